Context: an optimization exercise on an open-source flow, tuned for small area and a short achievable clock period. The choices shown serve that exercise and are no tape-out recipe.
At most, simulation tests tie the RTL to the original design; equivalence was not proved.
Runs are listed by start time; runs that overlapped did not see each other's results, and the first one shown may already differ from the original design.
Some runs may be left out. An edit can pass the tests and still lose a function that they never use.
The RTL of runs 6 to 9, 11, 13, 14, 19, 23 and 24 was laid out without a check of its function.
No activity file was given, so power comes from the tool's default toggle rates.

--- config.mk ---
export PLATFORM = sky130hd
export DESIGN_NAME = mem_responder
export DESIGN_NICKNAME = mem_responder
export VERILOG_FILES = /design/flow/design.v
export SDC_FILE = /design/flow/constraint.sdc
export NUM_CORES = 4
export LEC_CHECK = 0
export CAP_MARGIN = 20
export CORE_MARGIN = 2
export CORE_UTILIZATION = 40
export SLEW_MARGIN = 20
--- constraint.sdc ---
create_clock -name core_clock -period 6.0 [get_ports {clk}]
set_input_delay 1.2000 -clock core_clock [delete_from_list [all_inputs] [get_ports {clk}]]
set_output_delay 1.2000 -clock core_clock [all_outputs]
set_load 0.01 [all_outputs]
--- design.v ---
package mem_resp_pkg;
  localparam int unsigned MR_ADDR_W = 8;
  localparam int unsigned MR_DATA_W = 8;
  localparam int unsigned MR_DEPTH  = 200;
  localparam int unsigned MR_RD_LAT = 2;
  localparam int unsigned             MR_FILL_W   = 64;
  localparam logic [MR_FILL_W-1:0]    MR_OOR_FILL = '1;
endpackage
module mem_resp_pipe #(
  parameter int unsigned W      = 8,
  parameter int unsigned RD_LAT = 2
) (
  input  logic         clk,
  input  logic         rst_n,
  input  logic         i_valid,
  input  logic         i_err,
  input  logic [W-1:0] i_data,
  input  logic         i_side_err,
  output logic         o_valid,
  output logic         o_err,
  output logic [W-1:0] o_data
);
  logic [RD_LAT-1:0]        r_valid;
  logic [RD_LAT-1:0]        r_err;
  logic [RD_LAT-1:0][W-1:0] r_data;
  logic [RD_LAT:0]          w_valid;
  logic [RD_LAT:0]          w_err;
  logic [RD_LAT:0][W-1:0]   w_data;
  logic [RD_LAT-1:0]        w_err_nxt;
  assign w_valid = {r_valid, i_valid};
  assign w_err   = {r_err, i_err};
  assign w_data  = {r_data, i_data};
  assign w_err_nxt = (w_valid[RD_LAT-1:0] & w_err[RD_LAT-1:0]) |
                     (RD_LAT'(i_side_err) << (RD_LAT - 1));
  always_ff @(posedge clk or negedge rst_n) begin
    if (!rst_n) begin
      r_valid <= '0;
      r_err   <= '0;
      r_data  <= '0;
    end else begin
      r_valid <= w_valid[RD_LAT-1:0];
      r_err   <= w_err_nxt;
      for (int unsigned s = 0; s < RD_LAT; s++) begin
        if (w_valid[s]) r_data[s] <= w_data[s];
      end
    end
  end
  assign o_valid = r_valid[RD_LAT-1];
  assign o_err   = r_err[RD_LAT-1];
  assign o_data  = r_data[RD_LAT-1];
endmodule
module mem_responder #(
  parameter int unsigned ADDR_W = mem_resp_pkg::MR_ADDR_W,
  parameter int unsigned DATA_W = mem_resp_pkg::MR_DATA_W,
  parameter int unsigned DEPTH  = mem_resp_pkg::MR_DEPTH,
  parameter int unsigned RD_LAT = mem_resp_pkg::MR_RD_LAT
) (
  input  logic              clk,
  input  logic              rst_n,
  input  logic              enable,
  input  logic              read,
  input  logic [ADDR_W-1:0] addr,
  input  logic [DATA_W-1:0] wdata,
  output logic [DATA_W-1:0] data,
  output logic              data_valid,
  output logic              err
);
  localparam int unsigned       IDX_W = (DEPTH > 1) ? $clog2(DEPTH) : 1;
  localparam logic [DATA_W-1:0] FILL  = DATA_W'(mem_resp_pkg::MR_OOR_FILL);
  logic [DATA_W-1:0] r_mem [DEPTH];
  logic              w_in_range;
  logic [IDX_W-1:0]  w_idx;
  logic              w_wr_en;
  logic              w_rd_req;
  logic              w_wr_oor;
  logic [DATA_W-1:0] w_rd_data;
  assign w_in_range = 32'(addr) < DEPTH;
  assign w_idx      = IDX_W'(addr);
  assign w_wr_en    = enable & ~read & w_in_range;
  assign w_rd_req   = enable & read;
  assign w_wr_oor   = enable & ~read & ~w_in_range;
  assign w_rd_data  = w_in_range ? r_mem[w_idx] : FILL;
  always_ff @(posedge clk or negedge rst_n) begin
    if (!rst_n) begin
      for (int unsigned i = 0; i < DEPTH; i++) r_mem[i] <= '0;
    end else if (w_wr_en) begin
      r_mem[w_idx] <= wdata;
    end
  end
  mem_resp_pipe #(
    .W      (DATA_W),
    .RD_LAT (RD_LAT)
  ) u_pipe (
    .clk        (clk),
    .rst_n      (rst_n),
    .i_valid    (w_rd_req),
    .i_err      (~w_in_range),
    .i_data     (w_rd_data),
    .i_side_err (w_wr_oor),
    .o_valid    (data_valid),
    .o_err      (err),
    .o_data     (data)
  );
endmodule
--- run.sh ---
#!/bin/bash
# synth_recipe.tcl (not shown) runs the flow's synth.tcl, then flattens the netlist and writes it again
# the make line also repeats each setting of config.mk as NAME=value (left out here)
make -C /OpenROAD-flow-scripts/flow DESIGN_CONFIG=/design/flow/config.mk WORK_HOME=/design/flow/orfs CLKGATE_MAP_FILE= SYNTH_SCRIPT=/design/flow/synth_recipe.tcl finish
==> impl_metrics.yaml, run 1 <==
critical_path:
  cp.required_ns: 6.71
  endpoint_kind: "register"
  path_cells: "buf_2, buf_4, or4b_2, buf_12, nor2_1, buf_4, a22oi_1, nand4_1, nor4_1, a41oi_1"
  max_stage_delay_ns: 0.97
  critPathMostFrequentCell: "buf_4"
  worst-path-buf-inv: 4
  crit_fanout: 22
  worstPathArrival_ns: 5.77
  crit_type: "primary input to register"
  critPathTopFamily: "simple AND/OR/NAND/NOR gates"
  worst_setup_path_start_kind: "primary input"
  cp_slowest_cell: "a22oi_1"
detailed_routing:
  maxUsedRoutingLayer: "met5"
  vias: 61400
  wl_met2_um: 183000
  drt_wl_total_um: 461000
  viasPerCell: 7.21
  wl_per_cell_um: 54.1
  route.detailed.drc: 0
  postRouteAntennaNets: 0
  first_pass_iters: 7
  wl_met3_um: 62600
  wl_met1_um: 172000
  drt_iter0_drc: 10600
final_layout:
  post-route-util: 0.472
  fin_nets: 5949
  synthToLayoutAreaGrowth_pct: 17.5
  drive_above_1_share: 0.422
synth:
  synthFlopType: "dfrtp_1"
  synthDistinctLibCells: 83
  yosysWarningCount: 3
  synth_top_cell_area_share: 0.552
  syn-instance-count: 5615
  ys_top_cells_by_count: "1,620 x dfrtp_1, 1,564 x mux2_2, 367 x a22oi_1"
  synth_edf_count: 0
  syn_area_per_cell_um2: 13.1
  synth-async-reset-ratio: 1.00
  yosys-top-cells-area: "dfrtp_1 55%, mux2_2 24%, a22oi_1 3.8%"
  syn-cell-area_um2: 73400
  synth-seq-cells: 1620
  seq_area_frac_synth: 0.552
  yosys.cell_count.top_type: "dfrtp_1"
  syn-num-nets: 5635
  synthDominantAreaCellType: "dfrtp_1"
timing:
  min_period_ns: 5.06
  final_hold_viol_count: 0
  slew_headroom: 0.0802
  finalSetupViolCount: 0
  max_freq_mhz: 198
  fin_crit_sh: 0.843
  slew_viol_final: 0
  grt_setup_unrepaired: "no"
  finClkSkew_ns: 0.0312
  fin_tns_setup_ns: 0
  worst_pin_slew_ns: 1.38
pwr:
  powerDensity_nw_per_um2: 282
  leakagePower_uw: 0.0411
  ir_drop_uv: 253
placed_design:
  port-buffer-count: 29
  place_hpwl_um: 325000
  gp_congestion: 1.08
clock_tree:
  ctsHoldBuffers: 0
  cts_tree: "built"
  cts_root_buffer: "clkbuf_16"
  cts_buffer_depth: 3
  cts_max_level: 4
  path_clk_slew_ns: 0.06
  insertion_delay_ns: 0.90
  cts.sinks: 1620
  cts_setup_buffers: 0
  ctsResizeCount: 0
  cts_made_buffers: 181
floorplanning:
  die_h_um: 432
  rows: 157
  die_area_um2: 187000
  io-pin-count: 30
  initial_core_util: 0.402
  die_w_um: 432
  core_area_um2: 183000
grt:
  grt_pass1_vias: 56800
  grt_max_degree: 165
  groute.usage.overall: 0.487
  overflow: 0
  grt_first_pass_wirelength_um: 591000
  antenna_found_initial: 74
worst_hold_path:
  hold_class: "primary input to asynchronous set/reset pin"
outcome:
  outcome: "finished clean"
job:
  max_cap_violations: 0
## routing by layer
| metal | vias up | GRT usage |
|---|---|---|
| met5 | - | 0 |
| met4 | 52 | 0.371 |
| met3 | 1399 | 0.216 |
| met2 | 5116 | 0.655 |
| met1 | 32800 | 0.608 |
| li1 | 22000 | - |
## cell usage in the layout, fill, tap and decap left out, types with 79 or more instances in the layout
master and n:
nand2_1 208, clkbuf_16 182, mux2_2 1564, a32oi_1 141, nand4_1 79, nor2_1 110, buf_4 515, a22oi_1 367
o22ai_1 134, dfrtp_1 1620, nand3_1 211
## final cells by class
class | count | area, µm²
Antenna cell | 51 | 128
Clock buffer | 280 | 5350
Clock inverter | 50 | 574
Fill cell | 16500 | 96500
Inverter | 4 | 15.0
Multi-Input combinational cell | 3502 | 31000
Sequential cell | 1620 | 40500
Tap cell | 2385 | 2980
Timing Repair Buffer | 620 | 5670
## stage by stage
| stage | setup slack [ns] | total power (µW) | cells | hold slack, ns | instance area [µm²] |
|---|---|---|---|---|---|
| finish | 0.939 | 24300 | 8512 | 0.279 | 86200 |
| CTS | 1.33 | 24300 | 8457 | 0.345 | 86100 |
| global route | 1.13 | 24800 | 8464 | 0.321 | 86100 |
| global placement | 0.0819 | 13000 | 8123 | 0.447 | 80100 |
| floorplan | 2.66 | 12100 | 5615 | 0.352 | 73400 |
| detailed placement | 0.409 | 13000 | 8127 | 0.460 | 80100 |
## report_power, final
part           switching [µW]  internal [µW]
Sequential                207          11200
Clock                    5020           6410
Combinational            1110            406
## logic make-up (layout without fill, tap and decap cells)
group           after synthesis  count (layout)  synth area share
buf+inv                     493             954            0.0312
simple gates                931             931            0.0704
compound gates              958             958            0.0989
mux                        1612            1612             0.247
other cells                   0              51                 0
xor+xnor                      1               1          0.000119
flops                      1620            1620             0.552
## state kept, by name, indices dropped and copies added, names as in the netlist
name,count
r_mem,1600
u_pipe.r_data,16
u_pipe.r_err,2
u_pipe.r_valid,2
## worst paths after layout
check,end,startpoint,cells past startpoint,slack [ns]
max,u_pipe.r_data[4],addr[5],10,0.94
min,r_mem[149][1],rst_n,1,0.28
max reg2reg,u_pipe.r_data[6],r_mem[83][6],6,2.63
min reg2reg,u_pipe.r_err[1],u_pipe.r_err[0],2,0.48
max in group asynchronous,r_mem[19][5],rst_n,2,4.02
min in group core_clock,u_pipe.r_err[1],u_pipe.r_err[0],2,0.48
==> run 2, diff against run 1 <==
==> design.v (replaced) <==
package mem_resp_pkg;
  localparam int unsigned MR_ADDR_W = 8;
  localparam int unsigned MR_DATA_W = 8;
  localparam int unsigned MR_DEPTH  = 200;
  localparam int unsigned MR_RD_LAT = 2;
  localparam int unsigned             MR_FILL_W   = 64;
  localparam logic [MR_FILL_W-1:0]    MR_OOR_FILL = '1;
endpackage
module mem_resp_pipe;
endmodule
module mem_responder #(
  parameter int unsigned ADDR_W = mem_resp_pkg::MR_ADDR_W,
  parameter int unsigned DATA_W = mem_resp_pkg::MR_DATA_W,
  parameter int unsigned DEPTH  = mem_resp_pkg::MR_DEPTH
) (
  input  logic              clk,
  input  logic              rst_n,
  input  logic              enable,
  input  logic              read,
  input  logic [ADDR_W-1:0] addr,
  input  logic [DATA_W-1:0] wdata,
  output logic [DATA_W-1:0] data,
  output logic              data_valid,
  output logic              err
);
  localparam logic [DATA_W-1:0] FILL = DATA_W'(mem_resp_pkg::MR_OOR_FILL);
  logic [ADDR_W-1:0] r_addr;
  logic [DATA_W-1:0] r_wdata;
  logic              r_wr;
  logic              r_rd;
  logic              r_clr;
  logic              w_in_range;
  assign w_in_range = 32'(addr) < DEPTH;
  always_ff @(posedge clk) begin
    r_addr  <= addr;
    r_wdata <= wdata;
  end
  always_ff @(posedge clk or negedge rst_n) begin
    if (!rst_n) begin
      r_wr <= 1'b0;
      r_rd <= 1'b0;
    end else begin
      r_wr <= enable & ~read & w_in_range;
      r_rd <= enable & read;
    end
  end
  always_ff @(posedge clk or negedge rst_n) begin
    if (!rst_n) r_clr <= 1'b1;
    else        r_clr <= 1'b0;
  end
  logic [DATA_W-1:0] r_mem [DEPTH];
  logic [DATA_W-1:0] w_wd;
  assign w_wd = r_clr ? '0 : r_wdata;
  for (genvar b = 0; b < DEPTH; b++) begin : g_mem
    always_ff @(posedge clk) begin
      if (r_clr || (r_wr && r_addr == ADDR_W'(b))) r_mem[b] <= w_wd;
    end
  end
  logic              w_rd_in_range;
  logic [DATA_W-1:0] w_rd_data;
  assign w_rd_in_range = 32'(r_addr) < DEPTH;
  assign w_rd_data     = w_rd_in_range ? r_mem[r_addr] : FILL;
  logic              r_valid;
  logic              r_err;
  logic [DATA_W-1:0] r_data;
  always_ff @(posedge clk or negedge rst_n) begin
    if (!rst_n) begin
      r_valid <= 1'b0;
      r_err   <= 1'b0;
      r_data  <= '0;
    end else begin
      r_valid <= r_rd;
      r_err   <= (r_rd & ~w_rd_in_range) | (enable & ~read & ~w_in_range);
      if (r_rd) r_data <= w_rd_data;
    end
  end
  assign data       = r_data;
  assign data_valid = r_valid;
  assign err        = r_err;
endmodule
==> run 2 against run 1 <==
Fmax down 2.7%. Via count fell by 18%. Synthesized area fell by 14%. Sequential share of layout area grew 19 points. Die area is 13% lower. Sequential power is 23% higher. Synthesized cell count is 26% lower. Flip-flop and latch count rose by 9. Global-route usage decreased by 6.0 points. Cell count down 23%. Count of clock-buffer cells in the layout fell by 72. Critical path depth decreased by 2. Critical endpoint is now r_data[4].
==> impl_metrics.yaml, run 2 <==
synth:
  synthMuxAreaShare: 0.000651
  synthDominantAreaCellType: "edfxtp_1"
  ys_top_cells_by_count: "1,600 x edfxtp_1, 725 x nand3_1, 381 x a22oi_1"
  synthDistinctLibCells: 69
  syn-num-nets: 4163
  synth-async-reset-ratio: 0.00798
  syn-instance-count: 4143
  synth-adder-area-share: 0
  synth_top_cell_area_share: 0.757
  synth_comb_area_leader: "simple AND/OR/NAND/NOR gates"
  syn-cell-area_um2: 63400
  synth-seq-cells: 1629
  syn_area_per_cell_um2: 15.3
  synthFlopType: "edfxtp_1"
  yosys.area_share.simple: 0.105
  yosysWarningCount: 2
  seq_area_frac_synth: 0.768
  yosys.cell_count.top_type: "edfxtp_1"
  synth-xor-area-share: 0
  synth_compound_area_frac: 0.103
  synth_edf_count: 1600
  yosys-top-cells-area: "edfxtp_1 76%, nand3_1 5.7%, a22oi_1 4.5%"
critical_path:
  cp.required_ns: 6.71
  endpoint_kind: "register"
  worst_setup_path_start_kind: "register"
  crit_end: "r_data[4]"
  r2r_cells: 8
  r2r_setup_slack_ns: 0.80
  crit_type: "register to register"
  max_stage_delay_ns: 1.08
  critPathMostFrequentCell: "nor2_1"
  cp_slowest_cell: "dfxtp_2"
  crit_fanout: 43
  r2r-start: "r_addr[0]"
  path_cells: "buf_4, nor2_1, nand2_1, nor2_1, a2111oi_1, nand3b_1, nor4_1, o2bb2ai_1"
  startpoint: "r_addr[0]"
  worstPathArrival_ns: 5.91
  worstReg2RegEnd: "r_data[4]"
final_layout:
  fin_cells: 6528
  post-route-util: 0.470
  top_register: "r_mem"
  n_fill_cell: 13500
  final_common_cell: "edfxtp_1"
  largest_reg_flops: 1600
  fin_nets: 4316
  drive_above_1_share: 0.172
  synthToLayoutAreaGrowth_pct: 17.1
  fin_area_um2: 74300
  final_cell_mix: "1,600 x edfxtp_1, 723 x nand3_1, 380 x a22oi_1"
pwr:
  leakagePower_uw: 0.0235
  clockPowerShare: 0.405
  p_switching_uw: 6720
  combPwrFrac: 0.070
  p_seq_frac: 0.525
  ir_drop_uv: 331
  powerDensity_nw_per_um2: 359
  p_sw_frac: 0.252
  internal_power_uw: 19900
grt:
  grt_max_degree: 201
  grt_first_pass_wirelength_um: 450000
  groute.usage.overall: 0.427
  antenna_found_initial: 32
  overflow: 0
  grt_pass1_vias: 44400
timing:
  fin_crit_sh: 0.866
  fin_tns_setup_ns: 0
  min_period_ns: 5.20
  finalSetupViolCount: 0
  slew_viol_final: 0
  worst_pin_slew_ns: 1.36
  max_freq_mhz: 192
  grt_setup_unrepaired: "no"
  finClkSkew_ns: 0.0369
  final_hold_viol_count: 0
  slew_headroom: 0.0825
placed_design:
  gp_congestion: 1.10
  place_hpwl_um: 222000
  port-buffer-count: 29
  dp_cells: 6185
  placed_area_um2: 68500
clock_tree:
  cts.sinks: 1629
  cts_setup_buffers: 0
  cts_root_buffer: "clkbuf_16"
  cts_max_level: 4
  ctsResizeCount: 0
  insertion_delay_ns: 0.87
  cts_tree: "built"
  cts_made_buffers: 170
  ctsHoldBuffers: 0
  path_clk_slew_ns: 0.06
  cts_buffer_depth: 3
floorplanning:
  die_h_um: 402
  initial_core_util: 0.401
  die_w_um: 402
  core_area_um2: 158000
  rows: 146
  die_area_um2: 162000
  io-pin-count: 30
detailed_routing:
  wl_per_cell_um: 53.8
  drt_wl_total_um: 351000
  viasPerCell: 7.72
  route.detailed.drc: 0
  vias: 50400
  postRouteAntennaNets: 0
  drt_iter0_drc: 12300
  first_pass_iters: 10
outcome:
  outcome: "finished clean"
job:
  max_cap_violations: 0
worst_hold_path:
  hold_class: "register to register"
-- run 2: cell families after synthesis --
| group | count (synthesis) |
|---|---|
| AOI/OAI and AO/OA | 903 |
| buffers and inverters | 387 |
| DFF | 1629 |
| muxes | 4 |
| other | 1 |
| and+or+nand+nor | 1219 |
-- run 2: worst min path at each step --
stage,to,cells past startpoint,from,slack [ns]
final,r_data[1],1,r_mem[0][1],0.45
after global routing,r_data[7],1,r_mem[0][7],0.48
after CTS,r_data[1],1,r_mem[0][1],0.45
after detailed placement,r_data[7],1,r_mem[0][7],0.44
after global placement,r_data[6],1,r_mem[0][6],0.44
after floorplan,r_valid,0,r_rd,0.36
-- run 2: layer usage --
layer,up-vias,track usage,share of wire
met2,6470,0.560,0.38
met3,1593,0.263,0.20
li1,17300,-,-
met1,25000,0.502,0.32
met5,-,0.0128,0.0021
met4,34,0.313,0.10
-- run 2: worst max-delay path: cells and delay by family, from the launching register on --
kind                   cells  cell delay, ns
AND/OR/NAND/NOR            5            2.38
AO/OA/AOI/OAI              2            1.20
flip-flops                 1            1.08
buffers and inverters      1            0.36
-- run 2: metrics by stage --
stage / hold slack (ns) / setup WS [ns] / total power (µW)
after CTS: 0.455 / 1.13 / 26300
after floorplan: 0.365 / -0.792 / 14600
after global placement: 0.444 / 0.622 / 15800
after detailed placement: 0.440 / 1.17 / 15800
after global routing: 0.482 / 1.08 / 26900
final: 0.454 / 0.801 / 26700
-- run 2: power groups by stage --
| stage | registers (µW) | logic [µW] | clock network, µW |
|---|---|---|---|
| 4_1_cts | 13900 | 1690 | 10700 |
| 3_3_place_gp | 14100 | 1690 | 0 |
| 5_1_grt | 14000 | 1770 | 11100 |
| 6_report | 14000 | 1870 | 10800 |
| 3_5_place_dp | 14200 | 1690 | 0 |
| 2_1_floorplan | 14000 | 621 | 0 |
-- run 2: final cells by class --
type / instances / area (µm²) / share of cell area
Tap cell: 2072 / 2590 / 0.0349
Sequential cell: 1629 / 48700 / 0.656
Clock inverter: 104 / 1080 / 0.0145
Antenna cell: 20 / 50.0 / 0.000674
Clock buffer: 208 / 4440 / 0.0598
Multi-Input combinational cell: 2127 / 14000 / 0.189
Inverter: 2 / 7.51 / 0.000101
Timing Repair Buffer: 366 / 3350 / 0.0450
==> run 3, diff against run 2 <==
--- a/design.v
+++ b/design.v
@@ -26,12 +26,17 @@
   localparam logic [DATA_W-1:0] FILL = DATA_W'(mem_resp_pkg::MR_OOR_FILL);
-  logic [ADDR_W-1:0] r_addr;
+  localparam int unsigned       NCOL = 16;
+  localparam int unsigned       NROW = (DEPTH + NCOL - 1) / NCOL;
+  logic w_in_range, w_wr_req, w_rd_req;
+  assign w_in_range = 32'(addr) < DEPTH;
+  assign w_wr_req   = enable & ~read;
+  assign w_rd_req   = enable & read;
+  logic [NCOL-1:0]   r_col;      
+  logic [NROW-1:0]   r_row;      
+  logic [NROW-1:0]   r_row_wr;   
   logic [DATA_W-1:0] r_wdata;
-  logic              r_wr;
   logic              r_rd;
-  logic              r_clr;
-  logic              w_in_range;
-  assign w_in_range = 32'(addr) < DEPTH;
+  logic              r_oor;      
   always_ff @(posedge clk) begin
-    r_addr  <= addr;
-    r_wdata <= wdata;
+    for (int unsigned i = 0; i < NROW; i++) r_row[i] <= addr[7:4] == 4'(i);
+    r_oor <= ~w_in_range;
   end
@@ -39,25 +44,32 @@
     if (!rst_n) begin
-      r_wr <= 1'b0;
-      r_rd <= 1'b0;
+      r_col    <= '1;
+      r_row_wr <= '1;
+      r_wdata  <= '0;
+      r_rd     <= 1'b0;
     end else begin
-      r_wr <= enable & ~read & w_in_range;
-      r_rd <= enable & read;
+      for (int unsigned j = 0; j < NCOL; j++) r_col[j] <= addr[3:0] == 4'(j);
+      for (int unsigned i = 0; i < NROW; i++) r_row_wr[i] <= w_wr_req & (addr[7:4] == 4'(i));
+      r_wdata  <= wdata;
+      r_rd     <= w_rd_req;
     end
   end
-  always_ff @(posedge clk or negedge rst_n) begin
-    if (!rst_n) r_clr <= 1'b1;
-    else        r_clr <= 1'b0;
-  end
   logic [DATA_W-1:0] r_mem [DEPTH];
-  logic [DATA_W-1:0] w_wd;
-  assign w_wd = r_clr ? '0 : r_wdata;
   for (genvar b = 0; b < DEPTH; b++) begin : g_mem
     always_ff @(posedge clk) begin
-      if (r_clr || (r_wr && r_addr == ADDR_W'(b))) r_mem[b] <= w_wd;
+      if (r_row_wr[b / NCOL] & r_col[b % NCOL]) r_mem[b] <= r_wdata;
     end
   end
-  logic              w_rd_in_range;
+  logic [DATA_W-1:0] w_row_data [NROW];
   logic [DATA_W-1:0] w_rd_data;
-  assign w_rd_in_range = 32'(r_addr) < DEPTH;
-  assign w_rd_data     = w_rd_in_range ? r_mem[r_addr] : FILL;
+  always_comb begin
+    for (int unsigned i = 0; i < NROW; i++) begin
+      w_row_data[i] = '0;
+      for (int unsigned j = 0; j < NCOL; j++)
+        if (i * NCOL + j < DEPTH)
+          w_row_data[i] = w_row_data[i] | ({DATA_W{r_col[j]}} & r_mem[i * NCOL + j]);
+    end
+    w_rd_data = r_oor ? FILL : '0;
+    for (int unsigned i = 0; i < NROW; i++)
+      w_rd_data = w_rd_data | ({DATA_W{r_row[i]}} & w_row_data[i]);
+  end
   logic              r_valid;
@@ -72,3 +84,3 @@
       r_valid <= r_rd;
-      r_err   <= (r_rd & ~w_rd_in_range) | (enable & ~read & ~w_in_range);
+      r_err   <= (r_rd & r_oor) | (w_wr_req & ~w_in_range);
       if (r_rd) r_data <= w_rd_data;
--- a/config.mk
+++ b/config.mk
@@ -9,3 +9,5 @@
 export CORE_MARGIN = 2
-export CORE_UTILIZATION = 40
+export CORE_UTILIZATION = 65
+export PLACE_DENSITY_LB_ADDON = 0.1
+export SETUP_SLACK_MARGIN = 3.0
 export SLEW_MARGIN = 20
==> run 3 against run 2 <==
Synthesized area decreased by 4.1%. Sequential power decreased by 8%. Synthesized cell count down 24%. Final area decreased by 9.8%. First-iteration DRC count decreased by 56%. Critical endpoint is now r_data[3]. Largest cell class unchanged.
==> impl_metrics.yaml, run 3 <==
outcome:
  outcome: "finished clean"
detailed_routing:
  drt_wl_total_um: 153000
  postRouteAntennaNets: 0
  vias: 32800
  first_pass_iters: 9
  wl_per_cell_um: 33.8
  viasPerCell: 7.25
  drt_iter0_drc: 5423
  route.detailed.drc: 0
grt:
  groute.usage.overall: 0.315
  grt_first_pass_wirelength_um: 216000
  grt_max_degree: 201
  grt_pass1_vias: 31500
  overflow: 0
  antenna_found_initial: 3
critical_path:
  max_stage_delay_ns: 0.67
  crit_fanout: 71
  crit_type: "register to register"
  worst_setup_path_start_kind: "register"
  critPathTopFamily: "compound AO/OA/AOI/OAI gates"
  worst-path-buf-inv: 1
  path_cells: "buf_12, a22o_1, a221oi_1, nand4_1, a221oi_2, a31oi_1"
  r2r_setup_slack_ns: 2.94
  endpoint_kind: "register"
  worstPathArrival_ns: 3.68
  cp_slowest_cell: "dfstp_4"
  cp.required_ns: 6.62
job:
  max_cap_violations: 0
placed_design:
  port-buffer-count: 29
  gp_congestion: 0.852
  place_hpwl_um: 84600
  dp_cells: 4225
floorplanning:
  die_w_um: 310
  rows: 112
  core_area_um2: 93000
  initial_core_util: 0.654
  io-pin-count: 30
  die_h_um: 310
  die_area_um2: 96100
timing:
  slew_viol_final: 0
  grt_setup_unrepaired: "yes"
  max_freq_mhz: 327
  finalSetupViolCount: 0
  finClkSkew_ns: 0.0282
  final_hold_viol_count: 0
  slew_headroom: 0.244
  worst_pin_slew_ns: 1.13
  fin_tns_setup_ns: 0
  min_period_ns: 3.06
  fin_crit_sh: 0.510
pwr:
  leakagePower_uw: 0.0209
  powerDensity_nw_per_um2: 343
  p_sw_frac: 0.204
  total_power_uw: 23000
  p_switching_uw: 4690
  combPwrFrac: 0.031
  ir_drop_uv: 271
  p_seq_frac: 0.561
  clockPowerShare: 0.408
  internal_power_uw: 18300
clock_tree:
  ctsHoldBuffers: 0
  insertion_delay_ns: 0.77
  cts_max_level: 4
  path_clk_slew_ns: 0.07
  cts_root_buffer: "clkbuf_16"
  cts_buffer_depth: 3
  cts_tree: "built"
  cts.sinks: 1662
  cts_made_buffers: 156
worst_hold_path:
  hold_class: "register to register"
final_layout:
  top_register: "r_mem"
  multi_input_area_um2: 9930
  reg_top3: "r_mem x1600, r_col x16"
  fin_cells: 4525
  final_common_cell: "edfxtp_1"
  seqCellArea_um2: 49700
  final_cell_mix: "1,600 x edfxtp_1, 392 x a22o_1, 373 x a221oi_1"
  drive_above_1_share: 0.105
  largest_reg_flops: 1600
  n_fill_cell: 5466
  synthToLayoutAreaGrowth_pct: 10.1
  fin_nets: 3162
synth:
  seq_area_frac_synth: 0.814
  synth_edf_count: 1600
  synth_top_cell_area_share: 0.789
  synthDominantAreaCellType: "edfxtp_1"
  yosys-top-cells-area: "edfxtp_1 79%, a22o_1 5.6%, a221oi_1 5.6%"
  syn_area_per_cell_um2: 19.4
  syn-instance-count: 3135
  synth-async-reset-ratio: 0.0289
  synth-seq-cells: 1662
  yosysWarningCount: 3
  synthFlopType: "edfxtp_1"
  synthDistinctLibCells: 26
  syn-cell-area_um2: 60900
  yosys.cell_count.top_type: "edfxtp_1"
  ys_top_cells_by_count: "1,600 x edfxtp_1, 392 x a22o_1, 388 x a221oi_1"
  syn-num-nets: 3155
[run 3: changes by cell type in the layout (fill, tap and decap cells not counted), moves of 88 or more]
cell	delta
a21oi_1	-93
a22o_1	+388
buf_4	-267
and2_1	+199
o21bai_1	-90
a221oi_1	+367
a22oi_1	-333
nand4_1	-88
nand3_1	-723
o22ai_1	-110
[run 3: path summary, 6_finish.rpt]
kind,to,cells after the start,from
worst max-delay path,r_data[3],6,r_col[2]
worst min-delay path,r_data[2],2,r_data[2]
worst min register to register,r_data[2],2,r_data[2]
max in group asynchronous,r_wdata[0],2,rst_n
min in group asynchronous,r_wdata[1],2,rst_n
worst max register to register,r_data[3],6,r_col[2]
[run 3: per-stage QoR]
| stage | utilization | instance area, µm² | hold slack (ns) | worst slack, ns |
|---|---|---|---|---|
| global route | 0.720 | 67000 | 0.633 | 2.98 |
| global placement | 0.663 | 61700 | 0.584 | 2.56 |
| finish | 0.720 | 67000 | 0.590 | 2.94 |
| floorplan | - | 60900 | 0.352 | 3.90 |
| CTS | 0.718 | 66800 | 0.593 | 2.96 |
| detailed placement | 0.663 | 61700 | 0.585 | 2.54 |
[run 3: worst register-to-register path: stages (launching register included)]
cell and delay [ns]:
dfstp_4 0.67, buf_12 0.35, a22o_1 0.42, a221oi_1 0.40, nand4_1 0.33, a221oi_2 0.61, a31oi_1 0.16
[run 3: timing repair]
action                                  CTS  global route
resized for setup                        36            17
pin swaps                                 1             3
setup buffers                             8             5
endpoints found under the setup margin   23             8
[run 3: routing by layer]
metal | part of all wire | track usage | wire [µm]
met4 | 0.033 | 0.113 | 5070
met2 | 0.47 | 0.488 | 72400
met3 | 0.11 | 0.0567 | 17100
met5 | 0.000085 | 0 | 13
met1 | 0.38 | 0.459 | 58300
[run 3: layout make-up]
| class | instances | share of cell area |
|---|---|---|
| Antenna cell | 1 | 0.0000374 |
| Clock buffer | 213 | 0.0652 |
| Clock inverter | 73 | 0.00717 |
| Multi-Input combinational cell | 1241 | 0.148 |
| Sequential cell | 1662 | 0.741 |
| Tap cell | 1254 | 0.0234 |
| Timing Repair Buffer | 81 | 0.0147 |
[run 3: power groups by stage]
stage | Clock (µW) | Combinational (µW) | Sequential, µW
floorplan | 0 | 341 | 13100
global placement | 0 | 640 | 13100
detailed placement | 0 | 653 | 13100
CTS | 9440 | 684 | 12900
global route | 9880 | 745 | 12900
finish | 9370 | 711 | 12900
[run 3: kinds of logic after synthesis]
kind of cell,synth area share
compound gates,0.123
simple gates,0.0374
flops,0.814
buf+inv,0.0248
==> run 4, diff against run 3 <==
--- a/config.mk
+++ b/config.mk
@@ -7,2 +7,3 @@
 export LEC_CHECK = 0
+export ABC_CLOCK_PERIOD_IN_PS = 2500
 export CAP_MARGIN = 20
@@ -10,2 +11,4 @@
 export CORE_UTILIZATION = 65
+export CTS_BUF_LIST = sky130_fd_sc_hd__clkbuf_8
+export CTS_CLUSTER_SIZE = 20
 export PLACE_DENSITY_LB_ADDON = 0.1
==> run 4 against run 3 <==
Synthesized cell count unchanged. Power decreased by 4.8%. Final area decreased by 0.63%. Synthesized area unchanged. Clock skew about the same. Via count increased by 0.93%. Register-to-register slack about the same. Combinational power about the same. Clock power decreased by 12%. Critical path type unchanged.
==> impl_metrics.yaml, run 4 <==
outcome:
  outcome: "finished clean"
timing:
  min_period_ns: 3.07
  finClkSkew_ns: 0.0280
  layout_setup_ws_ns: 2.93
  finalSetupViolCount: 0
  fin_tns_setup_ns: 0
  grt_setup_unrepaired: "no"
  final_hold_viol_count: 0
  max_freq_mhz: 326
  fin_crit_sh: 0.512
  worst_hold_slack_ns: 0.468
  worst_pin_slew_ns: 1.12
  slew_headroom: 0.254
  slew_viol_final: 0
pwr:
  p_sw_frac: 0.216
  clockPowerShare: 0.378
  internal_power_uw: 17100
  leakagePower_uw: 0.0211
  powerDensity_nw_per_um2: 328
  ir_drop_uv: 279
  p_seq_frac: 0.590
  p_switching_uw: 4720
  combPwrFrac: 0.032
detailed_routing:
  vias: 33100
  viasPerCell: 7.08
  drt_wl_total_um: 154000
  wl_per_cell_um: 32.9
  drt_iter0_drc: 5096
  postRouteAntennaNets: 0
  first_pass_iters: 8
  route.detailed.drc: 0
worst_hold_path:
  hold_class: "primary input to asynchronous set/reset pin"
final_layout:
  synthToLayoutAreaGrowth_pct: 9.40
  n_fill_cell: 5619
  drive_above_1_share: 0.125
  fin_area_um2: 66600
  reg_top3: "r_mem x1600, r_col x16"
  fin_nets: 3246
  seqCellArea_um2: 49700
  top_register: "r_mem"
  final_common_cell: "edfxtp_1"
  multi_input_area_um2: 9920
  largest_reg_flops: 1600
  fin_cells: 4678
  final_cell_mix: "1,600 x edfxtp_1, 392 x a22o_1, 374 x a221oi_1"
placed_design:
  gp_congestion: 0.852
  port-buffer-count: 29
  place_hpwl_um: 84600
  dp_worst_setup_slack_ns: 2.54
  dp_cells: 4225
  placed_area_um2: 61700
synth:
  synthDominantAreaCellType: "edfxtp_1"
  synth_top_cell_area_share: 0.789
  synthFlopType: "edfxtp_1"
  syn_area_per_cell_um2: 19.4
  synth-seq-cells: 1662
  yosys-top-cells-area: "edfxtp_1 79%, a22o_1 5.6%, a221oi_1 5.6%"
  syn-instance-count: 3135
  syn-num-nets: 3155
  synthDistinctLibCells: 26
  yosysWarningCount: 3
  yosys.cell_count.top_type: "edfxtp_1"
  ys_top_cells_by_count: "1,600 x edfxtp_1, 392 x a22o_1, 388 x a221oi_1"
  synth-async-reset-ratio: 0.0289
  syn-cell-area_um2: 60900
  synth_edf_count: 1600
  seq_area_frac_synth: 0.814
critical_path:
  r2r_setup_slack_ns: 2.93
  endpoint_kind: "register"
  crit_fanout: 53
  worst_setup_path_start_kind: "register"
  cp.required_ns: 6.71
  crit_type: "register to register"
  worstPathArrival_ns: 3.78
grt:
  antenna_found_initial: 5
  grt_max_degree: 201
  overflow: 0
  grt_pass1_vias: 32100
  grt_first_pass_wirelength_um: 217000
  groute.usage.overall: 0.317
job:
  max_cap_violations: 0
floorplanning:
  die_h_um: 310
  initial_core_util: 0.654
  die_area_um2: 96100
  io-pin-count: 30
  die_w_um: 310
  rows: 112
  core_area_um2: 93000
clock_tree:
  insertion_delay_ns: 0.89
  path_clk_slew_ns: 0.07
  cts_buffer_depth: 3
  cts.sinks: 1662
  cts_max_level: 4
  cts_made_buffers: 239
  cts_tree: "built"
  ctsHoldBuffers: 0
  cts_root_buffer: "clkbuf_8"
-- run 4: metrics by stage --
stage | util | total power [µW]
after global placement | 0.663 | 13800
after global routing | 0.716 | 22400
after detailed placement | 0.663 | 13800
final | 0.716 | 21900
after CTS | 0.714 | 21900
after floorplan | - | 13400
-- run 4: worst paths after layout --
| kind | from | cells past startpoint | endpoint |
|---|---|---|---|
| max in group asynchronous | rst_n | 2 | r_data[0] |
| setup / recovery | r_col[8] | 7 | r_data[0] |
| setup reg to reg | r_col[8] | 7 | r_data[0] |
| min in group core_clock | r_data[2] | 2 | r_data[2] |
| hold / removal | rst_n | 2 | r_wdata[5] |
| hold reg to reg | r_data[2] | 2 | r_data[2] |
-- run 4: cells by family after synthesis --
| kind of cell | after synthesis | share of synthesized area |
|---|---|---|
| AND/OR/NAND/NOR | 384 | 0.0374 |
| flip-flops | 1662 | 0.814 |
| AO/OA/AOI/OAI | 857 | 0.123 |
| buffers and inverters | 232 | 0.0248 |
-- run 4: metal layers --
metal	vias up	wire, µm	global-route usage
met3	274	17100	0.0570
li1	13600	-	-
met1	17000	58900	0.458
met5	-	0	0
met4	0	4420	0.108
met2	2270	73400	0.497
-- run 4: area by class of cell --
cell class | count | share of cell area
antenna | 1 | 0.0000376
tap | 1254 | 0.0236
clock buffer | 264 | 0.0546
timing repair buffer | 82 | 0.0148
sequential | 1662 | 0.746
clock inverter | 174 | 0.0121
multi-input combinational | 1241 | 0.149
-- run 4: power groups by stage --
stage | clock network (µW) | registers (µW) | logic (µW)
floorplan | 0 | 13100 | 341
global placement | 0 | 13100 | 640
detailed placement | 0 | 13100 | 653
CTS | 8300 | 12900 | 686
global route | 8800 | 12900 | 743
finish | 8260 | 12900 | 710
-- run 4: critical path, stage by stage, from the launching register on --
cell,delay (ns)
dfstp_4,0.64
buf_8,0.26
a22o_1,0.30
a221oi_1,0.36
nand4_1,0.29
a221oi_1,0.45
and3_2,0.33
a31oi_1,0.11
-- run 4: timing repair --
action	in CTS	in global routing
setup buffers	10	4
pin swaps	1	1
setup endpoints to repair	33	9
endpoints found under the hold margin	0	0
resized for setup	38	16
==> run 5, diff against run 4 <==
--- a/config.mk
+++ b/config.mk
@@ -7,3 +7,2 @@
 export LEC_CHECK = 0
-export ABC_CLOCK_PERIOD_IN_PS = 2500
 export CAP_MARGIN = 20
@@ -11,6 +10,4 @@
 export CORE_UTILIZATION = 65
-export CTS_BUF_LIST = sky130_fd_sc_hd__clkbuf_8
-export CTS_CLUSTER_SIZE = 20
 export PLACE_DENSITY_LB_ADDON = 0.1
-export SETUP_SLACK_MARGIN = 3.0
+export SETUP_SLACK_MARGIN = 3.5
 export SLEW_MARGIN = 20
==> run 5 against run 4 <==
Synthesized cell count is the same. Clock power grew 14%. Largest cell class unchanged. Critical endpoint unchanged. Power grew 6.1%. Fmax grew 16%. Still clean. Via count grew 3.7%. Final area grew 4.2%. First-iteration DRC count grew 21%. Global-route usage grew 4.5 points. Combinational power grew 27%. Non-clock buffer count grew 87. Critical path depth is the same. Largest power group unchanged.
==> impl_metrics.yaml, run 5 <==
outcome:
  outcome: "finished clean"
clock_tree:
  cts_root_buffer: "clkbuf_16"
  cts_made_buffers: 156
  insertion_delay_ns: 0.77
  cts_max_level: 4
  path_clk_slew_ns: 0.07
  cts.sinks: 1662
  cts_buffer_depth: 3
  ctsHoldBuffers: 0
  cts_tree: "built"
detailed_routing:
  drt_iter0_drc: 6172
  wl_per_cell_um: 37.3
  postRouteAntennaNets: 0
  first_pass_iters: 7
  viasPerCell: 7.43
  route.detailed.drc: 0
  drt_wl_total_um: 172000
  vias: 34300
worst_hold_path:
  hold_class: "register to register"
  holdPathStages: 2
  min-delay-start: "r_oor"
floorplanning:
  initial_core_util: 0.654
  die_h_um: 310
  rows: 112
  core_area_um2: 93000
  die_w_um: 310
  io-pin-count: 30
  die_area_um2: 96100
synth:
  syn_area_per_cell_um2: 19.4
  yosys.cell_count.top_type: "edfxtp_1"
  syn-cell-area_um2: 60900
  synth_edf_count: 1600
  synth-seq-cells: 1662
  syn-num-nets: 3155
  syn-instance-count: 3135
  ys_top_cells_by_count: "1,600 x edfxtp_1, 392 x a22o_1, 388 x a221oi_1"
  synth-async-reset-ratio: 0.0289
  yosysWarningCount: 3
  yosys-top-cells-area: "edfxtp_1 79%, a22o_1 5.6%, a221oi_1 5.6%"
  synthFlopType: "edfxtp_1"
  synthDominantAreaCellType: "edfxtp_1"
  synth_top_cell_area_share: 0.789
  seq_area_frac_synth: 0.814
  synthDistinctLibCells: 26
grt:
  overflow: 0
  grt_max_degree: 201
  grt_pass1_vias: 33200
  groute.usage.overall: 0.361
  grt_first_pass_wirelength_um: 241000
  antenna_found_initial: 9
placed_design:
  dp_cells: 4225
  gp_congestion: 0.852
  port-buffer-count: 29
  place_hpwl_um: 84600
pwr:
  leakagePower_uw: 0.0219
  p_seq_frac: 0.554
  combPwrFrac: 0.039
  internal_power_uw: 18400
  ir_drop_uv: 267
  p_sw_frac: 0.209
  clockPowerShare: 0.407
  p_switching_uw: 4850
  powerDensity_nw_per_um2: 334
critical_path:
  r2r_cells: 7
  worst_setup_path_start_kind: "register"
  r2r-start: "r_col[11]"
  worstPathArrival_ns: 3.25
  cp.required_ns: 6.60
  startpoint: "r_col[11]"
  endpoint_kind: "register"
  crit_type: "register to register"
  crit_fanout: 4
timing:
  slew_viol_final: 0
  fin_tns_setup_ns: 0
  min_period_ns: 2.65
  slew_headroom: 0.232
  max_freq_mhz: 377
  final_hold_viol_count: 0
  worst_pin_slew_ns: 1.15
  finClkSkew_ns: 0.0283
  grt_setup_unrepaired: "yes"
  finalSetupViolCount: 0
  fin_crit_sh: 0.442
  worst_hold_slack_ns: 0.604
final_layout:
  largest_reg_flops: 1600
  fin_cells: 4618
  synthToLayoutAreaGrowth_pct: 14.0
  drive_above_1_share: 0.164
  reg_top3: "r_mem x1600, r_col x16"
  final_cell_mix: "1,600 x edfxtp_1, 388 x a22o_1, 277 x a221oi_1"
  top_register: "r_mem"
  final_common_cell: "edfxtp_1"
  fin_nets: 3250
job:
  max_cap_violations: 0
-- run 5: cell counts after synthesis --
No cell type changed its count.
-- run 5: through the flow --
stage          instance area, µm²  utilization  setup slack (ns)  power (µW)
2_1_floorplan               60900            -              3.90       13400
3_3_place_gp                61700        0.663              2.56       13800
3_5_place_dp                61700        0.663              2.54       13800
4_1_cts                     69000        0.742              3.38       23200
5_1_grt                     69400        0.746              3.35       23700
6_report                    69400        0.746              3.35       23200
-- run 5: worst max-delay path: stages (launching register included) --
cell      delay (ns)
dfstp_4         0.51
buf_12          0.16
buf_12          0.14
a22o_1          0.21
a221oi_2        0.26
nand4_1         0.22
a222oi_1        0.78
a31oi_1         0.19
-- run 5: path summary, 6_finish.rpt --
check / endpoint / slack, ns
worst max-delay path: r_data[0] / 3.35
worst min-delay path: r_err / 0.60
worst max register to register: r_data[0] / 3.35
worst min register to register: r_err / 0.60
max in group asynchronous: r_data[0] / 4.71
min in group asynchronous: r_wdata[1] / 0.63
-- run 5: final cells by class --
class | count | area, µm²
Timing Repair Buffer | 169 | 2540
Antenna cell | 6 | 15.0
Sequential cell | 1662 | 49700
Clock inverter | 73 | 480
Fill cell | 5169 | 23700
Multi-Input combinational cell | 1241 | 10800
Clock buffer | 213 | 4370
Tap cell | 1254 | 1570
-- run 5: power groups by stage --
stage | combinational [µW] | clock [µW] | sequential (µW)
6_report | 904 | 9440 | 12900
5_1_grt | 929 | 9900 | 12900
4_1_cts | 863 | 9440 | 12900
3_5_place_dp | 653 | 0 | 13100
3_3_place_gp | 640 | 0 | 13100
2_1_floorplan | 341 | 0 | 13100
-- run 5: kinds of logic after synthesis --
| kind of cell | after synthesis | synth area share |
|---|---|---|
| flops | 1662 | 0.814 |
| compound gates | 857 | 0.123 |
| simple gates | 384 | 0.0374 |
| buf+inv | 232 | 0.0248 |
-- run 5: what timing repair did --
item | 4_1_cts | 5_1_grt
pin swaps | 50 | 15
setup endpoints to repair | 538 | 16
cloned | 10 | 0
setup buffers | 83 | 8
resized for setup | 231 | 36
-- run 5: routing by layer --
layer | global-route usage | part of all wire
met1 | 0.509 | 0.36
met2 | 0.544 | 0.46
met3 | 0.0964 | 0.14
met4 | 0.152 | 0.043
met5 | 0 | 0.000075
==> run 6, diff against run 5 <==
--- a/design.v
+++ b/design.v
@@ -32,8 +32,11 @@
   assign w_rd_req   = enable & read;
-  logic [NCOL-1:0]   r_col;      
-  logic [NROW-1:0]   r_row;      
-  logic [NROW-1:0]   r_row_wr;   
+  logic [NCOL-1:0]   r_col;       
+  logic [NCOL-1:0]   r_col_n;     
+  logic [NROW-1:0]   r_row;       
+  logic [NROW-1:0]   r_row_wr;    
+  logic [NROW-1:0]   r_row_wr_n;  
   logic [DATA_W-1:0] r_wdata;
   logic              r_rd;
-  logic              r_oor;      
+  logic              r_oor;       
+  logic              r_ph;        
   always_ff @(posedge clk) begin
@@ -44,11 +47,21 @@
     if (!rst_n) begin
-      r_col    <= '1;
-      r_row_wr <= '1;
-      r_wdata  <= '0;
-      r_rd     <= 1'b0;
+      r_col      <= '1;
+      r_col_n    <= '0;
+      r_row_wr   <= '1;
+      r_row_wr_n <= '0;
+      r_wdata    <= '0;
+      r_rd       <= 1'b0;
+      r_ph       <= 1'b0;
     end else begin
-      for (int unsigned j = 0; j < NCOL; j++) r_col[j] <= addr[3:0] == 4'(j);
-      for (int unsigned i = 0; i < NROW; i++) r_row_wr[i] <= w_wr_req & (addr[7:4] == 4'(i));
-      r_wdata  <= wdata;
-      r_rd     <= w_rd_req;
+      for (int unsigned j = 0; j < NCOL; j++) begin
+        r_col[j]   <= addr[3:0] == 4'(j);
+        r_col_n[j] <= addr[3:0] != 4'(j);
+      end
+      for (int unsigned i = 0; i < NROW; i++) begin
+        r_row_wr[i]   <= w_wr_req & (addr[7:4] == 4'(i));
+        r_row_wr_n[i] <= ~(w_wr_req & (addr[7:4] == 4'(i)));
+      end
+      r_wdata <= wdata;
+      r_rd    <= w_rd_req;
+      r_ph    <= ~r_ph;
     end
@@ -56,5 +69,10 @@
   logic [DATA_W-1:0] r_mem [DEPTH];
+  logic [DATA_W-1:0] w_wd;    
+  assign w_wd = r_wdata ^ {DATA_W{r_ph}};
   for (genvar b = 0; b < DEPTH; b++) begin : g_mem
+    logic w_we, w_hold;
+    assign w_we   = ~(r_row_wr_n[b / NCOL] | r_col_n[b % NCOL]);
+    assign w_hold = ~(r_row_wr[b / NCOL] & r_col[b % NCOL]);
     always_ff @(posedge clk) begin
-      if (r_row_wr[b / NCOL] & r_col[b % NCOL]) r_mem[b] <= r_wdata;
+      r_mem[b] <= ~(({DATA_W{w_we}} & w_wd) | ({DATA_W{w_hold}} & r_mem[b]));
     end
@@ -70,5 +88,6 @@
     end
-    w_rd_data = r_oor ? FILL : '0;
+    w_rd_data = '0;
     for (int unsigned i = 0; i < NROW; i++)
       w_rd_data = w_rd_data | ({DATA_W{r_row[i]}} & w_row_data[i]);
+    w_rd_data = r_oor ? FILL : (w_rd_data ^ {DATA_W{r_ph}});
   end
==> run 6 against run 5 <==
Synthesized area fell by 3.3%. Register-to-register slack lost 0.35 ns. Final area shrank 1.2%. Sequential share of layout area decreased by 21 points. Sequential power shrank 6%. Combinational power grew 87%. Die area is 3.2% lower. Power up 4.4%. Highest routed layer unchanged.
==> impl_metrics.yaml, run 6 <==
detailed_routing:
  postRouteAntennaNets: 0
  drt_iter0_drc: 12000
  wl_per_cell_um: 36.4
  vias: 54200
  first_pass_iters: 14
  viasPerCell: 8.23
  route.detailed.drc: 0
  drt_wl_total_um: 239000
synth:
  syn-instance-count: 5307
  syn_area_per_cell_um2: 11.1
  yosys.cell_count.top_type: "a22oi_1"
  synth-seq-cells: 1692
  syn-cell-area_um2: 58900
  synthDistinctLibCells: 34
  yosys-top-cells-area: "dfxtp_1 55%, a22oi_1 23%, a22o_1 4.7%"
  synthDominantAreaCellType: "dfxtp_1"
  yosysWarningCount: 3
  synth-async-reset-ratio: 0.0461
  synth_edf_count: 0
  seq_area_frac_synth: 0.583
  syn-num-nets: 5327
  synth_top_cell_area_share: 0.549
  synthFlopType: "dfxtp_1"
  ys_top_cells_by_count: "1,808 x a22oi_1, 1,614 x dfxtp_1, 315 x a22o_1"
pwr:
  clockPowerShare: 0.432
  total_power_uw: 24200
  p_sw_frac: 0.242
  p_switching_uw: 5860
  p_seq_frac: 0.498
  powerDensity_nw_per_um2: 353
  leakagePower_uw: 0.0337
  combPwrFrac: 0.070
  ir_drop_uv: 257
  internal_power_uw: 18400
timing:
  fin_crit_sh: 0.501
  finalSetupViolCount: 0
  layout_setup_ws_ns: 3.00
  final_hold_viol_count: 0
  slew_viol_final: 0
  max_freq_mhz: 333
  slew_headroom: 0.212
  fin_tns_setup_ns: 0
  grt_setup_unrepaired: "yes"
  worst_pin_slew_ns: 1.18
  finClkSkew_ns: 0.0308
  min_period_ns: 3.00
final_layout:
  fin_nets: 5272
  final_common_cell: "a22oi_1"
  drive_above_1_share: 0.127
  largest_reg_flops: 1600
  fin_cells: 6583
  reg_top3: "r_mem x1600, r_col x16, r_col_n x16"
  synthToLayoutAreaGrowth_pct: 16.5
  top_register: "r_mem"
  final_cell_mix: "1,778 x a22oi_1, 1,614 x dfxtp_1, 314 x a22o_1"
grt:
  busiest_layer: "met2"
  grt_max_degree: 170
  grt_first_pass_wirelength_um: 341000
  grtUsageMet2: 0.658
  groute.usage.overall: 0.489
  use_met3: 0.226
  overflow: 0
  grt_pass1_vias: 49400
  antenna_found_initial: 23
  met1_usage: 0.624
clock_tree:
  insertion_delay_ns: 0.79
  cts_made_buffers: 159
  cts_tree: "built"
  cts_root_buffer: "clkbuf_16"
  cts_buffer_depth: 3
  ctsHoldBuffers: 0
  path_clk_slew_ns: 0.07
  cts.sinks: 1692
  cts_max_level: 4
placed_design:
  gp_congestion: 0.961
  place_hpwl_um: 119000
  dp_worst_setup_slack_ns: 2.34
  dp_cells: 6114
  port-buffer-count: 29
critical_path:
  crit_fanout: 15
  endpoint_kind: "register"
  crit_end: "r_data[2]"
  worstReg2RegEnd: "r_data[2]"
  worst_setup_path_start_kind: "register"
  crit_type: "register to register"
  startpoint: "r_col[4]"
  r2r_setup_slack_ns: 3.00
  cp.required_ns: 6.68
  r2r_cells: 8
  r2r-start: "r_col[4]"
  worstPathArrival_ns: 3.69
worst_hold_path:
  hold_class: "primary input to asynchronous set/reset pin"
outcome:
  outcome: "finished clean"
job:
  max_cap_violations: 0
floorplanning:
  core_area_um2: 89900
  die_w_um: 305
  io-pin-count: 30
  initial_core_util: 0.655
  die_h_um: 305
  die_area_um2: 93000
  rows: 110
run 6: cell types whose count changed after synthesis, moves of 35 or more:
| cell | delta |
|---|---|
| dfxtp_1 | +1600 |
| a22o_1 | -77 |
| buf_1 | +35 |
| a221oi_1 | -80 |
| clkbuf_1 | +235 |
| nor2_1 | +187 |
| edfxtp_1 | -1600 |
| nand3_1 | +45 |
| a22oi_1 | +1760 |
| nand2_1 | +232 |
| and2_1 | -200 |
run 6: how the worst min path moves through the flow:
stage,from,to,slack [ns],cells past startpoint
after detailed placement,r_mem[147][0],r_mem[147][0],0.43,1
final,rst_n,r_row_wr_n[8],0.34,1
after floorplan,r_rd,r_valid,0.35,0
after CTS,rst_n,r_row_wr_n[8],0.31,1
after global routing,rst_n,r_row_wr_n[6],0.33,1
after global placement,r_mem[16][3],r_mem[16][3],0.43,1
run 6: worst max-delay path, stage by stage, from the launching register on:
cell and delay (ns):
dfstp_4 0.56, buf_12 0.20, a22o_1 0.21, a221oi_2 0.25, nand4_1 0.34, a22oi_2 0.61
and4_4 0.39, nand4_1 0.10, and3b_1 0.24
run 6: kinds of logic after synthesis:
group	Yosys count	synth area share
AO/OA/AOI/OAI	2475	0.329
XOR/XNOR	8	0.00119
flip-flops	1692	0.583
buffers and inverters	485	0.0385
AND/OR/NAND/NOR	647	0.0491
run 6: power by group through the flow:
stage	sequential, µW	clock, µW	combinational [µW]
floorplan	12100	0	881
global placement	12300	0	1240
detailed placement	12300	0	1270
CTS	12000	10400	1540
global route	12100	10800	1710
finish	12100	10500	1690
run 6: final cells by class:
type,instances,area [µm²]
diodes,23,57.6
clock buffers,248,4920
clock inverters,45,488
fillers,5594,21300
inverters,31,116
multi-input cells,3132,23500
flip-flops and latches,1692,34400
well taps,1176,1470
repair buffers,236,3670
run 6: timing repair:
item | CTS | global route
gates cloned | 20 | 8
gates resized for setup | 279 | 42
setup buffers | 100 | 25
pin swaps | 70 | 43
setup endpoints to repair | 885 | 230
run 6: routing by layer:
layer | routed length (µm) | vias to the layer above
li1 | - | 21300
met1 | 83700 | 26000
met2 | 93900 | 5457
met3 | 41900 | 1374
met4 | 19700 | 26
met5 | 156 | -
run 6: stage by stage:
stage               cell area, µm²  hold slack [ns]  utilization
detailed placement           59300            0.431        0.659
global placement             59200            0.428        0.659
floorplan                    58900            0.352            -
finish                       68600            0.338        0.763
CTS                          67800            0.311        0.755
global route                 68500            0.333        0.762
==> run 7, diff against run 6 <==
--- a/design.v
+++ b/design.v
@@ -26,4 +26,6 @@
   localparam logic [DATA_W-1:0] FILL = DATA_W'(mem_resp_pkg::MR_OOR_FILL);
-  localparam int unsigned       NCOL = 16;
-  localparam int unsigned       NROW = (DEPTH + NCOL - 1) / NCOL;
+  localparam int unsigned       NCOL = 16;                         
+  localparam int unsigned       NRIG = 4;                          
+  localparam int unsigned       NROW = (DEPTH + NCOL - 1) / NCOL;  
+  localparam int unsigned       NGRP = (NROW + NRIG - 1) / NRIG;   
   logic w_in_range, w_wr_req, w_rd_req;
@@ -34,5 +36,6 @@
   logic [NCOL-1:0]   r_col_n;     
-  logic [NROW-1:0]   r_row;       
   logic [NROW-1:0]   r_row_wr;    
   logic [NROW-1:0]   r_row_wr_n;  
+  logic [NCOL-1:0]   r_gcol [NGRP];  
+  logic [NRIG-1:0]   r_rig;       
   logic [DATA_W-1:0] r_wdata;
@@ -42,3 +45,6 @@
   always_ff @(posedge clk) begin
-    for (int unsigned i = 0; i < NROW; i++) r_row[i] <= addr[7:4] == 4'(i);
+    for (int unsigned g = 0; g < NGRP; g++)
+      for (int unsigned j = 0; j < NCOL; j++)
+        r_gcol[g][j] <= (addr[7:6] == 2'(g)) & (addr[3:0] == 4'(j));
+    for (int unsigned k = 0; k < NRIG; k++) r_rig[k] <= addr[5:4] == 2'(k);
     r_oor <= ~w_in_range;
@@ -80,2 +86,3 @@
   logic [DATA_W-1:0] w_row_data [NROW];
+  logic [DATA_W-1:0] w_grp_data [NGRP];
   logic [DATA_W-1:0] w_rd_data;
@@ -86,7 +93,13 @@
         if (i * NCOL + j < DEPTH)
-          w_row_data[i] = w_row_data[i] | ({DATA_W{r_col[j]}} & r_mem[i * NCOL + j]);
+          w_row_data[i] = w_row_data[i] |
+                          ({DATA_W{r_gcol[i / NRIG][j]}} & r_mem[i * NCOL + j]);
+    end
+    for (int unsigned g = 0; g < NGRP; g++) begin
+      w_grp_data[g] = '0;
+      for (int unsigned k = 0; k < NRIG; k++)
+        if (g * NRIG + k < NROW)
+          w_grp_data[g] = w_grp_data[g] | ({DATA_W{r_rig[k]}} & w_row_data[g * NRIG + k]);
     end
     w_rd_data = '0;
-    for (int unsigned i = 0; i < NROW; i++)
-      w_rd_data = w_rd_data | ({DATA_W{r_row[i]}} & w_row_data[i]);
+    for (int unsigned g = 0; g < NGRP; g++) w_rd_data = w_rd_data | w_grp_data[g];
     w_rd_data = r_oor ? FILL : (w_rd_data ^ {DATA_W{r_ph}});
--- a/config.mk
+++ b/config.mk
@@ -9,5 +9,5 @@
 export CORE_MARGIN = 2
-export CORE_UTILIZATION = 65
+export CORE_UTILIZATION = 55
 export PLACE_DENSITY_LB_ADDON = 0.1
-export SETUP_SLACK_MARGIN = 3.5
+export SETUP_SLACK_MARGIN = 3.7
 export SLEW_MARGIN = 20
==> run 7 against run 6 <==
Critical path depth decreased by 2. Combinational power fell by 22%. Critical path type unchanged. Utilization fell by 9.6 points. Count of clock-buffer cells in the layout increased by 17. Final area rose by 4.1%. Sequential share of layout area fell by 0.48 points. Power rose by 3.6%. Synthesized area up 0.73%. Hold slack worse by 0.14 ns.
==> impl_metrics.yaml, run 7 <==
outcome:
  outcome: "finished clean"
timing:
  worst_pin_slew_ns: 1.31
  slew_viol_final: 0
  grt_setup_unrepaired: "yes"
  max_freq_mhz: 349
  worst_hold_slack_ns: 0.203
  fin_tns_setup_ns: 0
  finClkSkew_ns: 0.0326
  finalSetupViolCount: 0
  min_period_ns: 2.87
  final_hold_viol_count: 0
  slew_headroom: 0.125
  fin_crit_sh: 0.478
detailed_routing:
  first_pass_iters: 12
  vias: 57100
  wl_per_cell_um: 43.4
  viasPerCell: 8.21
  route.detailed.drc: 0
  postRouteAntennaNets: 0
  drt_wl_total_um: 302000
  drt_iter0_drc: 12800
synth:
  yosys.cell_count.top_type: "a22oi_1"
  seq_area_frac_synth: 0.594
  syn-instance-count: 5344
  yosysWarningCount: 5
  synth-seq-cells: 1739
  synth_top_cell_area_share: 0.561
  syn_area_per_cell_um2: 11.1
  synthDistinctLibCells: 30
  synthFlopType: "dfxtp_1"
  synth-async-reset-ratio: 0.0449
  yosys-top-cells-area: "dfxtp_1 56%, a22oi_1 23%, a22o_1 4.3%"
  synth_edf_count: 0
  synthDominantAreaCellType: "dfxtp_1"
  syn-num-nets: 5364
  ys_top_cells_by_count: "1,824 x a22oi_1, 1,661 x dfxtp_1, 293 x clkbuf_1"
  syn-cell-area_um2: 59300
grt:
  grt_max_degree: 103
  antenna_found_initial: 31
  grt_first_pass_wirelength_um: 412000
  groute.usage.overall: 0.525
  overflow: 0
  grt_pass1_vias: 51900
job:
  max_cap_violations: 0
critical_path:
  worst-path-buf-inv: 1
  endpoint_kind: "register"
  worstPathArrival_ns: 3.59
  r2r-start: "r_gcol[0][12]"
  r2r_setup_slack_ns: 3.13
  cp.required_ns: 6.73
  cp_slowest_cell: "o31a_1"
  critPathTopFamily: "compound AO/OA/AOI/OAI gates"
  r2r_cells: 6
  worst_setup_path_start_kind: "register"
  startpoint: "r_gcol[0][12]"
  crit_fanout: 17
  worstReg2RegEnd: "r_data[4]"
  max_stage_delay_ns: 0.57
  path_cells: "buf_12, a221oi_2, nand4_1, o31a_1, o41a_1, a211oi_2"
  crit_type: "register to register"
clock_tree:
  cts_made_buffers: 172
  cts_tree: "built"
  cts_root_buffer: "clkbuf_16"
  cts_max_level: 4
  cts_buffer_depth: 3
  insertion_delay_ns: 0.82
  cts.sinks: 1739
  path_clk_slew_ns: 0.07
final_layout:
  largest_reg_flops: 1600
  fin_nets: 5410
  top_register: "r_mem"
  fin_cells: 6959
  fin_area_um2: 71400
  reg_top3: "r_mem x1600, r_gcol x56"
  synthToLayoutAreaGrowth_pct: 20.4
  final_common_cell: "a22oi_1"
  final_cell_mix: "1,807 x a22oi_1, 1,613 x dfxtp_1, 275 x a22o_1"
  n_fill_cell: 8119
  drive_above_1_share: 0.161
worst_hold_path:
  hold_class: "primary input to asynchronous set/reset pin"
floorplanning:
  io-pin-count: 30
  initial_core_util: 0.554
  rows: 120
  core_area_um2: 107000
  die_w_um: 332
  die_h_um: 332
  die_area_um2: 110000
placed_design:
  place_hpwl_um: 178000
  dp_cells: 6444
  port-buffer-count: 29
  gp_congestion: 1.03
  placed_area_um2: 60700
pwr:
  leakagePower_uw: 0.0349
  powerDensity_nw_per_um2: 352
  ir_drop_uv: 330
run 7: what timing repair did:
item,in CTS,in global routing
endpoints found under the setup margin,1268,312
setup buffers,125,28
gates resized for setup,459,89
hold buffers,0,0
gates cloned,21,1
pin swaps,73,43
run 7: area by class of cell:
class / instances / area, µm² / area share
Antenna cell: 23 / 57.6 / 0.000806
Clock buffer: 265 / 5270 / 0.0739
Clock inverter: 52 / 618 / 0.00866
Inverter: 34 / 128 / 0.00179
Multi-Input combinational cell: 3152 / 24400 / 0.341
Sequential cell: 1739 / 35400 / 0.496
Tap cell: 1403 / 1760 / 0.0246
Timing Repair Buffer: 291 / 3760 / 0.0526
run 7: kinds of logic (layout without fill, tap and decap cells):
kind of cell           count (synthesis)  after routing  share of synthesized area
XOR/XNOR                               8             10                    0.00118
buffers and inverters                455            642                     0.0309
AO/OA/AOI/OAI                       2449           2449                      0.323
AND/OR/NAND/NOR                      693            693                     0.0505
flip-flops                          1739           1739                      0.594
other                                  0             23                          0
run 7: per-layer routing:
layer,GRT usage,part of all wire,routed length [µm]
met1,0.644,0.34,104000
met2,0.682,0.37,113000
met3,0.280,0.18,54400
met4,0.400,0.10,30600
met5,0.00999,0.0015,449
run 7: worst max path at each step:
stage / end / cells past startpoint
floorplan: r_row_wr_n[1] / 3
global placement: r_data[4] / 7
detailed placement: r_data[4] / 7
CTS: data[7] / 1
global route: r_data[5] / 6
finish: r_data[4] / 6
run 7: worst reg2reg max path, stage by stage (launching register included):
cell and delay (ns):
dfxtp_4 0.50, buf_12 0.27, a221oi_2 0.40, nand4_1 0.52, o31a_1 0.58, o41a_1 0.36
a211oi_2 0.15
run 7: metrics by stage:
stage,power [µW],worst slack (ns),utilization
finish,25100,3.13,0.667
global route,25500,3.23,0.666
CTS,24800,3.33,0.659
detailed placement,13700,2.74,0.567
global placement,13600,2.72,0.566
floorplan,13100,3.82,-
run 7: power breakdown:
group	switching (µW)	internal (µW)	leakage, µW
combinational	827	484	0.0172
clock	4770	6600	0.00293
sequential	455	12000	0.0148
total	6050	19100	0.0349
==> run 8, diff against run 7 <==
--- a/design.v
+++ b/design.v
@@ -35,5 +35,3 @@
   logic [NCOL-1:0]   r_col;       
-  logic [NCOL-1:0]   r_col_n;     
   logic [NROW-1:0]   r_row_wr;    
-  logic [NROW-1:0]   r_row_wr_n;  
   logic [NCOL-1:0]   r_gcol [NGRP];  
@@ -43,3 +41,2 @@
   logic              r_oor;       
-  logic              r_ph;        
   always_ff @(posedge clk) begin
@@ -53,21 +50,11 @@
     if (!rst_n) begin
-      r_col      <= '1;
-      r_col_n    <= '0;
-      r_row_wr   <= '1;
-      r_row_wr_n <= '0;
-      r_wdata    <= '0;
-      r_rd       <= 1'b0;
-      r_ph       <= 1'b0;
+      r_col    <= '1;
+      r_row_wr <= '1;
+      r_wdata  <= '0;
+      r_rd     <= 1'b0;
     end else begin
-      for (int unsigned j = 0; j < NCOL; j++) begin
-        r_col[j]   <= addr[3:0] == 4'(j);
-        r_col_n[j] <= addr[3:0] != 4'(j);
-      end
-      for (int unsigned i = 0; i < NROW; i++) begin
-        r_row_wr[i]   <= w_wr_req & (addr[7:4] == 4'(i));
-        r_row_wr_n[i] <= ~(w_wr_req & (addr[7:4] == 4'(i)));
-      end
+      for (int unsigned j = 0; j < NCOL; j++) r_col[j] <= addr[3:0] == 4'(j);
+      for (int unsigned i = 0; i < NROW; i++) r_row_wr[i] <= w_wr_req & (addr[7:4] == 4'(i));
       r_wdata <= wdata;
       r_rd    <= w_rd_req;
-      r_ph    <= ~r_ph;
     end
@@ -75,10 +62,5 @@
   logic [DATA_W-1:0] r_mem [DEPTH];
-  logic [DATA_W-1:0] w_wd;    
-  assign w_wd = r_wdata ^ {DATA_W{r_ph}};
   for (genvar b = 0; b < DEPTH; b++) begin : g_mem
-    logic w_we, w_hold;
-    assign w_we   = ~(r_row_wr_n[b / NCOL] | r_col_n[b % NCOL]);
-    assign w_hold = ~(r_row_wr[b / NCOL] & r_col[b % NCOL]);
     always_ff @(posedge clk) begin
-      r_mem[b] <= ~(({DATA_W{w_we}} & w_wd) | ({DATA_W{w_hold}} & r_mem[b]));
+      if (r_row_wr[b / NCOL] & r_col[b % NCOL]) r_mem[b] <= r_wdata;
     end
@@ -102,5 +84,4 @@
     end
-    w_rd_data = '0;
+    w_rd_data = r_oor ? FILL : '0;
     for (int unsigned g = 0; g < NGRP; g++) w_rd_data = w_rd_data | w_grp_data[g];
-    w_rd_data = r_oor ? FILL : (w_rd_data ^ {DATA_W{r_ph}});
   end
--- a/config.mk
+++ b/config.mk
@@ -9,3 +9,3 @@
 export CORE_MARGIN = 2
-export CORE_UTILIZATION = 55
+export CORE_UTILIZATION = 65
 export PLACE_DENSITY_LB_ADDON = 0.1
==> run 8 against run 7 <==
Largest power group unchanged. Sequential power is 6% higher. Count of clock-buffer cells in the layout is 57 lower. Cell count is 31% lower. Clock power is 12% lower. Clock skew is 0.0049 ns lower. Still clean. Critical path depth stayed put. Register-to-register slack better by 0.23 ns. Via count is 31% lower. Critical path type unchanged. Combinational power is 55% lower.
==> impl_metrics.yaml, run 8 <==
floorplanning:
  die_w_um: 311
  die_h_um: 311
  rows: 112
  initial_core_util: 0.656
  io-pin-count: 30
  die_area_um2: 96600
  core_area_um2: 93300
outcome:
  outcome: "finished clean"
final_layout:
  synthToLayoutAreaGrowth_pct: 15.6
  drive_above_1_share: 0.183
  top_register: "r_mem"
  n_fill_cell: 5157
  largest_reg_flops: 1600
  reg_top3: "r_mem x1600, r_gcol x56, r_col x16"
  fin_nets: 3430
  final_common_cell: "edfxtp_1"
  final_cell_mix: "1,600 x edfxtp_1, 330 x a22o_1, 248 x a221oi_1"
timing:
  fin_crit_sh: 0.438
  fin_tns_setup_ns: 0
  min_period_ns: 2.63
  worst_hold_slack_ns: 0.539
  finClkSkew_ns: 0.0277
  final_hold_viol_count: 0
  max_freq_mhz: 380
  grt_setup_unrepaired: "yes"
  worst_pin_slew_ns: 1.21
  slew_viol_final: 0
  finalSetupViolCount: 0
  slew_headroom: 0.192
synth:
  yosysWarningCount: 5
  synth_top_cell_area_share: 0.785
  synth_edf_count: 1600
  syn_area_per_cell_um2: 19.0
  yosys-top-cells-area: "edfxtp_1 79%, a22o_1 4.8%, a221oi_1 4.8%"
  syn-instance-count: 3220
  synthDominantAreaCellType: "edfxtp_1"
  syn-cell-area_um2: 61200
  synthDistinctLibCells: 33
  syn-num-nets: 3240
  synthFlopType: "edfxtp_1"
  seq_area_frac_synth: 0.825
  synth-seq-cells: 1709
  ys_top_cells_by_count: "1,600 x edfxtp_1, 336 x a22o_1, 335 x a221oi_1"
  yosys.cell_count.top_type: "edfxtp_1"
  synth-async-reset-ratio: 0.0281
grt:
  antenna_found_initial: 15
  grt_max_degree: 110
  groute.usage.overall: 0.459
  grt_first_pass_wirelength_um: 298000
  overflow: 0
  grt_pass1_vias: 36600
clock_tree:
  ctsHoldBuffers: 0
  insertion_delay_ns: 0.78
  path_clk_slew_ns: 0.07
  cts_made_buffers: 162
  cts_tree: "built"
  cts_root_buffer: "clkbuf_16"
  cts_max_level: 4
  cts_buffer_depth: 3
  cts.sinks: 1709
critical_path:
  startpoint: "r_gcol[1][8]"
  cp.required_ns: 6.65
  max_stage_delay_ns: 0.53
  cp_slowest_cell: "or4_4"
  worst_setup_path_start_kind: "register"
  r2r-start: "r_gcol[1][8]"
  endpoint_kind: "register"
  worstPathArrival_ns: 3.28
  path_cells: "buf_12, a221oi_1, nand4_1, or4_4, a21oi_4, a31oi_1"
  crit_fanout: 13
  crit_type: "register to register"
detailed_routing:
  wl_per_cell_um: 47.2
  route.detailed.drc: 0
  drt_wl_total_um: 227000
  first_pass_iters: 9
  vias: 39500
  viasPerCell: 8.21
  postRouteAntennaNets: 0
  drt_iter0_drc: 9579
pwr:
  leakagePower_uw: 0.0227
  ir_drop_uv: 262
  powerDensity_nw_per_um2: 336
placed_design:
  gp_congestion: 0.977
  port-buffer-count: 29
  place_hpwl_um: 124000
worst_hold_path:
  min-delay-start: "r_oor"
  hold_class: "register to register"
job:
  max_cap_violations: 0
run 8: changes by cell type in the layout (fill, tap and decap cells not counted), sizes merged, moves of 30 or more:
cell    change
clkbuf     -54
a22oi    -1730
a22o       +48
nor2      -206
clkinv     +31
a221oi     +50
and2      +200
dfrtp      -30
buf        -70
nand2     -214
dfxtp    -1600
edfxtp   +1600
run 8: layout make-up:
class | instances | area, µm² | share of cell area
repair buffers | 219 | 2610 | 0.0369
clock buffers | 208 | 4460 | 0.0631
flip-flops and latches | 1709 | 50700 | 0.716
diodes | 13 | 32.5 | 0.000460
inverters | 19 | 71.3 | 0.00101
multi-input cells | 1299 | 10700 | 0.151
clock inverters | 83 | 634 | 0.00897
well taps | 1254 | 1570 | 0.0222
run 8: through the flow:
step	instance area, µm²	power, µW	utilization	setup WS [ns]	instances
5_1_grt	70700	24100	0.758	3.39	4792
4_1_cts	70000	23600	0.750	3.38	4764
3_3_place_gp	62800	13900	0.673	1.53	4383
3_5_place_dp	62900	13900	0.674	2.52	4384
6_report	70800	23800	0.758	3.37	4804
2_1_floorplan	61200	13600	-	4.01	3220
run 8: final timing paths:
| kind | end | slack, ns | cells past startpoint |
|---|---|---|---|
| max in group asynchronous | r_data[0] | 4.84 | 2 |
| min in group asynchronous | r_wdata[6] | 0.58 | 2 |
| worst max-delay path | r_data[6] | 3.37 | 6 |
| worst min-delay path | r_err | 0.54 | 2 |
| worst min register to register | r_err | 0.54 | 2 |
| worst max register to register | r_data[6] | 3.37 | 6 |
run 8: worst max-delay path: cells and delay by family (launching register included):
family	cells	cell delay [ns]
compound gates	3	0.96
simple gates	2	0.86
flops	1	0.42
buf+inv	1	0.23
run 8: layer usage:
metal,part of all wire,global-route usage,vias to the layer above
li1,-,-,14000
met1,0.31,0.599,19300
met5,0.00084,0,-
met3,0.20,0.217,1117
met2,0.41,0.638,5002
met4,0.080,0.260,20
run 8: what timing repair did:
item	4_1_cts	5_1_grt
setup buffers	80	23
endpoints found under the setup margin	94	104
cloned	9	4
pin swaps	48	45
endpoints found under the hold margin	0	0
resized for setup	278	72
run 8: cells by family (layout without fill, tap and decap cells):
family / count (synthesis) / count (layout) / share of synthesized area
other: 0 / 13 / 0
and+or+nand+nor: 479 / 480 / 0.0442
AOI/OAI and AO/OA: 819 / 819 / 0.115
buffers and inverters: 213 / 529 / 0.0152
DFF: 1709 / 1709 / 0.825
run 8: report_power, final:
part	internal [µW]	switching [µW]	leakage, µW
Sequential	13100	132	0.0154
Combinational	165	431	0.00482
Clock	5620	4380	0.00250
==> run 9, diff against run 8 <==
--- a/design.v
+++ b/design.v
@@ -8,3 +8,14 @@
 endpackage
-module mem_resp_pipe;
+module mem_resp_sel #(
+  parameter int unsigned N = 32,
+  parameter int unsigned W = 8
+) (
+  input  logic [N-1:0]   sel,
+  input  logic [N*W-1:0] d,
+  output logic [W-1:0]   y
+);
+  always_comb begin
+    y = '0;
+    for (int unsigned e = 0; e < N; e++) y = y | ({W{sel[e]}} & d[e*W +: W]);
+  end
 endmodule
@@ -27,5 +38,5 @@
   localparam int unsigned       NCOL = 16;                         
-  localparam int unsigned       NRIG = 4;                          
   localparam int unsigned       NROW = (DEPTH + NCOL - 1) / NCOL;  
-  localparam int unsigned       NGRP = (NROW + NRIG - 1) / NRIG;   
+  localparam int unsigned       NENT = 32;                         
+  localparam int unsigned       NGRP = (DEPTH + NENT - 1) / NENT;  
   logic w_in_range, w_wr_req, w_rd_req;
@@ -34,16 +45,5 @@
   assign w_rd_req   = enable & read;
-  logic [NCOL-1:0]   r_col;       
-  logic [NROW-1:0]   r_row_wr;    
-  logic [NCOL-1:0]   r_gcol [NGRP];  
-  logic [NRIG-1:0]   r_rig;       
+  logic [NCOL-1:0]   r_col;
+  logic [NROW-1:0]   r_row_wr;
   logic [DATA_W-1:0] r_wdata;
-  logic              r_rd;
-  logic              r_oor;       
-  always_ff @(posedge clk) begin
-    for (int unsigned g = 0; g < NGRP; g++)
-      for (int unsigned j = 0; j < NCOL; j++)
-        r_gcol[g][j] <= (addr[7:6] == 2'(g)) & (addr[3:0] == 4'(j));
-    for (int unsigned k = 0; k < NRIG; k++) r_rig[k] <= addr[5:4] == 2'(k);
-    r_oor <= ~w_in_range;
-  end
   always_ff @(posedge clk or negedge rst_n) begin
@@ -53,3 +53,2 @@
       r_wdata  <= '0;
-      r_rd     <= 1'b0;
     end else begin
@@ -57,4 +56,3 @@
       for (int unsigned i = 0; i < NROW; i++) r_row_wr[i] <= w_wr_req & (addr[7:4] == 4'(i));
-      r_wdata <= wdata;
-      r_rd    <= w_rd_req;
+      if (w_wr_req) r_wdata <= wdata;
     end
@@ -67,21 +65,43 @@
   end
-  logic [DATA_W-1:0] w_row_data [NROW];
-  logic [DATA_W-1:0] w_grp_data [NGRP];
+  logic [NENT-1:0]   w_ent;
+  logic [DATA_W-1:0] w_part [NGRP];
+  logic              w_hit;
+  always_comb begin
+    for (int unsigned e = 0; e < NENT; e++) w_ent[e] = addr[4:0] == 5'(e);
+  end
+  for (genvar g = 0; g < NGRP; g++) begin : g_sel
+    localparam int unsigned NE = (DEPTH - g * NENT < NENT) ? DEPTH - g * NENT : NENT;
+    logic [NE*DATA_W-1:0] w_d;
+    for (genvar e = 0; e < NE; e++) begin : g_d
+      assign w_d[e*DATA_W +: DATA_W] = r_mem[g * NENT + e];
+    end
+    mem_resp_sel #(.N(NE), .W(DATA_W)) u_sel (
+      .sel (w_ent[NE-1:0]),
+      .d   (w_d),
+      .y   (w_part[g])
+    );
+  end
+  assign w_hit = r_row_wr[addr[7:4]] & r_col[addr[3:0]];
+  logic [DATA_W-1:0] r_part [NGRP];
+  logic [NGRP-1:0]   r_grp;      
+  logic              r_hit;
+  logic              r_oor;
+  logic              r_rd;
+  always_ff @(posedge clk) begin
+    for (int unsigned g = 0; g < NGRP; g++) r_part[g] <= w_part[g];
+    for (int unsigned g = 0; g < NGRP; g++) r_grp[g] <= addr[7:5] == 3'(g);
+    r_hit  <= w_hit;
+    r_oor  <= ~w_in_range;
+  end
+  always_ff @(posedge clk or negedge rst_n) begin
+    if (!rst_n) r_rd <= 1'b0;
+    else        r_rd <= w_rd_req;
+  end
   logic [DATA_W-1:0] w_rd_data;
   always_comb begin
-    for (int unsigned i = 0; i < NROW; i++) begin
-      w_row_data[i] = '0;
-      for (int unsigned j = 0; j < NCOL; j++)
-        if (i * NCOL + j < DEPTH)
-          w_row_data[i] = w_row_data[i] |
-                          ({DATA_W{r_gcol[i / NRIG][j]}} & r_mem[i * NCOL + j]);
-    end
-    for (int unsigned g = 0; g < NGRP; g++) begin
-      w_grp_data[g] = '0;
-      for (int unsigned k = 0; k < NRIG; k++)
-        if (g * NRIG + k < NROW)
-          w_grp_data[g] = w_grp_data[g] | ({DATA_W{r_rig[k]}} & w_row_data[g * NRIG + k]);
-    end
-    w_rd_data = r_oor ? FILL : '0;
-    for (int unsigned g = 0; g < NGRP; g++) w_rd_data = w_rd_data | w_grp_data[g];
+    w_rd_data = '0;
+    for (int unsigned g = 0; g < NGRP; g++)
+      w_rd_data = w_rd_data | ({DATA_W{r_grp[g]}} & r_part[g]);
+    if (r_hit) w_rd_data = r_wdata;
+    if (r_oor) w_rd_data = FILL;
   end
--- a/config.mk
+++ b/config.mk
@@ -9,5 +9,8 @@
 export CORE_MARGIN = 2
-export CORE_UTILIZATION = 65
+export CORE_UTILIZATION = 62
+export CTS_CLUSTER_DIAMETER = 150
+export CTS_CLUSTER_SIZE = 30
 export PLACE_DENSITY_LB_ADDON = 0.1
-export SETUP_SLACK_MARGIN = 3.7
+export SETUP_SLACK_MARGIN = 3.5
 export SLEW_MARGIN = 20
+export SYNTH_HIERARCHICAL = 1
==> run 9 against run 8 <==
Final area decreased by 5.3%. Via count fell by 13%. Count of clock-buffer cells in the layout is 88 lower. Synthesized area rose by 1.9%. Critical path type is now primary input to register. Power decreased by 14%. Critical path depth did not move. Critical endpoint is now r_part[3][2]. Largest cell class unchanged. Global-route usage decreased by 13 points. Worst setup slack improved by 0.0046 ns. Utilization fell by 8.7 points. Register-to-register slack better by 0.34 ns. Non-clock buffer count shrank 124. Flip-flop and latch count increased by 4.
==> impl_metrics.yaml, run 9 <==
synth:
  seq_area_frac_synth: 0.812
  synth_edf_count: 1600
  ys_top_cells_by_count: "1,600 x edfxtp_1, 789 x a22oi_1, 208 x nand4_1"
  synthDistinctLibCells: 35
  synth_comb_area_leader: "compound AO/OA/AOI/OAI gates"
  synthDominantAreaCellType: "edfxtp_1"
  synth-adder-area-share: 0
  synth-xor-area-share: 0
  synth-seq-cells: 1713
  synthFlopType: "edfxtp_1"
  syn-instance-count: 3399
  syn-num-nets: 3419
  syn-cell-area_um2: 62300
  yosys-top-cells-area: "edfxtp_1 77%, a22oi_1 9.5%, dfxtp_1 2.1%"
  synth_compound_area_frac: 0.104
  yosysWarningCount: 14
  syn_area_per_cell_um2: 18.3
  synth-async-reset-ratio: 0.0280
  yosys.area_share.simple: 0.0557
  synthMuxAreaShare: 0.00414
  synth_top_cell_area_share: 0.771
  yosys.cell_count.top_type: "edfxtp_1"
critical_path:
  crit_type: "primary input to register"
  crit_fanout: 24
  worst_setup_path_start_kind: "primary input"
  endpoint_kind: "register"
  cp_slowest_cell: "and3_4"
  worstPathArrival_ns: 3.25
  r2r-start: "r_wdata[6]"
  r2r_cells: 3
  max_stage_delay_ns: 0.73
  path_cells: "buf_6, nor2b_2, and3_4, a22oi_2, nand4_1, or4_1"
  cp.required_ns: 6.62
  startpoint: "addr[2]"
timing:
  final_hold_viol_count: 0
  fin_tns_setup_ns: 0
  slew_headroom: 0.292
  grt_setup_unrepaired: "yes"
  finalSetupViolCount: 0
  fin_crit_sh: 0.438
  finClkSkew_ns: 0.0525
  min_period_ns: 2.63
  slew_viol_final: 0
  worst_pin_slew_ns: 1.06
  max_freq_mhz: 381
placed_design:
  gp_congestion: 0.884
  place_hpwl_um: 93600
  port-buffer-count: 29
grt:
  groute.usage.overall: 0.334
  grt_max_degree: 203
  grt_first_pass_wirelength_um: 241000
  antenna_found_initial: 13
  grt_pass1_vias: 32500
  overflow: 0
detailed_routing:
  postRouteAntennaNets: 0
  wl_per_cell_um: 36.8
  viasPerCell: 7.33
  route.detailed.drc: 0
  vias: 34400
  drt_wl_total_um: 173000
  first_pass_iters: 6
  drt_iter0_drc: 5571
final_layout:
  fin_nets: 3344
  multi_input_area_um2: 11700
  final_common_cell: "edfxtp_1"
  final_cell_mix: "1,600 x edfxtp_1, 588 x a22oi_1, 228 x a22oi_2"
  seqCellArea_um2: 50600
  top_register: "r_mem"
  largest_reg_flops: 1600
  synthToLayoutAreaGrowth_pct: 7.53
  drive_above_1_share: 0.149
  reg_top3: "r_mem x1600, r_part x56, r_col x16"
  n_fill_cell: 6420
outcome:
  outcome: "finished clean"
clock_tree:
  cts_root_buffer: "clkbuf_16"
  cts_made_buffers: 67
  cts_buffer_depth: 3
  path_clk_slew_ns: 0.11
  cts_max_level: 3
  cts_tree: "built"
  insertion_delay_ns: 0.69
  cts.sinks: 1713
floorplanning:
  die_area_um2: 103000
  die_w_um: 321
  initial_core_util: 0.624
  die_h_um: 321
  core_area_um2: 99900
  io-pin-count: 30
  rows: 116
pwr:
  powerDensity_nw_per_um2: 306
  ir_drop_uv: 298
  leakagePower_uw: 0.0200
  total_power_uw: 20500
job:
  max_cap_violations: 0
worst_hold_path:
  hold_class: "register to register"
  holdPathStages: 2
  min-delay-start: "r_mem[195][4]"
## run 9: changes by cell type in the layout (fill, tap and decap cells not counted), moves of 35 or more
cell and delta:
a221oi_1 -248, a221oi_2 -78, a22o_1 -329, a22oi_1 +495, a22oi_2 +227, buf_4 -63, clkbuf_16 -105, dfxtp_1 +58
dfxtp_4 -35, nand4_1 +103, nor2_1 -41, or4_1 +42
## run 9: worst max-delay path, delay by kind of cell
kind | cells | cell delay [ns]
AND/OR/NAND/NOR | 4 | 1.61
buffers and inverters | 1 | 0.21
AO/OA/AOI/OAI | 1 | 0.16
## run 9: cells by family after synthesis
kind of cell,count (synthesis)
AOI/OAI and AO/OA,845
muxes,16
and+or+nand+nor,565
DFF,1713
buffers and inverters,260
## run 9: final timing paths
path / endpoint / slack (ns)
max in group asynchronous: r_wdata[1] / 4.77
min in group asynchronous: r_valid / 0.63
hold / removal: r_part[6][4] / 0.49
hold reg to reg: r_part[6][4] / 0.49
setup / recovery: r_part[3][2] / 3.37
setup reg to reg: r_data[6] / 3.71
## run 9: final cells by class
| class | instances | share of cell area |
|---|---|---|
| clock inverters | 2 | 0.000579 |
| diodes | 22 | 0.000821 |
| flip-flops and latches | 1713 | 0.755 |
| clock buffers | 120 | 0.0293 |
| well taps | 1298 | 0.0242 |
| multi-input cells | 1445 | 0.175 |
| inverters | 2 | 0.000112 |
| repair buffers | 95 | 0.0148 |
## run 9: power by group
group | internal, µW | switching, µW
Sequential | 13500 | 258
Combinational | 219 | 773
Clock | 2280 | 3450
## run 9: routing by layer
layer / vias to the layer above / global-route usage / wire [µm] / share of wire
met3: 306 / 0.0771 / 21300 / 0.12
met5: - / 0 / 46 / 0.00027
met2: 2314 / 0.501 / 78900 / 0.46
met4: 8 / 0.118 / 5990 / 0.035
li1: 13900 / - / - / -
met1: 17900 / 0.489 / 66500 / 0.38
## run 9: what timing repair did
action                                  CTS  global route
cloned                                   18             1
hold buffers                              0             0
pin swaps                                20             8
setup buffers                            16             6
gates resized for setup                 140            38
hold endpoints to repair                  0             0
endpoints found under the setup margin   85            47
## run 9: per-stage QoR
| step | worst slack (ns) | hold slack [ns] | instance area (µm²) | util | cells |
|---|---|---|---|---|---|
| final | 3.37 | 0.489 | 67000 | 0.671 | 4697 |
| after global routing | 3.40 | 0.517 | 67000 | 0.671 | 4676 |
| after CTS | 3.47 | 0.495 | 66700 | 0.668 | 4667 |
| after detailed placement | 1.44 | 0.472 | 64200 | 0.643 | 4511 |
| after global placement | 1.54 | 0.458 | 64200 | 0.643 | 4511 |
| after floorplan | 3.17 | 0.352 | 63900 | - | 3399 |
==> run 10, diff against run 9 <==
==> design.v: back to that of run 3 <==
--- a/config.mk
+++ b/config.mk
@@ -9,3 +9,3 @@
 export CORE_MARGIN = 2
-export CORE_UTILIZATION = 62
+export CORE_UTILIZATION = 65
 export CTS_CLUSTER_DIAMETER = 150
@@ -15,2 +15 @@
 export SLEW_MARGIN = 20
-export SYNTH_HIERARCHICAL = 1
==> run 10 against run 9 <==
Via count down 4.3%. Worst setup slack lost 0.027 ns. Global-route usage up 0.64 points. Die area decreased by 6.8%. Synthesized cell count is 7.8% lower. Fmax decreased by 1.0%. Still clean on timing, DRC and antenna.
==> impl_metrics.yaml, run 10 <==
outcome:
  outcome: "finished clean"
clock_tree:
  ctsHoldBuffers: 0
  path_clk_slew_ns: 0.11
  cts.sinks: 1662
  cts_made_buffers: 61
  cts_tree: "built"
  cts_max_level: 2
  cts_buffer_depth: 3
  insertion_delay_ns: 0.71
  cts_root_buffer: "clkbuf_16"
grt:
  overflow: 0
  antenna_found_initial: 2
  grt_pass1_vias: 31600
  grt_max_degree: 201
  groute.usage.overall: 0.340
  grt_first_pass_wirelength_um: 230000
detailed_routing:
  vias: 33000
  postRouteAntennaNets: 0
  first_pass_iters: 6
  wl_per_cell_um: 36.8
  viasPerCell: 7.44
  drt_iter0_drc: 5829
  drt_wl_total_um: 163000
  route.detailed.drc: 0
floorplanning:
  rows: 112
  initial_core_util: 0.654
  die_h_um: 310
  die_w_um: 310
  io-pin-count: 30
  core_area_um2: 93000
  die_area_um2: 96100
timing:
  fin_crit_sh: 0.442
  slew_headroom: 0.227
  slew_viol_final: 0
  final_hold_viol_count: 0
  finalSetupViolCount: 0
  grt_setup_unrepaired: "yes"
  min_period_ns: 2.65
  finClkSkew_ns: 0.0355
  max_freq_mhz: 377
  fin_tns_setup_ns: 0
  worst_pin_slew_ns: 1.16
  layout_setup_ws_ns: 3.35
synth:
  syn_area_per_cell_um2: 19.4
  ys_top_cells_by_count: "1,600 x edfxtp_1, 392 x a22o_1, 388 x a221oi_1"
  yosysWarningCount: 3
  synthDominantAreaCellType: "edfxtp_1"
  syn-cell-area_um2: 60900
  synthFlopType: "edfxtp_1"
  syn-num-nets: 3155
  synth-seq-cells: 1662
  synth-async-reset-ratio: 0.0289
  synth_edf_count: 1600
  synth_top_cell_area_share: 0.789
  seq_area_frac_synth: 0.814
  yosys-top-cells-area: "edfxtp_1 79%, a22o_1 5.6%, a221oi_1 5.6%"
  syn-instance-count: 3135
  yosys.cell_count.top_type: "edfxtp_1"
  synthDistinctLibCells: 26
placed_design:
  dp_worst_setup_slack_ns: 2.54
  gp_congestion: 0.852
  place_hpwl_um: 84600
  port-buffer-count: 29
critical_path:
  worstPathArrival_ns: 3.21
  worst_setup_path_start_kind: "register"
  r2r_cells: 8
  r2r_setup_slack_ns: 3.35
  cp.required_ns: 6.56
  endpoint_kind: "register"
  crit_type: "register to register"
  crit_fanout: 14
final_layout:
  fin_nets: 3144
  final_common_cell: "edfxtp_1"
  insertedDiodeCount: 0
  synthToLayoutAreaGrowth_pct: 8.44
  top_register: "r_mem"
  reg_top3: "r_mem x1600, r_col x16"
  final_cell_mix: "1,600 x edfxtp_1, 387 x a22o_1, 275 x a221oi_1"
  drive_above_1_share: 0.126
  largest_reg_flops: 1600
pwr:
  leakagePower_uw: 0.0202
  ir_drop_uv: 241
  powerDensity_nw_per_um2: 288
worst_hold_path:
  holdPathStages: 2
  hold_class: "register to register"
job:
  max_cap_violations: 0
run 10: changes by cell type in the layout (fill, tap and decap cells not counted), sizes merged, moves of 24 or more:
cell    delta
a22oi    -768
a221oi   +400
a22o     +391
nand4    -104
buf       +54
dfxtp     -51
or4       -48
and3      -24
run 10: cell type report:
class / instances / area, µm²
tap: 1254 / 1570
clock buffer: 114 / 1770
fill: 5559 / 27100
multi-input combinational: 1241 / 10700
clock inverter: 2 / 28.8
timing repair buffer: 158 / 2230
sequential: 1662 / 49700
run 10: logic make-up after synthesis:
logic type | Yosys count | share of synthesized area
buffers and inverters | 232 | 0.0248
AO/OA/AOI/OAI | 857 | 0.123
AND/OR/NAND/NOR | 384 | 0.0374
flip-flops | 1662 | 0.814
run 10: final timing paths:
check	from	to
hold reg to reg	r_oor	r_err
setup reg to reg	r_col[11]	r_data[5]
setup / recovery	r_col[11]	r_data[5]
min in group asynchronous	rst_n	r_wdata[3]
hold / removal	r_oor	r_err
max in group asynchronous	rst_n	r_data[3]
run 10: what timing repair did:
action                     CTS  global route
cloned                       5             0
gates resized for setup    205            55
pin swaps                   35            33
setup buffers               78             7
setup endpoints to repair  546            16
hold endpoints to repair     0             0
run 10: critical path, stage by stage, from the launching register on:
cell and delay (ns):
dfstp_4 0.51, buf_4 0.16, buf_12 0.15, a22o_1 0.23, a221oi_1 0.52, nand4_1 0.19, a22oi_1 0.30, and3_4 0.32
a31oi_2 0.11
run 10: report_power, final:
group	internal [µW]	total, µW	switching [µW]	leakage [µW]
Sequential	12700	12800	101	0.0150
Clock	2020	5300	3280	0.000851
Combinational	283	877	593	0.00437
run 10: through the flow:
| step | area, µm² | util | std cells | hold slack, ns | power, µW |
|---|---|---|---|---|---|
| 2_1_floorplan | 60900 | - | 3135 | 0.352 | 13400 |
| 3_3_place_gp | 61700 | 0.663 | 4225 | 0.584 | 13800 |
| 3_5_place_dp | 61700 | 0.663 | 4225 | 0.585 | 13800 |
| 4_1_cts | 65600 | 0.705 | 4424 | 0.610 | 19000 |
| 5_1_grt | 66000 | 0.709 | 4431 | 0.619 | 19400 |
| 6_report | 66000 | 0.709 | 4431 | 0.614 | 19000 |
run 10: metal layers:
layer / GRT usage / vias to the layer above / wire length (µm)
met5: 0 / - / 13
met4: 0.0998 / 2 / 5230
li1: - / 13300 / -
met1: 0.494 / 17100 / 60200
met3: 0.0690 / 263 / 20400
met2: 0.534 / 2341 / 77400
==> run 11, diff against run 10 <==
--- a/design.v
+++ b/design.v
@@ -8,3 +8,25 @@
 endpackage
-module mem_resp_pipe;
+module mem_resp_sel #(
+  parameter int unsigned N = 32,
+  parameter int unsigned W = 8
+) (
+  input  logic [N-1:0]   sel,
+  input  logic [N*W-1:0] d,
+  output logic [W-1:0]   y
+);
+  always_comb begin
+    y = '0;
+    for (int unsigned e = 0; e < N; e++) y = y | ({W{sel[e]}} & d[e*W +: W]);
+  end
+endmodule
+module mem_resp_dec #(
+  parameter int unsigned A = 5,
+  parameter int unsigned N = 32
+) (
+  input  logic [A-1:0] a,
+  output logic [N-1:0] sel
+);
+  always_comb begin
+    for (int unsigned e = 0; e < N; e++) sel[e] = a == A'(e);
+  end
 endmodule
@@ -26,4 +48,6 @@
   localparam logic [DATA_W-1:0] FILL = DATA_W'(mem_resp_pkg::MR_OOR_FILL);
-  localparam int unsigned       NCOL = 16;
-  localparam int unsigned       NROW = (DEPTH + NCOL - 1) / NCOL;
+  localparam int unsigned       NCOL = 16;                         
+  localparam int unsigned       NROW = (DEPTH + NCOL - 1) / NCOL;  
+  localparam int unsigned       NENT = 32;                         
+  localparam int unsigned       NGRP = (DEPTH + NENT - 1) / NENT;  
   logic w_in_range, w_wr_req, w_rd_req;
@@ -32,12 +56,5 @@
   assign w_rd_req   = enable & read;
-  logic [NCOL-1:0]   r_col;      
-  logic [NROW-1:0]   r_row;      
-  logic [NROW-1:0]   r_row_wr;   
+  logic [NCOL-1:0]   r_col;
+  logic [NROW-1:0]   r_row_wr;
   logic [DATA_W-1:0] r_wdata;
-  logic              r_rd;
-  logic              r_oor;      
-  always_ff @(posedge clk) begin
-    for (int unsigned i = 0; i < NROW; i++) r_row[i] <= addr[7:4] == 4'(i);
-    r_oor <= ~w_in_range;
-  end
   always_ff @(posedge clk or negedge rst_n) begin
@@ -47,3 +64,2 @@
       r_wdata  <= '0;
-      r_rd     <= 1'b0;
     end else begin
@@ -51,4 +67,3 @@
       for (int unsigned i = 0; i < NROW; i++) r_row_wr[i] <= w_wr_req & (addr[7:4] == 4'(i));
-      r_wdata  <= wdata;
-      r_rd     <= w_rd_req;
+      if (w_wr_req) r_wdata <= wdata;
     end
@@ -61,14 +76,44 @@
   end
-  logic [DATA_W-1:0] w_row_data [NROW];
+  logic [DATA_W-1:0] w_part [NGRP];
+  logic              w_hit;
+  for (genvar g = 0; g < NGRP; g++) begin : g_sel
+    localparam int unsigned NE = (DEPTH - g * NENT < NENT) ? DEPTH - g * NENT : NENT;
+    logic [NE-1:0]        w_ent;
+    logic [NE*DATA_W-1:0] w_d;
+    for (genvar e = 0; e < NE; e++) begin : g_d
+      assign w_d[e*DATA_W +: DATA_W] = r_mem[g * NENT + e];
+    end
+    mem_resp_dec #(.A(5), .N(NE)) u_dec (
+      .a   (addr[4:0]),
+      .sel (w_ent)
+    );
+    mem_resp_sel #(.N(NE), .W(DATA_W)) u_sel (
+      .sel (w_ent),
+      .d   (w_d),
+      .y   (w_part[g])
+    );
+  end
+  assign w_hit = r_row_wr[addr[7:4]] & r_col[addr[3:0]];
+  logic [DATA_W-1:0] r_part [NGRP];
+  logic [NGRP-1:0]   r_grp;      
+  logic              r_hit;
+  logic              r_oor;
+  logic              r_rd;
+  always_ff @(posedge clk) begin
+    for (int unsigned g = 0; g < NGRP; g++) r_part[g] <= w_part[g];
+    for (int unsigned g = 0; g < NGRP; g++) r_grp[g] <= addr[7:5] == 3'(g);
+    r_hit  <= w_hit;
+    r_oor  <= ~w_in_range;
+  end
+  always_ff @(posedge clk or negedge rst_n) begin
+    if (!rst_n) r_rd <= 1'b0;
+    else        r_rd <= w_rd_req;
+  end
   logic [DATA_W-1:0] w_rd_data;
   always_comb begin
-    for (int unsigned i = 0; i < NROW; i++) begin
-      w_row_data[i] = '0;
-      for (int unsigned j = 0; j < NCOL; j++)
-        if (i * NCOL + j < DEPTH)
-          w_row_data[i] = w_row_data[i] | ({DATA_W{r_col[j]}} & r_mem[i * NCOL + j]);
-    end
-    w_rd_data = r_oor ? FILL : '0;
-    for (int unsigned i = 0; i < NROW; i++)
-      w_rd_data = w_rd_data | ({DATA_W{r_row[i]}} & w_row_data[i]);
+    w_rd_data = '0;
+    for (int unsigned g = 0; g < NGRP; g++)
+      w_rd_data = w_rd_data | ({DATA_W{r_grp[g]}} & r_part[g]);
+    if (r_hit) w_rd_data = r_wdata;
+    if (r_oor) w_rd_data = FILL;
   end
--- a/config.mk
+++ b/config.mk
@@ -9,3 +9,3 @@
 export CORE_MARGIN = 2
-export CORE_UTILIZATION = 65
+export CORE_UTILIZATION = 62
 export CTS_CLUSTER_DIAMETER = 150
@@ -15 +15,2 @@
 export SLEW_MARGIN = 20
+export SYNTH_HIERARCHICAL = 1
==> run 11 against run 10 <==
Flip-flop and latch count rose by 51. Via count up 6.1%. Cell count grew 12%. Clock skew up 0.010 ns. Critical path depth decreased by 2. Global-route usage down 2.8 points. Count of clock-buffer cells in the layout grew 6. First-iteration DRC count fell by 11%. Combinational power increased by 23%. Largest cell class unchanged.
==> impl_metrics.yaml, run 11 <==
synth:
  synthDistinctLibCells: 41
  yosysWarningCount: 16
  synth-seq-cells: 1713
  syn-cell-area_um2: 63500
  synthDominantAreaCellType: "edfxtp_1"
  synthFlopType: "edfxtp_1"
  synth-async-reset-ratio: 0.0280
  seq_area_frac_synth: 0.797
  yosys.cell_count.top_type: "edfxtp_1"
  synth_top_cell_area_share: 0.757
  syn-num-nets: 3669
  syn-instance-count: 3649
  yosys-top-cells-area: "edfxtp_1 76%, a22oi_1 9.3%, dfxtp_1 2.0%"
  ys_top_cells_by_count: "1,600 x edfxtp_1, 789 x a22oi_1, 228 x nor2_1"
  synth_edf_count: 1600
  syn_area_per_cell_um2: 17.4
clock_tree:
  cts.sinks: 1713
  cts_buffer_depth: 3
  cts_tree: "built"
  cts_root_buffer: "clkbuf_16"
  cts_max_level: 3
  path_clk_slew_ns: 0.11
  cts_made_buffers: 67
  insertion_delay_ns: 0.69
timing:
  grt_setup_unrepaired: "yes"
  final_hold_viol_count: 0
  fin_tns_setup_ns: 0
  min_period_ns: 2.59
  worst_hold_slack_ns: 0.480
  max_freq_mhz: 386
  fin_crit_sh: 0.431
  slew_headroom: 0.234
  finClkSkew_ns: 0.0454
  finalSetupViolCount: 0
  slew_viol_final: 0
  worst_pin_slew_ns: 1.15
critical_path:
  worst_setup_path_start_kind: "primary input"
  cp.required_ns: 6.53
  startpoint: "addr[2]"
  r2r-start: "r_col[12]"
  crit_type: "primary input to register"
  crit_fanout: 35
  r2r_setup_slack_ns: 3.69
  endpoint_kind: "register"
  worstPathArrival_ns: 3.12
  r2r_cells: 4
detailed_routing:
  first_pass_iters: 8
  wl_per_cell_um: 33.1
  route.detailed.drc: 0
  postRouteAntennaNets: 0
  viasPerCell: 7.05
  drt_wl_total_um: 164000
  drt_iter0_drc: 5203
  vias: 35000
floorplanning:
  rows: 117
  core_area_um2: 102000
  die_h_um: 324
  initial_core_util: 0.624
  die_area_um2: 105000
  io-pin-count: 30
  die_w_um: 324
final_layout:
  fin_nets: 3536
  reg_top3: "r_mem x1600, r_part x56, r_col x16"
  final_common_cell: "edfxtp_1"
  drive_above_1_share: 0.0969
  largest_reg_flops: 1600
  top_register: "r_mem"
  n_fill_cell: 6697
  fin_area_um2: 67200
  final_cell_mix: "1,600 x edfxtp_1, 746 x a22oi_1, 208 x nand4_1"
  synthToLayoutAreaGrowth_pct: 5.74
pwr:
  leakagePower_uw: 0.0201
  powerDensity_nw_per_um2: 306
  ir_drop_uv: 345
placed_design:
  gp_congestion: 0.981
  place_hpwl_um: 100000
  port-buffer-count: 29
  placed_area_um2: 64100
outcome:
  outcome: "finished clean"
grt:
  grt_first_pass_wirelength_um: 232000
  groute.usage.overall: 0.312
  grt_max_degree: 184
  overflow: 0
  grt_pass1_vias: 33400
  antenna_found_initial: 25
job:
  max_cap_violations: 0
worst_hold_path:
  min-delay-start: "r_oor"
  holdPathStages: 2
  hold_class: "register to register"
[run 11: cell type report]
cell class | count | area, µm² | area share
inverter | 2 | 7.51 | 0.000112
antenna | 26 | 65.1 | 0.000969
clock inverter | 2 | 38.8 | 0.000578
clock buffer | 120 | 1960 | 0.0292
tap | 1368 | 1710 | 0.0255
sequential | 1713 | 50600 | 0.754
timing repair buffer | 65 | 957 | 0.0143
multi-input combinational | 1667 | 11800 | 0.176
[run 11: metal layers]
layer	routed length, µm	up-vias	GRT usage
met1	62100	17800	0.445
li1	-	14500	-
met3	19900	321	0.0852
met5	63	-	0
met2	76100	2284	0.472
met4	5800	10	0.105
[run 11: through the flow]
stage | total power, µW | setup slack [ns] | util | instances
global route | 21000 | 3.43 | 0.659 | 4938
global placement | 15000 | 1.89 | 0.630 | 4793
floorplan | 14400 | 3.50 | - | 3649
finish | 20600 | 3.41 | 0.660 | 4963
CTS | 20500 | 3.46 | 0.656 | 4931
detailed placement | 15000 | 1.86 | 0.630 | 4793
[run 11: repair_timing]
| action | 4_1_cts | 5_1_grt |
|---|---|---|
| setup buffers | 13 | 4 |
| gates cloned | 3 | 2 |
| resized for setup | 162 | 67 |
| pin swaps | 2 | 17 |
| setup endpoints to repair | 67 | 52 |
| hold buffers | 0 | 0 |
[run 11: worst paths after layout]
path	end
min in group asynchronous	r_valid
worst min register to register	r_err
max in group asynchronous	r_wdata[5]
worst min-delay path	r_err
worst max-delay path	r_part[1][1]
worst max register to register	r_hit
[run 11: cells by family after synthesis]
group                  share of synthesized area
and+or+nand+nor                           0.0721
muxes                                    0.00455
AOI/OAI and AO/OA                          0.102
DFF                                        0.797
buffers and inverters                     0.0251
[run 11: critical path: stages]
cell and delay [ns]:
buf_12 0.25, or2_4 0.27, nor2_1 0.19, a22oi_1 0.30
nand4_1 0.25, or4_1 0.62
[run 11: power breakdown]
part / leakage, µW / internal [µW] / total [µW] / switching [µW]
Sequential: 0.0154 / 13500 / 13800 / 283
Clock: 0.000949 / 2280 / 5700 / 3420
Combinational: 0.00367 / 246 / 1080 / 831
Total: 0.0201 / 16000 / 20600 / 4540
==> run 12, diff against run 11 <==
==> design.v: back to that of run 3 <==
--- a/config.mk
+++ b/config.mk
@@ -9,8 +9,7 @@
 export CORE_MARGIN = 2
-export CORE_UTILIZATION = 62
+export CORE_UTILIZATION = 72
 export CTS_CLUSTER_DIAMETER = 150
 export CTS_CLUSTER_SIZE = 30
-export PLACE_DENSITY_LB_ADDON = 0.1
+export PLACE_DENSITY_LB_ADDON = 0.08
 export SETUP_SLACK_MARGIN = 3.5
 export SLEW_MARGIN = 20
-export SYNTH_HIERARCHICAL = 1
==> run 12 against run 11 <==
Synthesized cell count fell by 14%. Global-route usage rose by 5.9 points. Combinational power is 18% lower. Via count fell by 3.0%. Worst setup slack worse by 0.030 ns. Non-clock buffer count up 92. Fmax is 1.1% lower. First-iteration DRC count grew 13%. Still clean.
==> impl_metrics.yaml, run 12 <==
outcome:
  outcome: "finished clean"
timing:
  grt_setup_unrepaired: "yes"
  worst_hold_slack_ns: 0.606
  max_freq_mhz: 382
  finalSetupViolCount: 0
  worst_pin_slew_ns: 1.10
  slew_headroom: 0.265
  finClkSkew_ns: 0.0255
  fin_tns_setup_ns: 0
  slew_viol_final: 0
  final_hold_viol_count: 0
  min_period_ns: 2.62
  layout_setup_ws_ns: 3.38
  fin_crit_sh: 0.436
critical_path:
  worstReg2RegEnd: "r_data[2]"
  worstPathArrival_ns: 3.19
  max_stage_delay_ns: 0.56
  cp.required_ns: 6.58
  crit_fanout: 27
  r2r_setup_slack_ns: 3.38
  worst_setup_path_start_kind: "register"
  path_cells: "buf_4, buf_6, a221oi_1, nand4_1, a22oi_1, and3_4, a31oi_1"
  r2r-start: "r_col[14]"
  endpoint_kind: "register"
  cp_slowest_cell: "dfstp_4"
  r2r_cells: 7
  crit_type: "register to register"
final_layout:
  n_fill_cell: 4158
  synthToLayoutAreaGrowth_pct: 8.32
  drive_above_1_share: 0.131
  final_cell_mix: "1,600 x edfxtp_1, 387 x a22o_1, 257 x a221oi_1"
  post-route-util: 0.788
  final_common_cell: "edfxtp_1"
  largest_reg_flops: 1600
  fin_nets: 3143
  fin_cells: 4313
  top_register: "r_mem"
  reg_top3: "r_mem x1600, r_col x16"
clock_tree:
  cts_root_buffer: "clkbuf_16"
  cts_buffer_depth: 3
  ctsHoldBuffers: 0
  cts_max_level: 2
  path_clk_slew_ns: 0.12
  cts.sinks: 1662
  insertion_delay_ns: 0.71
  cts_tree: "built"
  cts_made_buffers: 61
synth:
  synth-async-reset-ratio: 0.0289
  synthDistinctLibCells: 26
  yosys.cell_count.top_type: "edfxtp_1"
  syn-instance-count: 3135
  syn-cell-area_um2: 60900
  ys_top_cells_by_count: "1,600 x edfxtp_1, 392 x a22o_1, 388 x a221oi_1"
  synth_edf_count: 1600
  syn_area_per_cell_um2: 19.4
  yosysWarningCount: 3
  synthFlopType: "edfxtp_1"
  syn-num-nets: 3155
  synthDominantAreaCellType: "edfxtp_1"
  synth-seq-cells: 1662
  yosys-top-cells-area: "edfxtp_1 79%, a22o_1 5.6%, a221oi_1 5.6%"
  synth_top_cell_area_share: 0.789
  seq_area_frac_synth: 0.814
worst_hold_path:
  min-delay-start: "r_oor"
  hold_end: "r_err"
  hold_class: "register to register"
  holdPathStages: 2
floorplanning:
  die_area_um2: 86900
  initial_core_util: 0.727
  io-pin-count: 30
  die_h_um: 295
  rows: 106
  die_w_um: 295
  core_area_um2: 83700
detailed_routing:
  vias: 33900
  wl_per_cell_um: 37.8
  drt_iter0_drc: 5864
  first_pass_iters: 6
  postRouteAntennaNets: 0
  route.detailed.drc: 0
  viasPerCell: 7.86
  drt_wl_total_um: 163000
pwr:
  clockPowerShare: 0.277
  p_sw_frac: 0.208
  internal_power_uw: 15000
  ir_drop_uv: 273
  combPwrFrac: 0.046
  powerDensity_nw_per_um2: 288
  p_switching_uw: 3950
  p_seq_frac: 0.676
  leakagePower_uw: 0.0203
placed_design:
  port-buffer-count: 29
  gp_congestion: 0.884
  dp_cells: 4111
  dp_worst_setup_slack_ns: 2.82
  place_hpwl_um: 84000
grt:
  antenna_found_initial: 9
  grt_max_degree: 201
  groute.usage.overall: 0.371
  grt_pass1_vias: 31700
  overflow: 0
  grt_first_pass_wirelength_um: 227000
job:
  max_cap_violations: 0
[run 12: changes by cell type after synthesis, moves of 25 or more]
cell and delta:
a221oi_1 +388, a22o_1 +392, a22oi_1 -741, a22oi_2 -27, buf_1 -26, clkbuf_1 -25
dfxtp_1 -51, nand4_1 -104, nor2_1 -189, or4_1 -48
[run 12: cell families (layout without fill, tap and decap cells)]
group | Yosys count | count (layout) | synth area share
compound gates | 857 | 857 | 0.123
other cells | 0 | 3 | 0
buf+inv | 232 | 273 | 0.0248
simple gates | 384 | 384 | 0.0374
flops | 1662 | 1662 | 0.814
[run 12: power by group through the flow]
stage	combinational (µW)	clock (µW)	sequential [µW]
2_1_floorplan	341	0	13100
3_5_place_dp	662	0	13100
3_3_place_gp	645	0	13100
5_1_grt	902	5610	12800
6_report	881	5260	12800
4_1_cts	814	5250	12800
[run 12: stage by stage]
step,instance area (µm²),total power (µW)
3_5_place_dp,61500,13800
4_1_cts,65200,18900
5_1_grt,65900,19400
3_3_place_gp,61500,13800
6_report,65900,19000
2_1_floorplan,60900,13400
[run 12: metal layers]
| metal | part of all wire | up-vias | global-route usage |
|---|---|---|---|
| li1 | - | 13300 | - |
| met1 | 0.35 | 17200 | 0.553 |
| met2 | 0.46 | 2997 | 0.556 |
| met3 | 0.15 | 401 | 0.0831 |
| met4 | 0.042 | 10 | 0.129 |
| met5 | 0.00045 | - | 0 |
[run 12: cell type report]
cell class | count | area (µm²) | share of cell area
Clock buffer | 114 | 1770 | 0.0268
Antenna cell | 3 | 7.51 | 0.000114
Tap cell | 1134 | 1420 | 0.0215
Clock inverter | 2 | 28.8 | 0.000437
Multi-Input combinational cell | 1241 | 10900 | 0.165
Timing Repair Buffer | 157 | 2160 | 0.0327
Sequential cell | 1662 | 49700 | 0.753
[run 12: how the worst max path moves through the flow]
stage	from	to	cells past startpoint
2_1_floorplan	addr[5]	r_row_wr[4]	4
3_3_place_gp	r_col[3]	r_data[2]	7
3_5_place_dp	r_col[2]	r_data[2]	6
4_1_cts	r_data[3]	data[3]	1
5_1_grt	r_col[14]	r_data[2]	7
6_report	r_col[14]	r_data[2]	7
[run 12: critical path, delay by kind of cell, from the launching register on]
family          cells  cell delay, ns
buf+inv             2            0.51
simple gates        2            0.49
flops               1            0.56
compound gates      3            0.90
[run 12: timing repair]
action | CTS | global route
pin swaps | 38 | 48
gates cloned | 3 | 6
gates resized for setup | 205 | 80
setup buffers | 68 | 5
endpoints found under the setup margin | 159 | 16
==> run 13, diff against run 12 <==
--- a/design.v
+++ b/design.v
@@ -8,3 +8,25 @@
 endpackage
-module mem_resp_pipe;
+module mem_resp_sel #(
+  parameter int unsigned N = 32,
+  parameter int unsigned W = 8
+) (
+  input  logic [N-1:0]   sel,
+  input  logic [N*W-1:0] d,
+  output logic [W-1:0]   y
+);
+  always_comb begin
+    y = '0;
+    for (int unsigned e = 0; e < N; e++) y = y | ({W{sel[e]}} & d[e*W +: W]);
+  end
+endmodule
+module mem_resp_dec #(
+  parameter int unsigned A = 5,
+  parameter int unsigned N = 32
+) (
+  input  logic [A-1:0] a,
+  output logic [N-1:0] sel
+);
+  always_comb begin
+    for (int unsigned e = 0; e < N; e++) sel[e] = a == A'(e);
+  end
 endmodule
@@ -26,4 +48,6 @@
   localparam logic [DATA_W-1:0] FILL = DATA_W'(mem_resp_pkg::MR_OOR_FILL);
-  localparam int unsigned       NCOL = 16;
-  localparam int unsigned       NROW = (DEPTH + NCOL - 1) / NCOL;
+  localparam int unsigned       NCOL = 16;                         
+  localparam int unsigned       NROW = (DEPTH + NCOL - 1) / NCOL;  
+  localparam int unsigned       NENT = 16;                         
+  localparam int unsigned       NGRP = (DEPTH + NENT - 1) / NENT;  
   logic w_in_range, w_wr_req, w_rd_req;
@@ -32,12 +56,5 @@
   assign w_rd_req   = enable & read;
-  logic [NCOL-1:0]   r_col;      
-  logic [NROW-1:0]   r_row;      
-  logic [NROW-1:0]   r_row_wr;   
+  logic [NCOL-1:0]   r_col;
+  logic [NROW-1:0]   r_row_wr;
   logic [DATA_W-1:0] r_wdata;
-  logic              r_rd;
-  logic              r_oor;      
-  always_ff @(posedge clk) begin
-    for (int unsigned i = 0; i < NROW; i++) r_row[i] <= addr[7:4] == 4'(i);
-    r_oor <= ~w_in_range;
-  end
   always_ff @(posedge clk or negedge rst_n) begin
@@ -47,3 +64,2 @@
       r_wdata  <= '0;
-      r_rd     <= 1'b0;
     end else begin
@@ -51,4 +67,3 @@
       for (int unsigned i = 0; i < NROW; i++) r_row_wr[i] <= w_wr_req & (addr[7:4] == 4'(i));
-      r_wdata  <= wdata;
-      r_rd     <= w_rd_req;
+      if (w_wr_req) r_wdata <= wdata;
     end
@@ -61,14 +76,46 @@
   end
-  logic [DATA_W-1:0] w_row_data [NROW];
+  logic [DATA_W-1:0] w_part [NGRP];
+  logic              w_hit;
+  logic [NENT-1:0] w_ent [(NGRP + 1) / 2];
+  for (genvar p = 0; p < (NGRP + 1) / 2; p++) begin : g_dec
+    mem_resp_dec #(.A(4), .N(NENT)) u_dec (
+      .a   (addr[3:0]),
+      .sel (w_ent[p])
+    );
+  end
+  for (genvar g = 0; g < NGRP; g++) begin : g_sel
+    localparam int unsigned NE = (DEPTH - g * NENT < NENT) ? DEPTH - g * NENT : NENT;
+    logic [NE*DATA_W-1:0] w_d;
+    for (genvar e = 0; e < NE; e++) begin : g_d
+      assign w_d[e*DATA_W +: DATA_W] = r_mem[g * NENT + e];
+    end
+    mem_resp_sel #(.N(NE), .W(DATA_W)) u_sel (
+      .sel (w_ent[g / 2][NE-1:0]),
+      .d   (w_d),
+      .y   (w_part[g])
+    );
+  end
+  assign w_hit = r_row_wr[addr[7:4]] & r_col[addr[3:0]];
+  logic [DATA_W-1:0] r_part [NGRP];
+  logic [NGRP-1:0]   r_grp;      
+  logic              r_hit;
+  logic              r_oor;
+  logic              r_rd;
+  always_ff @(posedge clk) begin
+    for (int unsigned g = 0; g < NGRP; g++) r_part[g] <= w_part[g];
+    for (int unsigned g = 0; g < NGRP; g++) r_grp[g] <= addr[7:4] == 4'(g);
+    r_hit  <= w_hit;
+    r_oor  <= ~w_in_range;
+  end
+  always_ff @(posedge clk or negedge rst_n) begin
+    if (!rst_n) r_rd <= 1'b0;
+    else        r_rd <= w_rd_req;
+  end
   logic [DATA_W-1:0] w_rd_data;
   always_comb begin
-    for (int unsigned i = 0; i < NROW; i++) begin
-      w_row_data[i] = '0;
-      for (int unsigned j = 0; j < NCOL; j++)
-        if (i * NCOL + j < DEPTH)
-          w_row_data[i] = w_row_data[i] | ({DATA_W{r_col[j]}} & r_mem[i * NCOL + j]);
-    end
-    w_rd_data = r_oor ? FILL : '0;
-    for (int unsigned i = 0; i < NROW; i++)
-      w_rd_data = w_rd_data | ({DATA_W{r_row[i]}} & w_row_data[i]);
+    w_rd_data = '0;
+    for (int unsigned g = 0; g < NGRP; g++)
+      w_rd_data = w_rd_data | ({DATA_W{r_grp[g]}} & r_part[g]);
+    if (r_hit) w_rd_data = r_wdata;
+    if (r_oor) w_rd_data = FILL;
   end
--- a/config.mk
+++ b/config.mk
@@ -9,7 +9,8 @@
 export CORE_MARGIN = 2
-export CORE_UTILIZATION = 72
+export CORE_UTILIZATION = 62
 export CTS_CLUSTER_DIAMETER = 150
 export CTS_CLUSTER_SIZE = 30
-export PLACE_DENSITY_LB_ADDON = 0.08
+export PLACE_DENSITY_LB_ADDON = 0.1
 export SETUP_SLACK_MARGIN = 3.5
 export SLEW_MARGIN = 20
+export SYNTH_HIERARCHICAL = 1
==> run 13 against run 12 <==
Global-route usage fell by 7.4 points. Flip-flop and latch count increased by 105. Sequential power rose by 11%. Largest cell class unchanged. Die area grew 25%. Combinational power is 33% higher. Fmax grew 1.8%. Still clean on timing, DRC and antenna.
==> impl_metrics.yaml, run 13 <==
timing:
  finalSetupViolCount: 0
  max_freq_mhz: 389
  worst_pin_slew_ns: 1.18
  grt_setup_unrepaired: "yes"
  final_hold_viol_count: 0
  slew_viol_final: 0
  fin_crit_sh: 0.429
  fin_tns_setup_ns: 0
  slew_headroom: 0.213
  finClkSkew_ns: 0.0291
  min_period_ns: 2.57
critical_path:
  worstPathArrival_ns: 3.10
  crit_type: "primary input to register"
  cp.required_ns: 6.53
  r2r-start: "r_wdata[0]"
  crit_fanout: 47
  worstReg2RegEnd: "r_data[0]"
  endpoint_kind: "register"
  r2r_setup_slack_ns: 3.66
  worst_setup_path_start_kind: "primary input"
  r2r_cells: 3
final_layout:
  reg_top3: "r_mem x1600, r_part x104, r_col x16"
  largest_reg_flops: 1600
  fin_nets: 3353
  final_cell_mix: "1,600 x edfxtp_1, 385 x a22o_1, 270 x a221oi_1"
  multi_input_area_um2: 12400
  drive_above_1_share: 0.120
  post-route-util: 0.656
  n_fill_cell: 6862
  final_common_cell: "edfxtp_1"
  seqCellArea_um2: 51700
  top_register: "r_mem"
  synthToLayoutAreaGrowth_pct: 4.81
detailed_routing:
  drt_iter0_drc: 4740
  drt_wl_total_um: 162000
  vias: 34000
  wl_per_cell_um: 33.7
  route.detailed.drc: 0
  first_pass_iters: 17
  viasPerCell: 7.09
  postRouteAntennaNets: 0
grt:
  groute.usage.overall: 0.298
  antenna_found_initial: 15
  grt_pass1_vias: 32600
  grt_max_degree: 203
  grt_first_pass_wirelength_um: 232000
  overflow: 0
synth:
  syn-num-nets: 3470
  syn_area_per_cell_um2: 19.1
  syn-cell-area_um2: 65900
  syn-instance-count: 3450
  yosysWarningCount: 16
placed_design:
  gp_congestion: 0.859
  port-buffer-count: 29
  place_hpwl_um: 96800
floorplanning:
  initial_core_util: 0.626
  die_w_um: 330
  core_area_um2: 105000
  rows: 119
  io-pin-count: 30
  die_h_um: 330
  die_area_um2: 109000
worst_hold_path:
  min-delay-start: "r_mem[185][7]"
  holdPathStages: 2
  hold_class: "register to register"
  hold_end: "r_part[11][7]"
clock_tree:
  cts.sinks: 1767
  ctsHoldBuffers: 0
  cts_made_buffers: 68
  cts_tree: "built"
  cts_max_level: 3
  cts_buffer_depth: 3
  cts_root_buffer: "clkbuf_16"
  insertion_delay_ns: 0.70
  path_clk_slew_ns: 0.11
job:
  max_cap_violations: 0
pwr:
  leakagePower_uw: 0.0215
  powerDensity_nw_per_um2: 306
  ir_drop_uv: 254
outcome:
  outcome: "finished clean"
==> run 13: layer usage <==
metal,GRT usage,vias up,share of wire
met5,0,-,0.00037
met4,0.0805,8,0.028
met3,0.0584,234,0.099
met2,0.475,1859,0.48
met1,0.426,17700,0.39
li1,-,14200,-
==> run 13: where the power goes <==
group	leakage, µW	total [µW]	internal (µW)	switching (µW)
Clock	0.000939	5720	2230	3490
Combinational	0.00463	1170	317	850
Sequential	0.0159	14200	13900	333
==> run 13: what timing repair did <==
item | CTS | global route
setup endpoints to repair | 115 | 92
setup buffers | 29 | 7
resized for setup | 121 | 45
pin swaps | 7 | 7
gates cloned | 3 | 0
==> run 13: worst max-delay path by stage <==
stage,startpoint,end,slack (ns)
detailed placement,addr[0],r_part[1][0],1.67
finish,addr[2],r_part[8][6],3.43
global placement,addr[0],r_part[1][0],1.80
global route,addr[0],r_part[5][0],3.43
CTS,r_data[5],data[5],3.44
floorplan,addr[4],r_hit,3.63
==> run 13: layout make-up <==
class	instances	area share
sequential	1767	0.748
multi-input combinational	1401	0.180
clock buffer	118	0.0276
tap	1391	0.0252
timing repair buffer	94	0.0178
clock inverter	7	0.000833
antenna	18	0.000652
inverter	1	0.0000543
==> run 13: worst max-delay path: stages <==
cell and delay [ns]:
buf_16 0.26, buf_12 0.32, and4b_2 0.39, a22o_1 0.28, a221oi_2 0.36, nand4_1 0.23
==> run 13: per-stage QoR <==
stage / hold WS [ns] / setup slack, ns / power [µW] / instance area (µm²) / cells
finish: 0.492 / 3.43 / 21100 / 69100 / 4797
global route: 0.520 / 3.43 / 21700 / 69100 / 4780
global placement: 0.466 / 1.80 / 15600 / 66100 / 4613
floorplan: 0.352 / 3.63 / 14900 / 66000 / 3450
detailed placement: 0.475 / 1.67 / 15600 / 66100 / 4613
CTS: 0.494 / 3.44 / 21200 / 68700 / 4770
==> run 14, diff against run 13 <==
--- a/design.v
+++ b/design.v
@@ -14,4 +14,5 @@
   input  logic [N*W-1:0] d,
-  output logic [W-1:0]   y
+  output logic [W-1:0]   y_n
 );
+  logic [W-1:0] y;
   always_comb begin
@@ -20,2 +21,3 @@
   end
+  assign y_n = ~y;
 endmodule
@@ -50,3 +52,3 @@
   localparam int unsigned       NROW = (DEPTH + NCOL - 1) / NCOL;  
-  localparam int unsigned       NENT = 16;                         
+  localparam int unsigned       NENT = 32;                         
   localparam int unsigned       NGRP = (DEPTH + NENT - 1) / NENT;  
@@ -56,4 +58,4 @@
   assign w_rd_req   = enable & read;
-  logic [NCOL-1:0]   r_col;
-  logic [NROW-1:0]   r_row_wr;
+  logic [NCOL-1:0]   r_col_n;
+  logic [NROW-1:0]   r_row_wr_n;
   logic [DATA_W-1:0] r_wdata;
@@ -61,8 +63,8 @@
     if (!rst_n) begin
-      r_col    <= '1;
-      r_row_wr <= '1;
-      r_wdata  <= '0;
+      r_col_n    <= '0;
+      r_row_wr_n <= '0;
+      r_wdata    <= '0;
     end else begin
-      for (int unsigned j = 0; j < NCOL; j++) r_col[j] <= addr[3:0] == 4'(j);
-      for (int unsigned i = 0; i < NROW; i++) r_row_wr[i] <= w_wr_req & (addr[7:4] == 4'(i));
+      for (int unsigned j = 0; j < NCOL; j++) r_col_n[j] <= addr[3:0] != 4'(j);
+      for (int unsigned i = 0; i < NROW; i++) r_row_wr_n[i] <= ~(w_wr_req & (addr[7:4] == 4'(i)));
       if (w_wr_req) r_wdata <= wdata;
@@ -73,16 +75,10 @@
     always_ff @(posedge clk) begin
-      if (r_row_wr[b / NCOL] & r_col[b % NCOL]) r_mem[b] <= r_wdata;
+      if (~(r_row_wr_n[b / NCOL] | r_col_n[b % NCOL])) r_mem[b] <= r_wdata;
     end
   end
-  logic [DATA_W-1:0] w_part [NGRP];
+  logic [DATA_W-1:0] w_part_n [NGRP];
   logic              w_hit;
-  logic [NENT-1:0] w_ent [(NGRP + 1) / 2];
-  for (genvar p = 0; p < (NGRP + 1) / 2; p++) begin : g_dec
-    mem_resp_dec #(.A(4), .N(NENT)) u_dec (
-      .a   (addr[3:0]),
-      .sel (w_ent[p])
-    );
-  end
   for (genvar g = 0; g < NGRP; g++) begin : g_sel
     localparam int unsigned NE = (DEPTH - g * NENT < NENT) ? DEPTH - g * NENT : NENT;
+    logic [NE-1:0]        w_ent;
     logic [NE*DATA_W-1:0] w_d;
@@ -91,10 +87,14 @@
     end
+    mem_resp_dec #(.A(5), .N(NE)) u_dec (
+      .a   (addr[4:0]),
+      .sel (w_ent)
+    );
     mem_resp_sel #(.N(NE), .W(DATA_W)) u_sel (
-      .sel (w_ent[g / 2][NE-1:0]),
+      .sel (w_ent),
       .d   (w_d),
-      .y   (w_part[g])
+      .y_n (w_part_n[g])
     );
   end
-  assign w_hit = r_row_wr[addr[7:4]] & r_col[addr[3:0]];
-  logic [DATA_W-1:0] r_part [NGRP];
+  assign w_hit = ~(r_row_wr_n[addr[7:4]] | r_col_n[addr[3:0]]);
+  logic [DATA_W-1:0] r_part_n [NGRP];   
   logic [NGRP-1:0]   r_grp;      
@@ -104,4 +104,4 @@
   always_ff @(posedge clk) begin
-    for (int unsigned g = 0; g < NGRP; g++) r_part[g] <= w_part[g];
-    for (int unsigned g = 0; g < NGRP; g++) r_grp[g] <= addr[7:4] == 4'(g);
+    for (int unsigned g = 0; g < NGRP; g++) r_part_n[g] <= w_part_n[g];
+    for (int unsigned g = 0; g < NGRP; g++) r_grp[g] <= addr[7:5] == 3'(g);
     r_hit  <= w_hit;
@@ -117,3 +117,3 @@
     for (int unsigned g = 0; g < NGRP; g++)
-      w_rd_data = w_rd_data | ({DATA_W{r_grp[g]}} & r_part[g]);
+      w_rd_data = w_rd_data | ({DATA_W{r_grp[g]}} & ~r_part_n[g]);
     if (r_hit) w_rd_data = r_wdata;
--- a/config.mk
+++ b/config.mk
@@ -9,7 +9,7 @@
 export CORE_MARGIN = 2
-export CORE_UTILIZATION = 62
+export CORE_UTILIZATION = 70
 export CTS_CLUSTER_DIAMETER = 150
 export CTS_CLUSTER_SIZE = 30
-export PLACE_DENSITY_LB_ADDON = 0.1
-export SETUP_SLACK_MARGIN = 3.5
+export PLACE_DENSITY_LB_ADDON = 0.08
+export SETUP_SLACK_MARGIN = 3.6
 export SLEW_MARGIN = 20
==> run 14 against run 13 <==
Still clean. First-iteration DRC count rose by 9.7%. Final area fell by 3.0%. Clock skew rose by 0.016 ns. Critical path depth rose by 1. Hold slack improved by 0.020 ns. Fmax rose by 2.0%. Worst setup slack improved by 0.051 ns. Global-route usage rose by 4.2 points. Combinational power fell by 5%. Via count rose by 3.1%. Wire length fell by 2.3%.
==> impl_metrics.yaml, run 14 <==
outcome:
  outcome: "finished clean"
timing:
  final_hold_viol_count: 0
  grt_setup_unrepaired: "yes"
  min_period_ns: 2.52
  fin_tns_setup_ns: 0
  max_freq_mhz: 397
  slew_viol_final: 0
  fin_crit_sh: 0.420
  slew_headroom: 0.262
  finClkSkew_ns: 0.0447
  worst_pin_slew_ns: 1.11
  finalSetupViolCount: 0
grt:
  use_met3: 0.0658
  grt_first_pass_wirelength_um: 229000
  groute.usage.overall: 0.340
  antenna_found_initial: 2
  grt_max_degree: 165
  busiest_layer: "met2"
  grtUsageMet2: 0.522
  grt_pass1_vias: 33700
  overflow: 0
  met1_usage: 0.500
detailed_routing:
  vias: 35100
  first_pass_iters: 7
  route.detailed.drc: 0
  postRouteAntennaNets: 0
  viasPerCell: 7.32
  drt_wl_total_um: 158000
  drt_iter0_drc: 5202
  wl_per_cell_um: 33.0
clock_tree:
  cts.sinks: 1713
  cts_root_buffer: "clkbuf_16"
  path_clk_slew_ns: 0.11
  insertion_delay_ns: 0.68
  cts_made_buffers: 67
  cts_tree: "built"
  cts_buffer_depth: 3
  cts_max_level: 3
placed_design:
  gp_congestion: 1.00
  dp_cells: 4647
  port-buffer-count: 29
  placed_area_um2: 63900
  place_hpwl_um: 100000
pwr:
  p_switching_uw: 4510
  ir_drop_uv: 512
  clockPowerShare: 0.277
  powerDensity_nw_per_um2: 307
  p_seq_frac: 0.669
  combPwrFrac: 0.054
  p_sw_frac: 0.219
  internal_power_uw: 16100
  leakagePower_uw: 0.0194
synth:
  synthDominantAreaCellType: "edfxtp_1"
  synth_edf_count: 1600
  seq_area_frac_synth: 0.798
  syn_area_per_cell_um2: 17.2
  synth_top_cell_area_share: 0.758
  synthFlopType: "edfxtp_1"
  synthDistinctLibCells: 44
  ys_top_cells_by_count: "1,600 x edfxtp_1, 774 x a22oi_1, 418 x nor2_1"
  syn-cell-area_um2: 63400
  yosys-top-cells-area: "edfxtp_1 76%, a22oi_1 9.2%, nor2_1 2.5%"
  syn-num-nets: 3702
  synth-seq-cells: 1713
  synth-async-reset-ratio: 0.0280
  yosysWarningCount: 16
  syn-instance-count: 3682
  yosys.cell_count.top_type: "edfxtp_1"
critical_path:
  max_stage_delay_ns: 0.48
  endpoint_kind: "register"
  cp.required_ns: 6.54
  crit_fanout: 20
  worstPathArrival_ns: 3.06
  path_cells: "buf_8, buf_8, nand2b_4, nor2_2, a22oi_1, nand4_1, nor4_4"
  r2r_setup_slack_ns: 3.68
  crit_type: "primary input to register"
  worst_setup_path_start_kind: "primary input"
  cp_slowest_cell: "nor4_4"
  critPathMostFrequentCell: "buf_8"
job:
  max_cap_violations: 0
worst_hold_path:
  hold_class: "register to register"
final_layout:
  seqCellArea_um2: 50600
  synthToLayoutAreaGrowth_pct: 5.74
  n_fill_cell: 5218
  final_common_cell: "edfxtp_1"
  multi_input_area_um2: 12000
  reg_top3: "r_mem x1600, r_part_n x56, r_col_n x16"
  drive_above_1_share: 0.133
  final_cell_mix: "1,600 x edfxtp_1, 752 x a22oi_1, 264 x nor2_1"
  fin_area_um2: 67000
  fin_cells: 4792
  fin_nets: 3581
  largest_reg_flops: 1600
  top_register: "r_mem"
floorplanning:
  core_area_um2: 89900
  die_area_um2: 92900
  die_w_um: 305
  io-pin-count: 30
  die_h_um: 305
  initial_core_util: 0.705
  rows: 110
run 14: final timing paths:
path / startpoint / endpoint / cells after the start
worst max-delay path: addr[4] / r_part_n[5][0] / 7
worst min register to register: r_oor / r_err / 1
max in group asynchronous: rst_n / r_wdata[5] / 2
worst max register to register: r_col_n[4] / r_hit / 5
min in group asynchronous: rst_n / r_col_n[9] / 2
worst min-delay path: r_oor / r_err / 1
run 14: area by class of cell:
| class | instances | area share |
|---|---|---|
| flip-flops and latches | 1713 | 0.755 |
| clock buffers | 120 | 0.0299 |
| diodes | 3 | 0.000112 |
| clock inverters | 1 | 0.000448 |
| repair buffers | 82 | 0.0133 |
| inverters | 6 | 0.000336 |
| well taps | 1176 | 0.0220 |
| multi-input cells | 1691 | 0.179 |
run 14: repair_timing:
action | 4_1_cts | 5_1_grt
gates cloned | 0 | 0
gates resized for setup | 229 | 95
setup endpoints to repair | 67 | 63
hold buffers | 0 | 0
pin swaps | 14 | 19
setup buffers | 8 | 12
run 14: per-layer routing:
metal,share of wire,routed length (µm)
met1,0.37,59000
met2,0.47,74000
met3,0.12,18900
met4,0.039,6090
met5,0.00054,86
run 14: power by group through the flow:
| stage | logic [µW] | registers [µW] | clock network (µW) |
|---|---|---|---|
| finish | 1110 | 13800 | 5710 |
| global route | 1160 | 13800 | 6090 |
| CTS | 1030 | 13800 | 5710 |
| detailed placement | 989 | 14100 | 0 |
| global placement | 953 | 14100 | 0 |
| floorplan | 350 | 14100 | 0 |
run 14: through the flow:
step                setup slack (ns)   util  hold slack, ns  power [µW]
finish                          3.48  0.746           0.512       20600
detailed placement              2.13  0.711           0.482       15100
global route                    3.48  0.745           0.549       21000
CTS                             3.49  0.740           0.514       20600
global placement                2.21  0.711           0.477       15000
floorplan                       3.65      -           0.352       14400
run 14: logic make-up (layout without fill, tap and decap cells):
| group | after synthesis | in the layout | synth area share |
|---|---|---|---|
| buffers and inverters | 278 | 209 | 0.0252 |
| flip-flops | 1713 | 1713 | 0.798 |
| AO/OA/AOI/OAI | 839 | 839 | 0.101 |
| other | 0 | 3 | 0 |
| AND/OR/NAND/NOR | 835 | 835 | 0.0719 |
| multiplexers | 17 | 17 | 0.00377 |
run 14: critical path: cells and delay by family:
family                 cells  cell delay (ns)
buffers and inverters      2             0.43
AO/OA/AOI/OAI              1             0.25
AND/OR/NAND/NOR            4             1.16
==> run 15, diff against run 14 <==
--- a/design.v
+++ b/design.v
@@ -14,5 +14,4 @@
   input  logic [N*W-1:0] d,
-  output logic [W-1:0]   y_n
+  output logic [W-1:0]   y
 );
-  logic [W-1:0] y;
   always_comb begin
@@ -21,3 +20,2 @@
   end
-  assign y_n = ~y;
 endmodule
@@ -78,3 +76,3 @@
   end
-  logic [DATA_W-1:0] w_part_n [NGRP];
+  logic [DATA_W-1:0] w_part [NGRP];
   logic              w_hit;
@@ -94,3 +92,3 @@
       .d   (w_d),
-      .y_n (w_part_n[g])
+      .y   (w_part[g])
     );
@@ -98,3 +96,3 @@
   assign w_hit = ~(r_row_wr_n[addr[7:4]] | r_col_n[addr[3:0]]);
-  logic [DATA_W-1:0] r_part_n [NGRP];   
+  logic [DATA_W-1:0] r_part [NGRP];
   logic [NGRP-1:0]   r_grp;      
@@ -104,3 +102,3 @@
   always_ff @(posedge clk) begin
-    for (int unsigned g = 0; g < NGRP; g++) r_part_n[g] <= w_part_n[g];
+    for (int unsigned g = 0; g < NGRP; g++) r_part[g] <= w_part[g];
     for (int unsigned g = 0; g < NGRP; g++) r_grp[g] <= addr[7:5] == 3'(g);
@@ -117,3 +115,3 @@
     for (int unsigned g = 0; g < NGRP; g++)
-      w_rd_data = w_rd_data | ({DATA_W{r_grp[g]}} & ~r_part_n[g]);
+      w_rd_data = w_rd_data | ({DATA_W{r_grp[g]}} & r_part[g]);
     if (r_hit) w_rd_data = r_wdata;
==> run 15 against run 14 <==
First-iteration DRC count rose by 8.6%. Synthesized cell count fell by 0.11%. Critical path depth did not move. Hold slack gained 0.0048 ns. Register-to-register slack barely moved. Non-clock buffer count is 45 higher. Utilization rose by 0.71 points. Die area decreased by 0.49%. Via count grew 1.3%. Sequential power hardly changed. Synthesized area is 0.50% lower. Final area is 0.64% higher.
==> impl_metrics.yaml, run 15 <==
floorplanning:
  core_area_um2: 89600
  rows: 110
  die_area_um2: 92500
  io-pin-count: 30
  die_w_um: 304
  initial_core_util: 0.704
  die_h_um: 304
synth:
  syn-num-nets: 3698
  synth_top_cell_area_share: 0.762
  yosys-top-cells-area: "edfxtp_1 76%, a22oi_1 9.3%, nor2_1 2.5%"
  ys_top_cells_by_count: "1,600 x edfxtp_1, 781 x a22oi_1, 412 x nor2_1"
  synth-xor-area-share: 0
  yosys.area_share.simple: 0.0649
  synthFlopType: "edfxtp_1"
  yosysWarningCount: 16
  syn-cell-area_um2: 63100
  synthDominantAreaCellType: "edfxtp_1"
  yosys.cell_count.top_type: "edfxtp_1"
  synth-async-reset-ratio: 0.0280
  synth-seq-cells: 1713
  synthDistinctLibCells: 43
  seq_area_frac_synth: 0.802
  synth_compound_area_frac: 0.105
  synth_comb_area_leader: "compound AO/OA/AOI/OAI gates"
  syn-instance-count: 3678
  synth-adder-area-share: 0
  synthMuxAreaShare: 0.00236
  synth_edf_count: 1600
  syn_area_per_cell_um2: 17.1
placed_design:
  port-buffer-count: 29
  gp_congestion: 0.933
  place_hpwl_um: 99500
pwr:
  p_seq_frac: 0.670
  p_switching_uw: 4510
  internal_power_uw: 15900
  ir_drop_uv: 285
  p_sw_frac: 0.220
  clockPowerShare: 0.278
  combPwrFrac: 0.053
  powerDensity_nw_per_um2: 303
  leakagePower_uw: 0.0200
  total_power_uw: 20400
detailed_routing:
  vias: 35500
  first_pass_iters: 6
  viasPerCell: 7.36
  wl_per_cell_um: 33.8
  route.detailed.drc: 0
  drt_wl_total_um: 163000
  postRouteAntennaNets: 0
  drt_iter0_drc: 5649
timing:
  finalSetupViolCount: 0
  fin_tns_setup_ns: 0
  slew_headroom: 0.248
  final_hold_viol_count: 0
  min_period_ns: 2.48
  finClkSkew_ns: 0.0318
  slew_viol_final: 0
  fin_crit_sh: 0.413
  grt_setup_unrepaired: "yes"
  worst_pin_slew_ns: 1.13
  max_freq_mhz: 404
final_layout:
  top_register: "r_mem"
  synthToLayoutAreaGrowth_pct: 6.95
  n_fill_cell: 5110
  final_cell_mix: "1,600 x edfxtp_1, 702 x a22oi_1, 285 x nor2_1"
  largest_reg_flops: 1600
  final_common_cell: "edfxtp_1"
  drive_above_1_share: 0.137
  fin_nets: 3613
  reg_top3: "r_mem x1600, r_part x56, r_col_n x16"
grt:
  grt_max_degree: 181
  grt_first_pass_wirelength_um: 232000
  antenna_found_initial: 5
  groute.usage.overall: 0.348
  grt_pass1_vias: 34100
  overflow: 0
critical_path:
  crit_type: "primary input to register"
  worstPathArrival_ns: 3.03
  endpoint_kind: "register"
  worst_setup_path_start_kind: "primary input"
  cp.required_ns: 6.55
  crit_fanout: 8
worst_hold_path:
  hold_class: "register to register"
clock_tree:
  cts_tree: "built"
  ctsHoldBuffers: 0
  cts_root_buffer: "clkbuf_16"
  cts_buffer_depth: 3
  cts_max_level: 3
  cts_made_buffers: 67
  insertion_delay_ns: 0.67
  path_clk_slew_ns: 0.12
  cts.sinks: 1713
outcome:
  outcome: "finished clean"
job:
  max_cap_violations: 0
## run 15: changes by cell type in the layout (fill, tap and decap cells not counted), moves of 18 or more
| cell | before | now |
|---|---|---|
| nor2_1 | 264 | 285 |
| nor4_2 | 44 | 1 |
| or4_1 | 0 | 44 |
| nand2b_1 | 36 | 4 |
| buf_4 | 37 | 70 |
| nor2_2 | 127 | 109 |
| a22oi_1 | 752 | 702 |
| a22oi_2 | 49 | 107 |
## run 15: cell families after synthesis
group	after synthesis
DFF	1713
AOI/OAI and AO/OA	863
and+or+nand+nor	803
buffers and inverters	290
muxes	9
## run 15: final timing paths
kind                                     from  slack (ns)  cells past startpoint       endpoint
worst min register to register  r_mem[199][3]        0.52                      2   r_part[6][3]
worst min-delay path            r_mem[199][3]        0.52                      2   r_part[6][3]
worst max-delay path                  addr[0]        3.52                      7   r_part[1][1]
max in group asynchronous               rst_n        4.77                      2     r_wdata[3]
min in group asynchronous               rst_n        0.67                      2  r_row_wr_n[0]
worst max register to register     r_wdata[4]        3.67                      1  r_mem[111][4]
## run 15: stage by stage
step	cells	cell area, µm²	hold slack, ns	setup WS, ns	util
detailed placement	4637	63500	0.481	1.93	0.709
CTS	4793	66700	0.505	3.54	0.745
global route	4823	67400	0.519	3.53	0.753
floorplan	3678	63300	0.352	3.52	-
global placement	4637	63500	0.470	1.96	0.709
finish	4825	67400	0.517	3.52	0.753
## run 15: area by class of cell
class / count / area, µm² / share of cell area
Timing Repair Buffer: 127 / 1520 / 0.0226
Tap cell: 1176 / 1470 / 0.0218
Antenna cell: 2 / 5.00 / 0.0000742
Sequential cell: 1713 / 50600 / 0.750
Inverter: 9 / 33.8 / 0.000501
Clock buffer: 117 / 1910 / 0.0283
Multi-Input combinational cell: 1675 / 11800 / 0.175
Clock inverter: 6 / 88.8 / 0.00132
## run 15: worst max-delay path, stage by stage
cell and delay, ns:
buf_16 0.14, buf_12 0.14, or3b_4 0.29, nor2_4 0.09, a22oi_2 0.23, nand4_1 0.32, or4_1 0.60
## run 15: what timing repair did
action / CTS / global route
pin swaps: 29 / 34
cloned: 9 / 6
gates resized for setup: 248 / 107
endpoints found under the setup margin: 67 / 107
setup buffers: 24 / 24
## run 15: power by group through the flow
| stage | combinational (µW) | clock (µW) | sequential (µW) |
|---|---|---|---|
| 5_1_grt | 1120 | 6060 | 13700 |
| 6_report | 1070 | 5670 | 13700 |
| 2_1_floorplan | 331 | 0 | 13900 |
| 3_3_place_gp | 899 | 0 | 13900 |
| 4_1_cts | 1000 | 5670 | 13700 |
| 3_5_place_dp | 931 | 0 | 13900 |
## run 15: metal layers
metal  GRT usage  routed length [µm]  up-vias
met5           0                  14        -
met4       0.126                7550        2
met3      0.0640               19200      371
met2       0.551               76900     2419
met1       0.498               59500    18100
li1            -                   -    14700
==> run 16, diff against run 15 <==
--- a/config.mk
+++ b/config.mk
@@ -9,7 +9,7 @@
 export CORE_MARGIN = 2
-export CORE_UTILIZATION = 70
+export CORE_UTILIZATION = 74
 export CTS_CLUSTER_DIAMETER = 150
 export CTS_CLUSTER_SIZE = 30
-export PLACE_DENSITY_LB_ADDON = 0.08
-export SETUP_SLACK_MARGIN = 3.6
+export PLACE_DENSITY_LB_ADDON = 0.06
+export SETUP_SLACK_MARGIN = 3.8
 export SLEW_MARGIN = 20
==> run 16 against run 15 <==
Still clean. Fmax is 2.6% lower. Combinational power up 11%. Critical endpoint is now err. First-iteration DRC count shrank 6.5%. Largest cell class unchanged. Via count is 1.7% higher. Flip-flop and latch count unchanged. Wire length grew 1.5%. Highest routed layer unchanged. Synthesized cell count did not move. Register-to-register slack got worse by 0.02 ns.
==> impl_metrics.yaml, run 16 <==
outcome:
  outcome: "finished clean"
placed_design:
  gp_congestion: 0.972
  place_hpwl_um: 98600
  port-buffer-count: 29
grt:
  grt_first_pass_wirelength_um: 235000
  antenna_found_initial: 12
  grt_pass1_vias: 34400
  grt_max_degree: 201
  overflow: 0
  groute.usage.overall: 0.380
critical_path:
  worst_setup_path_start_kind: "register"
  worstPathArrival_ns: 1.34
  crit_fanout: 1
  worst-path-buf-inv: 1
  cp.required_ns: 4.80
  path_cells: "buf_6"
  endpoint_kind: "output port"
  r2r_setup_slack_ns: 3.65
  crit_type: "register to output port"
  critPathTopFamily: "flip-flops"
  cp_slowest_cell: "dfrtp_2"
  max_stage_delay_ns: 0.51
job:
  max_cap_violations: 0
final_layout:
  final_cell_mix: "1,600 x edfxtp_1, 504 x a22oi_1, 305 x a22oi_2"
  reg_top3: "r_mem x1600, r_part x56, r_col_n x16"
  largest_reg_flops: 1600
  drive_above_1_share: 0.217
  n_fill_cell: 4077
  top_register: "r_mem"
  synthToLayoutAreaGrowth_pct: 10.0
  final_common_cell: "edfxtp_1"
  fin_nets: 3643
pwr:
  p_seq_frac: 0.665
  internal_power_uw: 16100
  ir_drop_uv: 304
  p_switching_uw: 4500
  powerDensity_nw_per_um2: 296
  combPwrFrac: 0.058
  p_sw_frac: 0.219
  clockPowerShare: 0.277
  leakagePower_uw: 0.0204
timing:
  min_period_ns: 2.54
  finClkSkew_ns: 0.0381
  max_freq_mhz: 393
  fin_crit_sh: 0.424
  worst_pin_slew_ns: 1.32
  grt_setup_unrepaired: "yes"
  final_hold_viol_count: 0
  finalSetupViolCount: 0
  fin_tns_setup_ns: 0
  slew_viol_final: 0
  worst_hold_slack_ns: 0.516
  slew_headroom: 0.119
synth:
  yosys.cell_count.top_type: "edfxtp_1"
  syn-instance-count: 3678
  syn-num-nets: 3698
  synthDominantAreaCellType: "edfxtp_1"
  synthFlopType: "edfxtp_1"
  ys_top_cells_by_count: "1,600 x edfxtp_1, 781 x a22oi_1, 412 x nor2_1"
  syn_area_per_cell_um2: 17.1
  synth-seq-cells: 1713
  syn-cell-area_um2: 63100
  synth-async-reset-ratio: 0.0280
  synth_edf_count: 1600
  synth_top_cell_area_share: 0.762
  yosys-top-cells-area: "edfxtp_1 76%, a22oi_1 9.3%, nor2_1 2.5%"
  seq_area_frac_synth: 0.802
  synthDistinctLibCells: 43
  yosysWarningCount: 16
floorplanning:
  io-pin-count: 30
  initial_core_util: 0.744
  core_area_um2: 84700
  die_h_um: 296
  die_w_um: 296
  rows: 107
  die_area_um2: 87600
detailed_routing:
  drt_iter0_drc: 5282
  first_pass_iters: 6
  drt_wl_total_um: 166000
  wl_per_cell_um: 34.3
  vias: 36100
  viasPerCell: 7.48
  route.detailed.drc: 0
  postRouteAntennaNets: 0
clock_tree:
  insertion_delay_ns: 0.68
  cts_buffer_depth: 3
  cts_max_level: 3
  ctsHoldBuffers: 0
  cts_root_buffer: "clkbuf_16"
  cts_made_buffers: 67
  path_clk_slew_ns: 0.11
  cts.sinks: 1713
  cts_tree: "built"
worst_hold_path:
  hold_class: "register to register"
[run 16: changes by cell type in the layout (fill, tap and decap cells not counted), sizes merged]
cell,previous run,this run
buf,105,138
diode,2,6
inv,12,9
clkbuf,123,125
clkinv,3,1
dlymetal6s2s,1,0
[run 16: what timing repair did]
item,4_1_cts,5_1_grt
cloned,15,3
pin swaps,159,136
endpoints found under the hold margin,0,0
endpoints found under the setup margin,160,229
setup buffers,60,16
resized for setup,543,173
[run 16: through the flow]
| step | worst slack [ns] | total power [µW] | utilization | instance area, µm² | instances |
|---|---|---|---|---|---|
| after floorplan | 3.52 | 14300 | - | 63300 | 3678 |
| after global placement | 2.00 | 14800 | 0.749 | 63500 | 4603 |
| after detailed placement | 1.99 | 14900 | 0.749 | 63500 | 4604 |
| after CTS | 3.45 | 20500 | 0.806 | 68300 | 4801 |
| after global routing | 3.43 | 21000 | 0.818 | 69400 | 4820 |
| final | 3.46 | 20600 | 0.819 | 69400 | 4826 |
[run 16: layout make-up]
class	instances	area, µm²	area share
inverters	9	33.8	0.000487
well taps	1144	1430	0.0206
clock buffers	121	2010	0.0289
diodes	6	15.0	0.000216
clock inverters	1	30.0	0.000433
flip-flops and latches	1713	50600	0.729
repair buffers	157	1910	0.0276
multi-input cells	1675	13400	0.193
[run 16: kinds of logic after synthesis]
kind of cell	Yosys count	share of synthesized area
flip-flops	1713	0.802
multiplexers	9	0.00236
AND/OR/NAND/NOR	803	0.0649
buffers and inverters	290	0.0263
AO/OA/AOI/OAI	863	0.105
[run 16: worst paths after layout]
| path | from | endpoint | cells past startpoint |
|---|---|---|---|
| setup / recovery | r_err | err | 1 |
| hold / removal | r_mem[199][3] | r_part[6][3] | 2 |
| setup reg to reg | r_grp[6] | r_data[5] | 4 |
| hold reg to reg | r_mem[199][3] | r_part[6][3] | 2 |
| max in group asynchronous | rst_n | r_wdata[1] | 2 |
| min in group asynchronous | rst_n | r_col_n[12] | 2 |
[run 16: power groups by stage]
stage	Combinational (µW)	Clock, µW	Sequential [µW]
final	1190	5700	13700
after global routing	1230	6070	13700
after CTS	1100	5710	13700
after detailed placement	932	0	13900
after global placement	898	0	13900
after floorplan	331	0	13900
[run 16: metal layers]
layer | global-route usage | wire length, µm | vias to the layer above
met5 | 0 | 91 | -
met4 | 0.183 | 10200 | 14
met3 | 0.0938 | 21800 | 541
met2 | 0.576 | 76000 | 2644
met1 | 0.530 | 57600 | 18200
li1 | - | - | 14700
==> run 17, diff against run 16 <==
--- a/config.mk
+++ b/config.mk
@@ -9,7 +9,7 @@
 export CORE_MARGIN = 2
-export CORE_UTILIZATION = 74
-export CTS_CLUSTER_DIAMETER = 150
-export CTS_CLUSTER_SIZE = 30
-export PLACE_DENSITY_LB_ADDON = 0.06
-export SETUP_SLACK_MARGIN = 3.8
+export CORE_UTILIZATION = 70
+export CTS_CLUSTER_DIAMETER = 100
+export CTS_CLUSTER_SIZE = 24
+export PLACE_DENSITY_LB_ADDON = 0.08
+export SETUP_SLACK_MARGIN = 3.6
 export SLEW_MARGIN = 20
==> run 17 against run 16 <==
Still clean. Non-clock buffer count is 23 lower. Utilization is 6.3 points lower. Final area is 2.4% lower. Clock power is 8.6% higher. First-iteration DRC count is 4.2% higher. Critical path type is now primary input to register. Critical endpoint is now r_part[1][4]. Largest cell class unchanged. Largest power group unchanged.
==> impl_metrics.yaml, run 17 <==
outcome:
  outcome: "finished clean"
grt:
  met1_usage: 0.490
  groute.usage.overall: 0.345
  antenna_found_initial: 7
  grtUsageMet2: 0.540
  busiest_layer: "met2"
  overflow: 0
  grt_pass1_vias: 34200
  grt_max_degree: 181
  grt_first_pass_wirelength_um: 230000
  use_met3: 0.0677
clock_tree:
  cts_max_level: 3
  cts_made_buffers: 81
  path_clk_slew_ns: 0.09
  cts_buffer_depth: 3
  ctsHoldBuffers: 0
  cts_tree: "built"
  insertion_delay_ns: 0.69
  cts.sinks: 1713
  cts_root_buffer: "clkbuf_16"
timing:
  layout_setup_ws_ns: 3.50
  min_period_ns: 2.50
  worst_pin_slew_ns: 1.16
  fin_crit_sh: 0.417
  fin_tns_setup_ns: 0
  max_freq_mhz: 399
  slew_viol_final: 0
  slew_headroom: 0.228
  finalSetupViolCount: 0
  final_hold_viol_count: 0
  finClkSkew_ns: 0.0262
  grt_setup_unrepaired: "yes"
synth:
  syn-cell-area_um2: 63100
  ys_top_cells_by_count: "1,600 x edfxtp_1, 781 x a22oi_1, 412 x nor2_1"
  seq_area_frac_synth: 0.802
  yosysWarningCount: 16
  synth_edf_count: 1600
  synthDistinctLibCells: 43
  yosys.cell_count.top_type: "edfxtp_1"
  synth-async-reset-ratio: 0.0280
  synthDominantAreaCellType: "edfxtp_1"
  synth_top_cell_area_share: 0.762
  yosys-top-cells-area: "edfxtp_1 76%, a22oi_1 9.3%, nor2_1 2.5%"
  synth-seq-cells: 1713
  synthFlopType: "edfxtp_1"
  syn_area_per_cell_um2: 17.1
  syn-num-nets: 3698
  syn-instance-count: 3678
detailed_routing:
  vias: 35700
  viasPerCell: 7.34
  postRouteAntennaNets: 0
  first_pass_iters: 6
  drt_iter0_drc: 5505
  route.detailed.drc: 0
  drt_wl_total_um: 164000
  wl_per_cell_um: 33.7
floorplanning:
  die_area_um2: 92500
  die_w_um: 304
  initial_core_util: 0.704
  rows: 110
  die_h_um: 304
  core_area_um2: 89600
  io-pin-count: 30
critical_path:
  critPathTopFamily: "simple AND/OR/NAND/NOR gates"
  crit_fanout: 20
  worst-path-buf-inv: 2
  crit_cells: 7
  worstReg2RegEnd: "r_mem[99][4]"
  max_stage_delay_ns: 0.61
  crit_end: "r_part[1][4]"
  worst_setup_path_start_kind: "primary input"
  r2r-start: "r_wdata[4]"
  path_cells: "buf_16, buf_12, or3b_4, nor2_4, a22oi_1, nand4_1, or4_1"
  r2r_cells: 1
  crit_type: "primary input to register"
  endpoint_kind: "register"
  cp_slowest_cell: "or4_1"
  startpoint: "addr[1]"
  r2r_setup_slack_ns: 3.72
  worstPathArrival_ns: 3.06
  cp.required_ns: 6.56
placed_design:
  gp_congestion: 0.933
  dp_worst_setup_slack_ns: 1.93
  place_hpwl_um: 99500
  port-buffer-count: 29
final_layout:
  seqCellArea_um2: 50600
  largest_reg_flops: 1600
  top_register: "r_mem"
  multi_input_area_um2: 11700
  drive_above_1_share: 0.134
  final_cell_mix: "1,600 x edfxtp_1, 697 x a22oi_1, 311 x nor2_1"
  synthToLayoutAreaGrowth_pct: 7.37
  fin_nets: 3634
  final_common_cell: "edfxtp_1"
  reg_top3: "r_mem x1600, r_part x56, r_col_n x16"
  n_fill_cell: 5071
pwr:
  leakagePower_uw: 0.0202
  p_switching_uw: 4610
  clockPowerShare: 0.295
  p_sw_frac: 0.220
  p_seq_frac: 0.654
  combPwrFrac: 0.051
  ir_drop_uv: 272
  internal_power_uw: 16300
  powerDensity_nw_per_um2: 309
worst_hold_path:
  hold_class: "register to register"
job:
  max_cap_violations: 0
## run 17: power groups by stage
stage	clock network (µW)	logic, µW	registers [µW]
3_5_place_dp	0	931	13900
4_1_cts	6180	966	13700
3_3_place_gp	0	899	13900
5_1_grt	6600	1110	13700
6_report	6190	1070	13700
2_1_floorplan	0	331	13900
## run 17: tightest hold or removal path, stage by stage, from the launching register on
cell and delay (ns):
edfxtp_1 0.33, a22oi_1 0.06, nand4_1 0.09
## run 17: worst min path at each step
stage,start,to,slack (ns),cells after the start
3_3_place_gp,r_mem[199][1],r_part[6][1],0.47,2
5_1_grt,r_mem[199][7],r_part[6][7],0.52,2
4_1_cts,r_mem[199][7],r_part[6][7],0.50,2
3_5_place_dp,r_mem[199][7],r_part[6][7],0.48,2
2_1_floorplan,r_rd,r_valid,0.35,0
6_report,r_mem[199][7],r_part[6][7],0.51,2
## run 17: through the flow
stage          cells  utilization  power, µW  area (µm²)  hold WS, ns
5_1_grt         4856        0.756      21400       67700        0.525
6_report        4858        0.756      20900       67700        0.511
3_3_place_gp    4637        0.709      14800       63500        0.470
2_1_floorplan   3678            -      14300       63300        0.352
4_1_cts         4806        0.743      20800       66600        0.502
3_5_place_dp    4637        0.709      14900       63500        0.481
## run 17: repair_timing
| action | in CTS | in global routing |
|---|---|---|
| pin swaps | 18 | 35 |
| gates resized for setup | 201 | 120 |
| setup endpoints to repair | 67 | 81 |
| setup buffers | 17 | 38 |
| cloned | 3 | 12 |
## run 17: kinds of logic (layout without fill, tap and decap cells)
kind of cell    after synthesis  in the layout  synth area share
flops                      1713           1713             0.802
mux                           9              9           0.00236
buf+inv                     290            292            0.0263
compound gates              863            863             0.105
simple gates                803            803            0.0649
other cells                   0              2                 0
## run 17: final cells by class
type / instances / area share
inverter: 9 / 0.000499
tap: 1176 / 0.0217
multi-input combinational: 1675 / 0.173
clock buffer: 145 / 0.0341
clock inverter: 4 / 0.000628
antenna: 2 / 0.0000739
sequential: 1713 / 0.747
timing repair buffer: 134 / 0.0225
## run 17: routing by layer
layer	up-vias	wire [µm]
li1	14700	-
met1	18100	59200
met2	2435	76700
met3	431	20200
met4	2	7520
met5	-	13
==> run 18, diff against run 17 <==
--- a/config.mk
+++ b/config.mk
@@ -10,6 +10,6 @@
 export CORE_UTILIZATION = 70
-export CTS_CLUSTER_DIAMETER = 100
-export CTS_CLUSTER_SIZE = 24
+export CTS_CLUSTER_DIAMETER = 150
+export CTS_CLUSTER_SIZE = 30
 export PLACE_DENSITY_LB_ADDON = 0.08
-export SETUP_SLACK_MARGIN = 3.6
+export SETUP_SLACK_MARGIN = 3.45
 export SLEW_MARGIN = 20
==> run 18 against run 17 <==
Final area is 1.7% lower. Clock skew up 0.011 ns. Critical path depth fell by 2. Combinational power about the same. Fmax down 3.9%. Highest routed layer unchanged. Power down 3.1%. Wire length shrank 3.0%. Largest cell class unchanged. Clock power down 9.5%.
==> impl_metrics.yaml, run 18 <==
critical_path:
  r2r-start: "r_col_n[10]"
  crit_type: "primary input to register"
  worstReg2RegEnd: "r_hit"
  r2r_setup_slack_ns: 3.72
  cp.required_ns: 6.51
  r2r_cells: 5
  crit_fanout: 38
  worstPathArrival_ns: 3.12
  endpoint_kind: "register"
  worst_setup_path_start_kind: "primary input"
final_layout:
  final_common_cell: "edfxtp_1"
  n_fill_cell: 5128
  final_cell_mix: "1,600 x edfxtp_1, 731 x a22oi_1, 337 x nor2_1"
  seqCellArea_um2: 50600
  top_register: "r_mem"
  synthToLayoutAreaGrowth_pct: 5.52
  drive_above_1_share: 0.102
  post-route-util: 0.743
  fin_nets: 3566
  fin_area_um2: 66500
  largest_reg_flops: 1600
  multi_input_area_um2: 11500
  reg_top3: "r_mem x1600, r_part x56, r_col_n x16"
timing:
  slew_viol_final: 0
  min_period_ns: 2.61
  slew_headroom: 0.193
  final_hold_viol_count: 0
  finClkSkew_ns: 0.0368
  worst_hold_slack_ns: 0.507
  max_freq_mhz: 384
  finalSetupViolCount: 0
  worst_pin_slew_ns: 1.21
  grt_setup_unrepaired: "yes"
  fin_tns_setup_ns: 0
  fin_crit_sh: 0.434
detailed_routing:
  drt_iter0_drc: 5605
  drt_wl_total_um: 159000
  vias: 35200
  viasPerCell: 7.36
  postRouteAntennaNets: 0
  first_pass_iters: 8
  wl_per_cell_um: 33.2
  route.detailed.drc: 0
placed_design:
  place_hpwl_um: 99100
  placed_area_um2: 63500
  gp_congestion: 0.979
  port-buffer-count: 29
synth:
  synth_comb_area_leader: "compound AO/OA/AOI/OAI gates"
  syn-instance-count: 3678
  yosys.area_share.simple: 0.0649
  synthDistinctLibCells: 43
  synth-xor-area-share: 0
  yosysWarningCount: 16
  synth_edf_count: 1600
  synthFlopType: "edfxtp_1"
  synth-seq-cells: 1713
  syn-cell-area_um2: 63100
  synthDominantAreaCellType: "edfxtp_1"
  yosys.cell_count.top_type: "edfxtp_1"
  synth-async-reset-ratio: 0.0280
  synth_compound_area_frac: 0.105
  synth-adder-area-share: 0
  syn_area_per_cell_um2: 17.1
  ys_top_cells_by_count: "1,600 x edfxtp_1, 781 x a22oi_1, 412 x nor2_1"
  synth_top_cell_area_share: 0.762
  yosys-top-cells-area: "edfxtp_1 76%, a22oi_1 9.3%, nor2_1 2.5%"
  syn-num-nets: 3698
  synthMuxAreaShare: 0.00236
  seq_area_frac_synth: 0.802
grt:
  grt_max_degree: 167
  overflow: 0
  grt_pass1_vias: 33600
  antenna_found_initial: 7
  groute.usage.overall: 0.340
  busiest_layer: "met2"
  met1_usage: 0.495
  grt_first_pass_wirelength_um: 228000
  use_met3: 0.0742
  grtUsageMet2: 0.524
clock_tree:
  cts_tree: "built"
  ctsHoldBuffers: 0
  cts_max_level: 3
  cts_buffer_depth: 3
  insertion_delay_ns: 0.68
  cts_made_buffers: 67
  cts.sinks: 1713
  cts_root_buffer: "clkbuf_16"
  path_clk_slew_ns: 0.12
worst_hold_path:
  hold_class: "register to register"
  hold_end: "r_part[6][6]"
  holdPathStages: 2
  min-delay-start: "r_mem[199][6]"
pwr:
  powerDensity_nw_per_um2: 305
  ir_drop_uv: 365
  leakagePower_uw: 0.0196
floorplanning:
  core_area_um2: 89600
  io-pin-count: 30
  rows: 110
  die_w_um: 304
  initial_core_util: 0.704
  die_h_um: 304
  die_area_um2: 92500
outcome:
  outcome: "finished clean"
job:
  max_cap_violations: 0
## run 18: cell types whose count changed in the layout (fill, tap and decap cells not counted), sizes merged
cell,change
clkdlybuf4s50,+1
bufbuf,-1
clkinv,+3
buf,-54
dlymetal6s2s,-1
clkbuf,-39
clkdlybuf4s15,+9
diode,+1
## run 18: where the power goes
| group | internal (µW) | switching [µW] | total [µW] |
|---|---|---|---|
| Sequential | 13400 | 230 | 13600 |
| Clock | 2180 | 3410 | 5600 |
| Combinational | 257 | 793 | 1050 |
| Total | 15900 | 4440 | 20300 |
## run 18: timing repair
item                                    CTS  global route
hold endpoints to repair                  0             0
resized for setup                       143           101
gates cloned                              1             3
setup buffers                             6             7
endpoints found under the setup margin   66            49
pin swaps                                17            21
## run 18: logic make-up after synthesis
family / Yosys count
AO/OA/AOI/OAI: 863
buffers and inverters: 290
flip-flops: 1713
multiplexers: 9
AND/OR/NAND/NOR: 803
## run 18: metal layers
metal | wire (µm) | vias up
li1 | - | 14600
met1 | 58500 | 17700
met2 | 74000 | 2576
met3 | 20200 | 360
met4 | 5960 | 12
met5 | 79 | -
## run 18: metrics by stage
stage               power (µW)  worst slack, ns  std cells
global route             20800             3.43       4774
detailed placement       14900             1.85       4634
finish                   20300             3.39       4777
floorplan                14300             3.50       3678
global placement         14800             1.89       4634
CTS                      20200             3.42       4762
## run 18: area by class of cell
type	count	share of cell area
clock inverters	7	0.00147
clock buffers	114	0.0279
repair buffers	80	0.0147
well taps	1176	0.0221
flip-flops and latches	1713	0.760
multi-input cells	1675	0.173
inverters	9	0.000508
diodes	3	0.000113
## run 18: worst max-delay path, cell delays in order
cell and delay, ns:
buf_12 0.22, or3b_4 0.47, nor2_1 0.47, a22oi_1 0.20, nand4_1 0.42
## run 18: how the worst max path moves through the flow
| stage | start | to | slack, ns | cells past startpoint |
|---|---|---|---|---|
| final | addr[2] | r_part[6][2] | 3.39 | 5 |
| after global placement | addr[1] | r_part[5][6] | 1.89 | 7 |
| after global routing | addr[0] | r_part[3][5] | 3.43 | 8 |
| after detailed placement | addr[1] | r_part[5][6] | 1.85 | 7 |
| after floorplan | addr[4] | r_part[0][6] | 3.50 | 7 |
| after CTS | addr[0] | r_part[0][4] | 3.42 | 7 |
==> run 19, diff against run 18 <==
--- a/design.v
+++ b/design.v
@@ -78,5 +78,11 @@
   logic              w_hit;
+  logic [NENT-1:0] w_ent [(NGRP + 1) / 2];
+  for (genvar p = 0; p < (NGRP + 1) / 2; p++) begin : g_dec
+    mem_resp_dec #(.A(5), .N(NENT)) u_dec (
+      .a   (addr[4:0]),
+      .sel (w_ent[p])
+    );
+  end
   for (genvar g = 0; g < NGRP; g++) begin : g_sel
     localparam int unsigned NE = (DEPTH - g * NENT < NENT) ? DEPTH - g * NENT : NENT;
-    logic [NE-1:0]        w_ent;
     logic [NE*DATA_W-1:0] w_d;
@@ -85,8 +91,4 @@
     end
-    mem_resp_dec #(.A(5), .N(NE)) u_dec (
-      .a   (addr[4:0]),
-      .sel (w_ent)
-    );
     mem_resp_sel #(.N(NE), .W(DATA_W)) u_sel (
-      .sel (w_ent),
+      .sel (w_ent[g / 2][NE-1:0]),
       .d   (w_d),
--- a/config.mk
+++ b/config.mk
@@ -13,3 +13,3 @@
 export PLACE_DENSITY_LB_ADDON = 0.08
-export SETUP_SLACK_MARGIN = 3.45
+export SETUP_SLACK_MARGIN = 3.6
 export SLEW_MARGIN = 20
==> run 19 against run 18 <==
Critical endpoint is now r_part[0][7]. Clock power increased by 0.9%. Wire length up 6.1%. Critical path type unchanged. Still clean. Combinational power is 5% higher. Cell count is 0.86% higher.
==> impl_metrics.yaml, run 19 <==
synth:
  syn-cell-area_um2: 62400
  syn-instance-count: 3540
  syn-num-nets: 3560
  syn_area_per_cell_um2: 17.6
  yosysWarningCount: 16
detailed_routing:
  postRouteAntennaNets: 0
  viasPerCell: 7.48
  vias: 36000
  drt_iter0_drc: 6575
  route.detailed.drc: 0
  drt_wl_total_um: 168000
  wl_per_cell_um: 35.0
  first_pass_iters: 9
placed_design:
  placed_area_um2: 63500
  gp_congestion: 0.950
  place_hpwl_um: 99700
  port-buffer-count: 29
  dp_worst_setup_slack_ns: 1.36
outcome:
  outcome: "finished clean"
critical_path:
  crit_type: "primary input to register"
  crit_fanout: 8
  r2r_setup_slack_ns: 3.71
  worst_setup_path_start_kind: "primary input"
  endpoint_kind: "register"
  cp.required_ns: 6.55
  worstPathArrival_ns: 3.20
grt:
  antenna_found_initial: 12
  groute.usage.overall: 0.361
  grt_max_degree: 202
  overflow: 0
  grt_pass1_vias: 33700
  grt_first_pass_wirelength_um: 234000
floorplanning:
  die_w_um: 303
  rows: 109
  io-pin-count: 30
  initial_core_util: 0.706
  core_area_um2: 88400
  die_area_um2: 91500
  die_h_um: 303
pwr:
  combPwrFrac: 0.054
  p_seq_frac: 0.670
  ir_drop_uv: 427
  leakagePower_uw: 0.0206
  p_sw_frac: 0.219
  clockPowerShare: 0.277
  internal_power_uw: 16000
  powerDensity_nw_per_um2: 299
  p_switching_uw: 4470
clock_tree:
  cts_root_buffer: "clkbuf_16"
  cts_buffer_depth: 3
  path_clk_slew_ns: 0.11
  ctsHoldBuffers: 0
  cts_max_level: 3
  cts.sinks: 1713
  cts_tree: "built"
  cts_made_buffers: 67
  insertion_delay_ns: 0.67
timing:
  max_freq_mhz: 377
  layout_setup_ws_ns: 3.35
  finClkSkew_ns: 0.0329
  fin_crit_sh: 0.442
  worst_hold_slack_ns: 0.542
  slew_headroom: 0.113
  min_period_ns: 2.65
  worst_pin_slew_ns: 1.33
  grt_setup_unrepaired: "yes"
  slew_viol_final: 0
  finalSetupViolCount: 0
  final_hold_viol_count: 0
  fin_tns_setup_ns: 0
final_layout:
  post-route-util: 0.774
  reg_top3: "r_mem x1600, r_part x56, r_col_n x16"
  fin_nets: 3615
  final_common_cell: "edfxtp_1"
  synthToLayoutAreaGrowth_pct: 9.63
  largest_reg_flops: 1600
  drive_above_1_share: 0.176
  final_cell_mix: "1,600 x edfxtp_1, 594 x a22oi_1, 270 x nor2_1"
  fin_area_um2: 68400
  top_register: "r_mem"
  n_fill_cell: 4692
worst_hold_path:
  hold_class: "primary input to asynchronous set/reset pin"
job:
  max_cap_violations: 0
run 19: layout make-up:
type                       count  area (µm²)  share of cell area
antenna                        3        7.51            0.000110
clock buffer                 118        1910              0.0279
clock inverter                 6        88.8             0.00130
inverter                       9        33.8            0.000494
multi-input combinational   1549       11600               0.170
sequential                  1713       50600               0.739
tap                         1165        1460              0.0213
timing repair buffer         255        2710              0.0396
run 19: final timing paths:
check / start / to / cells past startpoint
worst max-delay path: addr[3] / r_part[0][7] / 10
worst min-delay path: rst_n / r_valid / 1
worst max register to register: r_col_n[4] / r_hit / 4
worst min register to register: r_mem[199][1] / r_part[6][1] / 2
max in group asynchronous: rst_n / r_wdata[2] / 1
min in group core_clock: r_mem[199][1] / r_part[6][1] / 2
run 19: per-stage QoR:
stage,cells,power [µW]
5_1_grt,4815,20800
4_1_cts,4771,20300
6_report,4818,20400
2_1_floorplan,3540,14200
3_3_place_gp,4556,14800
3_5_place_dp,4557,14800
run 19: worst max-delay path: stages:
cell      delay (ns)
buf_16          0.14
buf_6           0.13
nand3b_1        0.18
buf_6           0.15
nor2_4          0.04
buf_8           0.14
buf_4           0.13
a22oi_2         0.16
nand4_1         0.30
or4_1           0.58
run 19: per-layer routing:
metal,part of all wire,GRT usage,routed length (µm),vias up
li1,-,-,-,14500
met1,0.35,0.527,58900,18100
met2,0.45,0.543,76200,2964
met3,0.15,0.0873,25200,483
met4,0.048,0.139,8090,12
met5,0.00041,0,69,-
run 19: timing repair:
action                                  in CTS  in global routing
resized for setup                          257                203
cloned                                      14                 10
endpoints found under the setup margin      90                 66
pin swaps                                   85                144
setup buffers                               76                 33
run 19: power by group through the flow:
| stage | clock network [µW] | logic, µW | registers, µW |
|---|---|---|---|
| floorplan | 0 | 304 | 13900 |
| global placement | 0 | 866 | 13900 |
| detailed placement | 0 | 898 | 13900 |
| CTS | 5640 | 979 | 13700 |
| global route | 6020 | 1140 | 13700 |
| finish | 5650 | 1100 | 13700 |
==> run 20, diff against run 19 <==
--- a/design.v
+++ b/design.v
@@ -78,11 +78,5 @@
   logic              w_hit;
-  logic [NENT-1:0] w_ent [(NGRP + 1) / 2];
-  for (genvar p = 0; p < (NGRP + 1) / 2; p++) begin : g_dec
-    mem_resp_dec #(.A(5), .N(NENT)) u_dec (
-      .a   (addr[4:0]),
-      .sel (w_ent[p])
-    );
-  end
   for (genvar g = 0; g < NGRP; g++) begin : g_sel
     localparam int unsigned NE = (DEPTH - g * NENT < NENT) ? DEPTH - g * NENT : NENT;
+    logic [NE-1:0]        w_ent;
     logic [NE*DATA_W-1:0] w_d;
@@ -91,4 +85,8 @@
     end
+    mem_resp_dec #(.A(5), .N(NE)) u_dec (
+      .a   (addr[4:0]),
+      .sel (w_ent)
+    );
     mem_resp_sel #(.N(NE), .W(DATA_W)) u_sel (
-      .sel (w_ent[g / 2][NE-1:0]),
+      .sel (w_ent),
       .d   (w_d),
--- a/config.mk
+++ b/config.mk
@@ -10,6 +10,6 @@
 export CORE_UTILIZATION = 70
-export CTS_CLUSTER_DIAMETER = 150
-export CTS_CLUSTER_SIZE = 30
+export CTS_CLUSTER_DIAMETER = 100
+export CTS_CLUSTER_SIZE = 24
 export PLACE_DENSITY_LB_ADDON = 0.08
-export SETUP_SLACK_MARGIN = 3.6
+export SETUP_SLACK_MARGIN = 3.7
 export SLEW_MARGIN = 20
==> run 20 against run 19 <==
Still clean. Synthesized cell count grew 3.9%. Worst setup slack gained 0.12 ns. Flip-flop and latch count is the same. Largest power group unchanged.
==> impl_metrics.yaml, run 20 <==
placed_design:
  dp_worst_setup_slack_ns: 1.89
  port-buffer-count: 29
  gp_congestion: 0.969
  place_hpwl_um: 99200
grt:
  overflow: 0
  grt_pass1_vias: 34800
  groute.usage.overall: 0.355
  grt_max_degree: 161
  grt_first_pass_wirelength_um: 238000
  antenna_found_initial: 8
critical_path:
  endpoint_kind: "output port"
  crit_fanout: 2
  cp.required_ns: 4.80
  worstReg2RegEnd: "r_mem[45][2]"
  r2r-start: "r_wdata[2]"
  r2r_cells: 1
  crit_type: "register to output port"
  r2r_setup_slack_ns: 3.73
  path_cells: "buf_2"
  worst_setup_path_start_kind: "register"
  worst-path-buf-inv: 1
  critPathTopFamily: "flip-flops"
  worstPathArrival_ns: 1.34
  cp_slowest_cell: "dfrtp_1"
  max_stage_delay_ns: 0.46
timing:
  fin_crit_sh: 0.423
  finalSetupViolCount: 0
  slew_headroom: 0.184
  min_period_ns: 2.54
  final_hold_viol_count: 0
  worst_pin_slew_ns: 1.22
  finClkSkew_ns: 0.0407
  fin_tns_setup_ns: 0
  slew_viol_final: 0
  max_freq_mhz: 394
  layout_setup_ws_ns: 3.46
  grt_setup_unrepaired: "yes"
outcome:
  outcome: "finished clean"
synth:
  synth_top_cell_area_share: 0.762
  yosys-top-cells-area: "edfxtp_1 76%, a22oi_1 9.3%, nor2_1 2.5%"
  yosys.cell_count.top_type: "edfxtp_1"
  syn_area_per_cell_um2: 17.1
  synth-async-reset-ratio: 0.0280
  synthFlopType: "edfxtp_1"
  synthDominantAreaCellType: "edfxtp_1"
  ys_top_cells_by_count: "1,600 x edfxtp_1, 781 x a22oi_1, 412 x nor2_1"
  synthDistinctLibCells: 43
  yosysWarningCount: 16
  syn-num-nets: 3698
  synth-seq-cells: 1713
  syn-instance-count: 3678
  syn-cell-area_um2: 63100
  synth_edf_count: 1600
  seq_area_frac_synth: 0.802
clock_tree:
  cts_max_level: 3
  cts_buffer_depth: 3
  path_clk_slew_ns: 0.10
  ctsHoldBuffers: 0
  insertion_delay_ns: 0.71
  cts_made_buffers: 81
  cts.sinks: 1713
  cts_root_buffer: "clkbuf_16"
  cts_tree: "built"
floorplanning:
  io-pin-count: 30
  die_area_um2: 92500
  initial_core_util: 0.704
  die_h_um: 304
  core_area_um2: 89600
  die_w_um: 304
  rows: 110
detailed_routing:
  drt_wl_total_um: 168000
  first_pass_iters: 10
  route.detailed.drc: 0
  drt_iter0_drc: 5385
  postRouteAntennaNets: 0
  wl_per_cell_um: 34.5
  viasPerCell: 7.41
  vias: 36000
final_layout:
  n_fill_cell: 4779
  top_register: "r_mem"
  drive_above_1_share: 0.202
  seqCellArea_um2: 50600
  reg_top3: "r_mem x1600, r_part x56, r_col_n x16"
  multi_input_area_um2: 13000
  synthToLayoutAreaGrowth_pct: 9.79
  fin_nets: 3636
  final_cell_mix: "1,600 x edfxtp_1, 559 x a22oi_1, 250 x a22oi_2"
  final_common_cell: "edfxtp_1"
  largest_reg_flops: 1600
pwr:
  powerDensity_nw_per_um2: 303
  ir_drop_uv: 259
  leakagePower_uw: 0.0204
job:
  max_cap_violations: 0
worst_hold_path:
  min-delay-start: "r_mem[195][1]"
  hold_class: "register to register"
  hold_end: "r_part[6][1]"
  holdPathStages: 2
## run 20: final cells by class
type                    count  area share
clock inverters             4    0.000615
multi-input cells        1675       0.188
inverters                   9    0.000488
diodes                      6    0.000217
clock buffers             145      0.0334
well taps                1176      0.0213
repair buffers            136      0.0257
flip-flops and latches   1713       0.731
## run 20: through the flow
step / std cells / utilization / area (µm²) / total power (µW) / hold slack [ns]
3_5_place_dp: 4631 / 0.709 / 63500 / 14900 / 0.462
4_1_cts: 4824 / 0.757 / 67800 / 20900 / 0.483
3_3_place_gp: 4631 / 0.709 / 63500 / 14800 / 0.460
2_1_floorplan: 3678 / - / 63300 / 14300 / 0.352
6_report: 4864 / 0.773 / 69200 / 21000 / 0.483
5_1_grt: 4858 / 0.772 / 69200 / 21500 / 0.524
## run 20: cells by family (layout without fill, tap and decap cells)
logic type | Yosys count | after routing | synth area share
AOI/OAI and AO/OA | 863 | 863 | 0.105
other | 0 | 6 | 0
DFF | 1713 | 1713 | 0.802
and+or+nand+nor | 803 | 803 | 0.0649
buffers and inverters | 290 | 294 | 0.0263
muxes | 9 | 9 | 0.00236
## run 20: metal layers
layer | vias to the layer above | GRT usage | wire, µm
li1 | 14700 | - | -
met1 | 18100 | 0.502 | 59600
met2 | 2733 | 0.547 | 77900
met3 | 501 | 0.0769 | 21100
met4 | 6 | 0.150 | 9130
met5 | - | 0 | 54
## run 20: repair_timing
action,4_1_cts,5_1_grt
hold endpoints to repair,0,0
pin swaps,66,104
setup endpoints to repair,76,180
cloned,10,9
resized for setup,406,225
setup buffers,34,24
## run 20: worst max-delay path by stage
stage / cells past startpoint / slack (ns) / from / to
detailed placement: 7 / 1.89 / addr[3] / r_part[1][7]
global route: 1 / 3.45 / r_data[1] / data[1]
finish: 1 / 3.46 / r_data[7] / data[7]
floorplan: 6 / 3.52 / addr[0] / r_part[5][0]
CTS: 1 / 3.47 / r_data[7] / data[7]
global placement: 7 / 1.89 / addr[3] / r_part[1][7]
## run 20: power by group
part | total [µW] | internal [µW] | switching [µW]
Sequential | 13700 | 13400 | 281
Combinational | 1150 | 321 | 832
Clock | 6150 | 2650 | 3500
Total | 21000 | 16400 | 4610
==> run 21, diff against run 20 <==
--- a/config.mk
+++ b/config.mk
@@ -10,7 +10,8 @@
 export CORE_UTILIZATION = 70
-export CTS_CLUSTER_DIAMETER = 100
-export CTS_CLUSTER_SIZE = 24
+export CTS_CLUSTER_DIAMETER = 150
+export CTS_CLUSTER_SIZE = 30
 export PLACE_DENSITY_LB_ADDON = 0.08
-export SETUP_SLACK_MARGIN = 3.7
+export SETUP_SLACK_MARGIN = 3.6
 export SLEW_MARGIN = 20
 export SYNTH_HIERARCHICAL = 1
+export TNS_END_PERCENT = 5
==> run 21 against run 20 <==
Cell count fell by 1.3%. Die area did not move. Utilization fell by 2.3 points. Final area fell by 3.0%. Fmax fell by 0.19%. Via count fell by 2.0%. Flip-flop and latch count did not move. Largest cell class unchanged. Clock power fell by 9.1%. Count of clock-buffer cells in the layout fell by 30. Register-to-register slack got worse by 0.08 ns. Sequential share of layout area rose by 2.2 points. Worst setup slack got worse by 0.0049 ns. Highest routed layer unchanged.
==> impl_metrics.yaml, run 21 <==
final_layout:
  drive_above_1_share: 0.123
  synthToLayoutAreaGrowth_pct: 6.50
  final_common_cell: "edfxtp_1"
  top_register: "r_mem"
  reg_top3: "r_mem x1600, r_part x56, r_col_n x16"
  largest_reg_flops: 1600
  fin_area_um2: 67100
  final_cell_mix: "1,600 x edfxtp_1, 691 x a22oi_1, 340 x nor2_1"
  fin_nets: 3590
timing:
  finalSetupViolCount: 0
  worst_pin_slew_ns: 1.19
  grt_setup_unrepaired: "yes"
  fin_tns_setup_ns: 0
  slew_headroom: 0.210
  slew_viol_final: 0
  min_period_ns: 2.54
  max_freq_mhz: 394
  finClkSkew_ns: 0.0332
  final_hold_viol_count: 0
  fin_crit_sh: 0.423
clock_tree:
  cts_made_buffers: 67
  cts_buffer_depth: 3
  ctsHoldBuffers: 0
  cts_root_buffer: "clkbuf_16"
  cts_max_level: 3
  cts_tree: "built"
  insertion_delay_ns: 0.67
  path_clk_slew_ns: 0.11
  cts.sinks: 1713
detailed_routing:
  drt_wl_total_um: 162000
  route.detailed.drc: 0
  postRouteAntennaNets: 0
  wl_per_cell_um: 33.7
  drt_iter0_drc: 5577
  vias: 35300
  first_pass_iters: 7
  viasPerCell: 7.35
synth:
  seq_area_frac_synth: 0.802
  syn-cell-area_um2: 63100
  syn-num-nets: 3698
  synth_top_cell_area_share: 0.762
  yosys-top-cells-area: "edfxtp_1 76%, a22oi_1 9.3%, nor2_1 2.5%"
  synth-async-reset-ratio: 0.0280
  synthDominantAreaCellType: "edfxtp_1"
  synthDistinctLibCells: 43
  syn-instance-count: 3678
  synthFlopType: "edfxtp_1"
  ys_top_cells_by_count: "1,600 x edfxtp_1, 781 x a22oi_1, 412 x nor2_1"
  syn_area_per_cell_um2: 17.1
  yosysWarningCount: 16
  synth_edf_count: 1600
  yosys.cell_count.top_type: "edfxtp_1"
  synth-seq-cells: 1713
critical_path:
  crit_type: "primary input to register"
  endpoint_kind: "register"
  cp_slowest_cell: "or4_4"
  worst_setup_path_start_kind: "primary input"
  crit_fanout: 19
  path_cells: "buf_16, nand3b_1, buf_4, nor2_1, a22oi_1, nand4_1, or4_4"
  worstPathArrival_ns: 3.08
  cp.required_ns: 6.54
  max_stage_delay_ns: 0.61
grt:
  grt_first_pass_wirelength_um: 233000
  antenna_found_initial: 7
  grt_max_degree: 138
  groute.usage.overall: 0.347
  grt_pass1_vias: 33900
  overflow: 0
pwr:
  ir_drop_uv: 336
  leakagePower_uw: 0.0199
  powerDensity_nw_per_um2: 303
floorplanning:
  io-pin-count: 30
  die_h_um: 304
  die_w_um: 304
  core_area_um2: 89600
  initial_core_util: 0.704
  die_area_um2: 92500
  rows: 110
job:
  max_cap_violations: 0
outcome:
  outcome: "finished clean"
worst_hold_path:
  hold_class: "register to register"
placed_design:
  place_hpwl_um: 99700
  placed_area_um2: 63500
  gp_congestion: 0.953
  port-buffer-count: 29
==> run 21: cell types whose count changed in the layout (fill, tap and decap cells not counted), moves of 5 or more <==
cell,change
a22oi_1,+132
a22oi_2,-132
buf_4,-14
buf_6,-13
clkbuf_1,-14
clkbuf_16,-19
dfrtp_1,+7
dfrtp_2,-7
nand2_2,+5
nor2_1,+105
nor2_2,-65
nor2_4,-40
==> run 21: area by class of cell <==
class / instances / area, µm²
diodes: 4 / 10.0
clock buffers: 115 / 1860
clock inverters: 7 / 97.6
fillers: 5053 / 22500
inverters: 9 / 33.8
multi-input cells: 1675 / 11800
flip-flops and latches: 1713 / 50600
well taps: 1176 / 1470
repair buffers: 104 / 1350
==> run 21: repair_timing <==
action,4_1_cts,5_1_grt
resized for setup,230,89
pin swaps,28,35
setup endpoints to repair,68,68
setup buffers,25,8
cloned,6,5
==> run 21: kinds of logic (layout without fill, tap and decap cells) <==
family	count (synthesis)	in the layout	share of synthesized area
AOI/OAI and AO/OA	863	863	0.105
and+or+nand+nor	803	803	0.0649
muxes	9	9	0.00236
DFF	1713	1713	0.802
other	0	4	0
buffers and inverters	290	235	0.0263
==> run 21: final timing paths <==
| check | startpoint | to | slack, ns | cells after the start |
|---|---|---|---|---|
| max | addr[3] | r_part[3][6] | 3.46 | 7 |
| min | r_data[6] | r_data[6] | 0.54 | 2 |
| max reg2reg | r_wdata[5] | r_data[5] | 3.65 | 4 |
| min reg2reg | r_data[6] | r_data[6] | 0.54 | 2 |
| max in group asynchronous | rst_n | r_wdata[7] | 4.98 | 1 |
| min in group asynchronous | rst_n | r_data[4] | 0.55 | 1 |
==> run 21: layer usage <==
layer	wire (µm)	GRT usage	vias up
met5	10	0	-
met4	7710	0.141	2
met3	19400	0.0579	397
met2	76100	0.541	2541
met1	58700	0.500	17700
li1	-	-	14600
==> run 21: critical path, delay by kind of cell <==
kind	cells	cell delay, ns
AND/OR/NAND/NOR	4	1.26
buffers and inverters	2	0.37
AO/OA/AOI/OAI	1	0.22
==> run 21: where the power goes <==
part           switching [µW]  internal (µW)  leakage, µW
Sequential                251          13400       0.0155
Clock                    3410           2190     0.000926
Combinational             806            284      0.00342
==> run 21: metrics by stage <==
step	setup WS, ns	std cells	hold WS, ns	power [µW]	util
6_report	3.46	4803	0.543	20400	0.749
5_1_grt	3.47	4800	0.554	20800	0.749
4_1_cts	3.52	4785	0.535	20300	0.743
3_5_place_dp	1.83	4632	0.510	14900	0.709
3_3_place_gp	1.90	4632	0.491	14800	0.709
2_1_floorplan	3.41	3678	0.352	14300	-
==> run 22, diff against run 21 <==
--- a/config.mk
+++ b/config.mk
@@ -13,3 +13,3 @@
 export PLACE_DENSITY_LB_ADDON = 0.08
-export SETUP_SLACK_MARGIN = 3.6
+export SETUP_SLACK_MARGIN = 3.8
 export SLEW_MARGIN = 20
==> run 22 against run 21 <==
Critical endpoint is now r_part[4][4]. Utilization up 1.0 points. Worst setup slack better by 0.055 ns. Clock power about the same. Wire length up 2.2%. Register-to-register slack better by 0.04 ns. Largest cell class unchanged. Synthesized cell count unchanged. Critical path type unchanged. Still clean. Synthesized area unchanged. Clock skew up 0.011 ns. Critical path depth unchanged.
==> impl_metrics.yaml, run 22 <==
synth:
  yosys-top-cells-area: "edfxtp_1 76%, a22oi_1 9.3%, nor2_1 2.5%"
  synthDominantAreaCellType: "edfxtp_1"
  synth_top_cell_area_share: 0.762
  synthDistinctLibCells: 43
  synth-seq-cells: 1713
  syn-instance-count: 3678
  seq_area_frac_synth: 0.802
  syn_area_per_cell_um2: 17.1
  yosys.cell_count.top_type: "edfxtp_1"
  yosysWarningCount: 16
  synth-async-reset-ratio: 0.0280
  syn-num-nets: 3698
  synthFlopType: "edfxtp_1"
  synth_edf_count: 1600
  syn-cell-area_um2: 63100
  ys_top_cells_by_count: "1,600 x edfxtp_1, 781 x a22oi_1, 412 x nor2_1"
grt:
  antenna_found_initial: 6
  groute.usage.overall: 0.347
  grt_first_pass_wirelength_um: 233000
  overflow: 0
  grt_max_degree: 138
  grt_pass1_vias: 34000
clock_tree:
  cts_max_level: 3
  ctsHoldBuffers: 0
  cts_made_buffers: 67
  cts_buffer_depth: 3
  cts_tree: "built"
  insertion_delay_ns: 0.68
  cts_root_buffer: "clkbuf_16"
  path_clk_slew_ns: 0.11
  cts.sinks: 1713
timing:
  worst_hold_slack_ns: 0.537
  max_freq_mhz: 402
  layout_setup_ws_ns: 3.52
  final_hold_viol_count: 0
  worst_pin_slew_ns: 1.18
  finalSetupViolCount: 0
  grt_setup_unrepaired: "yes"
  fin_tns_setup_ns: 0
  slew_viol_final: 0
  fin_crit_sh: 0.414
  finClkSkew_ns: 0.0444
  slew_headroom: 0.215
  min_period_ns: 2.48
final_layout:
  reg_top3: "r_mem x1600, r_part x56, r_col_n x16"
  final_common_cell: "edfxtp_1"
  drive_above_1_share: 0.158
  synthToLayoutAreaGrowth_pct: 7.95
  fin_nets: 3623
  top_register: "r_mem"
  final_cell_mix: "1,600 x edfxtp_1, 654 x a22oi_1, 284 x nor2_1"
  largest_reg_flops: 1600
  fin_cells: 4836
  n_fill_cell: 4908
floorplanning:
  die_area_um2: 92500
  core_area_um2: 89600
  initial_core_util: 0.704
  die_h_um: 304
  die_w_um: 304
  rows: 110
  io-pin-count: 30
critical_path:
  path_cells: "buf_16, buf_12, nand2b_4, nor2_4, a22oi_2, nand4_1, or4_1"
  crit_fanout: 8
  max_stage_delay_ns: 0.58
  worst_setup_path_start_kind: "primary input"
  r2r_setup_slack_ns: 3.69
  r2r_cells: 4
  cp.required_ns: 6.53
  cp_slowest_cell: "or4_1"
  worstPathArrival_ns: 3.02
  crit_type: "primary input to register"
  endpoint_kind: "register"
detailed_routing:
  wl_per_cell_um: 34.2
  postRouteAntennaNets: 0
  first_pass_iters: 8
  route.detailed.drc: 0
  viasPerCell: 7.38
  drt_wl_total_um: 166000
  drt_iter0_drc: 6147
  vias: 35700
job:
  max_cap_violations: 0
pwr:
  total_power_uw: 20400
  powerDensity_nw_per_um2: 300
  ir_drop_uv: 335
  leakagePower_uw: 0.0201
placed_design:
  dp_cells: 4632
  gp_congestion: 0.953
  port-buffer-count: 29
  dp_worst_setup_slack_ns: 1.83
  place_hpwl_um: 99700
worst_hold_path:
  hold_class: "register to register"
  holdPathStages: 2
outcome:
  outcome: "finished clean"
run 22: cell counts after synthesis:
Identical to the previous run, type by type.
run 22: stage by stage:
stage | utilization | cell area [µm²]
6_report | 0.760 | 68100
5_1_grt | 0.760 | 68100
4_1_cts | 0.746 | 66800
3_5_place_dp | 0.709 | 63500
3_3_place_gp | 0.709 | 63500
2_1_floorplan | - | 63100
run 22: cell type report:
class | count | area (µm²) | share of cell area
sequential | 1713 | 50600 | 0.743
multi-input combinational | 1675 | 12200 | 0.180
clock buffer | 115 | 1860 | 0.0273
timing repair buffer | 137 | 1780 | 0.0261
tap | 1176 | 1470 | 0.0216
clock inverter | 7 | 97.6 | 0.00143
inverter | 9 | 33.8 | 0.000496
antenna | 4 | 10.0 | 0.000147
run 22: final timing paths:
kind                                from      endpoint
setup / recovery                 addr[4]  r_part[4][4]
hold reg to reg            r_mem[199][7]  r_part[6][7]
max in group asynchronous          rst_n    r_wdata[7]
min in group asynchronous          rst_n     r_data[4]
setup reg to reg              r_wdata[5]     r_data[5]
hold / removal             r_mem[199][7]  r_part[6][7]
run 22: cells by family after synthesis:
| group | Yosys count | synth area share |
|---|---|---|
| buffers and inverters | 290 | 0.0263 |
| AO/OA/AOI/OAI | 863 | 0.105 |
| flip-flops | 1713 | 0.802 |
| multiplexers | 9 | 0.00236 |
| AND/OR/NAND/NOR | 803 | 0.0649 |
run 22: worst max-delay path, delay by kind of cell:
kind | cells | cell delay, ns
buffers and inverters | 2 | 0.29
and+or+nand+nor | 4 | 1.26
AOI/OAI and AO/OA | 1 | 0.24
run 22: where the power goes:
group	switching (µW)	internal (µW)
clock network	3420	2190
registers	253	13400
logic	838	315
run 22: what timing repair did:
action | in CTS | in global routing
endpoints found under the setup margin | 115 | 204
resized for setup | 296 | 153
pin swaps | 60 | 67
setup buffers | 30 | 28
endpoints found under the hold margin | 0 | 0
cloned | 5 | 14
run 22: per-layer routing:
layer  up-vias  share of wire  routed length [µm]  track usage
met4         2          0.049                8110        0.138
met1     17900           0.36               59200        0.499
met5         -       0.000079                  13            0
met3       428           0.13               21100       0.0563
li1      14700              -                   -            -
met2      2663           0.47               77100        0.544
==> run 23, diff against run 22 <==
--- a/design.v
+++ b/design.v
@@ -89,7 +89,19 @@
     );
-    mem_resp_sel #(.N(NE), .W(DATA_W)) u_sel (
-      .sel (w_ent),
-      .d   (w_d),
-      .y   (w_part[g])
+    localparam int unsigned NLO = (NE < 16) ? NE : 16;
+    logic [DATA_W-1:0] w_lo, w_hi;
+    mem_resp_sel #(.N(NLO), .W(DATA_W)) u_sel_lo (
+      .sel (w_ent[NLO-1:0]),
+      .d   (w_d[NLO*DATA_W-1:0]),
+      .y   (w_lo)
     );
+    if (NE > 16) begin : g_hi
+      mem_resp_sel #(.N(NE - 16), .W(DATA_W)) u_sel_hi (
+        .sel (w_ent[NE-1:16]),
+        .d   (w_d[NE*DATA_W-1:16*DATA_W]),
+        .y   (w_hi)
+      );
+    end else begin : g_no_hi
+      assign w_hi = '0;
+    end
+    assign w_part[g] = w_lo | w_hi;
   end
--- a/config.mk
+++ b/config.mk
@@ -13,5 +13,4 @@
 export PLACE_DENSITY_LB_ADDON = 0.08
-export SETUP_SLACK_MARGIN = 3.8
+export SETUP_SLACK_MARGIN = 3.6
 export SLEW_MARGIN = 20
 export SYNTH_HIERARCHICAL = 1
-export TNS_END_PERCENT = 5
==> run 23 against run 22 <==
Clock power rose by 0.9%. Hold slack got worse by 0.036 ns. Flip-flop and latch count did not move. Utilization rose by 1.3 points. Synthesized cell count fell by 3.5%. Register-to-register slack improved by 0.05 ns. Non-clock buffer count fell by 15. Sequential power barely moved. Final area rose by 2.5%. Largest cell class unchanged. Largest power group unchanged.
==> impl_metrics.yaml, run 23 <==
outcome:
  outcome: "finished clean"
grt:
  busiest_layer: "met2"
  overflow: 0
  met1_usage: 0.479
  grtUsageMet2: 0.527
  groute.usage.overall: 0.334
  antenna_found_initial: 9
  grt_first_pass_wirelength_um: 227000
  grt_pass1_vias: 33600
  grt_max_degree: 190
  use_met3: 0.0597
critical_path:
  cp_slowest_cell: "dfrtp_2"
  worst_setup_path_start_kind: "register"
  endpoint_kind: "output port"
  startpoint: "r_data[3]"
  critPathTopFamily: "flip-flops"
  worst-path-buf-inv: 1
  crit_type: "register to output port"
  crit_fanout: 2
  cp.required_ns: 4.80
  max_stage_delay_ns: 0.51
  worstPathArrival_ns: 1.34
  path_cells: "buf_6"
  r2r-start: "r_wdata[1]"
final_layout:
  n_fill_cell: 4736
  reg_top3: "r_mem x1600, r_part x56, r_col_n x16"
  final_common_cell: "edfxtp_1"
  top_register: "r_mem"
  fin_cells: 4699
  final_cell_mix: "1,600 x edfxtp_1, 385 x a22o_1, 350 x a221oi_2"
  largest_reg_flops: 1600
  synthToLayoutAreaGrowth_pct: 9.17
  drive_above_1_share: 0.244
  fin_nets: 3484
  fin_area_um2: 69800
clock_tree:
  cts_tree: "built"
  cts_buffer_depth: 3
  ctsHoldBuffers: 0
  cts_made_buffers: 67
  insertion_delay_ns: 0.70
  path_clk_slew_ns: 0.11
  cts_root_buffer: "clkbuf_16"
  cts_max_level: 3
  cts.sinks: 1713
synth:
  synth-seq-cells: 1713
  syn-num-nets: 3570
  synth_edf_count: 1600
  yosysWarningCount: 14
  seq_area_frac_synth: 0.791
  synthFlopType: "edfxtp_1"
  ys_top_cells_by_count: "1,600 x edfxtp_1, 410 x nor2_1, 385 x a22o_1"
  yosys-top-cells-area: "edfxtp_1 75%, a22o_1 5.3%, a221oi_1 4.4%"
  synth-async-reset-ratio: 0.0280
  yosys.cell_count.top_type: "edfxtp_1"
  syn-instance-count: 3550
  synthDistinctLibCells: 40
  syn-cell-area_um2: 63900
  synth_top_cell_area_share: 0.752
  syn_area_per_cell_um2: 18.0
  synthDominantAreaCellType: "edfxtp_1"
detailed_routing:
  wl_per_cell_um: 33.6
  drt_iter0_drc: 5390
  route.detailed.drc: 0
  vias: 34700
  drt_wl_total_um: 158000
  postRouteAntennaNets: 0
  first_pass_iters: 8
  viasPerCell: 7.38
timing:
  slew_headroom: 0.261
  max_freq_mhz: 393
  slew_viol_final: 0
  finClkSkew_ns: 0.0371
  final_hold_viol_count: 0
  grt_setup_unrepaired: "yes"
  min_period_ns: 2.54
  fin_crit_sh: 0.424
  fin_tns_setup_ns: 0
  worst_pin_slew_ns: 1.11
  finalSetupViolCount: 0
pwr:
  leakagePower_uw: 0.0212
  powerDensity_nw_per_um2: 297
  total_power_uw: 20700
  internal_power_uw: 16100
  ir_drop_uv: 269
  p_sw_frac: 0.222
  p_seq_frac: 0.666
  combPwrFrac: 0.060
  p_switching_uw: 4600
  clockPowerShare: 0.274
job:
  max_cap_violations: 0
placed_design:
  placed_area_um2: 65800
  port-buffer-count: 29
  dp_cells: 4508
  place_hpwl_um: 96100
  gp_congestion: 0.939
floorplanning:
  rows: 110
  io-pin-count: 30
  core_area_um2: 90300
  die_w_um: 306
  initial_core_util: 0.708
  die_h_um: 306
  die_area_um2: 93700
worst_hold_path:
  min-delay-start: "r_mem[195][5]"
  hold_class: "register to register"
[run 23: cells by family after synthesis]
group / count (synthesis) / synth area share
compound gates: 844 / 0.120
buf+inv: 278 / 0.0315
flops: 1713 / 0.791
mux: 18 / 0.00460
simple gates: 697 / 0.0529
[run 23: path summary, 6_finish.rpt]
check / endpoint / slack (ns) / depth (start not counted)
min: r_part[6][5] / 0.50 / 2
max in group asynchronous: r_wdata[1] / 4.74 / 2
min in group asynchronous: r_row_wr_n[6] / 0.65 / 2
max reg2reg: r_mem[187][1] / 3.74 / 1
max: data[3] / 3.46 / 1
min reg2reg: r_part[6][5] / 0.50 / 2
[run 23: area by class of cell]
class / count / area [µm²] / area share
diodes: 5 / 12.5 / 0.000179
clock buffers: 117 / 1910 / 0.0273
clock inverters: 6 / 88.8 / 0.00127
inverters: 1 / 3.75 / 0.0000538
multi-input cells: 1559 / 14300 / 0.206
flip-flops and latches: 1713 / 50600 / 0.725
well taps: 1176 / 1470 / 0.0211
repair buffers: 122 / 1350 / 0.0194
[run 23: what timing repair did]
item | 4_1_cts | 5_1_grt
setup buffers | 26 | 31
endpoints found under the setup margin | 67 | 67
gates cloned | 1 | 5
pin swaps | 17 | 24
resized for setup | 299 | 106
[run 23: power by group through the flow]
stage	Sequential [µW]	Clock, µW	Combinational (µW)
after detailed placement	14000	0	1100
after CTS	13800	5660	1160
after global routing	13800	6050	1300
final	13800	5660	1250
after floorplan	14100	0	448
after global placement	14000	0	1060
[run 23: layer usage]
| layer | part of all wire | up-vias | routed length, µm |
|---|---|---|---|
| met2 | 0.47 | 2351 | 75000 |
| met3 | 0.12 | 361 | 18400 |
| li1 | - | 14400 | - |
| met5 | 0.00023 | - | 36 |
| met4 | 0.044 | 6 | 6950 |
| met1 | 0.36 | 17600 | 57600 |
[run 23: metrics by stage]
stage	hold WS, ns	utilization	setup WS (ns)
after floorplan	0.352	-	3.58
after global placement	0.474	0.729	1.38
after detailed placement	0.477	0.729	1.90
after CTS	0.500	0.763	3.44
after global routing	0.532	0.773	3.41
final	0.501	0.773	3.46
==> run 24, diff against run 23 <==
--- a/design.v
+++ b/design.v
@@ -14,4 +14,5 @@
   input  logic [N*W-1:0] d,
-  output logic [W-1:0]   y
+  output logic [W-1:0]   y_n
 );
+  logic [W-1:0] y;
   always_comb begin
@@ -20,2 +21,3 @@
   end
+  assign y_n = ~y;
 endmodule
@@ -76,3 +78,3 @@
   end
-  logic [DATA_W-1:0] w_part [NGRP];
+  logic [DATA_W-1:0] w_part_n [NGRP];
   logic              w_hit;
@@ -89,22 +91,10 @@
     );
-    localparam int unsigned NLO = (NE < 16) ? NE : 16;
-    logic [DATA_W-1:0] w_lo, w_hi;
-    mem_resp_sel #(.N(NLO), .W(DATA_W)) u_sel_lo (
-      .sel (w_ent[NLO-1:0]),
-      .d   (w_d[NLO*DATA_W-1:0]),
-      .y   (w_lo)
+    mem_resp_sel #(.N(NE), .W(DATA_W)) u_sel (
+      .sel (w_ent),
+      .d   (w_d),
+      .y_n (w_part_n[g])
     );
-    if (NE > 16) begin : g_hi
-      mem_resp_sel #(.N(NE - 16), .W(DATA_W)) u_sel_hi (
-        .sel (w_ent[NE-1:16]),
-        .d   (w_d[NE*DATA_W-1:16*DATA_W]),
-        .y   (w_hi)
-      );
-    end else begin : g_no_hi
-      assign w_hi = '0;
-    end
-    assign w_part[g] = w_lo | w_hi;
   end
   assign w_hit = ~(r_row_wr_n[addr[7:4]] | r_col_n[addr[3:0]]);
-  logic [DATA_W-1:0] r_part [NGRP];
+  logic [DATA_W-1:0] r_part_n [NGRP];   
   logic [NGRP-1:0]   r_grp;      
@@ -114,3 +104,3 @@
   always_ff @(posedge clk) begin
-    for (int unsigned g = 0; g < NGRP; g++) r_part[g] <= w_part[g];
+    for (int unsigned g = 0; g < NGRP; g++) r_part_n[g] <= w_part_n[g];
     for (int unsigned g = 0; g < NGRP; g++) r_grp[g] <= addr[7:5] == 3'(g);
@@ -127,3 +117,3 @@
     for (int unsigned g = 0; g < NGRP; g++)
-      w_rd_data = w_rd_data | ({DATA_W{r_grp[g]}} & r_part[g]);
+      w_rd_data = w_rd_data | ({DATA_W{r_grp[g]}} & ~r_part_n[g]);
     if (r_hit) w_rd_data = r_wdata;
--- a/config.mk
+++ b/config.mk
@@ -10,4 +10,4 @@
 export CORE_UTILIZATION = 70
-export CTS_CLUSTER_DIAMETER = 150
-export CTS_CLUSTER_SIZE = 30
+export CTS_CLUSTER_DIAMETER = 100
+export CTS_CLUSTER_SIZE = 24
 export PLACE_DENSITY_LB_ADDON = 0.08
==> run 24 against run 23 <==
Synthesized area down 0.84%. Critical path depth stayed put. Sequential power about the same. Utilization shrank 2.3 points. Worst setup slack improved by 0.045 ns. Count of clock-buffer cells in the layout is 31 higher. Cell count increased by 2.6%.
==> impl_metrics.yaml, run 24 <==
timing:
  slew_viol_final: 0
  max_freq_mhz: 401
  worst_hold_slack_ns: 0.513
  grt_setup_unrepaired: "yes"
  final_hold_viol_count: 0
  min_period_ns: 2.50
  worst_pin_slew_ns: 1.10
  slew_headroom: 0.267
  layout_setup_ws_ns: 3.50
  fin_tns_setup_ns: 0
  finalSetupViolCount: 0
  fin_crit_sh: 0.416
  finClkSkew_ns: 0.0198
worst_hold_path:
  holdPathStages: 1
  hold_class: "register to register"
  hold_end: "r_err"
  min-delay-start: "r_oor"
synth:
  yosys.area_share.simple: 0.0719
  syn_area_per_cell_um2: 17.2
  ys_top_cells_by_count: "1,600 x edfxtp_1, 774 x a22oi_1, 418 x nor2_1"
  synthDistinctLibCells: 44
  synth-seq-cells: 1713
  synth_edf_count: 1600
  synth_comb_area_leader: "compound AO/OA/AOI/OAI gates"
  synthMuxAreaShare: 0.00377
  syn-instance-count: 3682
  yosys.cell_count.top_type: "edfxtp_1"
  syn-num-nets: 3702
  synth_top_cell_area_share: 0.758
  synthFlopType: "edfxtp_1"
  synth_compound_area_frac: 0.101
  seq_area_frac_synth: 0.798
  yosysWarningCount: 16
  synth-async-reset-ratio: 0.0280
  synth-xor-area-share: 0
  synth-adder-area-share: 0
  yosys-top-cells-area: "edfxtp_1 76%, a22oi_1 9.2%, nor2_1 2.5%"
  synthDominantAreaCellType: "edfxtp_1"
  syn-cell-area_um2: 63400
floorplanning:
  io-pin-count: 30
  rows: 110
  die_w_um: 305
  core_area_um2: 89900
  die_area_um2: 92900
  initial_core_util: 0.705
  die_h_um: 305
final_layout:
  top_register: "r_mem"
  fin_cells: 4821
  reg_top3: "r_mem x1600, r_part_n x56, r_col_n x16"
  drive_above_1_share: 0.136
  n_fill_cell: 5153
  final_common_cell: "edfxtp_1"
  synthToLayoutAreaGrowth_pct: 6.33
  final_cell_mix: "1,600 x edfxtp_1, 754 x a22oi_1, 263 x nor2_1"
  fin_nets: 3596
  largest_reg_flops: 1600
placed_design:
  dp_cells: 4647
  gp_congestion: 1.00
  port-buffer-count: 29
  dp_worst_setup_slack_ns: 2.13
  place_hpwl_um: 100000
detailed_routing:
  viasPerCell: 7.32
  vias: 35300
  postRouteAntennaNets: 0
  first_pass_iters: 6
  route.detailed.drc: 0
  drt_iter0_drc: 5189
  wl_per_cell_um: 32.9
  drt_wl_total_um: 159000
critical_path:
  worstReg2RegEnd: "r_hit"
  critPathTopFamily: "flip-flops"
  worst-path-buf-inv: 1
  r2r-start: "r_col_n[4]"
  cp_slowest_cell: "dfrtp_2"
  r2r_setup_slack_ns: 3.67
  endpoint_kind: "output port"
  crit_fanout: 1
  cp.required_ns: 4.80
  crit_type: "register to output port"
  path_cells: "buf_6"
  worst_setup_path_start_kind: "register"
  max_stage_delay_ns: 0.49
  r2r_cells: 5
  worstPathArrival_ns: 1.30
clock_tree:
  cts.sinks: 1713
  cts_made_buffers: 81
  cts_root_buffer: "clkbuf_16"
  path_clk_slew_ns: 0.10
  insertion_delay_ns: 0.67
  cts_buffer_depth: 3
  cts_tree: "built"
  cts_max_level: 3
grt:
  grt_first_pass_wirelength_um: 230000
  grt_pass1_vias: 33900
  overflow: 0
  groute.usage.overall: 0.341
  antenna_found_initial: 4
  grt_max_degree: 165
job:
  max_cap_violations: 0
outcome:
  outcome: "finished clean"
pwr:
  total_power_uw: 21100
  ir_drop_uv: 479
  powerDensity_nw_per_um2: 313
  leakagePower_uw: 0.0196
run 24: layout make-up:
| type | count | area, µm² | share of cell area |
|---|---|---|---|
| antenna | 1 | 2.50 | 0.0000371 |
| inverter | 6 | 22.5 | 0.000334 |
| clock inverter | 3 | 33.8 | 0.000501 |
| clock buffer | 148 | 2360 | 0.0351 |
| tap | 1176 | 1470 | 0.0218 |
| multi-input combinational | 1691 | 12000 | 0.178 |
| timing repair buffer | 83 | 906 | 0.0134 |
| sequential | 1713 | 50600 | 0.751 |
run 24: how the worst max path moves through the flow:
stage / from / endpoint / slack (ns) / depth (start not counted)
floorplan: addr[4] / r_part_n[0][0] / 3.65 / 7
global placement: addr[2] / r_part_n[3][0] / 2.21 / 7
detailed placement: addr[2] / r_part_n[3][0] / 2.13 / 7
CTS: addr[0] / r_part_n[5][0] / 3.47 / 7
global route: r_err / err / 3.47 / 1
finish: r_err / err / 3.50 / 1
run 24: stage by stage:
stage	instance area [µm²]	util
after global routing	67400	0.750
after floorplan	63400	-
final	67400	0.750
after CTS	66900	0.744
after detailed placement	63900	0.711
after global placement	63900	0.711
run 24: layer usage:
metal  track usage  up-vias  wire (µm)
met5             0        -         23
met4         0.108        4       5460
met3        0.0672      312      19000
met2         0.526     2336      74700
met1         0.504    18000      59500
li1              -    14600          -
run 24: where the power goes:
group	leakage, µW	internal [µW]	switching [µW]
clock network	0.00114	2700	3510
registers	0.0154	13500	289
logic	0.00304	271	839
total	0.0196	16500	4640
run 24: logic make-up (layout without fill, tap and decap cells):
family / after synthesis / after routing
AO/OA/AOI/OAI: 839 / 839
multiplexers: 17 / 17
AND/OR/NAND/NOR: 835 / 835
other: 0 / 1
buffers and inverters: 278 / 240
flip-flops: 1713 / 1713
run 24: repair_timing:
item	in CTS	in global routing
resized for setup	222	106
hold buffers	0	0
pin swaps	8	16
endpoints found under the setup margin	67	63
setup buffers	8	13
endpoints found under the hold margin	0	0

## port drivers added, routing unchanged
Ports are ideal in the flow. The routed layouts listed here were re-timed in OpenROAD. Step 1, drivers: a clkbuf_16 drives clk and a buf_2 each remaining input, both assumed. Step 2, shift: input delay + t, output delay - t, t = (earliest + latest rising clock arrival at the registers) / 2. This alone moves slack from input paths to output paths. a / b / c = ideal ports / drivers / drivers and shift; a / b = the first two.
run | t, ns | setup slack, ns | hold WS [ns] | cell pins on the clock port's net
run 1 | 0.983 | 0.939 / 1.016 / 0.033 | 0.279 / 0.267 / 0.485 | 1
run 2 | 0.929 | 0.801 / 0.801 / 0.801 | 0.454 / 0.454 / 0.454 | 1
run 3 | 0.831 | 2.941 / 2.941 / 2.941 | 0.590 / 0.590 / 0.590 | 1
run 4 | 0.944 | 2.930 / 2.930 / 2.895 | 0.468 / 0.425 / 0.592 | 1
run 5 | 0.838 | 3.348 / 3.328 / 2.833 | 0.604 / 0.574 / 0.604 | 1
run 6 | 0.856 | 2.996 / 2.996 / 2.996 | 0.338 / 0.288 / 0.437 | 1
run 7 | 0.883 | 3.134 / 3.134 / 2.884 | 0.203 / 0.272 / 0.437 | 1
run 8 | 0.843 | 3.369 / 3.312 / 2.865 | 0.539 / 0.522 / 0.539 | 1
run 9 | 0.734 | 3.374 / 3.360 / 2.625 | 0.489 / 0.489 / 0.489 | 1
run 10 | 0.764 | 3.347 / 3.347 / 2.858 | 0.614 / 0.614 / 0.614 | 1
run 11 | 0.738 | 3.412 / 3.251 / 2.512 | 0.480 / 0.480 / 0.480 | 1
run 12 | 0.760 | 3.382 / 3.367 / 2.868 | 0.606 / 0.606 / 0.606 | 1
run 13 | 0.757 | 3.428 / 3.323 / 2.566 | 0.492 / 0.492 / 0.492 | 1
run 14 | 0.736 | 3.480 / 3.420 / 2.740 | 0.512 / 0.512 / 0.512 | 1
run 15 | 0.734 | 3.524 / 3.316 / 2.582 | 0.517 / 0.517 / 0.517 | 1
run 16 | 0.736 | 3.458 / 3.250 / 2.513 | 0.516 / 0.516 / 0.516 | 1
run 17 | 0.756 | 3.496 / 3.298 / 2.542 | 0.511 / 0.511 / 0.511 | 1
run 18 | 0.728 | 3.394 / 3.261 / 2.533 | 0.507 / 0.507 / 0.507 | 1
run 19 | 0.728 | 3.347 / 3.127 / 2.399 | 0.542 / 0.523 / 0.545 | 1
run 20 | 0.762 | 3.465 / 3.278 / 2.517 | 0.483 / 0.483 / 0.483 | 1
run 21 | 0.722 | 3.460 / 3.311 / 2.589 | 0.543 / 0.505 / 0.543 | 1
run 22 | 0.724 | 3.515 / 3.238 / 2.514 | 0.537 / 0.509 / 0.537 | 1
run 23 | 0.754 | 3.458 / 3.319 / 2.565 | 0.501 / 0.501 / 0.501 | 1
run 24 | 0.728 | 3.503 / 3.431 / 2.797 | 0.513 / 0.513 / 0.513 | 1
After both steps setup and hold are still met in every run listed. The setup slack of run 22, which loses most, moves by -0.277 ns with the drivers and by -1.001 ns with both steps.
